What follows belongs to an exercise in optimizing a design on an open flow for small area and few clock cycles; a production flow would make more cautious choices.
At most, simulation tests tie the RTL to the original design; equivalence was not proved.
Runs are listed by start time; runs that overlapped did not see each other's results, and the first one shown may already differ from the original design.
Some runs may be left out. An edit can pass the tests and still lose a function that they never use.
For runs 2 and 3, only the layout was checked, not whether the RTL still works.
Power is estimated from default activity; no workload was simulated.

==> design/flow/design.v <==
package ohma_pkg;
    localparam int SAMPLE_W = 16;
    localparam int WINDOW = 30;
    localparam logic [SAMPLE_W-1:0] LIMIT_RESET = 16'd7000;
    localparam int SUM_W = $clog2(65535 * WINDOW + 1);
    localparam int CNT_W = $clog2(WINDOW + 1);
endpackage
module ohma_cell (
    input  logic                           aclk,
    input  logic                           shift_en,
    input  logic [ohma_pkg::SAMPLE_W-1:0]  data_in,
    output logic [ohma_pkg::SAMPLE_W-1:0]  data_out
);
    logic [ohma_pkg::SAMPLE_W-1:0] value_reg;
    always_ff @(posedge aclk) begin
        if (shift_en) begin
            value_reg <= data_in;
        end
    end
    assign data_out = value_reg;
endmodule
module ohma_div (
    input  logic                           aclk,
    input  logic                           load,
    input  logic [ohma_pkg::SUM_W-1:0]     sum_in,
    input  logic                           rejected_in,
    output logic [ohma_pkg::SAMPLE_W-1:0]  average_out,
    output logic                           rejected_out
);
    logic [19:0] t;
    logic [20:0] acc;
    logic [15:0] est;
    logic [4:0]  rem;
    logic [15:0] quot;
    logic [15:0] average_reg;
    logic        rejected_reg;
    assign t    = sum_in[20:1];
    assign acc  = 21'(t) + 21'(t[19:4]) + 21'(t[19:8]) + 21'(t[19:12]) + 21'(t[19:16]);
    assign est  = acc[20:4];
    assign rem  = t[4:0] - 5'(est[4:0] * 5'd15);
    assign quot = est + 16'(rem >= 5'd15);
    always_ff @(posedge aclk) begin
        if (load) begin
            average_reg  <= quot;
            rejected_reg <= rejected_in;
        end
    end
    assign average_out  = average_reg;
    assign rejected_out = rejected_reg;
endmodule
module outlier_hold_moving_average_core (
    input  logic                           aclk,
    input  logic                           aresetn,
    input  logic                           s_valid,
    output logic                           s_ready,
    input  logic [ohma_pkg::SAMPLE_W-1:0]  s_distance_sample,
    output logic                           m_valid,
    input  logic                           m_ready,
    output logic [ohma_pkg::SAMPLE_W-1:0]  m_average_distance,
    output logic                           m_sample_rejected,
    input  logic                           cfg_valid,
    output logic                           cfg_ready,
    input  logic [ohma_pkg::SAMPLE_W-1:0]  cfg_data
);
    localparam int W = ohma_pkg::SAMPLE_W;
    localparam int N = ohma_pkg::WINDOW;
    logic [W-1:0]                  limit_reg;
    logic [ohma_pkg::SUM_W-1:0]    sum_reg;
    logic [ohma_pkg::CNT_W-1:0]    cnt_reg;
    logic                          rejected_reg;
    logic                          sum_valid_reg;
    logic                          m_valid_reg;
    logic                          out_load;
    logic                          accept;
    logic                          rejected;
    logic                          have_newest;
    logic                          have_oldest;
    logic [W-1:0]                  newest;
    logic [W-1:0]                  oldest;
    logic [W-1:0]                  entry;
    logic [W-1:0]                  chain [N];
    genvar i;
    generate
        for (i = 0; i < N; i++) begin : g_cell
            if (i == 0) begin : g_head
                ohma_cell u_cell (
                    .aclk     (aclk),
                    .shift_en (accept),
                    .data_in  (entry),
                    .data_out (chain[i])
                );
            end else begin : g_body
                ohma_cell u_cell (
                    .aclk     (aclk),
                    .shift_en (accept),
                    .data_in  (chain[i-1]),
                    .data_out (chain[i])
                );
            end
        end
    endgenerate
    assign out_load  = sum_valid_reg && (!m_valid_reg || m_ready);
    assign s_ready   = !sum_valid_reg || out_load;
    assign accept    = s_valid && s_ready;
    assign cfg_ready = 1'b1;
    assign have_newest = (cnt_reg != '0);
    assign have_oldest = (cnt_reg == ohma_pkg::CNT_W'(N));
    assign newest      = have_newest ? chain[0] : '0;
    assign oldest      = have_oldest ? chain[N-1] : '0;
    assign rejected = s_distance_sample > limit_reg;
    assign entry    = rejected ? newest : s_distance_sample;
    always_ff @(posedge aclk) begin
        if (!aresetn) begin
            limit_reg   <= ohma_pkg::LIMIT_RESET;
            sum_reg       <= '0;
            cnt_reg       <= '0;
            sum_valid_reg <= 1'b0;
            m_valid_reg   <= 1'b0;
        end else begin
            if (cfg_valid) begin
                limit_reg <= cfg_data;
            end
            if (accept) begin
                sum_reg <= sum_reg - ohma_pkg::SUM_W'(oldest) + ohma_pkg::SUM_W'(entry);
                if (!have_oldest) begin
                    cnt_reg <= cnt_reg + 1'b1;
                end
            end
            sum_valid_reg <= accept || (sum_valid_reg && !out_load);
            m_valid_reg   <= out_load || (m_valid_reg && !m_ready);
        end
    end
    always_ff @(posedge aclk) begin
        if (accept) begin
            rejected_reg <= rejected;
        end
    end
    ohma_div u_div (
        .aclk         (aclk),
        .load         (out_load),
        .sum_in       (sum_reg),
        .rejected_in  (rejected_reg),
        .average_out  (m_average_distance),
        .rejected_out (m_sample_rejected)
    );
    assign m_valid           = m_valid_reg;
endmodule
==> design/flow/run.sh <==
#!/bin/bash
# synth_recipe.tcl (not shown) runs the flow's synth.tcl, then flattens the netlist and writes it again
# the make line also repeats each setting of config.mk as NAME=value (left out here)
make -C /OpenROAD-flow-scripts/flow DESIGN_CONFIG=/design/flow/config.mk WORK_HOME=/design/flow/orfs CLKGATE_MAP_FILE= SYNTH_SCRIPT=/design/flow/synth_recipe.tcl finish
==> design/flow/config.mk <==
export PLATFORM = sky130hd
export DESIGN_NAME = outlier_hold_moving_average_core
export DESIGN_NICKNAME = outlier_hold_moving_average_core
export VERILOG_FILES = /design/flow/design.v
export SDC_FILE = /design/flow/constraint.sdc
export NUM_CORES = 4
export LEC_CHECK = 0
export CAP_MARGIN = 20
export CORE_MARGIN = 2
export CORE_UTILIZATION = 40
export SLEW_MARGIN = 20
==> design/flow/constraint.sdc <==
create_clock -name core_clock -period 6.0 [get_ports {aclk}]
set_input_delay 1.2000 -clock core_clock [delete_from_list [all_inputs] [get_ports {aclk}]]
set_output_delay 1.2000 -clock core_clock [all_outputs]
set_load 0.01 [all_outputs]
==> flow_metrics.py, run 1 <==
metrics = {
    "critical_path": {
        "cp.arrival_ns": 7.83,
        "library_cell_contributing_the_largest_single_delay_on_the_critical_path": "sky130_fd_sc_hd__fa_1",
        "criticalPathCategory": "flip-flop to flip-flop",
        "critical_path.max_fanout": 3,
        "cp-end-kind": "flip-flop",
        "required_time_reported_for_the_critical_path_endpoint_ns": 6.33,
        "slowest_delay_ns": 0.53,
        "timing.critical_path.from_type": "flip-flop",
    },
    "cells_and_area": {
        "leading_cell_type_in_the_layout_fill_and_taps_excluded": "sky130_fd_sc_hd__edfxtp_1",
        "syn2layout_area_growth_pct": 22.6,
        "layout.area.seq_mm2": 0.0158,
        "antenna_cells": 0,
        "fraction_of_final_layout_cells_with_drive_strength_greater_than_1_pct": 22.3,
        "final-instance-count-excl-fill": 2273,
        "multiInputGateArea_mm2": 0.00562,
        "postLayoutCoreUtil_pct": 49.5,
        "num-nets-final": 1711,
        "mostFrequentLayoutCells": "sky130_fd_sc_hd__edfxtp_1, sky130_fd_sc_hd__buf_4, sky130_fd_sc_hd__inv_1",
        "max_ffs_per_register": 464,
        "nFillCells": 4568,
    },
    "route": {
        "met2_length_mm": 16.5,
        "drtPass1Iterations": 5,
        "viasPerCell": 4.73,
        "detail-route-antenna-nets": 0,
        "drt_total_wl_mm": 36.8,
        "wl_met3_mm": 1.52,
        "dr.max_layer_used": "met4",
        "drc": 0,
        "vias_after_detailed_routing": 10700,
        "avgRoutedWirePerCell_um": 16.2,
        "drt_first_iter_violations": 774,
        "m1_wire_length_mm": 17.9,
    },
    "timing": {
        "setup_tns_ns": -14.06,
        "count_of_pins_over_their_slew_limit": 0,
        "hold_violations_final": 0,
        "max_freq_mhz": 133,
        "final.setup_skew_ns": 0.0289,
        "transition_time_of_the_tightest_slew_check_pin_ns": 1.08,
        "layout_min_cycle_time_ns": 7.50,
        "rsz0062_at_grt": "true",
        "final_setup_slack_of_the_worst_path_ns": -1.50,
        "total_setup_violations_reported_at_the_end_of_the_flow": 16,
        "min_period_over_period_pct": 125,
        "max_slew_margin_pct": 27.8,
    },
    "clock_tree": {
        "clock_latency_ns": 0.61,
        "numClockSinks": 542,
        "cts-htree-levels": 2,
        "hold_buffers": 0,
        "cts_root_buffer": "sky130_fd_sc_hd__clkbuf_16",
        "clkTransAtPathRegs_ns": 0.06,
        "tritoncts.num_buffers": 53,
        "tritoncts": "done",
        "clockBufferDepth": 3,
    },
    "floorplanning": {
        "die_h_um": 237,
        "initial_core_util_pct": 40.4,
        "io-pin-count": 57,
        "design.die.area_mm2": 0.0560,
        "die_x_um": 237,
        "core_area_mm2": 0.0536,
        "core.rowCount": 85,
    },
    "place": {
        "hpwl_mm": 23.8,
        "finalWeightedCongestion": 0.829,
        "post-place-cells": 2162,
        "port_buffers": 55,
    },
    "grt": {
        "groute.usage.overall_pct": 13.0,
        "grt_antenna_before_repair": 1,
        "largest_net_degree_at_the_start_of_global_routing": 158,
        "grt_pass1_vias": 10800,
        "globalRouteOverflowTotal": 0,
        "grt_pass1_wl_mm": 57.9,
    },
    "logic_synthesis": {
        "ys_dominant_reg_cell": "sky130_fd_sc_hd__edfxtp_1",
        "synth_enable_flop_cells": 498,
        "synth_area_mm2": 0.0216,
        "yosysTopAreaCell": "sky130_fd_sc_hd__edfxtp_1",
        "post_synthesis_async_set_or_reset_flop_share_pct": 0,
        "syn-instance-count": 1279,
        "fraction_of_synthesized_cell_area_taken_by_the_top_area_cell_type_pct": 69.1,
        "netlist-cell-type-count": 80,
        "yosys-top-cells-area": "sky130_fd_sc_hd__edfxtp_1, sky130_fd_sc_hd__ha_1, sky130_fd_sc_hd__dfxtp_1",
        "synth.avg_cell_area_um2": 16.9,
        "synth_seq_cells": 542,
        "seq_area_frac_synth_pct": 73.2,
        "syn_nets": 1456,
        "synth.yosys.warnings": 4,
    },
    "worst_hold_path": {
        "min-delay-path-class": "flip-flop to flip-flop",
    },
    "run_status": {
        "result_of_the_run": "finished with violations",
        "so.violations": "setup timing",
    },
    "run": {
        "max-cap-violations": 0,
    },
}
-- synth_stat cells, types with 29 or more instances --
library cell / number
sky130_fd_sc_hd__nand2_1: 50
sky130_fd_sc_hd__edfxtp_1: 498
sky130_fd_sc_hd__xnor2_1: 39
sky130_fd_sc_hd__inv_1: 110
sky130_fd_sc_hd__dfxtp_1: 44
sky130_fd_sc_hd__ha_1: 98
sky130_fd_sc_hd__o21ai_0: 30
sky130_fd_sc_hd__nor2_1: 29
sky130_fd_sc_hd__fa_1: 42
sky130_fd_sc_hd__nor2b_1: 33
sky130_fd_sc_hd__and2_1: 32
-- layer usage --
metal	up-vias	track usage [%]
met5	-	0
met4	0	4.16
met3	69	2.53
met2	186	19.7
met1	5277	19.1
li1	5212	-
-- critical path, delay by kind of cell (launching register included) --
family                   cells  cell delay [ns]
adder cells (fa/ha/maj)      9             3.48
AND/OR/NAND/NOR              4             1.22
AO/OA/AOI/OAI                7             1.17
XOR/XNOR                     5             0.70
flip-flops                   1             0.36
buffers and inverters        6             0.33
-- worst paths after layout --
kind	from	to	slack (ns)	cells after the start
worst max-delay path	sum_reg[11]$_SDFFE_PN0P_	u_div.average_reg[15]$_DFFE_PP_	-1.50	31
worst min-delay path	g_cell[16].g_body.u_cell.value_reg[9]$_DFFE_PP_	g_cell[17].g_body.u_cell.value_reg[9]$_DFFE_PP_	0.41	0
worst max register to register	sum_reg[11]$_SDFFE_PN0P_	u_div.average_reg[15]$_DFFE_PP_	-1.50	31
worst min register to register	g_cell[16].g_body.u_cell.value_reg[9]$_DFFE_PP_	g_cell[17].g_body.u_cell.value_reg[9]$_DFFE_PP_	0.41	0
-- stage by stage --
stage               hold WS, ns  instance area [um2]  setup slack [ns]
floorplan                 0.400                21800             -1.58
global placement          0.401                24300             -1.51
detailed placement        0.405                24300             -1.63
CTS                       0.403                26200             -1.54
global route              0.419                26500             -1.75
finish                    0.409                26500             -1.50
-- layout make-up --
class | instances | area share (%)
Tap cell | 696 | 3.28
Timing Repair Buffer | 228 | 7.24
Multi-Input combinational cell | 598 | 21.2
Clock buffer | 60 | 5.10
Clock inverter | 38 | 1.81
Sequential cell | 542 | 59.7
Inverter | 111 | 1.62
-- timing repair --
action	in CTS	in global routing
resized for setup	16	46
pin swaps	13	19
gates cloned	0	0
setup endpoints to repair	20	22
setup buffers	6	7
-- cell families after synthesis --
family / Yosys count / share of synthesized area, %
adders and majority gates: 141 / 9.60
DFF: 542 / 73.2
xor gates and xnor gates: 56 / 2.34
muxes: 43 / 2.09
AOI/OAI and AO/OA: 147 / 4.76
other: 1 / 0.0173
buffers and inverters: 139 / 2.52
and+or+nand+nor: 210 / 5.49
Testbench counts, summed over its fixed seeds: cycles 24,016.
Power of run 1 is left out: the tool's default activity adds up to more than one toggle a clock period on the data nets, which glitch-free logic cannot reach.
==> run 2: changes to the inputs <==
--- a/design/flow/design.v
+++ b/design/flow/design.v
@@ -21,31 +21,12 @@
 endmodule
 module ohma_div (
-    input  logic                           aclk,
-    input  logic                           load,
     input  logic [ohma_pkg::SUM_W-1:0]     sum_in,
-    input  logic                           rejected_in,
-    output logic [ohma_pkg::SAMPLE_W-1:0]  average_out,
-    output logic                           rejected_out
+    output logic [ohma_pkg::SAMPLE_W-1:0]  average_out
 );
     logic [19:0] t;
-    logic [20:0] acc;
-    logic [15:0] est;
-    logic [4:0]  rem;
-    logic [15:0] quot;
-    logic [15:0] average_reg;
-    logic        rejected_reg;
+    logic [36:0] prod;
     assign t    = sum_in[20:1];
-    assign acc  = 21'(t) + 21'(t[19:4]) + 21'(t[19:8]) + 21'(t[19:12]) + 21'(t[19:16]);
-    assign est  = acc[20:4];
-    assign rem  = t[4:0] - 5'(est[4:0] * 5'd15);
-    assign quot = est + 16'(rem >= 5'd15);
-    always_ff @(posedge aclk) begin
-        if (load) begin
-            average_reg  <= quot;
-            rejected_reg <= rejected_in;
-        end
-    end
-    assign average_out  = average_reg;
-    assign rejected_out = rejected_reg;
+    assign prod = 37'(t) * 37'h11111 + 37'h11111;
+    assign average_out = prod[20 +: ohma_pkg::SAMPLE_W];
 endmodule
 module outlier_hold_moving_average_core (
@@ -69,7 +50,5 @@
     logic [ohma_pkg::CNT_W-1:0]    cnt_reg;
     logic                          rejected_reg;
-    logic                          sum_valid_reg;
     logic                          m_valid_reg;
-    logic                          out_load;
     logic                          accept;
     logic                          rejected;
@@ -100,6 +79,5 @@
         end
     endgenerate
-    assign out_load  = sum_valid_reg && (!m_valid_reg || m_ready);
-    assign s_ready   = !sum_valid_reg || out_load;
+    assign s_ready   = !m_valid_reg || m_ready;
     assign accept    = s_valid && s_ready;
     assign cfg_ready = 1'b1;
@@ -113,8 +91,7 @@
         if (!aresetn) begin
             limit_reg   <= ohma_pkg::LIMIT_RESET;
-            sum_reg       <= '0;
-            cnt_reg       <= '0;
-            sum_valid_reg <= 1'b0;
-            m_valid_reg   <= 1'b0;
+            sum_reg     <= '0;
+            cnt_reg     <= '0;
+            m_valid_reg <= 1'b0;
         end else begin
             if (cfg_valid) begin
@@ -127,6 +104,5 @@
                 end
             end
-            sum_valid_reg <= accept || (sum_valid_reg && !out_load);
-            m_valid_reg   <= out_load || (m_valid_reg && !m_ready);
+            m_valid_reg <= accept || (m_valid_reg && !m_ready);
         end
     end
@@ -137,11 +113,8 @@
     end
     ohma_div u_div (
-        .aclk         (aclk),
-        .load         (out_load),
-        .sum_in       (sum_reg),
-        .rejected_in  (rejected_reg),
-        .average_out  (m_average_distance),
-        .rejected_out (m_sample_rejected)
+        .sum_in      (sum_reg),
+        .average_out (m_average_distance)
     );
+    assign m_sample_rejected = rejected_reg;
     assign m_valid           = m_valid_reg;
 endmodule
==> run 2 against run 1 <==
Net effect: the layout still fails its checks (setup timing); area after synthesis decreased by 1.6%; non-clock buffer count decreased by 30; worst setup slack improved by 1.0 ns; wire length decreased by 6.8%; sequential share of layout area decreased by 0.060 points; critical path depth decreased by 16; final area decreased by 3.3%; clock skew decreased by 0.010 ns; global-route usage decreased by 0.75 points; via count decreased by 1.4%; maximum frequency increased by 15%.
==> flow_metrics.py, run 2 <==
metrics = {
    "run_status": {
        "result_of_the_run": "finished with violations",
        "so.violations": "setup timing",
    },
    "grt": {
        "grt_pass1_wl_mm": 55.3,
        "globalRouteOverflowTotal": 0,
        "grtUsageMet2_pct": 18.6,
        "groute.usage.overall_pct": 12.3,
        "globalRoute.busiestLayer": "met2",
        "grt_antenna_before_repair": 0,
        "grt.met3_usage_pct": 1.84,
        "grt_pass1_vias": 10700,
        "global_route.usage.met1_pct": 18.5,
        "largest_net_degree_at_the_start_of_global_routing": 99,
    },
    "timing": {
        "hold_violations_final": 0,
        "final.setup_skew_ns": 0.0186,
        "layout_min_cycle_time_ns": 6.49,
        "setup_tns_ns": -3.26,
        "max_freq_mhz": 154,
        "min_period_over_period_pct": 108,
        "transition_time_of_the_tightest_slew_check_pin_ns": 0.952,
        "rsz0062_at_grt": "true",
        "total_setup_violations_reported_at_the_end_of_the_flow": 10,
        "count_of_pins_over_their_slew_limit": 0,
        "final_setup_slack_of_the_worst_path_ns": -0.494,
        "max_slew_margin_pct": 36.3,
    },
    "run": {
        "max-cap-violations": 0,
    },
    "critical_path": {
        "worst_path_most_repeated_cell": "sky130_fd_sc_hd__fa_1",
        "cp.arrival_ns": 5.29,
        "timing.critical_path.from_type": "flip-flop",
        "r2r-start": "limit_reg[1]$_SDFFE_PN0P_",
        "crit_path_cell_trace": "fa_2, fa_2, fa_1, fa_1, fa_1, ha_4, a21oi_4, o21ai_2, or4_4, a41oi_4, o31ai_4, or3_4, a31oi_4, xnor2_2, buf_2",
        "timing.rr.end": "sum_reg[17]$_SDFFE_PN0P_",
        "worst_path_dominant_cell_family": "adder cells",
        "cp_num_buf_inv": 1,
        "crit_path_start": "sum_reg[1]$_SDFFE_PN0P_",
        "worst-r2r-cell-count": 23,
        "library_cell_contributing_the_largest_single_delay_on_the_critical_path": "sky130_fd_sc_hd__fa_1",
        "critical_path_cell_count": 15,
        "criticalPathCategory": "flip-flop to primary output",
        "endpoint": "m_average_distance[12]",
        "required_time_reported_for_the_critical_path_endpoint_ns": 4.80,
        "slowest_delay_ns": 0.58,
        "r2r_setup_slack_ns": 1.05,
        "cp-end-kind": "primary output",
        "critical_path.max_fanout": 3,
    },
    "route": {
        "avgRoutedWirePerCell_um": 15.2,
        "detail-route-antenna-nets": 0,
        "vias_after_detailed_routing": 10600,
        "drt_first_iter_violations": 612,
        "drtPass1Iterations": 4,
        "viasPerCell": 4.69,
        "drt_total_wl_mm": 34.3,
        "drc": 0,
    },
    "floorplanning": {
        "die_h_um": 235,
        "initial_core_util_pct": 40.5,
        "design.die.area_mm2": 0.0551,
        "core_area_mm2": 0.0526,
        "core.rowCount": 84,
        "io-pin-count": 57,
        "die_x_um": 235,
    },
    "clock_tree": {
        "cts_root_buffer": "sky130_fd_sc_hd__clkbuf_16",
        "clockBufferDepth": 3,
        "clock_latency_ns": 0.56,
        "tritoncts.num_buffers": 50,
        "numClockSinks": 524,
        "tritoncts": "done",
        "cts-htree-levels": 2,
        "clkTransAtPathRegs_ns": 0.06,
        "hold_buffers": 0,
    },
    "cells_and_area": {
        "fraction_of_final_layout_cells_with_drive_strength_greater_than_1_pct": 18.2,
        "mostFrequentLayoutCells": "sky130_fd_sc_hd__edfxtp_1, sky130_fd_sc_hd__ha_1, sky130_fd_sc_hd__inv_1",
        "leading_cell_type_in_the_layout_fill_and_taps_excluded": "sky130_fd_sc_hd__edfxtp_1",
        "syn2layout_area_growth_pct": 20.4,
        "antenna_cells": 0,
        "max_ffs_per_register": 464,
        "postLayoutCoreUtil_pct": 48.8,
        "nFillCells": 4470,
        "num-nets-final": 1766,
    },
    "logic_synthesis": {
        "synth_area_mm2": 0.0213,
        "synth.avg_cell_area_um2": 16.4,
        "netlist-cell-type-count": 48,
        "ys_dominant_reg_cell": "sky130_fd_sc_hd__edfxtp_1",
        "synth.yosys.warnings": 3,
        "syn-instance-count": 1302,
        "fraction_of_synthesized_cell_area_taken_by_the_top_area_cell_type_pct": 67.8,
        "yosys-top-cells-area": "sky130_fd_sc_hd__edfxtp_1, sky130_fd_sc_hd__ha_1, sky130_fd_sc_hd__fa_1",
        "post_synthesis_async_set_or_reset_flop_share_pct": 0,
        "syn_nets": 1540,
        "yosysTopAreaCell": "sky130_fd_sc_hd__edfxtp_1",
        "netlist_top_cells_count": "sky130_fd_sc_hd__edfxtp_1, sky130_fd_sc_hd__ha_1, sky130_fd_sc_hd__inv_1, sky130_fd_sc_hd__nand2_1, sky130_fd_sc_hd__a21oi_1",
        "synth_enable_flop_cells": 481,
        "synth_seq_cells": 524,
        "yosysMostFrequentCell": "sky130_fd_sc_hd__edfxtp_1",
        "seq_area_frac_synth_pct": 71.9,
    },
    "power": {
        "leakage_nw": 10.2,
        "ir_drop_v": 0.000486,
        "power-per-cell-area_mw_per_mm2": 526,
    },
    "place": {
        "hpwl_mm": 22.8,
        "finalWeightedCongestion": 0.780,
        "port_buffers": 55,
    },
    "worst_hold_path": {
        "min-delay-path-class": "flip-flop to flip-flop",
        "worst_hold_startpoint": "g_cell[22].g_body.u_cell.value_reg[7]$_DFFE_PP_",
    },
}
## run 2: changes by cell type after synthesis, sizes merged, moves of 17 or more
| cell | delta |
|---|---|
| a21oi | +29 |
| mux2 | -17 |
| inv | +31 |
| edfxtp | -17 |
| ha | +56 |
| nor2b | -29 |
| nor2 | +18 |
## run 2: worst min path at each step
| stage | to | slack (ns) | cells after the start |
|---|---|---|---|
| floorplan | g_cell[10].g_body.u_cell.value_reg[0]$_DFFE_PP_ | 0.40 | 0 |
| global placement | g_cell[17].g_body.u_cell.value_reg[10]$_DFFE_PP_ | 0.40 | 0 |
| detailed placement | g_cell[12].g_body.u_cell.value_reg[8]$_DFFE_PP_ | 0.40 | 0 |
| CTS | g_cell[25].g_body.u_cell.value_reg[6]$_DFFE_PP_ | 0.41 | 0 |
| global route | g_cell[3].g_body.u_cell.value_reg[1]$_DFFE_PP_ | 0.42 | 0 |
| finish | g_cell[23].g_body.u_cell.value_reg[7]$_DFFE_PP_ | 0.41 | 0 |
## run 2: cells by family after synthesis
group / count (synthesis) / share of synthesized area, %
flip-flops: 524 / 71.9
adder cells (fa/ha/maj): 201 / 13.5
AND/OR/NAND/NOR: 181 / 4.04
AO/OA/AOI/OAI: 179 / 5.55
buffers and inverters: 166 / 2.94
XOR/XNOR: 39 / 1.60
multiplexers: 11 / 0.517
other: 1 / 0.0176
## run 2: metal layers
layer,vias up,share of wire [%]
li1,5232,-
met1,5155,50
met2,157,44
met3,51,3.5
met4,0,2.0
met5,-,0
## run 2: timing repair
| action | in CTS | in global routing |
|---|---|---|
| setup endpoints to repair | 16 | 17 |
| cloned | 0 | 0 |
| setup buffers | 5 | 8 |
| resized for setup | 76 | 52 |
| pin swaps | 17 | 29 |
## run 2: metrics by stage
step	instance area (um2)	total power (W)	hold WS [ns]	worst slack, ns	instances
after detailed placement	23700	0.00983	0.405	-0.702	2151
final	25700	0.0135	0.413	-0.494	2257
after global routing	25700	0.0145	0.418	-0.686	2257
after floorplan	21300	0.00769	0.400	0.0131	1302
after global placement	23700	0.00985	0.400	-0.602	2151
after CTS	25400	0.0131	0.414	-0.586	2249
## run 2: cell type report
type	instances	area, um2	share of cell area [%]
flip-flops and latches	524	15300	59.7
multi-input cells	612	5650	22.0
repair buffers	198	1650	6.44
clock buffers	59	1330	5.18
well taps	688	861	3.36
inverters	142	541	2.11
clock inverters	34	307	1.20
## run 2: report_power, final
part	switching, W	internal (W)
Sequential	0.000124	0.00431
Clock	0.00132	0.00177
Combinational	0.00310	0.00286
Total	0.00454	0.00894
## run 2: worst reg2reg max path, cell delays in order (launching register included)
cell and delay [ns]:
sky130_fd_sc_hd__dfxtp_1 0.33, sky130_fd_sc_hd__inv_1 0.04, sky130_fd_sc_hd__ha_1 0.28, sky130_fd_sc_hd__nor2b_1 0.13, sky130_fd_sc_hd__o21a_1 0.15, sky130_fd_sc_hd__o21ai_0 0.15
sky130_fd_sc_hd__a21oi_1 0.09, sky130_fd_sc_hd__o311a_1 0.34, sky130_fd_sc_hd__o21ai_2 0.27, sky130_fd_sc_hd__nor2_2 0.11, sky130_fd_sc_hd__buf_12 0.19, sky130_fd_sc_hd__a22oi_1 0.20
sky130_fd_sc_hd__buf_4 0.18, sky130_fd_sc_hd__fa_1 0.41, sky130_fd_sc_hd__inv_1 0.07, sky130_fd_sc_hd__ha_1 0.24, sky130_fd_sc_hd__a211oi_1 0.29, sky130_fd_sc_hd__o211ai_1 0.16
sky130_fd_sc_hd__a21o_1 0.20, sky130_fd_sc_hd__a211o_1 0.35, sky130_fd_sc_hd__a311oi_1 0.34, sky130_fd_sc_hd__xnor2_1 0.10, sky130_fd_sc_hd__a21oi_1 0.14, sky130_fd_sc_hd__nor2_1 0.05
==> run 3: changes to the inputs <==
--- a/design/flow/design.v
+++ b/design/flow/design.v
@@ -21,12 +21,27 @@
 endmodule
 module ohma_div (
+    input  logic                           aclk,
+    input  logic                           load,
     input  logic [ohma_pkg::SUM_W-1:0]     sum_in,
-    output logic [ohma_pkg::SAMPLE_W-1:0]  average_out
+    input  logic                           rejected_in,
+    output logic [ohma_pkg::SAMPLE_W-1:0]  average_out,
+    output logic                           rejected_out
 );
     logic [19:0] t;
-    logic [36:0] prod;
+    logic [15:0] quot;
+    logic [15:0] average_reg;
+    logic        rejected_reg;
     assign t    = sum_in[20:1];
-    assign prod = 37'(t) * 37'h11111 + 37'h11111;
-    assign average_out = prod[20 +: ohma_pkg::SAMPLE_W];
+    logic [36:0] p;
+    assign p    = 37'(t) * 37'h11111 + 37'h11111;
+    assign quot = p[35:20];
+    always_ff @(posedge aclk) begin
+        if (load) begin
+            average_reg  <= quot;
+            rejected_reg <= rejected_in;
+        end
+    end
+    assign average_out  = average_reg;
+    assign rejected_out = rejected_reg;
 endmodule
 module outlier_hold_moving_average_core (
@@ -50,5 +65,7 @@
     logic [ohma_pkg::CNT_W-1:0]    cnt_reg;
     logic                          rejected_reg;
+    logic                          sum_valid_reg;
     logic                          m_valid_reg;
+    logic                          out_load;
     logic                          accept;
     logic                          rejected;
@@ -79,5 +96,6 @@
         end
     endgenerate
-    assign s_ready   = !m_valid_reg || m_ready;
+    assign out_load  = sum_valid_reg && (!m_valid_reg || m_ready);
+    assign s_ready   = !sum_valid_reg || out_load;
     assign accept    = s_valid && s_ready;
     assign cfg_ready = 1'b1;
@@ -91,7 +109,8 @@
         if (!aresetn) begin
             limit_reg   <= ohma_pkg::LIMIT_RESET;
-            sum_reg     <= '0;
-            cnt_reg     <= '0;
-            m_valid_reg <= 1'b0;
+            sum_reg       <= '0;
+            cnt_reg       <= '0;
+            sum_valid_reg <= 1'b0;
+            m_valid_reg   <= 1'b0;
         end else begin
             if (cfg_valid) begin
@@ -104,5 +123,6 @@
                 end
             end
-            m_valid_reg <= accept || (m_valid_reg && !m_ready);
+            sum_valid_reg <= accept || (sum_valid_reg && !out_load);
+            m_valid_reg   <= out_load || (m_valid_reg && !m_ready);
         end
     end
@@ -113,8 +133,11 @@
     end
     ohma_div u_div (
-        .sum_in      (sum_reg),
-        .average_out (m_average_distance)
+        .aclk         (aclk),
+        .load         (out_load),
+        .sum_in       (sum_reg),
+        .rejected_in  (rejected_reg),
+        .average_out  (m_average_distance),
+        .rejected_out (m_sample_rejected)
     );
-    assign m_sample_rejected = rejected_reg;
     assign m_valid           = m_valid_reg;
 endmodule
==> run 3 against run 2 <==
Net effect: sequential power grew 7.9%; global-route usage grew 0.33 points; non-clock buffer count shrank 87; sequential cell count grew 18; sequential share of layout area grew 2.4 points; first-iteration DRC count grew 8.3%; count of clock-buffer cells in the layout grew 5; area after synthesis grew 2.8%; now clean on timing, DRC and antenna; clock power grew 12%; maximum frequency grew 12%; via count shrank 1.3%.
==> flow_metrics.py, run 3 <==
metrics = {
    "grt": {
        "globalRouteOverflowTotal": 0,
        "largest_net_degree_at_the_start_of_global_routing": 159,
        "grt_antenna_before_repair": 1,
        "groute.usage.overall_pct": 12.6,
        "grt_pass1_vias": 10500,
        "grt_pass1_wl_mm": 56.6,
    },
    "critical_path": {
        "library_cell_contributing_the_largest_single_delay_on_the_critical_path": "sky130_fd_sc_hd__fa_1",
        "worst_path_dominant_cell_family": "compound AO/OA/AOI/OAI gates",
        "worst_path_most_repeated_cell": "sky130_fd_sc_hd__a21o_1",
        "required_time_reported_for_the_critical_path_endpoint_ns": 6.49,
        "cp-end-kind": "flip-flop",
        "criticalPathCategory": "input pin to flip-flop",
        "cp.arrival_ns": 6.28,
        "timing.critical_path.from_type": "input pin",
        "critical_path.max_fanout": 9,
        "cp_num_buf_inv": 4,
        "slowest_delay_ns": 0.50,
        "crit_path_cell_trace": "clkdlybuf4s50_1, ha_1, a21o_1, a21o_1, a21o_1, a21o_1, a21oi_2, nor2b_1, o31a_1, buf_4, mux2_4, fa_1, inv_1, ha_1, buf_4, o21ai_1, nor4_1, a2111oi_4, o21ai_1, a211o_1, o31ai_2, xor2_1, o21ai_1",
    },
    "logic_synthesis": {
        "syn-instance-count": 1316,
        "synth_area_mm2": 0.0219,
        "fraction_of_synthesized_cell_area_taken_by_the_top_area_cell_type_pct": 68.3,
        "seq_area_frac_synth_pct": 72.3,
        "netlist-cell-type-count": 61,
        "synth_seq_cells": 542,
        "synth_enable_flop_cells": 498,
        "synth.avg_cell_area_um2": 16.6,
        "ys_dominant_reg_cell": "sky130_fd_sc_hd__edfxtp_1",
        "yosysTopAreaCell": "sky130_fd_sc_hd__edfxtp_1",
        "netlist_top_cells_count": "sky130_fd_sc_hd__edfxtp_1, sky130_fd_sc_hd__ha_1, sky130_fd_sc_hd__inv_1, sky130_fd_sc_hd__nand2_1, sky130_fd_sc_hd__a21oi_1",
        "yosysMostFrequentCell": "sky130_fd_sc_hd__edfxtp_1",
        "yosys-top-cells-area": "sky130_fd_sc_hd__edfxtp_1, sky130_fd_sc_hd__ha_1, sky130_fd_sc_hd__fa_1",
        "syn_nets": 1554,
        "synth.yosys.warnings": 4,
        "post_synthesis_async_set_or_reset_flop_share_pct": 0,
    },
    "worst_hold_path": {
        "min-delay-path-class": "flip-flop to flip-flop",
    },
    "floorplanning": {
        "core_area_mm2": 0.0539,
        "die_x_um": 238,
        "design.die.area_mm2": 0.0566,
        "core.rowCount": 85,
        "io-pin-count": 57,
        "die_h_um": 238,
        "initial_core_util_pct": 40.6,
    },
    "route": {
        "drt_first_iter_violations": 663,
        "drc": 0,
        "drt_total_wl_mm": 34.6,
        "avgRoutedWirePerCell_um": 15.7,
        "vias_after_detailed_routing": 10500,
        "detail-route-antenna-nets": 0,
        "drtPass1Iterations": 4,
        "viasPerCell": 4.76,
    },
    "timing": {
        "final.setup_skew_ns": 0.0229,
        "max_freq_mhz": 173,
        "fin_worst_hold_slack_ns": 0.402,
        "max_slew_margin_pct": 33.0,
        "count_of_pins_over_their_slew_limit": 0,
        "min_period_over_period_pct": 96.5,
        "total_setup_violations_reported_at_the_end_of_the_flow": 0,
        "hold_violations_final": 0,
        "rsz0062_at_grt": "true",
        "setup_tns_ns": 0,
        "transition_time_of_the_tightest_slew_check_pin_ns": 1.00,
        "layout_min_cycle_time_ns": 5.79,
    },
    "clock_tree": {
        "tritoncts.num_buffers": 53,
        "numClockSinks": 542,
        "cts-htree-levels": 2,
        "cts_root_buffer": "sky130_fd_sc_hd__clkbuf_16",
        "clockBufferDepth": 3,
        "hold_buffers": 0,
        "clkTransAtPathRegs_ns": 0.06,
        "clock_latency_ns": 0.61,
        "tritoncts": "done",
    },
    "cells_and_area": {
        "max_ffs_per_register": 464,
        "syn2layout_area_growth_pct": 16.4,
        "num-nets-final": 1701,
        "nFillCells": 4547,
        "postLayoutCoreUtil_pct": 47.3,
        "fraction_of_final_layout_cells_with_drive_strength_greater_than_1_pct": 10.6,
        "mostFrequentLayoutCells": "sky130_fd_sc_hd__edfxtp_1, sky130_fd_sc_hd__ha_1, sky130_fd_sc_hd__inv_1",
        "antenna_cells": 0,
        "stdcell_area_mm2": 0.0255,
        "leading_cell_type_in_the_layout_fill_and_taps_excluded": "sky130_fd_sc_hd__edfxtp_1",
    },
    "place": {
        "finalWeightedCongestion": 0.880,
        "hpwl_mm": 22.3,
        "placed_cell_area_mm2": 0.0237,
        "port_buffers": 55,
    },
    "run_status": {
        "result_of_the_run": "no timing/DRC/antenna violations",
    },
    "run": {
        "max-cap-violations": 0,
    },
    "power": {
        "power-per-cell-area_mw_per_mm2": 502,
        "ir_drop_v": 0.000234,
        "leakage_nw": 9.96,
    },
}
-- run 3: cell count changes after synthesis, moves of 9 or more --
cell                       change
sky130_fd_sc_hd__nand2_1      +21
sky130_fd_sc_hd__edfxtp_1     +17
sky130_fd_sc_hd__a22o_1       -16
sky130_fd_sc_hd__a22oi_1      -16
sky130_fd_sc_hd__mux2i_1      +16
sky130_fd_sc_hd__a21o_1       -11
sky130_fd_sc_hd__and2_1       -11
sky130_fd_sc_hd__clkbuf_1      -9
sky130_fd_sc_hd__nand4_1       -9
-- run 3: layout make-up --
cell class | count | area [um2] | area share (%)
clock inverters | 32 | 443 | 1.74
flip-flops and latches | 542 | 15800 | 62.1
inverters | 140 | 533 | 2.09
well taps | 696 | 871 | 3.42
clock buffers | 64 | 1370 | 5.36
multi-input cells | 615 | 5450 | 21.4
repair buffers | 111 | 996 | 3.91
-- run 3: per-stage QoR --
stage / total power, W / setup slack [ns] / instances
after detailed placement: 0.00938 / -0.423 / 2103
final: 0.0128 / 0.209 / 2200
after CTS: 0.0130 / 0.231 / 2199
after global placement: 0.00936 / -0.337 / 2103
after floorplan: 0.00810 / 0.337 / 1316
after global routing: 0.0138 / -0.0133 / 2200
-- run 3: kinds of logic (layout without fill, tap and decap cells) --
logic type / Yosys count / in the layout / share of synthesized area (%)
xor gates and xnor gates: 31 / 31 / 1.24
muxes: 35 / 35 / 1.70
adders and majority gates: 201 / 201 / 13.1
and+or+nand+nor: 189 / 189 / 3.95
other: 1 / 1 / 0.0171
buffers and inverters: 159 / 347 / 2.87
DFF: 542 / 542 / 72.3
AOI/OAI and AO/OA: 158 / 158 / 4.79
-- run 3: path summary, 6_finish.rpt --
check                           cells after the start                                              end                                            start  slack, ns
worst min-delay path                                0  g_cell[9].g_body.u_cell.value_reg[12]$_DFFE_PP_  g_cell[8].g_body.u_cell.value_reg[12]$_DFFE_PP_       0.40
worst min register to register                      0  g_cell[9].g_body.u_cell.value_reg[12]$_DFFE_PP_  g_cell[8].g_body.u_cell.value_reg[12]$_DFFE_PP_       0.40
worst max register to register                     16                  u_div.average_reg[15]$_DFFE_PP_                          sum_reg[6]$_SDFFE_PN0P_       0.76
worst max-delay path                               23                         sum_reg[19]$_SDFFE_PN0P_                             s_distance_sample[9]       0.21
-- run 3: timing repair --
item,4_1_cts,5_1_grt
setup endpoints to repair,0,3
gates resized for setup,0,6
setup buffers,0,1
-- run 3: routing by layer --
metal / wire [um] / share of wire, % / vias up / global-route usage, %
met3: 1630 / 4.7 / 58 / 2.90
met4: 884 / 2.6 / 0 / 4.15
met2: 14600 / 42 / 170 / 18.0
met1: 17500 / 50 / 5120 / 19.1
li1: - / - / 5113 / -
met5: 0 / 0 / - / 0
-- run 3: power breakdown --
part / total, W / leakage, nW / switching, W / internal [W]
sequential: 0.00479 / 5.24 / 0.000222 / 0.00457
clock: 0.00345 / 0.879 / 0.00139 / 0.00206
combinational: 0.00456 / 3.84 / 0.00249 / 0.00207
total: 0.0128 / 9.96 / 0.00410 / 0.00870
==> run 4: changes to the inputs <==
--- a/design/flow/design.v
+++ b/design/flow/design.v
@@ -29,11 +29,11 @@
 );
     logic [19:0] t;
+    logic [36:0] prod;
     logic [15:0] quot;
     logic [15:0] average_reg;
     logic        rejected_reg;
     assign t    = sum_in[20:1];
-    logic [36:0] p;
-    assign p    = 37'(t) * 37'h11111 + 37'h11111;
-    assign quot = p[35:20];
+    assign prod = 37'(t) * 37'h11111 + 37'h11111;
+    assign quot = prod[20 +: ohma_pkg::SAMPLE_W];
     always_ff @(posedge aclk) begin
         if (load) begin
==> run 4 against run 3 <==
Net effect: critical path depth unchanged; non-clock buffer count unchanged; synthesized cell count unchanged; final area unchanged; clock power about the same; via count unchanged; largest power group unchanged; sequential share of layout area unchanged; combinational power about the same; still clean; utilization unchanged.
==> flow_metrics.py, run 4 <==
metrics = {
    "run_status": {
        "result_of_the_run": "no timing/DRC/antenna violations",
    },
    "cells_and_area": {
        "num-nets-final": 1701,
        "stdcell_area_mm2": 0.0255,
        "syn2layout_area_growth_pct": 16.4,
        "mostFrequentLayoutCells": "sky130_fd_sc_hd__edfxtp_1, sky130_fd_sc_hd__ha_1, sky130_fd_sc_hd__inv_1",
        "antenna_cells": 0,
        "leading_cell_type_in_the_layout_fill_and_taps_excluded": "sky130_fd_sc_hd__edfxtp_1",
        "fraction_of_final_layout_cells_with_drive_strength_greater_than_1_pct": 10.6,
        "final-instance-count-excl-fill": 2200,
        "max_ffs_per_register": 464,
    },
    "critical_path": {
        "r2r_setup_slack_ns": 0.76,
        "timing.rr.end": "u_div.average_reg[15]$_DFFE_PP_",
        "cp.arrival_ns": 6.28,
        "r2r-start": "sum_reg[6]$_SDFFE_PN0P_",
        "required_time_reported_for_the_critical_path_endpoint_ns": 6.49,
        "critical_path.max_fanout": 9,
        "timing.critical_path.from_type": "input pin",
        "cp-end-kind": "flip-flop",
        "worst-r2r-cell-count": 16,
        "endpoint": "sum_reg[19]$_SDFFE_PN0P_",
        "crit_path_start": "s_distance_sample[9]",
        "criticalPathCategory": "input pin to flip-flop",
    },
    "clock_tree": {
        "numClockSinks": 542,
        "clkTransAtPathRegs_ns": 0.06,
        "hold_buffers": 0,
        "tritoncts": "done",
        "clock_latency_ns": 0.61,
        "clockBufferDepth": 3,
        "cts-htree-levels": 2,
        "cts_root_buffer": "sky130_fd_sc_hd__clkbuf_16",
        "tritoncts.num_buffers": 53,
    },
    "floorplanning": {
        "core.rowCount": 85,
        "die_h_um": 238,
        "initial_core_util_pct": 40.6,
        "io-pin-count": 57,
        "design.die.area_mm2": 0.0566,
        "die_x_um": 238,
        "core_area_mm2": 0.0539,
    },
    "grt": {
        "groute.usage.overall_pct": 12.6,
        "globalRouteOverflowTotal": 0,
        "grt_pass1_vias": 10500,
        "grt_pass1_wl_mm": 56.6,
        "largest_net_degree_at_the_start_of_global_routing": 159,
        "grt_antenna_before_repair": 1,
    },
    "timing": {
        "final.setup_skew_ns": 0.0229,
        "count_of_pins_over_their_slew_limit": 0,
        "total_setup_violations_reported_at_the_end_of_the_flow": 0,
        "max_freq_mhz": 173,
        "layout_min_cycle_time_ns": 5.79,
        "hold_violations_final": 0,
        "final_setup_slack_of_the_worst_path_ns": 0.209,
        "max_slew_margin_pct": 33.0,
        "rsz0062_at_grt": "true",
        "transition_time_of_the_tightest_slew_check_pin_ns": 1.00,
        "min_period_over_period_pct": 96.5,
    },
    "route": {
        "detail-route-antenna-nets": 0,
        "drt_first_iter_violations": 663,
        "drtPass1Iterations": 4,
        "viasPerCell": 4.76,
        "avgRoutedWirePerCell_um": 15.7,
        "vias_after_detailed_routing": 10500,
        "drt_total_wl_mm": 34.6,
        "drc": 0,
    },
    "logic_synthesis": {
        "post_synthesis_async_set_or_reset_flop_share_pct": 0,
        "syn_nets": 1554,
        "synth_seq_cells": 542,
        "synth_enable_flop_cells": 498,
        "synth.avg_cell_area_um2": 16.6,
        "seq_area_frac_synth_pct": 72.3,
        "yosysTopAreaCell": "sky130_fd_sc_hd__edfxtp_1",
        "yosysMostFrequentCell": "sky130_fd_sc_hd__edfxtp_1",
        "netlist_top_cells_count": "sky130_fd_sc_hd__edfxtp_1, sky130_fd_sc_hd__ha_1, sky130_fd_sc_hd__inv_1, sky130_fd_sc_hd__nand2_1, sky130_fd_sc_hd__a21oi_1",
        "fraction_of_synthesized_cell_area_taken_by_the_top_area_cell_type_pct": 68.3,
        "yosys-top-cells-area": "sky130_fd_sc_hd__edfxtp_1, sky130_fd_sc_hd__ha_1, sky130_fd_sc_hd__fa_1",
        "syn-instance-count": 1316,
        "ys_dominant_reg_cell": "sky130_fd_sc_hd__edfxtp_1",
        "synth.yosys.warnings": 4,
        "synth_area_mm2": 0.0219,
        "netlist-cell-type-count": 61,
    },
    "run": {
        "max-cap-violations": 0,
    },
    "place": {
        "placed_cell_area_mm2": 0.0237,
        "finalWeightedCongestion": 0.880,
        "post-place-cells": 2103,
        "hpwl_mm": 22.3,
        "port_buffers": 55,
        "dp_worst_setup_slack_ns": -0.423,
    },
    "power": {
        "ir_drop_v": 0.000234,
        "power-per-cell-area_mw_per_mm2": 502,
        "leakage_nw": 9.96,
    },
    "worst_hold_path": {
        "min_delay_path_depth": 0,
        "min-delay-path-class": "flip-flop to flip-flop",
    },
}
run 4: critical path, cell delays in order:
cell and delay (ns):
sky130_fd_sc_hd__clkdlybuf4s50_1 0.45, sky130_fd_sc_hd__ha_1 0.33, sky130_fd_sc_hd__a21o_1 0.18, sky130_fd_sc_hd__a21o_1 0.17
sky130_fd_sc_hd__a21o_1 0.17, sky130_fd_sc_hd__a21o_1 0.18, sky130_fd_sc_hd__a21oi_2 0.12, sky130_fd_sc_hd__nor2b_1 0.05
sky130_fd_sc_hd__o31a_1 0.31, sky130_fd_sc_hd__buf_4 0.22, sky130_fd_sc_hd__mux2_4 0.32, sky130_fd_sc_hd__fa_1 0.50
sky130_fd_sc_hd__inv_1 0.04, sky130_fd_sc_hd__ha_1 0.31, sky130_fd_sc_hd__buf_4 0.15, sky130_fd_sc_hd__o21ai_1 0.13
sky130_fd_sc_hd__nor4_1 0.12, sky130_fd_sc_hd__a2111oi_4 0.40, sky130_fd_sc_hd__o21ai_1 0.16, sky130_fd_sc_hd__a211o_1 0.32
sky130_fd_sc_hd__o31ai_2 0.21, sky130_fd_sc_hd__xor2_1 0.16, sky130_fd_sc_hd__o21ai_1 0.08
run 4: logic make-up (layout without fill, tap and decap cells):
group / after synthesis / in the layout / synth area share (%)
AO/OA/AOI/OAI: 158 / 158 / 4.79
XOR/XNOR: 31 / 31 / 1.24
adder cells (fa/ha/maj): 201 / 201 / 13.1
buffers and inverters: 159 / 347 / 2.87
flip-flops: 542 / 542 / 72.3
multiplexers: 35 / 35 / 1.70
other: 1 / 1 / 0.0171
AND/OR/NAND/NOR: 189 / 189 / 3.95
run 4: layout make-up:
cell class / instances / area, um2
repair buffers: 111 / 996
clock buffers: 64 / 1370
flip-flops and latches: 542 / 15800
well taps: 696 / 871
multi-input cells: 615 / 5450
clock inverters: 32 / 443
fillers: 4547 / 28400
inverters: 140 / 533
run 4: power breakdown:
group	leakage (nW)	internal, W	switching (W)	total (W)
combinational	3.84	0.00207	0.00249	0.00456
sequential	5.24	0.00457	0.000222	0.00479
clock	0.879	0.00206	0.00139	0.00345
total	9.96	0.00870	0.00410	0.0128
run 4: metrics by stage:
step                      power, W  utilization (%)  hold WS (ns)  TNS (ns)
after detailed placement   0.00938             43.9         0.405     -1.99
after CTS                   0.0130             47.2         0.409         0
after floorplan            0.00810                -         0.400         0
after global routing        0.0138             47.3         0.415   -0.0133
final                       0.0128             47.3         0.402         0
after global placement     0.00936             43.9         0.402     -1.21
run 4: worst min-delay path by stage:
stage,from,end,slack (ns)
6_report,g_cell[8].g_body.u_cell.value_reg[12]$_DFFE_PP_,g_cell[9].g_body.u_cell.value_reg[12]$_DFFE_PP_,0.40
5_1_grt,g_cell[3].g_body.u_cell.value_reg[15]$_DFFE_PP_,g_cell[4].g_body.u_cell.value_reg[15]$_DFFE_PP_,0.42
4_1_cts,g_cell[28].g_body.u_cell.value_reg[13]$_DFFE_PP_,g_cell[29].g_body.u_cell.value_reg[13]$_DFFE_PP_,0.41
3_5_place_dp,g_cell[9].g_body.u_cell.value_reg[4]$_DFFE_PP_,g_cell[10].g_body.u_cell.value_reg[4]$_DFFE_PP_,0.40
3_3_place_gp,g_cell[10].g_body.u_cell.value_reg[12]$_DFFE_PP_,g_cell[11].g_body.u_cell.value_reg[12]$_DFFE_PP_,0.40
2_1_floorplan,g_cell[9].g_body.u_cell.value_reg[0]$_DFFE_PP_,g_cell[10].g_body.u_cell.value_reg[0]$_DFFE_PP_,0.40
run 4: metal layers:
| layer | routed length, um | share of wire [%] | global-route usage, % |
|---|---|---|---|
| met4 | 884 | 2.6 | 4.15 |
| met1 | 17500 | 50 | 19.1 |
| met5 | 0 | 0 | 0 |
| met3 | 1630 | 4.7 | 2.90 |
| met2 | 14600 | 42 | 18.0 |
run 4: what timing repair did:
action	in CTS	in global routing
endpoints found under the setup margin	0	3
resized for setup	0	6
endpoints found under the hold margin	0	0
setup buffers	0	1
Testbench counts for the RTL of run 4, summed over its fixed seeds: cycles 24,016.
==> run 5: changes to the inputs <==
--- a/design/flow/config.mk
+++ b/design/flow/config.mk
@@ -9,3 +9,4 @@
 export CORE_MARGIN = 2
 export CORE_UTILIZATION = 40
+export CTS_BUF_LIST = sky130_fd_sc_hd__clkbuf_8
 export SLEW_MARGIN = 20
==> run 5 against run 4 <==
Net effect: critical path depth fell by 1; sequential power barely moved; total power fell by 3.9%; final area fell by 0.82%; register-to-register slack improved by 0.02 ns; clock skew fell by 0.0095 ns.
==> flow_metrics.py, run 5 <==
metrics = {
    "cells_and_area": {
        "mostFrequentLayoutCells": "sky130_fd_sc_hd__edfxtp_1, sky130_fd_sc_hd__inv_1, sky130_fd_sc_hd__ha_1",
        "max_ffs_per_register": 464,
        "fraction_of_final_layout_cells_with_drive_strength_greater_than_1_pct": 12.2,
        "antenna_cells": 0,
        "num-nets-final": 1734,
        "syn2layout_area_growth_pct": 15.5,
        "final-instance-count-excl-fill": 2258,
        "leading_cell_type_in_the_layout_fill_and_taps_excluded": "sky130_fd_sc_hd__edfxtp_1",
        "stdcell_area_mm2": 0.0253,
    },
    "grt": {
        "grt_pass1_vias": 10900,
        "grt_pass1_wl_mm": 57.9,
        "grt_antenna_before_repair": 1,
        "largest_net_degree_at_the_start_of_global_routing": 159,
        "globalRouteOverflowTotal": 0,
        "groute.usage.overall_pct": 13.0,
    },
    "worst_hold_path": {
        "min_delay_path_depth": 0,
        "hold_path_end": "g_cell[16].g_body.u_cell.value_reg[6]$_DFFE_PP_",
        "min-delay-path-class": "flip-flop to flip-flop",
        "worst_hold_startpoint": "g_cell[15].g_body.u_cell.value_reg[6]$_DFFE_PP_",
    },
    "power": {
        "power-per-cell-area_mw_per_mm2": 487,
        "ir_drop_v": 0.000225,
        "leakage_nw": 9.99,
        "power_w": 0.0123,
    },
    "critical_path": {
        "crit_path_start": "s_distance_sample[9]",
        "slowest_delay_ns": 0.51,
        "r2r_setup_slack_ns": 0.78,
        "cp.arrival_ns": 6.37,
        "criticalPathCategory": "input pin to flip-flop",
        "library_cell_contributing_the_largest_single_delay_on_the_critical_path": "sky130_fd_sc_hd__fa_1",
        "worst_path_most_repeated_cell": "sky130_fd_sc_hd__a21o_1",
        "timing.critical_path.from_type": "input pin",
        "cp-end-kind": "flip-flop",
        "r2r-start": "sum_reg[6]$_SDFFE_PN0P_",
        "required_time_reported_for_the_critical_path_endpoint_ns": 6.56,
        "worst-r2r-cell-count": 16,
        "critical_path.max_fanout": 4,
        "crit_path_cell_trace": "clkdlybuf4s50_1, ha_1, a21o_1, a21o_1, a21o_1, a21o_1, a21oi_2, nor2b_1, o31a_1, mux2_2, fa_1, inv_1, buf_4, ha_1, a211oi_1, nor4_1, a2111oi_4, o21ai_1, a211o_1, o31ai_2, xor2_1, o21ai_1",
        "timing.rr.end": "u_div.average_reg[15]$_DFFE_PP_",
    },
    "floorplanning": {
        "io-pin-count": 57,
        "initial_core_util_pct": 40.6,
        "design.die.area_mm2": 0.0566,
        "core.rowCount": 85,
        "die_h_um": 238,
        "core_area_mm2": 0.0539,
        "die_x_um": 238,
    },
    "logic_synthesis": {
        "netlist-cell-type-count": 61,
        "yosys-top-cells-area": "sky130_fd_sc_hd__edfxtp_1, sky130_fd_sc_hd__ha_1, sky130_fd_sc_hd__fa_1",
        "post_synthesis_async_set_or_reset_flop_share_pct": 0,
        "seq_area_frac_synth_pct": 72.3,
        "syn-instance-count": 1316,
        "ys_dominant_reg_cell": "sky130_fd_sc_hd__edfxtp_1",
        "synth.avg_cell_area_um2": 16.6,
        "yosysMostFrequentCell": "sky130_fd_sc_hd__edfxtp_1",
        "syn_nets": 1554,
        "fraction_of_synthesized_cell_area_taken_by_the_top_area_cell_type_pct": 68.3,
        "yosysTopAreaCell": "sky130_fd_sc_hd__edfxtp_1",
        "synth.yosys.warnings": 4,
        "synth_seq_cells": 542,
        "synth_area_mm2": 0.0219,
        "netlist_top_cells_count": "sky130_fd_sc_hd__edfxtp_1, sky130_fd_sc_hd__ha_1, sky130_fd_sc_hd__inv_1, sky130_fd_sc_hd__nand2_1, sky130_fd_sc_hd__a21oi_1",
        "synth_enable_flop_cells": 498,
    },
    "route": {
        "detail-route-antenna-nets": 0,
        "drc": 0,
        "drt_total_wl_mm": 35.4,
        "vias_after_detailed_routing": 10600,
        "drt_first_iter_violations": 675,
        "viasPerCell": 4.72,
        "avgRoutedWirePerCell_um": 15.7,
        "drtPass1Iterations": 4,
    },
    "timing": {
        "final_setup_slack_of_the_worst_path_ns": 0.191,
        "layout_min_cycle_time_ns": 5.81,
        "hold_violations_final": 0,
        "count_of_pins_over_their_slew_limit": 0,
        "min_period_over_period_pct": 96.8,
        "rsz0062_at_grt": "false",
        "final.setup_skew_ns": 0.0134,
        "max_slew_margin_pct": 33.5,
        "transition_time_of_the_tightest_slew_check_pin_ns": 0.993,
        "setup_tns_ns": 0,
        "max_freq_mhz": 172,
        "total_setup_violations_reported_at_the_end_of_the_flow": 0,
    },
    "clock_tree": {
        "hold_buffers": 0,
        "tritoncts.num_buffers": 86,
        "clock_latency_ns": 0.67,
        "cts_root_buffer": "sky130_fd_sc_hd__clkbuf_8",
        "clkTransAtPathRegs_ns": 0.07,
        "cts-htree-levels": 3,
        "clockBufferDepth": 3,
        "numClockSinks": 542,
        "tritoncts": "done",
    },
    "place": {
        "placed_cell_area_mm2": 0.0237,
        "dp_worst_setup_slack_ns": -0.423,
        "post-place-cells": 2103,
        "port_buffers": 55,
        "hpwl_mm": 22.3,
        "finalWeightedCongestion": 0.880,
    },
    "run_status": {
        "result_of_the_run": "no timing/DRC/antenna violations",
    },
    "run": {
        "max-cap-violations": 0,
    },
}
-- run 5: cell count changes in the layout (fill, tap and decap cells not counted), moves of 5 or more --
cell	change
sky130_fd_sc_hd__clkinv_1	+11
sky130_fd_sc_hd__clkbuf_8	+88
sky130_fd_sc_hd__clkinv_2	+5
sky130_fd_sc_hd__inv_1	+25
sky130_fd_sc_hd__clkbuf_16	-53
sky130_fd_sc_hd__bufinv_16	-7
sky130_fd_sc_hd__clkbuf_1	-11
-- run 5: timing repair --
item                                    CTS  global route
setup buffers                             0             1
endpoints found under the setup margin    0             3
endpoints found under the hold margin     0             0
resized for setup                         0             4
-- run 5: cells by family after synthesis --
kind of cell / Yosys count / share of synthesized area (%)
compound gates: 158 / 4.79
mux: 35 / 1.70
xor+xnor: 31 / 1.24
flops: 542 / 72.3
fa+ha+maj: 201 / 13.1
buf+inv: 159 / 2.87
simple gates: 189 / 3.95
other cells: 1 / 0.0171
-- run 5: worst max path at each step --
| stage | to | slack, ns | depth (start not counted) |
|---|---|---|---|
| after floorplan | sum_reg[20]$_SDFFE_PN0P_ | 0.34 | 21 |
| after global placement | sum_reg[20]$_SDFFE_PN0P_ | -0.34 | 21 |
| after detailed placement | sum_reg[20]$_SDFFE_PN0P_ | -0.42 | 21 |
| after CTS | sum_reg[19]$_SDFFE_PN0P_ | 0.31 | 22 |
| after global routing | sum_reg[20]$_SDFFE_PN0P_ | 0.01 | 21 |
| final | sum_reg[19]$_SDFFE_PN0P_ | 0.19 | 22 |
-- run 5: metrics by stage --
step | hold slack [ns] | utilization, %
floorplan | 0.400 | -
global placement | 0.402 | 43.9
detailed placement | 0.405 | 43.9
CTS | 0.404 | 46.9
global route | 0.411 | 46.9
finish | 0.407 | 46.9
-- run 5: routing by layer --
layer	part of all wire, %	up-vias	GRT usage (%)
met5	0	-	0
met3	4.8	63	3.15
met1	50	5191	19.2
met4	2.5	0	5.47
li1	-	5191	-
met2	42	204	18.4
-- run 5: cell type report --
class | count | area [um2]
Clock buffer | 88 | 1210
Clock inverter | 66 | 395
Fill cell | 4612 | 28600
Inverter | 140 | 533
Multi-Input combinational cell | 615 | 5440
Sequential cell | 542 | 15800
Tap cell | 696 | 871
Timing Repair Buffer | 111 | 996
-- run 5: power by group --
| part | internal (W) | switching (W) | total [W] |
|---|---|---|---|
| sequential | 0.00457 | 0.000222 | 0.00480 |
| combinational | 0.00207 | 0.00248 | 0.00455 |
| clock | 0.00151 | 0.00145 | 0.00296 |
-- run 5: worst max-delay path: cells and delay by family --
kind / cells / cell delay (ns)
simple gates: 2 / 0.21
compound gates: 12 / 2.68
fa+ha+maj: 3 / 1.15
xor+xnor: 1 / 0.16
mux: 1 / 0.33
buf+inv: 3 / 0.63
==> run 6: changes to the inputs <==
--- a/design/flow/config.mk
+++ b/design/flow/config.mk
@@ -9,4 +9,6 @@
 export CORE_MARGIN = 2
 export CORE_UTILIZATION = 40
-export CTS_BUF_LIST = sky130_fd_sc_hd__clkbuf_8
+export CTS_BUF_LIST = sky130_fd_sc_hd__clkbuf_16
+export CTS_CLUSTER_DIAMETER = 80
+export CTS_CLUSTER_SIZE = 30
 export SLEW_MARGIN = 20
==> run 6 against run 5 <==
Net effect: clock power decreased by 23%; global-route usage decreased by 0.90 points; sequential share of layout area increased by 1.5 points; register-to-register slack got worse by 0.03 ns; sequential cell count unchanged; critical path type unchanged; largest cell class unchanged.
==> flow_metrics.py, run 6 <==
metrics = {
    "grt": {
        "grt_pass1_vias": 10200,
        "grt_antenna_before_repair": 1,
        "largest_net_degree_at_the_start_of_global_routing": 159,
        "groute.usage.overall_pct": 12.1,
        "globalRouteOverflowTotal": 0,
        "grt_pass1_wl_mm": 55.1,
    },
    "run": {
        "max-cap-violations": 0,
    },
    "cells_and_area": {
        "stdcell_area_mm2": 0.0247,
        "max_ffs_per_register": 464,
        "final-instance-count-excl-fill": 2151,
        "fraction_of_final_layout_cells_with_drive_strength_greater_than_1_pct": 9.00,
        "leading_cell_type_in_the_layout_fill_and_taps_excluded": "sky130_fd_sc_hd__edfxtp_1",
        "syn2layout_area_growth_pct": 12.8,
        "num-nets-final": 1676,
        "mostFrequentLayoutCells": "sky130_fd_sc_hd__edfxtp_1, sky130_fd_sc_hd__ha_1, sky130_fd_sc_hd__inv_1",
        "nFillCells": 4617,
        "antenna_cells": 0,
        "postLayoutCoreUtil_pct": 45.8,
    },
    "clock_tree": {
        "clock_latency_ns": 0.61,
        "clockBufferDepth": 3,
        "numClockSinks": 542,
        "tritoncts.num_buffers": 28,
        "clkTransAtPathRegs_ns": 0.10,
        "tritoncts": "done",
        "cts_root_buffer": "sky130_fd_sc_hd__clkbuf_16",
        "cts-htree-levels": 1,
    },
    "place": {
        "hpwl_mm": 22.3,
        "port_buffers": 55,
        "placed_cell_area_mm2": 0.0237,
        "dp_worst_setup_slack_ns": -0.423,
        "finalWeightedCongestion": 0.880,
        "post-place-cells": 2103,
    },
    "logic_synthesis": {
        "post_synthesis_async_set_or_reset_flop_share_pct": 0,
        "synth.yosys.warnings": 4,
        "syn-instance-count": 1316,
        "yosysMostFrequentCell": "sky130_fd_sc_hd__edfxtp_1",
        "netlist_top_cells_count": "sky130_fd_sc_hd__edfxtp_1, sky130_fd_sc_hd__ha_1, sky130_fd_sc_hd__inv_1, sky130_fd_sc_hd__nand2_1, sky130_fd_sc_hd__a21oi_1",
        "seq_area_frac_synth_pct": 72.3,
        "syn_nets": 1554,
        "synth_area_mm2": 0.0219,
        "synth_seq_cells": 542,
        "yosysTopAreaCell": "sky130_fd_sc_hd__edfxtp_1",
        "synth.avg_cell_area_um2": 16.6,
        "netlist-cell-type-count": 61,
        "fraction_of_synthesized_cell_area_taken_by_the_top_area_cell_type_pct": 68.3,
        "ys_dominant_reg_cell": "sky130_fd_sc_hd__edfxtp_1",
        "yosys-top-cells-area": "sky130_fd_sc_hd__edfxtp_1, sky130_fd_sc_hd__ha_1, sky130_fd_sc_hd__fa_1",
        "synth_enable_flop_cells": 498,
    },
    "critical_path": {
        "cp-end-kind": "flip-flop",
        "r2r-start": "sum_reg[6]$_SDFFE_PN0P_",
        "library_cell_contributing_the_largest_single_delay_on_the_critical_path": "sky130_fd_sc_hd__fa_1",
        "endpoint": "sum_reg[19]$_SDFFE_PN0P_",
        "worst-r2r-cell-count": 16,
        "worst_path_most_repeated_cell": "sky130_fd_sc_hd__a21o_1",
        "slowest_delay_ns": 0.50,
        "crit_path_start": "s_distance_sample[9]",
        "required_time_reported_for_the_critical_path_endpoint_ns": 6.50,
        "crit_path_cell_trace": "clkdlybuf4s50_1, ha_1, a21o_1, a21o_1, a21o_1, a21o_1, a21oi_2, nor2b_1, o31a_1, buf_4, mux2_4, fa_1, inv_1, ha_1, buf_4, o21ai_1, nor4_1, a2111oi_4, o21ai_1, a211o_1, o31ai_2, xor2_1, o21ai_1",
        "timing.critical_path.from_type": "input pin",
        "critical_path.max_fanout": 9,
        "timing.rr.end": "u_div.average_reg[12]$_DFFE_PP_",
        "cp.arrival_ns": 6.28,
        "r2r_setup_slack_ns": 0.75,
        "criticalPathCategory": "input pin to flip-flop",
    },
    "floorplanning": {
        "core_area_mm2": 0.0539,
        "design.die.area_mm2": 0.0566,
        "initial_core_util_pct": 40.6,
        "die_h_um": 238,
        "core.rowCount": 85,
        "die_x_um": 238,
        "io-pin-count": 57,
    },
    "timing": {
        "fin_worst_hold_slack_ns": 0.415,
        "max_slew_margin_pct": 33.2,
        "final_setup_slack_of_the_worst_path_ns": 0.214,
        "layout_min_cycle_time_ns": 5.79,
        "transition_time_of_the_tightest_slew_check_pin_ns": 0.998,
        "min_period_over_period_pct": 96.4,
        "max_freq_mhz": 173,
        "count_of_pins_over_their_slew_limit": 0,
        "final.setup_skew_ns": 0.0279,
        "total_setup_violations_reported_at_the_end_of_the_flow": 0,
        "hold_violations_final": 0,
    },
    "route": {
        "drt_first_iter_violations": 684,
        "vias_after_detailed_routing": 10300,
        "detail-route-antenna-nets": 0,
        "viasPerCell": 4.77,
        "drt_total_wl_mm": 33.7,
        "drtPass1Iterations": 5,
        "drc": 0,
        "avgRoutedWirePerCell_um": 15.7,
    },
    "power": {
        "net-switching-power_w": 0.00400,
        "power-per-cell-area_mw_per_mm2": 470,
        "leakage_nw": 9.57,
        "clkPwrFrac_pct": 19.6,
        "combPwrFrac_pct": 39.2,
        "seq_power_share_pct": 41.2,
        "ir_drop_v": 0.000262,
        "swShare_pct": 34.4,
        "power_report.internal_total_w": 0.00762,
    },
    "run_status": {
        "result_of_the_run": "no timing/DRC/antenna violations",
    },
    "worst_hold_path": {
        "min-delay-path-class": "flip-flop to flip-flop",
    },
}
run 6: changes by cell type in the layout (fill, tap and decap cells not counted), sizes merged:
cell,change
bufinv,-2
clkbuf,-60
clkinv,-24
clkinvlp,-2
inv,-19
run 6: power groups by stage:
stage	clock network (W)	logic [W]	registers (W)
after floorplan	0	0.00329	0.00481
after global placement	0	0.00448	0.00487
after detailed placement	0	0.00450	0.00488
after CTS	0.00236	0.00459	0.00480
after global routing	0.00249	0.00531	0.00483
final	0.00227	0.00456	0.00479
run 6: final cells by class:
type	instances	area (um2)	area share, %
clock inverters	19	312	1.26
multi-input cells	615	5450	22.1
repair buffers	111	996	4.03
flip-flops and latches	542	15800	64.1
clock buffers	28	701	2.84
well taps	696	871	3.53
inverters	140	533	2.16
run 6: kinds of logic after synthesis:
group	Yosys count	synth area share [%]
buffers and inverters	159	2.87
other	1	0.0171
multiplexers	35	1.70
AND/OR/NAND/NOR	189	3.95
XOR/XNOR	31	1.24
flip-flops	542	72.3
adder cells (fa/ha/maj)	201	13.1
AO/OA/AOI/OAI	158	4.79
run 6: how the worst min path moves through the flow:
stage,from,endpoint,slack (ns),depth (start not counted)
CTS,g_cell[10].g_body.u_cell.value_reg[9]$_DFFE_PP_,g_cell[11].g_body.u_cell.value_reg[9]$_DFFE_PP_,0.42,0
global route,g_cell[12].g_body.u_cell.value_reg[15]$_DFFE_PP_,g_cell[13].g_body.u_cell.value_reg[15]$_DFFE_PP_,0.42,0
detailed placement,g_cell[9].g_body.u_cell.value_reg[4]$_DFFE_PP_,g_cell[10].g_body.u_cell.value_reg[4]$_DFFE_PP_,0.40,0
floorplan,g_cell[9].g_body.u_cell.value_reg[0]$_DFFE_PP_,g_cell[10].g_body.u_cell.value_reg[0]$_DFFE_PP_,0.40,0
global placement,g_cell[10].g_body.u_cell.value_reg[12]$_DFFE_PP_,g_cell[11].g_body.u_cell.value_reg[12]$_DFFE_PP_,0.40,0
finish,g_cell[10].g_body.u_cell.value_reg[9]$_DFFE_PP_,g_cell[11].g_body.u_cell.value_reg[9]$_DFFE_PP_,0.41,0
run 6: what timing repair did:
action	4_1_cts	5_1_grt
hold buffers	0	0
gates resized for setup	0	7
setup endpoints to repair	0	3
setup buffers	0	1
run 6: worst max-delay path: cells and delay by family:
kind                     cells  cell delay, ns
AO/OA/AOI/OAI               12            2.43
adder cells (fa/ha/maj)      3            1.14
buffers and inverters        4            0.86
multiplexers                 1            0.32
AND/OR/NAND/NOR              2            0.17
XOR/XNOR                     1            0.16
run 6: through the flow:
stage / power [W] / TNS, ns
final: 0.0116 / 0
after floorplan: 0.00810 / 0
after global placement: 0.00936 / -1.21
after global routing: 0.0126 / -0.00193
after detailed placement: 0.00938 / -1.99
after CTS: 0.0118 / 0
run 6: per-layer routing:
| metal | global-route usage, % | vias up | wire length, um |
|---|---|---|---|
| met5 | 0 | - | 0 |
| met2 | 17.7 | 151 | 14400 |
| met1 | 19.0 | 5033 | 17500 |
| met3 | 1.84 | 41 | 1320 |
| li1 | - | 5043 | - |
| met4 | 2.82 | 0 | 557 |
==> run 7: changes to the inputs <==
--- a/design/flow/config.mk
+++ b/design/flow/config.mk
@@ -9,6 +9,6 @@
 export CORE_MARGIN = 2
 export CORE_UTILIZATION = 40
-export CTS_BUF_LIST = sky130_fd_sc_hd__clkbuf_16
-export CTS_CLUSTER_DIAMETER = 80
-export CTS_CLUSTER_SIZE = 30
+export CTS_BUF_LIST = sky130_fd_sc_hd__clkbuf_8
+export CTS_CLUSTER_DIAMETER = 60
+export CTS_CLUSTER_SIZE = 20
 export SLEW_MARGIN = 20
==> run 7 against run 6 <==
Net effect: final cell count up 1.1%; die area unchanged; sequential power about the same; total power down 2.9%; area after synthesis unchanged; clock skew up 0.0082 ns; count of clock-buffer cells in the layout up 11; non-clock buffer count unchanged; wire length up 1.3%; still clean; register-to-register slack about the same; largest cell class unchanged; largest power group unchanged; synthesized cell count unchanged; maximum frequency down 0.10%.
==> flow_metrics.py, run 7 <==
metrics = {
    "run_status": {
        "result_of_the_run": "no timing/DRC/antenna violations",
    },
    "place": {
        "finalWeightedCongestion": 0.880,
        "post-place-cells": 2103,
        "dp_worst_setup_slack_ns": -0.423,
        "port_buffers": 55,
        "hpwl_mm": 22.3,
    },
    "worst_hold_path": {
        "worst_hold_startpoint": "g_cell[28].g_body.u_cell.value_reg[13]$_DFFE_PP_",
        "min_delay_path_depth": 0,
        "hold_path_end": "g_cell[29].g_body.u_cell.value_reg[13]$_DFFE_PP_",
        "min-delay-path-class": "flip-flop to flip-flop",
    },
    "logic_synthesis": {
        "synth_seq_cells": 542,
        "yosys-top-cells-area": "sky130_fd_sc_hd__edfxtp_1, sky130_fd_sc_hd__ha_1, sky130_fd_sc_hd__fa_1",
        "synth_enable_flop_cells": 498,
        "syn_nets": 1554,
        "synth-compound-area-share_pct": 4.79,
        "ys_dominant_reg_cell": "sky130_fd_sc_hd__edfxtp_1",
        "post_synthesis_async_set_or_reset_flop_share_pct": 0,
        "synth.avg_cell_area_um2": 16.6,
        "fraction_of_synthesized_cell_area_taken_by_the_top_area_cell_type_pct": 68.3,
        "netlist_top_cells_count": "sky130_fd_sc_hd__edfxtp_1, sky130_fd_sc_hd__ha_1, sky130_fd_sc_hd__inv_1, sky130_fd_sc_hd__nand2_1, sky130_fd_sc_hd__a21oi_1",
        "yosysTopAreaCell": "sky130_fd_sc_hd__edfxtp_1",
        "adder_cell_share_of_the_synthesized_area_pct": 13.1,
        "yosys.area_share.simple_pct": 3.95,
        "synth_mux_area_share_pct": 1.70,
        "netlist-cell-type-count": 61,
        "syn-instance-count": 1316,
        "yosysMostFrequentCell": "sky130_fd_sc_hd__edfxtp_1",
        "synth_area_mm2": 0.0219,
        "seq_area_frac_synth_pct": 72.3,
        "synth.yosys.warnings": 4,
        "post_synth_xor_area_fraction_pct": 1.24,
        "main_combinational_cell_family_by_area_after_synthesis": "adder cells",
    },
    "route": {
        "avgRoutedWirePerCell_um": 15.7,
        "drtPass1Iterations": 4,
        "vias_after_detailed_routing": 10300,
        "drt_first_iter_violations": 694,
        "detail-route-antenna-nets": 0,
        "drt_total_wl_mm": 34.1,
        "drc": 0,
        "viasPerCell": 4.73,
    },
    "clock_tree": {
        "cts_root_buffer": "sky130_fd_sc_hd__clkbuf_8",
        "tritoncts.num_buffers": 39,
        "tritoncts": "done",
        "clockBufferDepth": 3,
        "clock_latency_ns": 0.63,
        "cts-htree-levels": 2,
        "numClockSinks": 542,
        "clkTransAtPathRegs_ns": 0.11,
    },
    "critical_path": {
        "criticalPathCategory": "input pin to flip-flop",
        "cp.arrival_ns": 6.32,
        "required_time_reported_for_the_critical_path_endpoint_ns": 6.53,
        "r2r-start": "sum_reg[6]$_SDFFE_PN0P_",
        "crit_path_start": "s_distance_sample[9]",
        "critical_path.max_fanout": 4,
        "r2r_setup_slack_ns": 0.75,
        "cp-end-kind": "flip-flop",
        "timing.rr.end": "u_div.average_reg[15]$_DFFE_PP_",
        "timing.critical_path.from_type": "input pin",
        "worst-r2r-cell-count": 16,
    },
    "timing": {
        "final_setup_slack_of_the_worst_path_ns": 0.208,
        "min_period_over_period_pct": 96.5,
        "max_slew_margin_pct": 32.2,
        "count_of_pins_over_their_slew_limit": 0,
        "layout_min_cycle_time_ns": 5.79,
        "final.setup_skew_ns": 0.0360,
        "max_freq_mhz": 173,
        "rsz0062_at_grt": "false",
        "total_setup_violations_reported_at_the_end_of_the_flow": 0,
        "fin_worst_hold_slack_ns": 0.411,
        "hold_violations_final": 0,
        "transition_time_of_the_tightest_slew_check_pin_ns": 1.01,
    },
    "cells_and_area": {
        "postLayoutCoreUtil_pct": 45.4,
        "num-nets-final": 1687,
        "nFillCells": 4660,
        "fraction_of_final_layout_cells_with_drive_strength_greater_than_1_pct": 9.34,
        "syn2layout_area_growth_pct": 11.8,
        "final-instance-count-excl-fill": 2174,
        "max_ffs_per_register": 464,
        "antenna_cells": 0,
        "leading_cell_type_in_the_layout_fill_and_taps_excluded": "sky130_fd_sc_hd__edfxtp_1",
        "mostFrequentLayoutCells": "sky130_fd_sc_hd__edfxtp_1, sky130_fd_sc_hd__inv_1, sky130_fd_sc_hd__ha_1",
    },
    "floorplanning": {
        "core_area_mm2": 0.0539,
        "initial_core_util_pct": 40.6,
        "die_x_um": 238,
        "design.die.area_mm2": 0.0566,
        "io-pin-count": 57,
        "die_h_um": 238,
        "core.rowCount": 85,
    },
    "grt": {
        "globalRouteOverflowTotal": 0,
        "grt_pass1_vias": 10400,
        "groute.usage.overall_pct": 12.4,
        "grt_pass1_wl_mm": 55.7,
        "largest_net_degree_at_the_start_of_global_routing": 159,
        "grt_antenna_before_repair": 1,
    },
    "run": {
        "max-cap-violations": 0,
    },
    "power": {
        "ir_drop_v": 0.000238,
        "power-per-cell-area_mw_per_mm2": 461,
        "leakage_nw": 9.54,
    },
}
[run 7: cell counts after synthesis]
Identical to the previous run, type by type.
[run 7: how the worst max path moves through the flow]
stage / end / slack, ns / cells past startpoint
2_1_floorplan: sum_reg[20]$_SDFFE_PN0P_ / 0.34 / 21
3_3_place_gp: sum_reg[20]$_SDFFE_PN0P_ / -0.34 / 21
3_5_place_dp: sum_reg[20]$_SDFFE_PN0P_ / -0.42 / 21
4_1_cts: sum_reg[20]$_SDFFE_PN0P_ / 0.29 / 21
5_1_grt: sum_reg[19]$_SDFFE_PN0P_ / 0.02 / 22
6_report: sum_reg[19]$_SDFFE_PN0P_ / 0.21 / 22
[run 7: power breakdown]
group	internal [W]	leakage [nW]	switching [W]	total, W
combinational	0.00207	3.84	0.00248	0.00455
clock	0.000718	0.462	0.00123	0.00195
sequential	0.00456	5.24	0.000222	0.00479
[run 7: through the flow]
step	total power, W	setup TNS (ns)	area (um2)
after global placement	0.00936	-1.21	23700
after detailed placement	0.00938	-1.99	23700
final	0.0113	0	24500
after CTS	0.0114	0	24500
after floorplan	0.00810	0	21900
after global routing	0.0123	0	24500
[run 7: final cells by class]
class                           count  area, um2  area share [%]
Clock buffer                       39        537            2.19
Clock inverter                     31        267            1.09
Inverter                          140        533            2.18
Multi-Input combinational cell    615       5440            22.2
Sequential cell                   542      15800            64.7
Tap cell                          696        871            3.56
Timing Repair Buffer              111        996            4.07
[run 7: cell families after synthesis]
logic type / count (synthesis)
DFF: 542
adders and majority gates: 201
and+or+nand+nor: 189
buffers and inverters: 159
AOI/OAI and AO/OA: 158
muxes: 35
xor gates and xnor gates: 31
other: 1
[run 7: worst max-delay path, cell delays in order]
cell                              delay [ns]
sky130_fd_sc_hd__clkdlybuf4s50_1        0.44
sky130_fd_sc_hd__ha_1                   0.33
sky130_fd_sc_hd__a21o_1                 0.18
sky130_fd_sc_hd__a21o_1                 0.17
sky130_fd_sc_hd__a21o_1                 0.17
sky130_fd_sc_hd__a21o_1                 0.18
sky130_fd_sc_hd__a21oi_2                0.12
sky130_fd_sc_hd__nor2b_1                0.05
sky130_fd_sc_hd__o31a_1                 0.31
sky130_fd_sc_hd__mux2_2                 0.33
sky130_fd_sc_hd__fa_1                   0.51
sky130_fd_sc_hd__inv_1                  0.06
sky130_fd_sc_hd__buf_4                  0.13
sky130_fd_sc_hd__ha_1                   0.30
sky130_fd_sc_hd__a211oi_1               0.35
sky130_fd_sc_hd__nor4_1                 0.15
sky130_fd_sc_hd__a2111oi_4              0.40
sky130_fd_sc_hd__o21ai_1                0.16
sky130_fd_sc_hd__a211o_1                0.32
sky130_fd_sc_hd__o31ai_2                0.21
sky130_fd_sc_hd__xor2_1                 0.16
sky130_fd_sc_hd__o21ai_1                0.08
[run 7: repair_timing]
action | 4_1_cts | 5_1_grt
resized for setup | 0 | 4
endpoints found under the setup margin | 0 | 3
hold buffers | 0 | 0
setup buffers | 0 | 1
[run 7: per-layer routing]
metal | up-vias | track usage (%) | part of all wire, %
met5 | - | 0 | 0
met4 | 0 | 3.62 | 2.2
met3 | 50 | 2.58 | 4.4
met2 | 165 | 17.8 | 42
met1 | 5004 | 19.0 | 51
li1 | 5066 | - | -
==> run 8: changes to the inputs <==
--- a/design/flow/design.v
+++ b/design/flow/design.v
@@ -29,11 +29,11 @@
 );
     logic [19:0] t;
-    logic [36:0] prod;
+    logic [24:0] prod;
     logic [15:0] quot;
     logic [15:0] average_reg;
     logic        rejected_reg;
     assign t    = sum_in[20:1];
-    assign prod = 37'(t) * 37'h11111 + 37'h11111;
-    assign quot = prod[20 +: ohma_pkg::SAMPLE_W];
+    assign prod = 25'(t[19:11]) + 25'(t[19:7]) + 25'(t[19:3]) + (25'(t) << 1) + (25'(t) << 5) + 25'd34;
+    assign quot = prod[24:9];
     always_ff @(posedge aclk) begin
         if (load) begin
@@ -69,4 +69,13 @@
     logic                          out_load;
     logic                          accept;
+    logic [ohma_pkg::SUM_W-1:0]    sum_add;
+    logic [ohma_pkg::SUM_W-1:0]    sum_sub;
+    logic [ohma_pkg::SUM_W-1:0]    csa_s;
+    logic [ohma_pkg::SUM_W-1:0]    csa_c;
+    logic [ohma_pkg::SUM_W-1:0]    sum_next;
+    logic [W-1:0]                  gt0, eq0;
+    logic [7:0]                    gt1, eq1;
+    logic [3:0]                    gt2, eq2;
+    logic [1:0]                    gt3, eq3;
     logic                          rejected;
     logic                          have_newest;
@@ -104,9 +113,33 @@
     assign newest      = have_newest ? chain[0] : '0;
     assign oldest      = have_oldest ? chain[N-1] : '0;
-    assign rejected = s_distance_sample > limit_reg;
+    assign gt0 = s_distance_sample & ~limit_reg;
+    assign eq0 = ~(s_distance_sample ^ limit_reg);
+    genvar g;
+    generate
+        for (g = 0; g < 8; g++) begin : g_c1
+            assign gt1[g] = gt0[2*g+1] | (eq0[2*g+1] & gt0[2*g]);
+            assign eq1[g] = eq0[2*g+1] & eq0[2*g];
+        end
+        for (g = 0; g < 4; g++) begin : g_c2
+            assign gt2[g] = gt1[2*g+1] | (eq1[2*g+1] & gt1[2*g]);
+            assign eq2[g] = eq1[2*g+1] & eq1[2*g];
+        end
+        for (g = 0; g < 2; g++) begin : g_c3
+            assign gt3[g] = gt2[2*g+1] | (eq2[2*g+1] & gt2[2*g]);
+            assign eq3[g] = eq2[2*g+1] & eq2[2*g];
+        end
+    endgenerate
+    assign rejected = gt3[1] | (eq3[1] & gt3[0]);
     assign entry    = rejected ? newest : s_distance_sample;
+    assign sum_add  = ohma_pkg::SUM_W'(entry);
+    assign sum_sub  = ~(ohma_pkg::SUM_W'(oldest));
+    assign csa_s    = sum_reg ^ sum_add ^ sum_sub;
+    assign csa_c    = {(sum_reg[ohma_pkg::SUM_W-2:0] & sum_add[ohma_pkg::SUM_W-2:0])
+                     | (sum_reg[ohma_pkg::SUM_W-2:0] & sum_sub[ohma_pkg::SUM_W-2:0])
+                     | (sum_add[ohma_pkg::SUM_W-2:0] & sum_sub[ohma_pkg::SUM_W-2:0]), 1'b1};
+    assign sum_next = csa_s + csa_c;
     always_ff @(posedge aclk) begin
         if (!aresetn) begin
-            limit_reg   <= ohma_pkg::LIMIT_RESET;
+            limit_reg     <= ohma_pkg::LIMIT_RESET;
             sum_reg       <= '0;
             cnt_reg       <= '0;
@@ -118,5 +151,5 @@
             end
             if (accept) begin
-                sum_reg <= sum_reg - ohma_pkg::SUM_W'(oldest) + ohma_pkg::SUM_W'(entry);
+                sum_reg <= sum_next;
                 if (!have_oldest) begin
                     cnt_reg <= cnt_reg + 1'b1;
==> run 8 against run 7 <==
Net effect: first-iteration DRC count grew 1.6%; sequential power down 2%; worst setup slack gained 0.058 ns; maximum frequency up 1.0%; combinational power down 21%.
==> flow_metrics.py, run 8 <==
metrics = {
    "run_status": {
        "result_of_the_run": "no timing/DRC/antenna violations",
    },
    "floorplanning": {
        "io-pin-count": 57,
        "core_area_mm2": 0.0523,
        "die_h_um": 233,
        "design.die.area_mm2": 0.0545,
        "initial_core_util_pct": 40.2,
        "die_x_um": 233,
        "core.rowCount": 84,
    },
    "power": {
        "seq_power_share_pct": 45.7,
        "clkPwrFrac_pct": 19.6,
        "net-switching-power_w": 0.00344,
        "leakage_nw": 8.80,
        "power_report.internal_total_w": 0.00687,
        "power-per-cell-area_mw_per_mm2": 438,
        "swShare_pct": 33.4,
        "combPwrFrac_pct": 34.7,
        "power_w": 0.0103,
        "ir_drop_v": 0.000312,
    },
    "timing": {
        "final_setup_slack_of_the_worst_path_ns": 0.266,
        "transition_time_of_the_tightest_slew_check_pin_ns": 0.796,
        "count_of_pins_over_their_slew_limit": 0,
        "final.setup_skew_ns": 0.0486,
        "min_period_over_period_pct": 95.6,
        "hold_violations_final": 0,
        "rsz0062_at_grt": "false",
        "max_freq_mhz": 174,
        "layout_min_cycle_time_ns": 5.73,
        "total_setup_violations_reported_at_the_end_of_the_flow": 0,
        "max_slew_margin_pct": 46.9,
    },
    "clock_tree": {
        "clock_latency_ns": 0.64,
        "tritoncts": "done",
        "cts_root_buffer": "sky130_fd_sc_hd__clkbuf_8",
        "numClockSinks": 542,
        "clockBufferDepth": 3,
        "cts-htree-levels": 2,
        "tritoncts.num_buffers": 40,
        "number_of_post_cts_setup_repair_buffers": 0,
        "hold_buffers": 0,
        "clkTransAtPathRegs_ns": 0.12,
    },
    "grt": {
        "grt_antenna_before_repair": 1,
        "grt_pass1_wl_mm": 53.3,
        "grt_pass1_vias": 9918,
        "globalRouteOverflowTotal": 0,
        "groute.usage.overall_pct": 12.6,
        "largest_net_degree_at_the_start_of_global_routing": 114,
    },
    "critical_path": {
        "critical_path.max_fanout": 4,
        "criticalPathCategory": "flip-flop to flip-flop",
        "r2r_setup_slack_ns": 0.27,
        "timing.critical_path.from_type": "flip-flop",
        "required_time_reported_for_the_critical_path_endpoint_ns": 6.38,
        "cp-end-kind": "flip-flop",
        "cp.arrival_ns": 6.11,
    },
    "cells_and_area": {
        "syn2layout_area_growth_pct": 11.7,
        "postLayoutCoreUtil_pct": 44.9,
        "fraction_of_final_layout_cells_with_drive_strength_greater_than_1_pct": 7.19,
        "leading_cell_type_in_the_layout_fill_and_taps_excluded": "sky130_fd_sc_hd__edfxtp_1",
        "mostFrequentLayoutCells": "sky130_fd_sc_hd__edfxtp_1, sky130_fd_sc_hd__ha_1, sky130_fd_sc_hd__inv_1",
        "antenna_cells": 0,
        "num-nets-final": 1517,
        "max_ffs_per_register": 464,
    },
    "logic_synthesis": {
        "synth_enable_flop_cells": 498,
        "netlist-cell-type-count": 59,
        "fraction_of_synthesized_cell_area_taken_by_the_top_area_cell_type_pct": 71.0,
        "seq_area_frac_synth_pct": 75.2,
        "yosysMostFrequentCell": "sky130_fd_sc_hd__edfxtp_1",
        "synth_seq_cells": 542,
        "ys_dominant_reg_cell": "sky130_fd_sc_hd__edfxtp_1",
        "synth.yosys.warnings": 4,
        "yosysTopAreaCell": "sky130_fd_sc_hd__edfxtp_1",
        "syn-instance-count": 1230,
        "synth.avg_cell_area_um2": 17.1,
        "netlist_top_cells_count": "sky130_fd_sc_hd__edfxtp_1, sky130_fd_sc_hd__ha_1, sky130_fd_sc_hd__inv_1, sky130_fd_sc_hd__nand2_1, sky130_fd_sc_hd__nor2_1",
        "syn_nets": 1414,
        "yosys-top-cells-area": "sky130_fd_sc_hd__edfxtp_1, sky130_fd_sc_hd__ha_1, sky130_fd_sc_hd__fa_1",
        "post_synthesis_async_set_or_reset_flop_share_pct": 0,
        "synth_area_mm2": 0.0211,
    },
    "route": {
        "drt_first_iter_violations": 705,
        "drc": 0,
        "viasPerCell": 4.86,
        "drtPass1Iterations": 5,
        "detail-route-antenna-nets": 0,
        "vias_after_detailed_routing": 9960,
        "avgRoutedWirePerCell_um": 16.6,
        "drt_total_wl_mm": 34.1,
    },
    "worst_hold_path": {
        "min-delay-path-class": "flip-flop to flip-flop",
    },
    "place": {
        "finalWeightedCongestion": 0.860,
        "dp_worst_setup_slack_ns": -0.216,
        "hpwl_mm": 21.7,
        "port_buffers": 55,
    },
    "run": {
        "max-cap-violations": 0,
    },
}
==> run 8: layout make-up <==
class / instances / area (um2)
multi-input cells: 580 / 4820
well taps: 688 / 861
clock inverters: 32 / 299
clock buffers: 40 / 551
inverters: 82 / 315
fillers: 4585 / 28800
repair buffers: 87 / 848
flip-flops and latches: 542 / 15800
==> run 8: cell families (layout without fill, tap and decap cells) <==
group / after synthesis / count (layout) / share of synthesized area [%]
buf+inv: 108 / 241 / 1.96
simple gates: 197 / 197 / 4.29
xor+xnor: 40 / 40 / 1.66
compound gates: 168 / 168 / 5.24
fa+ha+maj: 147 / 147 / 10.3
mux: 27 / 27 / 1.29
other cells: 1 / 1 / 0.0178
flops: 542 / 542 / 75.2
==> run 8: worst paths after layout <==
check                                                                startpoint                                              end  cells past startpoint
worst max-delay path                                   sum_reg[13]$_SDFFE_PN0P_                   u_div.average_reg[9]$_DFFE_PP_                     19
worst min register to register  g_cell[24].g_body.u_cell.value_reg[2]$_DFFE_PP_  g_cell[25].g_body.u_cell.value_reg[2]$_DFFE_PP_                      0
worst max register to register                         sum_reg[13]$_SDFFE_PN0P_                   u_div.average_reg[9]$_DFFE_PP_                     19
worst min-delay path            g_cell[24].g_body.u_cell.value_reg[2]$_DFFE_PP_  g_cell[25].g_body.u_cell.value_reg[2]$_DFFE_PP_                      0
==> run 8: worst max-delay path, stage by stage (launching register included) <==
cell and delay, ns:
sky130_fd_sc_hd__dfxtp_1 0.38, sky130_fd_sc_hd__buf_4 0.19, sky130_fd_sc_hd__fa_1 0.43, sky130_fd_sc_hd__a21o_1 0.17
sky130_fd_sc_hd__a21oi_1 0.22, sky130_fd_sc_hd__o21bai_1 0.12, sky130_fd_sc_hd__a21oi_1 0.28, sky130_fd_sc_hd__xnor2_1 0.25
sky130_fd_sc_hd__fa_1 0.50, sky130_fd_sc_hd__fa_1 0.41, sky130_fd_sc_hd__ha_1 0.29, sky130_fd_sc_hd__ha_1 0.32
sky130_fd_sc_hd__a21o_1 0.19, sky130_fd_sc_hd__a2111oi_1 0.51, sky130_fd_sc_hd__buf_4 0.20, sky130_fd_sc_hd__a2111oi_0 0.06
sky130_fd_sc_hd__a211oi_1 0.49, sky130_fd_sc_hd__nand2_1 0.17, sky130_fd_sc_hd__a21oi_1 0.21, sky130_fd_sc_hd__xnor2_1 0.09
==> run 8: what timing repair did <==
item | 4_1_cts | 5_1_grt
endpoints found under the hold margin | 0 | 0
endpoints found under the setup margin | 0 | 4
resized for setup | 0 | 1
==> run 8: power groups by stage <==
stage               clock (W)  combinational (W)  sequential, W
global route          0.00223            0.00405        0.00475
detailed placement          0            0.00358        0.00480
CTS                   0.00212            0.00362        0.00472
global placement            0            0.00352        0.00480
finish                0.00202            0.00358        0.00471
floorplan                   0            0.00252        0.00482
==> run 8: routing by layer <==
| metal | vias to the layer above | wire [um] | track usage, % |
|---|---|---|---|
| met5 | - | 0 | 0 |
| met3 | 58 | 1370 | 2.44 |
| met2 | 168 | 15400 | 18.8 |
| li1 | 4770 | - | - |
| met1 | 4964 | 16400 | 18.1 |
| met4 | 0 | 968 | 4.75 |
==> run 8: per-stage QoR <==
step	hold WS, ns	instances	area, um2	setup TNS, ns
4_1_cts	0.400	2051	23500	0
5_1_grt	0.393	2051	23500	0
2_1_floorplan	0.400	1230	21100	0
3_5_place_dp	0.405	1979	22700	-0.908
6_report	0.404	2051	23500	0
3_3_place_gp	0.401	1979	22700	-0.142
Testbench counts for the RTL of run 8, summed over its fixed seeds: cycles 24,016.
==> run 9: changes to the inputs <==
--- a/design/flow/config.mk
+++ b/design/flow/config.mk
@@ -6,5 +6,5 @@
 export NUM_CORES = 4
 export LEC_CHECK = 0
-export CAP_MARGIN = 20
+export CAP_MARGIN = 5
 export CORE_MARGIN = 2
 export CORE_UTILIZATION = 40
@@ -12,3 +12,4 @@
 export CTS_CLUSTER_DIAMETER = 60
 export CTS_CLUSTER_SIZE = 20
-export SLEW_MARGIN = 20
+export GPL_TIMING_DRIVEN = 0
+export SLEW_MARGIN = 5
==> run 9 against run 8 <==
Net effect: total power down 0.15%; maximum frequency down 2.3%; sequential power up 1%; via count up 1.2%; global-route usage up 0.34 points; critical path depth up 1; count of clock-buffer cells in the layout up 3; critical path type is now input pin to flip-flop; largest cell class unchanged; highest routed layer unchanged.
==> flow_metrics.py, run 9 <==
metrics = {
    "critical_path": {
        "library_cell_contributing_the_largest_single_delay_on_the_critical_path": "sky130_fd_sc_hd__fa_1",
        "criticalPathCategory": "input pin to flip-flop",
        "worst_path_dominant_cell_family": "compound AO/OA/AOI/OAI gates",
        "cp-end-kind": "flip-flop",
        "cp_num_buf_inv": 3,
        "cp.arrival_ns": 6.37,
        "required_time_reported_for_the_critical_path_endpoint_ns": 6.50,
        "r2r_setup_slack_ns": 0.33,
        "critical_path.max_fanout": 10,
        "slowest_delay_ns": 0.46,
        "crit_path_cell_trace": "clkdlybuf4s50_1, ha_1, a21o_1, a21o_1, a21oi_1, a21oi_1, o31ai_4, a21oi_1, clkbuf_4, buf_4, mux2i_2, fa_1, ha_1, a21o_1, a221o_1, o31a_1, a311o_1, o221ai_2, xnor2_1, o21ai_1",
        "timing.critical_path.from_type": "input pin",
    },
    "logic_synthesis": {
        "syn_nets": 1414,
        "netlist-cell-type-count": 59,
        "syn-instance-count": 1230,
        "yosysTopAreaCell": "sky130_fd_sc_hd__edfxtp_1",
        "synth.yosys.warnings": 4,
        "yosys-top-cells-area": "sky130_fd_sc_hd__edfxtp_1, sky130_fd_sc_hd__ha_1, sky130_fd_sc_hd__fa_1",
        "yosysMostFrequentCell": "sky130_fd_sc_hd__edfxtp_1",
        "seq_area_frac_synth_pct": 75.2,
        "netlist_top_cells_count": "sky130_fd_sc_hd__edfxtp_1, sky130_fd_sc_hd__ha_1, sky130_fd_sc_hd__inv_1, sky130_fd_sc_hd__nand2_1, sky130_fd_sc_hd__nor2_1",
        "fraction_of_synthesized_cell_area_taken_by_the_top_area_cell_type_pct": 71.0,
        "post_synthesis_async_set_or_reset_flop_share_pct": 0,
        "synth_seq_cells": 542,
        "synth.avg_cell_area_um2": 17.1,
        "synth_enable_flop_cells": 498,
        "ys_dominant_reg_cell": "sky130_fd_sc_hd__edfxtp_1",
        "synth_area_mm2": 0.0211,
    },
    "timing": {
        "rsz0062_at_grt": "true",
        "fin_worst_hold_slack_ns": 0.410,
        "layout_min_cycle_time_ns": 5.87,
        "count_of_pins_over_their_slew_limit": 0,
        "max_freq_mhz": 170,
        "final.setup_skew_ns": 0.0363,
        "max_slew_margin_pct": 37.4,
        "min_period_over_period_pct": 97.8,
        "total_setup_violations_reported_at_the_end_of_the_flow": 0,
        "transition_time_of_the_tightest_slew_check_pin_ns": 0.939,
        "hold_violations_final": 0,
    },
    "power": {
        "power_report.internal_total_w": 0.00682,
        "power-per-cell-area_mw_per_mm2": 437,
        "net-switching-power_w": 0.00348,
        "swShare_pct": 33.8,
        "leakage_nw": 8.73,
        "combPwrFrac_pct": 33.1,
        "clkPwrFrac_pct": 20.4,
        "seq_power_share_pct": 46.5,
        "ir_drop_v": 0.000199,
    },
    "grt": {
        "largest_net_degree_at_the_start_of_global_routing": 135,
        "grt_pass1_wl_mm": 54.1,
        "globalRouteOverflowTotal": 0,
        "groute.usage.overall_pct": 12.9,
        "grt_antenna_before_repair": 2,
        "grt_pass1_vias": 9761,
    },
    "place": {
        "finalWeightedCongestion": 0.823,
        "port_buffers": 54,
        "hpwl_mm": 22.6,
        "post-place-cells": 1976,
    },
    "route": {
        "drt_first_iter_violations": 804,
        "avgRoutedWirePerCell_um": 17.0,
        "drc": 0,
        "drt_total_wl_mm": 34.8,
        "detail-route-antenna-nets": 0,
        "drtPass1Iterations": 5,
        "viasPerCell": 4.92,
        "vias_after_detailed_routing": 10100,
    },
    "cells_and_area": {
        "syn2layout_area_growth_pct": 11.9,
        "multiInputGateArea_mm2": 0.00487,
        "layout.area.seq_mm2": 0.0158,
        "fraction_of_final_layout_cells_with_drive_strength_greater_than_1_pct": 6.99,
        "leading_cell_type_in_the_layout_fill_and_taps_excluded": "sky130_fd_sc_hd__edfxtp_1",
        "final-instance-count-excl-fill": 2050,
        "nFillCells": 4526,
        "max_ffs_per_register": 464,
        "mostFrequentLayoutCells": "sky130_fd_sc_hd__edfxtp_1, sky130_fd_sc_hd__ha_1, sky130_fd_sc_hd__inv_1",
        "num-nets-final": 1516,
    },
    "floorplanning": {
        "design.die.area_mm2": 0.0545,
        "core.rowCount": 84,
        "core_area_mm2": 0.0523,
        "die_h_um": 233,
        "die_x_um": 233,
        "io-pin-count": 57,
        "initial_core_util_pct": 40.2,
    },
    "clock_tree": {
        "tritoncts": "done",
        "cts_root_buffer": "sky130_fd_sc_hd__clkbuf_8",
        "numClockSinks": 542,
        "tritoncts.num_buffers": 43,
        "cts-htree-levels": 2,
        "clkTransAtPathRegs_ns": 0.11,
        "clock_latency_ns": 0.62,
        "clockBufferDepth": 3,
    },
    "run": {
        "max-cap-violations": 0,
    },
    "worst_hold_path": {
        "min-delay-path-class": "flip-flop to flip-flop",
    },
    "run_status": {
        "result_of_the_run": "no timing/DRC/antenna violations",
    },
}
-- run 9: cell counts after synthesis --
Identical to the previous run, type by type.
-- run 9: final cells by class --
| class | count | area share [%] |
|---|---|---|
| clock buffers | 43 | 2.51 |
| diodes | 2 | 0.0212 |
| repair buffers | 58 | 2.76 |
| multi-input cells | 580 | 20.7 |
| plain buffers | 25 | 0.499 |
| well taps | 688 | 3.65 |
| clock inverters | 30 | 1.34 |
| flip-flops and latches | 542 | 67.2 |
| inverters | 82 | 1.31 |
-- run 9: kinds of logic (layout without fill, tap and decap cells) --
group                      Yosys count  in the layout  synth area share (%)
adders and majority gates          147            147                  10.3
buffers and inverters              108            238                  1.96
and+or+nand+nor                    197            197                  4.29
DFF                                542            542                  75.2
other                                1              3                0.0178
xor gates and xnor gates            40             40                  1.66
muxes                               27             27                  1.29
AOI/OAI and AO/OA                  168            168                  5.24
-- run 9: power by group through the flow --
stage | clock network (W) | registers (W) | logic (W)
finish | 0.00210 | 0.00478 | 0.00341
CTS | 0.00221 | 0.00480 | 0.00341
floorplan | 0 | 0.00482 | 0.00252
global route | 0.00233 | 0.00484 | 0.00389
detailed placement | 0 | 0.00488 | 0.00336
global placement | 0 | 0.00490 | 0.00331
-- run 9: worst register-to-register path: stages, from the launching register on --
cell                        delay (ns)
sky130_fd_sc_hd__dfxtp_1          0.45
sky130_fd_sc_hd__ha_1             0.29
sky130_fd_sc_hd__fa_1             0.41
sky130_fd_sc_hd__a21o_1           0.17
sky130_fd_sc_hd__a21oi_1          0.21
sky130_fd_sc_hd__o21bai_1         0.12
sky130_fd_sc_hd__a21oi_1          0.28
sky130_fd_sc_hd__o21ai_0          0.23
sky130_fd_sc_hd__xnor2_1          0.30
sky130_fd_sc_hd__fa_1             0.49
sky130_fd_sc_hd__fa_1             0.47
sky130_fd_sc_hd__ha_1             0.31
sky130_fd_sc_hd__ha_1             0.40
sky130_fd_sc_hd__nand4_1          0.15
sky130_fd_sc_hd__a2111oi_0        0.64
sky130_fd_sc_hd__a211oi_2         0.13
sky130_fd_sc_hd__nand4b_1         0.14
sky130_fd_sc_hd__nand2_1          0.08
sky130_fd_sc_hd__xnor2_1          0.13
-- run 9: repair_timing --
item	4_1_cts	5_1_grt
setup endpoints to repair	19	14
setup buffers	0	0
hold buffers	0	0
pin swaps	0	1
resized for setup	8	12
-- run 9: path summary, 6_finish.rpt --
kind                                                         from                                              end  depth (start not counted)
setup / recovery                             s_distance_sample[5]                         sum_reg[20]$_SDFFE_PN0P_                         20
hold / removal    g_cell[19].g_body.u_cell.value_reg[5]$_DFFE_PP_  g_cell[20].g_body.u_cell.value_reg[5]$_DFFE_PP_                          0
setup reg to reg                          sum_reg[8]$_SDFFE_PN0P_                  u_div.average_reg[13]$_DFFE_PP_                         18
hold reg to reg   g_cell[19].g_body.u_cell.value_reg[5]$_DFFE_PP_  g_cell[20].g_body.u_cell.value_reg[5]$_DFFE_PP_                          0
-- run 9: stage by stage --
stage | utilization (%) | setup slack [ns] | area, um2 | setup TNS, ns | total power, W
2_1_floorplan | - | 0.644 | 21100 | 0 | 0.00734
3_3_place_gp | 42.9 | -1.09 | 22500 | -509.97 | 0.00822
6_report | 45.0 | 0.133 | 23600 | 0 | 0.0103
5_1_grt | 45.0 | -0.0114 | 23600 | -0.0391 | 0.0111
3_5_place_dp | 43.1 | -1.05 | 22600 | -12.84 | 0.00824
4_1_cts | 44.9 | 0.0263 | 23500 | 0 | 0.0104
-- run 9: metal layers --
layer / share of wire, % / GRT usage [%] / up-vias
li1: - / - / 4789
met1: 49 / 19.3 / 5069
met2: 45 / 19.0 / 163
met3: 3.7 / 2.32 / 62
met4: 2.6 / 4.35 / 0
met5: 0 / 0 / -
==> run 10: changes to the inputs <==
==> design/flow/flow/run.sh (new file) <==
#!/bin/bash
# Layout flow: the standard flow (standard.sh, unchanged synthesis and steps) with two
# settings passed to ORFS through the environment:
#  - port buffers use the smallest buffer (buf_1) instead of the delay buffer ORFS picks;
#    every input and output port still gets its own buffer;
#  - clock tree synthesis with clkbuf_8 buffers, clusters of up to 20 sinks within 60 um,
#    and no dummy loads (unconnected inverters CTS adds only to balance the tree).
# Each tool's output goes to ORFS's own step logs under orfs/logs; make's output goes to
# flow_make.log here.
set -euo pipefail
cd "$(dirname "$0")/.."
export BUFFER_PORTS_ARGS="-buffer_cell sky130_fd_sc_hd__buf_1"
export CTS_ARGS="-sink_clustering_enable -repair_clock_nets -sink_clustering_size 20 -sink_clustering_max_diameter 60 -buf_list sky130_fd_sc_hd__clkbuf_8 -dont_use_dummy_load"
bash standard.sh > flow_make.log 2>&1
==> design/flow/standard.sh (new file) <==
#!/bin/bash
# synth_recipe.tcl (not shown) runs the flow's synth.tcl, then flattens the netlist and writes it again
# the make line also repeats each setting of config.mk as NAME=value (left out here)
make -C /OpenROAD-flow-scripts/flow DESIGN_CONFIG=/design/flow/config.mk WORK_HOME=/design/flow/orfs CLKGATE_MAP_FILE= SYNTH_SCRIPT=/design/flow/synth_recipe.tcl "${@:-finish}"
--- a/design/flow/config.mk
+++ b/design/flow/config.mk
@@ -6,5 +6,5 @@
 export NUM_CORES = 4
 export LEC_CHECK = 0
-export CAP_MARGIN = 5
+export CAP_MARGIN = 20
 export CORE_MARGIN = 2
 export CORE_UTILIZATION = 40
@@ -12,4 +12,3 @@
 export CTS_CLUSTER_DIAMETER = 60
 export CTS_CLUSTER_SIZE = 20
-export GPL_TIMING_DRIVEN = 0
-export SLEW_MARGIN = 5
+export SLEW_MARGIN = 20
removed: design/flow/run.sh
==> run 10 against run 9 <==
Net effect: via count decreased by 1.9%; still clean on timing, DRC and antenna; combinational power increased by 2%; die area unchanged; critical path type is now flip-flop to flip-flop; total power decreased by 4.5%.
==> flow_metrics.py, run 10 <==
metrics = {
    "critical_path": {
        "r2r-start": "sum_reg[13]$_SDFFE_PN0P_",
        "crit_path_cell_trace": "buf_4, fa_1, a21o_1, a21oi_1, o21bai_1, a21oi_1, xnor2_1, fa_1, fa_1, ha_1, ha_1, a21o_1, a2111oi_2, buf_4, a211oi_1, o211a_1, o21ai_1, o21ai_0, xnor2_1",
        "cp-end-kind": "flip-flop",
        "worst_path_dominant_cell_family": "compound AO/OA/AOI/OAI gates",
        "critical_path.max_fanout": 6,
        "critical_path_cell_count": 19,
        "worst-r2r-cell-count": 19,
        "timing.critical_path.from_type": "flip-flop",
        "cp.arrival_ns": 5.90,
        "crit_path_start": "sum_reg[13]$_SDFFE_PN0P_",
        "slowest_delay_ns": 0.49,
        "required_time_reported_for_the_critical_path_endpoint_ns": 6.32,
        "library_cell_contributing_the_largest_single_delay_on_the_critical_path": "sky130_fd_sc_hd__fa_1",
        "cp_num_buf_inv": 2,
        "worst_path_most_repeated_cell": "sky130_fd_sc_hd__fa_1",
        "criticalPathCategory": "flip-flop to flip-flop",
    },
    "worst_hold_path": {
        "worst_hold_startpoint": "g_cell[21].g_body.u_cell.value_reg[6]$_DFFE_PP_",
        "min-delay-path-class": "flip-flop to flip-flop",
        "min_delay_path_depth": 0,
    },
    "power": {
        "power_w": 0.00984,
        "power-per-cell-area_mw_per_mm2": 431,
        "seq_power_share_pct": 47.9,
        "clkPwrFrac_pct": 16.8,
        "ir_drop_v": 0.000184,
        "leakage_nw": 8.44,
        "net-switching-power_w": 0.00325,
        "combPwrFrac_pct": 35.3,
        "swShare_pct": 33.0,
        "power_report.internal_total_w": 0.00659,
    },
    "floorplanning": {
        "initial_core_util_pct": 40.2,
        "io-pin-count": 57,
        "die_x_um": 233,
        "design.die.area_mm2": 0.0545,
        "core.rowCount": 84,
        "core_area_mm2": 0.0523,
        "die_h_um": 233,
    },
    "run": {
        "max-cap-violations": 0,
    },
    "timing": {
        "rsz0062_at_grt": "false",
        "max_freq_mhz": 179,
        "layout_min_cycle_time_ns": 5.58,
        "setup_tns_ns": 0,
        "final.setup_skew_ns": 0.0775,
        "max_slew_margin_pct": 32.0,
        "fin_worst_hold_slack_ns": 0.335,
        "transition_time_of_the_tightest_slew_check_pin_ns": 1.02,
        "min_period_over_period_pct": 93.0,
        "total_setup_violations_reported_at_the_end_of_the_flow": 0,
        "count_of_pins_over_their_slew_limit": 0,
        "hold_violations_final": 0,
    },
    "grt": {
        "grt_pass1_wl_mm": 53.8,
        "largest_net_degree_at_the_start_of_global_routing": 149,
        "grt_pass1_vias": 9709,
        "globalRouteOverflowTotal": 0,
        "grt_antenna_before_repair": 0,
        "groute.usage.overall_pct": 12.8,
    },
    "clock_tree": {
        "tritoncts.num_buffers": 40,
        "hold_buffers": 0,
        "cts-htree-levels": 2,
        "cts_root_buffer": "sky130_fd_sc_hd__clkbuf_8",
        "tritoncts": "done",
        "clkTransAtPathRegs_ns": 0.12,
        "clockBufferDepth": 3,
        "clock_latency_ns": 0.60,
        "numClockSinks": 542,
    },
    "logic_synthesis": {
        "synth-compound-area-share_pct": 5.24,
        "synth_mux_area_share_pct": 1.29,
        "fraction_of_synthesized_cell_area_taken_by_the_top_area_cell_type_pct": 71.0,
        "post_synthesis_async_set_or_reset_flop_share_pct": 0,
        "yosysMostFrequentCell": "sky130_fd_sc_hd__edfxtp_1",
        "ys_dominant_reg_cell": "sky130_fd_sc_hd__edfxtp_1",
        "synth_area_mm2": 0.0211,
        "netlist_top_cells_count": "sky130_fd_sc_hd__edfxtp_1, sky130_fd_sc_hd__ha_1, sky130_fd_sc_hd__inv_1, sky130_fd_sc_hd__nand2_1, sky130_fd_sc_hd__nor2_1",
        "yosys-top-cells-area": "sky130_fd_sc_hd__edfxtp_1, sky130_fd_sc_hd__ha_1, sky130_fd_sc_hd__fa_1",
        "post_synth_xor_area_fraction_pct": 1.66,
        "adder_cell_share_of_the_synthesized_area_pct": 10.3,
        "synth_enable_flop_cells": 498,
        "netlist-cell-type-count": 59,
        "syn_nets": 1414,
        "synth_seq_cells": 542,
        "seq_area_frac_synth_pct": 75.2,
        "main_combinational_cell_family_by_area_after_synthesis": "adder cells",
        "yosys.area_share.simple_pct": 4.29,
        "syn-instance-count": 1230,
        "synth.avg_cell_area_um2": 17.1,
        "synth.yosys.warnings": 4,
        "yosysTopAreaCell": "sky130_fd_sc_hd__edfxtp_1",
    },
    "route": {
        "viasPerCell": 4.91,
        "vias_after_detailed_routing": 9891,
        "drtPass1Iterations": 4,
        "drt_first_iter_violations": 764,
        "drc": 0,
        "drt_total_wl_mm": 34.6,
        "avgRoutedWirePerCell_um": 17.2,
        "detail-route-antenna-nets": 0,
    },
    "cells_and_area": {
        "leading_cell_type_in_the_layout_fill_and_taps_excluded": "sky130_fd_sc_hd__edfxtp_1",
        "nFillCells": 4618,
        "mostFrequentLayoutCells": "sky130_fd_sc_hd__edfxtp_1, sky130_fd_sc_hd__ha_1, sky130_fd_sc_hd__inv_1",
        "syn2layout_area_growth_pct": 8.36,
        "num-nets-final": 1512,
        "max_ffs_per_register": 464,
        "fraction_of_final_layout_cells_with_drive_strength_greater_than_1_pct": 5.66,
        "antenna_cells": 0,
    },
    "run_status": {
        "result_of_the_run": "no timing/DRC/antenna violations",
    },
    "place": {
        "finalWeightedCongestion": 0.823,
        "hpwl_mm": 22.1,
        "port_buffers": 55,
    },
}
[run 10: through the flow]
stage	util, %	std cells	setup WS, ns	cell area (um2)
after detailed placement	42.5	1974	0.0954	22300
final	43.6	2014	0.420	22800
after global routing	43.6	2014	0.139	22800
after floorplan	-	1230	0.644	21100
after global placement	42.5	1974	0.202	22300
after CTS	43.6	2014	0.111	22800
[run 10: layout make-up]
class                   instances  area (um2)  area share, %
clock buffers                  40         551           2.41
multi-input cells             580        4820           21.1
flip-flops and latches        542       15800           69.4
repair buffers                 82         434           1.90
inverters                      82         315           1.38
well taps                     688         861           3.77
[run 10: path summary, 6_finish.rpt]
path / end / slack, ns
worst min-delay path: g_cell[22].g_body.u_cell.value_reg[6]$_DFFE_PP_ / 0.33
worst min register to register: g_cell[22].g_body.u_cell.value_reg[6]$_DFFE_PP_ / 0.33
worst max-delay path: u_div.average_reg[15]$_DFFE_PP_ / 0.42
worst max register to register: u_div.average_reg[15]$_DFFE_PP_ / 0.42
[run 10: per-layer routing]
layer  share of wire [%]  GRT usage (%)
met3                 3.7           2.31
met1                  48           18.5
met2                  46           19.4
met4                 2.6           4.61
met5                   0              0
[run 10: kinds of logic (layout without fill, tap and decap cells)]
group           after synthesis  count (layout)
flops                       542             542
simple gates                197             197
compound gates              168             168
fa+ha+maj                   147             147
buf+inv                     108             204
xor+xnor                     40              40
mux                          27              27
other cells                   1               1
[run 10: timing repair]
| item | in CTS | in global routing |
|---|---|---|
| setup buffers | 0 | 0 |
| endpoints found under the setup margin | 0 | 5 |
| gates resized for setup | 0 | 2 |
| hold endpoints to repair | 0 | 0 |
[run 10: power by group through the flow]
stage                     Sequential, W  Clock [W]  Combinational [W]
after floorplan                 0.00482          0            0.00252
after CTS                       0.00472    0.00175            0.00351
after global placement          0.00480          0            0.00343
after global routing            0.00475    0.00187            0.00396
after detailed placement        0.00480          0            0.00347
final                           0.00471    0.00166            0.00347
[run 10: worst reg2reg max path, stage by stage (launching register included)]
cell,delay (ns)
sky130_fd_sc_hd__dfxtp_1,0.33
sky130_fd_sc_hd__buf_4,0.20
sky130_fd_sc_hd__fa_1,0.44
sky130_fd_sc_hd__a21o_1,0.17
sky130_fd_sc_hd__a21oi_1,0.24
sky130_fd_sc_hd__o21bai_1,0.11
sky130_fd_sc_hd__a21oi_1,0.30
sky130_fd_sc_hd__xnor2_1,0.23
sky130_fd_sc_hd__fa_1,0.50
sky130_fd_sc_hd__fa_1,0.42
sky130_fd_sc_hd__ha_1,0.29
sky130_fd_sc_hd__ha_1,0.32
sky130_fd_sc_hd__a21o_1,0.20
sky130_fd_sc_hd__a2111oi_2,0.43
sky130_fd_sc_hd__buf_4,0.19
sky130_fd_sc_hd__a211oi_1,0.05
sky130_fd_sc_hd__o211a_1,0.26
sky130_fd_sc_hd__o21ai_1,0.33
sky130_fd_sc_hd__o21ai_0,0.16
sky130_fd_sc_hd__xnor2_1,0.15
==> run 11: changes to the inputs <==
--- a/design/flow/design.v
+++ b/design/flow/design.v
@@ -29,10 +29,121 @@
 );
     logic [19:0] t;
+    logic [24:0] row_a;
+    logic [24:0] row_b;
     logic [24:0] prod;
     logic [15:0] quot;
     logic [15:0] average_reg;
     logic        rejected_reg;
-    assign t    = sum_in[20:1];
-    assign prod = 25'(t[19:11]) + 25'(t[19:7]) + 25'(t[19:3]) + (25'(t) << 1) + (25'(t) << 5) + 25'd34;
+    assign t = sum_in[20:1];
+    logic s1, c2, s3, c4, s5, c6, s7, c8, s9, c10, s11, c12, s13, c14, s15, c16, s17, c18, s19, c20, s21, c22, s23, c24, s25, c26, s27, c28, s29, c30, s31, c32, s33, c34, s35, c36, s37, c38, s39, c40, s41, c42, s43, c44, s45, c46, s47, c48, s49, c50, s51, c52, s53, c54, s55, c56, s57, c58, s59, c60, s61, c62, s63, c64, s65, c66, s67, c68, s69, c70, s71, c72, s73, c74, s75, c76, s77, c78, s79, c80, s81, c82, s83, c84, s85, c86, s87, c88, s89, c90, s91, c92, s93, c94, s95, c96, s97, c98, s99, c100, s101, c102, s103, c104, s105, c106;
+    assign s1 = t[12] ^ t[8];
+    assign c2 = t[12] & t[8];
+    assign s3 = t[13] ^ t[9];
+    assign c4 = t[13] & t[9];
+    assign s5 = t[14] ^ t[10];
+    assign c6 = t[14] & t[10];
+    assign s7 = t[15] ^ t[11];
+    assign c8 = t[15] & t[11];
+    assign s9 = t[16] ^ t[12] ^ t[8];
+    assign c10 = (t[16] & t[12]) | (t[16] & t[8]) | (t[12] & t[8]);
+    assign s11 = t[4] ^ t[0];
+    assign c12 = t[4] & t[0];
+    assign s13 = t[17] ^ t[13] ^ t[9];
+    assign c14 = (t[17] & t[13]) | (t[17] & t[9]) | (t[13] & t[9]);
+    assign s15 = t[5] ^ t[1];
+    assign c16 = t[5] & t[1];
+    assign s17 = t[18] ^ t[14] ^ t[10];
+    assign c18 = (t[18] & t[14]) | (t[18] & t[10]) | (t[14] & t[10]);
+    assign s19 = t[6] ^ t[2];
+    assign c20 = t[6] & t[2];
+    assign s21 = t[19] ^ t[15] ^ t[11];
+    assign c22 = (t[19] & t[15]) | (t[19] & t[11]) | (t[15] & t[11]);
+    assign s23 = t[7] ^ t[3];
+    assign c24 = t[7] & t[3];
+    assign s25 = t[16] ^ t[12] ^ t[8];
+    assign c26 = (t[16] & t[12]) | (t[16] & t[8]) | (t[12] & t[8]);
+    assign s27 = t[17] ^ t[13];
+    assign c28 = t[17] & t[13];
+    assign s29 = t[18] ^ t[14];
+    assign c30 = t[18] & t[14];
+    assign s31 = t[19] ^ t[15];
+    assign c32 = t[19] & t[15];
+    assign s33 = s1 ^ t[4];
+    assign c34 = s1 & t[4];
+    assign s35 = c2 ^ s3 ^ t[5];
+    assign c36 = (c2 & s3) | (c2 & t[5]) | (s3 & t[5]);
+    assign s37 = c4 ^ s5 ^ t[6];
+    assign c38 = (c4 & s5) | (c4 & t[6]) | (s5 & t[6]);
+    assign s39 = c6 ^ s7 ^ t[7];
+    assign c40 = (c6 & s7) | (c6 & t[7]) | (s7 & t[7]);
+    assign s41 = c8 ^ s9 ^ s11;
+    assign c42 = (c8 & s9) | (c8 & s11) | (s9 & s11);
+    assign s43 = c10 ^ c12 ^ s13;
+    assign c44 = (c10 & c12) | (c10 & s13) | (c12 & s13);
+    assign s45 = c14 ^ c16 ^ s17;
+    assign c46 = (c14 & c16) | (c14 & s17) | (c16 & s17);
+    assign s47 = c18 ^ c20 ^ s21;
+    assign c48 = (c18 & c20) | (c18 & s21) | (c20 & s21);
+    assign s49 = c22 ^ c24 ^ s25;
+    assign c50 = (c22 & c24) | (c22 & s25) | (c24 & s25);
+    assign s51 = c26 ^ s27 ^ t[9];
+    assign c52 = (c26 & s27) | (c26 & t[9]) | (s27 & t[9]);
+    assign s53 = c28 ^ s29 ^ t[10];
+    assign c54 = (c28 & s29) | (c28 & t[10]) | (s29 & t[10]);
+    assign s55 = c30 ^ s31 ^ t[11];
+    assign c56 = (c30 & s31) | (c30 & t[11]) | (s31 & t[11]);
+    assign s57 = c32 ^ t[16] ^ t[12];
+    assign c58 = (c32 & t[16]) | (c32 & t[12]) | (t[16] & t[12]);
+    assign s59 = t[17] ^ t[13];
+    assign c60 = t[17] & t[13];
+    assign s61 = t[18] ^ t[14];
+    assign c62 = t[18] & t[14];
+    assign s63 = t[19] ^ t[15];
+    assign c64 = t[19] & t[15];
+    assign s65 = t[11] ^ t[7];
+    assign c66 = t[11] & t[7];
+    assign s67 = s33 ^ t[0] ^ 1'b1;
+    assign c68 = (s33 & t[0]) | (s33 & 1'b1) | (t[0] & 1'b1);
+    assign s69 = c34 ^ s35 ^ t[1];
+    assign c70 = (c34 & s35) | (c34 & t[1]) | (s35 & t[1]);
+    assign s71 = c36 ^ s37 ^ t[2];
+    assign c72 = (c36 & s37) | (c36 & t[2]) | (s37 & t[2]);
+    assign s73 = c38 ^ s39 ^ t[3];
+    assign c74 = (c38 & s39) | (c38 & t[3]) | (s39 & t[3]);
+    assign s75 = c40 ^ s41 ^ 1'b1;
+    assign c76 = (c40 & s41) | (c40 & 1'b1) | (s41 & 1'b1);
+    assign s77 = c42 ^ s43 ^ s15;
+    assign c78 = (c42 & s43) | (c42 & s15) | (s43 & s15);
+    assign s79 = c44 ^ s45 ^ s19;
+    assign c80 = (c44 & s45) | (c44 & s19) | (s45 & s19);
+    assign s81 = c46 ^ s47 ^ s23;
+    assign c82 = (c46 & s47) | (c46 & s23) | (s47 & s23);
+    assign s83 = c48 ^ s49 ^ t[4];
+    assign c84 = (c48 & s49) | (c48 & t[4]) | (s49 & t[4]);
+    assign s85 = c50 ^ s51 ^ t[5];
+    assign c86 = (c50 & s51) | (c50 & t[5]) | (s51 & t[5]);
+    assign s87 = c52 ^ s53 ^ t[6];
+    assign c88 = (c52 & s53) | (c52 & t[6]) | (s53 & t[6]);
+    assign s89 = c54 ^ s55 ^ t[7];
+    assign c90 = (c54 & s55) | (c54 & t[7]) | (s55 & t[7]);
+    assign s91 = c56 ^ s57 ^ t[8];
+    assign c92 = (c56 & s57) | (c56 & t[8]) | (s57 & t[8]);
+    assign s93 = c58 ^ s59 ^ t[9];
+    assign c94 = (c58 & s59) | (c58 & t[9]) | (s59 & t[9]);
+    assign s95 = c60 ^ s61 ^ t[10];
+    assign c96 = (c60 & s61) | (c60 & t[10]) | (s61 & t[10]);
+    assign s97 = c62 ^ s63 ^ t[11];
+    assign c98 = (c62 & s63) | (c62 & t[11]) | (s63 & t[11]);
+    assign s99 = c64 ^ t[16] ^ t[12];
+    assign c100 = (c64 & t[16]) | (c64 & t[12]) | (t[16] & t[12]);
+    assign s101 = t[17] ^ t[13];
+    assign c102 = t[17] & t[13];
+    assign s103 = t[18] ^ t[14];
+    assign c104 = t[18] & t[14];
+    assign s105 = t[19] ^ t[15];
+    assign c106 = t[19] & t[15];
+    assign row_a = {t[19], t[18], t[17], c106, c104, c102, c100, c98, c96, c94, c92, c90, c88, c86, c84, c82, c80, c78, c76, c74, c72, c70, c68, c66, s65};
+    assign row_b = {1'b0, 1'b0, 1'b0, t[16], s105, s103, s101, s99, s97, s95, s93, s91, s89, s87, s85, s83, s81, s79, s77, s75, s73, s71, s69, s67, t[3]};
+    assign prod = row_a + row_b;
     assign quot = prod[24:9];
     always_ff @(posedge aclk) begin
==> run 11 against run 10 <==
Net effect: final area fell by 2.7%; via count fell by 4.7%; combinational power fell by 17%; clock skew fell by 0.0049 ns; non-clock buffer count fell by 13; worst setup slack improved by 0.40 ns; utilization barely moved; sequential cell count did not move; hold slack improved by 0.044 ns; sequential share of layout area rose by 1.9 points; critical endpoint is now sum_reg[16]$_SDFFE_PN0P_.
==> flow_metrics.py, run 11 <==
metrics = {
    "clock_tree": {
        "cts_root_buffer": "sky130_fd_sc_hd__clkbuf_8",
        "cts-htree-levels": 2,
        "number_of_post_cts_setup_repair_buffers": 0,
        "clockBufferDepth": 3,
        "tritoncts": "done",
        "tritoncts.num_buffers": 39,
        "ctsResizeCount": 0,
        "numClockSinks": 542,
        "hold_buffers": 0,
        "clkTransAtPathRegs_ns": 0.11,
        "clock_latency_ns": 0.62,
    },
    "cells_and_area": {
        "num-nets-final": 1430,
        "mostFrequentLayoutCells": "sky130_fd_sc_hd__edfxtp_1, sky130_fd_sc_hd__inv_1, sky130_fd_sc_hd__nand2_1",
        "max_ffs_per_register": 464,
        "leading_cell_type_in_the_layout_fill_and_taps_excluded": "sky130_fd_sc_hd__edfxtp_1",
        "fraction_of_final_layout_cells_with_drive_strength_greater_than_1_pct": 5.19,
        "postLayoutCoreUtil_pct": 43.6,
        "syn2layout_area_growth_pct": 8.16,
        "antenna_cells": 0,
        "stdcell_area_mm2": 0.0222,
    },
    "place": {
        "hpwl_mm": 20.0,
        "finalWeightedCongestion": 0.806,
        "port_buffers": 55,
        "placed_cell_area_mm2": 0.0217,
    },
    "route": {
        "drc": 0,
        "drt_first_iter_violations": 746,
        "viasPerCell": 4.83,
        "avgRoutedWirePerCell_um": 16.3,
        "drtPass1Iterations": 4,
        "drt_total_wl_mm": 31.7,
        "vias_after_detailed_routing": 9422,
        "detail-route-antenna-nets": 0,
    },
    "power": {
        "net-switching-power_w": 0.00294,
        "swShare_pct": 31.8,
        "combPwrFrac_pct": 31.0,
        "ir_drop_v": 0.000199,
        "power_report.internal_total_w": 0.00631,
        "seq_power_share_pct": 51.2,
        "power-per-cell-area_mw_per_mm2": 417,
        "leakage_nw": 8.02,
        "power_w": 0.00925,
        "clkPwrFrac_pct": 17.7,
    },
    "logic_synthesis": {
        "synth_enable_flop_cells": 498,
        "post_synthesis_async_set_or_reset_flop_share_pct": 0,
        "yosys-top-cells-area": "sky130_fd_sc_hd__edfxtp_1, sky130_fd_sc_hd__ha_1, sky130_fd_sc_hd__fa_1",
        "yosysTopAreaCell": "sky130_fd_sc_hd__edfxtp_1",
        "netlist_top_cells_count": "sky130_fd_sc_hd__edfxtp_1, sky130_fd_sc_hd__inv_1, sky130_fd_sc_hd__nand2_1, sky130_fd_sc_hd__ha_1, sky130_fd_sc_hd__a21oi_1",
        "synth.avg_cell_area_um2": 17.3,
        "ys_dominant_reg_cell": "sky130_fd_sc_hd__edfxtp_1",
        "netlist-cell-type-count": 58,
        "synth_area_mm2": 0.0205,
        "synth.yosys.warnings": 4,
        "fraction_of_synthesized_cell_area_taken_by_the_top_area_cell_type_pct": 72.8,
        "seq_area_frac_synth_pct": 77.1,
        "yosysMostFrequentCell": "sky130_fd_sc_hd__edfxtp_1",
        "syn-instance-count": 1187,
        "syn_nets": 1343,
        "synth_seq_cells": 542,
    },
    "critical_path": {
        "critical_path.max_fanout": 7,
        "timing.rr.end": "sum_reg[16]$_SDFFE_PN0P_",
        "crit_path_start": "s_distance_sample[13]",
        "worst-r2r-cell-count": 18,
        "endpoint": "sum_reg[16]$_SDFFE_PN0P_",
        "cp-end-kind": "flip-flop",
        "cp.arrival_ns": 5.68,
        "timing.critical_path.from_type": "input pin",
        "required_time_reported_for_the_critical_path_endpoint_ns": 6.51,
        "criticalPathCategory": "input pin to flip-flop",
        "r2r_setup_slack_ns": 1.15,
        "r2r-start": "limit_reg[13]$_SDFFE_PN0P_",
    },
    "grt": {
        "grt_pass1_wl_mm": 51.2,
        "grt_pass1_vias": 9406,
        "largest_net_degree_at_the_start_of_global_routing": 131,
        "grt_antenna_before_repair": 0,
        "groute.usage.overall_pct": 12.2,
        "globalRouteOverflowTotal": 0,
    },
    "timing": {
        "count_of_pins_over_their_slew_limit": 0,
        "setup_tns_ns": 0,
        "max_slew_margin_pct": 40.0,
        "rsz0062_at_grt": "false",
        "min_period_over_period_pct": 86.3,
        "hold_violations_final": 0,
        "transition_time_of_the_tightest_slew_check_pin_ns": 0.899,
        "total_setup_violations_reported_at_the_end_of_the_flow": 0,
        "max_freq_mhz": 193,
        "final.setup_skew_ns": 0.0726,
        "layout_min_cycle_time_ns": 5.18,
    },
    "run": {
        "max-cap-violations": 0,
    },
    "floorplanning": {
        "die_h_um": 231,
        "die_x_um": 231,
        "initial_core_util_pct": 40.3,
        "io-pin-count": 57,
        "core.rowCount": 83,
        "design.die.area_mm2": 0.0532,
        "core_area_mm2": 0.0510,
    },
    "worst_hold_path": {
        "min-delay-path-class": "flip-flop to flip-flop",
        "worst_hold_startpoint": "g_cell[13].g_body.u_cell.value_reg[1]$_DFFE_PP_",
    },
    "run_status": {
        "result_of_the_run": "no timing/DRC/antenna violations",
    },
}
run 11: changes by cell type after synthesis, sizes merged, moves of 4 or more:
cell   delta
nand3     -4
a21o     -12
xnor2    -11
inv      +18
nor2     -13
ha       -28
a21oi     +8
o31ai     -5
nand2     +9
run 11: power by group through the flow:
stage,clock network (W),registers [W],logic [W]
3_3_place_gp,0,0.00483,0.00281
3_5_place_dp,0,0.00483,0.00285
2_1_floorplan,0,0.00479,0.00219
5_1_grt,0.00185,0.00479,0.00329
6_report,0.00164,0.00474,0.00287
4_1_cts,0.00174,0.00475,0.00288
run 11: worst max-delay path, stage by stage:
cell and delay (ns):
sky130_fd_sc_hd__buf_1 0.09, sky130_fd_sc_hd__ha_1 0.31, sky130_fd_sc_hd__a21oi_1 0.13, sky130_fd_sc_hd__nor2b_1 0.05, sky130_fd_sc_hd__o21ai_0 0.16, sky130_fd_sc_hd__nand2b_1 0.09
sky130_fd_sc_hd__a2111oi_0 0.50, sky130_fd_sc_hd__a21oi_2 0.25, sky130_fd_sc_hd__mux2i_1 0.49, sky130_fd_sc_hd__fa_1 0.55, sky130_fd_sc_hd__fa_1 0.47, sky130_fd_sc_hd__a21oi_1 0.17
sky130_fd_sc_hd__o21ai_0 0.12, sky130_fd_sc_hd__a21oi_1 0.26, sky130_fd_sc_hd__a21oi_1 0.20, sky130_fd_sc_hd__o21ai_0 0.25, sky130_fd_sc_hd__a2111oi_0 0.14, sky130_fd_sc_hd__a211o_1 0.24
run 11: per-layer routing:
metal | part of all wire (%) | track usage, % | vias to the layer above | wire, um
met4 | 2.0 | 3.33 | 0 | 635
met5 | 0 | 0 | - | 0
met2 | 41 | 17.2 | 167 | 13100
met3 | 4.6 | 2.71 | 48 | 1470
met1 | 52 | 19.0 | 4693 | 16500
li1 | - | - | 4514 | -
run 11: cell families (layout without fill, tap and decap cells):
kind of cell / count (synthesis) / count (layout) / synth area share (%)
buf+inv: 124 / 209 / 2.30
flops: 542 / 542 / 77.1
compound gates: 155 / 155 / 4.78
xor+xnor: 29 / 29 / 1.24
mux: 29 / 29 / 1.43
fa+ha+maj: 119 / 119 / 8.90
other cells: 1 / 1 / 0.0183
simple gates: 188 / 188 / 4.22
run 11: cell type report:
class                      count  area [um2]
clock buffer                  39         537
fill                        4436       28800
timing repair buffer          69         363
tap                          680         851
sequential                   542       15800
inverter                     101         387
multi-input combinational    521        4240
run 11: worst min-delay path by stage:
stage	slack, ns	to	depth (start not counted)
finish	0.38	g_cell[14].g_body.u_cell.value_reg[1]$_DFFE_PP_	0
detailed placement	0.40	g_cell[10].g_body.u_cell.value_reg[2]$_DFFE_PP_	0
floorplan	0.40	g_cell[10].g_body.u_cell.value_reg[0]$_DFFE_PP_	0
global placement	0.40	g_cell[19].g_body.u_cell.value_reg[5]$_DFFE_PP_	0
global route	0.38	g_cell[28].g_body.u_cell.value_reg[7]$_DFFE_PP_	0
CTS	0.38	g_cell[14].g_body.u_cell.value_reg[1]$_DFFE_PP_	0
run 11: through the flow:
step / hold slack [ns] / instances / setup slack (ns)
finish: 0.379 / 1952 / 0.821
global route: 0.378 / 1952 / 0.427
CTS: 0.379 / 1952 / 0.870
detailed placement: 0.405 / 1913 / 0.233
global placement: 0.401 / 1913 / 0.276
floorplan: 0.400 / 1187 / 0.266
Testbench counts for the RTL of run 11, summed over its fixed seeds: cycles 24,016.
==> run 12: changes to the inputs <==
--- a/design/flow/config.mk
+++ b/design/flow/config.mk
@@ -8,5 +8,5 @@
 export CAP_MARGIN = 20
 export CORE_MARGIN = 2
-export CORE_UTILIZATION = 40
+export CORE_UTILIZATION = 60
 export CTS_BUF_LIST = sky130_fd_sc_hd__clkbuf_8
 export CTS_CLUSTER_DIAMETER = 60
==> run 12 against run 11 <==
Net effect: hold slack lost 0.029 ns; sequential cell count is the same; total power shrank 1.1%; area after synthesis is the same; wire length shrank 4.0%; register-to-register slack lost 0.16 ns; final cell count shrank 12%; clock skew shrank 0.0016 ns; critical path type unchanged.
==> flow_metrics.py, run 12 <==
metrics = {
    "worst_hold_path": {
        "min-delay-path-class": "flip-flop to flip-flop",
        "hold_path_end": "g_cell[22].g_body.u_cell.value_reg[9]$_DFFE_PP_",
        "worst_hold_startpoint": "g_cell[21].g_body.u_cell.value_reg[9]$_DFFE_PP_",
        "min_delay_path_depth": 0,
    },
    "floorplanning": {
        "die_x_um": 189,
        "initial_core_util_pct": 61.1,
        "io-pin-count": 57,
        "die_h_um": 189,
        "core_area_mm2": 0.0336,
        "design.die.area_mm2": 0.0357,
        "core.rowCount": 67,
    },
    "timing": {
        "rsz0062_at_grt": "false",
        "count_of_pins_over_their_slew_limit": 0,
        "transition_time_of_the_tightest_slew_check_pin_ns": 0.772,
        "hold_violations_final": 0,
        "final_setup_slack_of_the_worst_path_ns": 0.606,
        "final.setup_skew_ns": 0.0710,
        "total_setup_violations_reported_at_the_end_of_the_flow": 0,
        "max_slew_margin_pct": 48.5,
        "setup_tns_ns": 0,
        "layout_min_cycle_time_ns": 5.39,
        "max_freq_mhz": 185,
        "min_period_over_period_pct": 89.9,
        "fin_worst_hold_slack_ns": 0.350,
    },
    "route": {
        "drt_first_iter_violations": 701,
        "drc": 0,
        "drt_total_wl_mm": 30.5,
        "vias_after_detailed_routing": 9199,
        "drtPass1Iterations": 5,
        "avgRoutedWirePerCell_um": 17.8,
        "viasPerCell": 5.36,
        "detail-route-antenna-nets": 0,
    },
    "critical_path": {
        "worst-r2r-cell-count": 19,
        "critical_path.max_fanout": 10,
        "timing.rr.end": "sum_reg[16]$_SDFFE_PN0P_",
        "worst_path_dominant_cell_family": "compound AO/OA/AOI/OAI gates",
        "worst_path_most_repeated_cell": "sky130_fd_sc_hd__a21oi_1",
        "slowest_delay_ns": 0.60,
        "library_cell_contributing_the_largest_single_delay_on_the_critical_path": "sky130_fd_sc_hd__a21oi_2",
        "criticalPathCategory": "input pin to flip-flop",
        "timing.critical_path.from_type": "input pin",
        "cp_num_buf_inv": 2,
        "cp-end-kind": "flip-flop",
        "r2r-start": "limit_reg[1]$_SDFFE_PN0P_",
        "required_time_reported_for_the_critical_path_endpoint_ns": 6.43,
        "r2r_setup_slack_ns": 0.99,
        "cp.arrival_ns": 5.83,
        "crit_path_cell_trace": "buf_1, ha_1, and3b_1, o21a_1, o21ai_0, a21oi_1, o2111ai_1, a21oi_2, mux2_2, fa_1, inv_1, fa_1, a21oi_1, o21ai_0, a21oi_1, a21oi_1, o21ai_0, a2111oi_0, a211o_1",
    },
    "logic_synthesis": {
        "synth.yosys.warnings": 4,
        "yosysTopAreaCell": "sky130_fd_sc_hd__edfxtp_1",
        "netlist_top_cells_count": "sky130_fd_sc_hd__edfxtp_1, sky130_fd_sc_hd__inv_1, sky130_fd_sc_hd__nand2_1, sky130_fd_sc_hd__ha_1, sky130_fd_sc_hd__a21oi_1",
        "yosys-top-cells-area": "sky130_fd_sc_hd__edfxtp_1, sky130_fd_sc_hd__ha_1, sky130_fd_sc_hd__fa_1",
        "fraction_of_synthesized_cell_area_taken_by_the_top_area_cell_type_pct": 72.8,
        "yosysMostFrequentCell": "sky130_fd_sc_hd__edfxtp_1",
        "netlist-cell-type-count": 58,
        "syn-instance-count": 1187,
        "synth.avg_cell_area_um2": 17.3,
        "synth_area_mm2": 0.0205,
        "seq_area_frac_synth_pct": 77.1,
        "post_synthesis_async_set_or_reset_flop_share_pct": 0,
        "synth_enable_flop_cells": 498,
        "synth_seq_cells": 542,
        "syn_nets": 1343,
        "ys_dominant_reg_cell": "sky130_fd_sc_hd__edfxtp_1",
    },
    "clock_tree": {
        "clockBufferDepth": 3,
        "tritoncts": "done",
        "hold_buffers": 0,
        "clock_latency_ns": 0.60,
        "cts-htree-levels": 2,
        "clkTransAtPathRegs_ns": 0.11,
        "numClockSinks": 542,
        "cts_root_buffer": "sky130_fd_sc_hd__clkbuf_8",
        "ctsResizeCount": 0,
        "number_of_post_cts_setup_repair_buffers": 0,
        "tritoncts.num_buffers": 36,
    },
    "run": {
        "max-cap-violations": 0,
    },
    "power": {
        "net-switching-power_w": 0.00289,
        "power-per-cell-area_mw_per_mm2": 418,
        "ir_drop_v": 0.000258,
        "power_report.internal_total_w": 0.00627,
        "seq_power_share_pct": 51.8,
        "leakage_nw": 8.00,
        "swShare_pct": 31.5,
        "combPwrFrac_pct": 31.4,
        "clkPwrFrac_pct": 16.8,
        "power_w": 0.00916,
    },
    "place": {
        "placed_cell_area_mm2": 0.0214,
        "hpwl_mm": 19.8,
        "port_buffers": 55,
        "finalWeightedCongestion": 0.829,
        "dp_worst_setup_slack_ns": 0.0763,
    },
    "grt": {
        "globalRouteOverflowTotal": 0,
        "grt_pass1_vias": 8993,
        "grt_antenna_before_repair": 0,
        "grt_pass1_wl_mm": 48.3,
        "largest_net_degree_at_the_start_of_global_routing": 106,
        "groute.usage.overall_pct": 17.5,
    },
    "cells_and_area": {
        "mostFrequentLayoutCells": "sky130_fd_sc_hd__edfxtp_1, sky130_fd_sc_hd__inv_1, sky130_fd_sc_hd__nand2_1",
        "leading_cell_type_in_the_layout_fill_and_taps_excluded": "sky130_fd_sc_hd__edfxtp_1",
        "stdcell_area_mm2": 0.0219,
        "antenna_cells": 0,
        "syn2layout_area_growth_pct": 6.57,
        "max_ffs_per_register": 464,
        "num-nets-final": 1426,
        "fraction_of_final_layout_cells_with_drive_strength_greater_than_1_pct": 4.89,
    },
    "run_status": {
        "result_of_the_run": "no timing/DRC/antenna violations",
    },
}
## run 12: cell count changes in the layout (fill, tap and decap cells not counted), sizes merged
| cell | before | now |
|---|---|---|
| buf | 68 | 67 |
| clkbuf | 40 | 37 |
## run 12: logic make-up (layout without fill, tap and decap cells)
kind of cell	Yosys count	after routing	share of synthesized area, %
buf+inv	124	205	2.30
compound gates	155	155	4.78
flops	542	542	77.1
fa+ha+maj	119	119	8.90
mux	29	29	1.43
simple gates	188	188	4.22
xor+xnor	29	29	1.24
other cells	1	1	0.0183
## run 12: final cells by class
| class | count | area [um2] |
|---|---|---|
| inverter | 101 | 387 |
| timing repair buffer | 68 | 368 |
| clock buffer | 36 | 495 |
| tap | 448 | 561 |
| fill | 2316 | 11700 |
| sequential | 542 | 15800 |
| multi-input combinational | 521 | 4240 |
## run 12: layer usage
| metal | wire (um) | part of all wire [%] | vias to the layer above | track usage [%] |
|---|---|---|---|---|
| met5 | 0 | 0 | - | 0 |
| met3 | 1370 | 4.5 | 41 | 3.10 |
| li1 | - | - | 4489 | - |
| met1 | 15900 | 52 | 4503 | 28.6 |
| met2 | 12700 | 42 | 166 | 24.4 |
| met4 | 533 | 1.7 | 0 | 4.75 |
## run 12: metrics by stage
stage               util (%)  std cells
detailed placement      63.6       1680
global route            65.1       1716
CTS                     65.1       1716
floorplan                  -       1187
global placement        63.6       1680
finish                  65.1       1716
## run 12: worst max-delay path by stage
stage                           from                  endpoint  slack [ns]  depth (start not counted)
2_1_floorplan                m_ready   sum_reg[0]$_SDFFE_PN0P_        0.27                          6
3_3_place_gp    s_distance_sample[1]  sum_reg[16]$_SDFFE_PN0P_        0.14                         20
3_5_place_dp    s_distance_sample[1]  sum_reg[16]$_SDFFE_PN0P_        0.08                         20
4_1_cts         s_distance_sample[1]  sum_reg[16]$_SDFFE_PN0P_        0.62                         20
5_1_grt        s_distance_sample[13]  sum_reg[16]$_SDFFE_PN0P_         0.1                         18
6_report        s_distance_sample[1]  sum_reg[16]$_SDFFE_PN0P_        0.61                         19
## run 12: worst register-to-register path, stage by stage (launching register included)
cell and delay (ns):
sky130_fd_sc_hd__dfxtp_1 0.33, sky130_fd_sc_hd__inv_1 0.05, sky130_fd_sc_hd__ha_1 0.26, sky130_fd_sc_hd__and3b_1 0.15, sky130_fd_sc_hd__o21a_1 0.11, sky130_fd_sc_hd__o21ai_0 0.08, sky130_fd_sc_hd__a21oi_1 0.20, sky130_fd_sc_hd__o2111ai_1 0.16
sky130_fd_sc_hd__a21oi_2 0.60, sky130_fd_sc_hd__mux2_2 0.45, sky130_fd_sc_hd__fa_1 0.54, sky130_fd_sc_hd__inv_1 0.07, sky130_fd_sc_hd__fa_1 0.41, sky130_fd_sc_hd__a21oi_1 0.21, sky130_fd_sc_hd__o21ai_0 0.11, sky130_fd_sc_hd__a21oi_1 0.29
sky130_fd_sc_hd__a21oi_1 0.22, sky130_fd_sc_hd__o21ai_0 0.28, sky130_fd_sc_hd__a2111oi_0 0.14, sky130_fd_sc_hd__a211o_1 0.24
## run 12: power by group through the flow
stage / clock, W / sequential, W / combinational, W
final: 0.00154 / 0.00474 / 0.00288
after global routing: 0.00172 / 0.00478 / 0.00327
after CTS: 0.00162 / 0.00475 / 0.00287
after detailed placement: 0 / 0.00483 / 0.00284
after global placement: 0 / 0.00483 / 0.00285
after floorplan: 0 / 0.00479 / 0.00219
==> run 13: changes to the inputs <==
--- a/design/flow/config.mk
+++ b/design/flow/config.mk
@@ -8,5 +8,5 @@
 export CAP_MARGIN = 20
 export CORE_MARGIN = 2
-export CORE_UTILIZATION = 60
+export CORE_UTILIZATION = 70
 export CTS_BUF_LIST = sky130_fd_sc_hd__clkbuf_8
 export CTS_CLUSTER_DIAMETER = 60
==> run 13 against run 12 <==
Net effect: critical path type unchanged; final cell count shrank 3.7%; sequential cell count is the same; register-to-register slack gained 0.09 ns; still clean on timing, DRC and antenna.
==> flow_metrics.py, run 13 <==
metrics = {
    "floorplanning": {
        "die_x_um": 175,
        "core.rowCount": 62,
        "die_h_um": 175,
        "io-pin-count": 57,
        "initial_core_util_pct": 71.4,
        "core_area_mm2": 0.0288,
        "design.die.area_mm2": 0.0307,
    },
    "cells_and_area": {
        "antenna_cells": 0,
        "mostFrequentLayoutCells": "sky130_fd_sc_hd__edfxtp_1, sky130_fd_sc_hd__inv_1, sky130_fd_sc_hd__nand2_1",
        "num-nets-final": 1426,
        "stdcell_area_mm2": 0.0218,
        "syn2layout_area_growth_pct": 6.11,
        "leading_cell_type_in_the_layout_fill_and_taps_excluded": "sky130_fd_sc_hd__edfxtp_1",
        "max_ffs_per_register": 464,
        "final-instance-count-excl-fill": 1652,
        "fraction_of_final_layout_cells_with_drive_strength_greater_than_1_pct": 4.81,
    },
    "logic_synthesis": {
        "netlist-cell-type-count": 58,
        "synth_seq_cells": 542,
        "yosysTopAreaCell": "sky130_fd_sc_hd__edfxtp_1",
        "syn-instance-count": 1187,
        "synth_enable_flop_cells": 498,
        "syn_nets": 1343,
        "yosys-top-cells-area": "sky130_fd_sc_hd__edfxtp_1, sky130_fd_sc_hd__ha_1, sky130_fd_sc_hd__fa_1",
        "yosysMostFrequentCell": "sky130_fd_sc_hd__edfxtp_1",
        "synth_area_mm2": 0.0205,
        "seq_area_frac_synth_pct": 77.1,
        "fraction_of_synthesized_cell_area_taken_by_the_top_area_cell_type_pct": 72.8,
        "ys_dominant_reg_cell": "sky130_fd_sc_hd__edfxtp_1",
        "post_synthesis_async_set_or_reset_flop_share_pct": 0,
        "netlist_top_cells_count": "sky130_fd_sc_hd__edfxtp_1, sky130_fd_sc_hd__inv_1, sky130_fd_sc_hd__nand2_1, sky130_fd_sc_hd__ha_1, sky130_fd_sc_hd__a21oi_1",
        "synth.yosys.warnings": 4,
        "synth.avg_cell_area_um2": 17.3,
    },
    "timing": {
        "hold_violations_final": 0,
        "total_setup_violations_reported_at_the_end_of_the_flow": 0,
        "max_freq_mhz": 190,
        "rsz0062_at_grt": "false",
        "final.setup_skew_ns": 0.0590,
        "count_of_pins_over_their_slew_limit": 0,
        "final_setup_slack_of_the_worst_path_ns": 0.732,
        "transition_time_of_the_tightest_slew_check_pin_ns": 0.961,
        "layout_min_cycle_time_ns": 5.27,
        "min_period_over_period_pct": 87.8,
        "max_slew_margin_pct": 36.0,
        "setup_tns_ns": 0,
    },
    "critical_path": {
        "cp-end-kind": "flip-flop",
        "criticalPathCategory": "input pin to flip-flop",
        "worst-r2r-cell-count": 19,
        "required_time_reported_for_the_critical_path_endpoint_ns": 6.48,
        "cp.arrival_ns": 5.75,
        "critical_path.max_fanout": 15,
        "timing.critical_path.from_type": "input pin",
    },
    "clock_tree": {
        "clkTransAtPathRegs_ns": 0.11,
        "tritoncts": "done",
        "numClockSinks": 542,
        "hold_buffers": 0,
        "number_of_post_cts_setup_repair_buffers": 0,
        "tritoncts.num_buffers": 37,
        "clockBufferDepth": 3,
        "clock_latency_ns": 0.57,
        "ctsResizeCount": 0,
        "cts-htree-levels": 2,
        "cts_root_buffer": "sky130_fd_sc_hd__clkbuf_8",
    },
    "route": {
        "detail-route-antenna-nets": 0,
        "drtPass1Iterations": 6,
        "viasPerCell": 5.72,
        "vias_after_detailed_routing": 9452,
        "drc": 0,
        "avgRoutedWirePerCell_um": 19.1,
        "drt_total_wl_mm": 31.6,
        "drt_first_iter_violations": 782,
    },
    "grt": {
        "grt_pass1_vias": 9574,
        "grt_pass1_wl_mm": 50.5,
        "largest_net_degree_at_the_start_of_global_routing": 138,
        "groute.usage.overall_pct": 21.5,
        "globalRouteOverflowTotal": 0,
        "grt_antenna_before_repair": 0,
    },
    "place": {
        "hpwl_mm": 21.1,
        "finalWeightedCongestion": 0.905,
        "port_buffers": 55,
        "dp_worst_setup_slack_ns": 0.224,
        "placed_cell_area_mm2": 0.0213,
        "post-place-cells": 1615,
    },
    "worst_hold_path": {
        "min-delay-path-class": "flip-flop to flip-flop",
        "min_delay_path_depth": 0,
    },
    "run": {
        "max-cap-violations": 0,
    },
    "power": {
        "leakage_nw": 8.00,
        "power-per-cell-area_mw_per_mm2": 424,
        "ir_drop_v": 0.000272,
    },
    "run_status": {
        "result_of_the_run": "no timing/DRC/antenna violations",
    },
}
## run 13: cells by family after synthesis
group / share of synthesized area (%)
other: 0.0183
AOI/OAI and AO/OA: 4.78
adders and majority gates: 8.90
buffers and inverters: 2.30
DFF: 77.1
and+or+nand+nor: 4.22
xor gates and xnor gates: 1.24
muxes: 1.43
## run 13: area by class of cell
class                           count  area [um2]
Clock buffer                       37         509
Sequential cell                   542       15800
Multi-Input combinational cell    521        4230
Inverter                          101         387
Timing Repair Buffer               67         348
Tap cell                          384         480
Fill cell                        1615        6990
## run 13: through the flow
step / total power, W / utilization [%] / hold WS (ns)
6_report: 0.00925 / 75.7 / 0.386
5_1_grt: 0.00983 / 75.7 / 0.382
4_1_cts: 0.00928 / 75.7 / 0.377
3_5_place_dp: 0.00772 / 73.9 / 0.405
3_3_place_gp: 0.00760 / 73.9 / 0.401
2_1_floorplan: 0.00698 / - / 0.400
## run 13: report_power, final
group / switching [W] / internal, W
Sequential: 0.000213 / 0.00454
Combinational: 0.00174 / 0.00119
Clock: 0.00100 / 0.000558
## run 13: final timing paths
| kind | end | slack (ns) | start |
|---|---|---|---|
| worst max register to register | sum_reg[16]$_SDFFE_PN0P_ | 1.08 | limit_reg[1]$_SDFFE_PN0P_ |
| worst max-delay path | sum_reg[16]$_SDFFE_PN0P_ | 0.73 | s_distance_sample[1] |
| worst min-delay path | g_cell[15].g_body.u_cell.value_reg[10]$_DFFE_PP_ | 0.39 | g_cell[14].g_body.u_cell.value_reg[10]$_DFFE_PP_ |
| worst min register to register | g_cell[15].g_body.u_cell.value_reg[10]$_DFFE_PP_ | 0.39 | g_cell[14].g_body.u_cell.value_reg[10]$_DFFE_PP_ |
## run 13: layer usage
metal / share of wire (%) / GRT usage (%) / wire (um)
met1: 47 / 33.3 / 14800
met2: 45 / 32.2 / 14100
met3: 6.3 / 4.24 / 1980
met4: 2.1 / 5.76 / 649
met5: 0 / 0 / 0
## run 13: critical path, cell delays in order
cell,delay [ns]
sky130_fd_sc_hd__buf_1,0.09
sky130_fd_sc_hd__ha_1,0.28
sky130_fd_sc_hd__and3b_1,0.15
sky130_fd_sc_hd__o21a_1,0.11
sky130_fd_sc_hd__o21ai_0,0.08
sky130_fd_sc_hd__a21oi_1,0.18
sky130_fd_sc_hd__o2111ai_1,0.16
sky130_fd_sc_hd__a21oi_2,0.43
sky130_fd_sc_hd__buf_4,0.34
sky130_fd_sc_hd__mux2i_1,0.39
sky130_fd_sc_hd__fa_1,0.46
sky130_fd_sc_hd__ha_1,0.38
sky130_fd_sc_hd__nand2_1,0.06
sky130_fd_sc_hd__o21ai_0,0.15
sky130_fd_sc_hd__a21oi_1,0.15
sky130_fd_sc_hd__a21oi_1,0.32
sky130_fd_sc_hd__o21ai_0,0.17
sky130_fd_sc_hd__a2111oi_0,0.47
sky130_fd_sc_hd__a211o_1,0.16
==> run 14: changes to the inputs <==
--- a/design/flow/design.v
+++ b/design/flow/design.v
@@ -21,10 +21,6 @@
 endmodule
 module ohma_div (
-    input  logic                           aclk,
-    input  logic                           load,
     input  logic [ohma_pkg::SUM_W-1:0]     sum_in,
-    input  logic                           rejected_in,
-    output logic [ohma_pkg::SAMPLE_W-1:0]  average_out,
-    output logic                           rejected_out
+    output logic [ohma_pkg::SAMPLE_W-1:0]  average_out
 );
     logic [19:0] t;
@@ -32,7 +28,4 @@
     logic [24:0] row_b;
     logic [24:0] prod;
-    logic [15:0] quot;
-    logic [15:0] average_reg;
-    logic        rejected_reg;
     assign t = sum_in[20:1];
     logic s1, c2, s3, c4, s5, c6, s7, c8, s9, c10, s11, c12, s13, c14, s15, c16, s17, c18, s19, c20, s21, c22, s23, c24, s25, c26, s27, c28, s29, c30, s31, c32, s33, c34, s35, c36, s37, c38, s39, c40, s41, c42, s43, c44, s45, c46, s47, c48, s49, c50, s51, c52, s53, c54, s55, c56, s57, c58, s59, c60, s61, c62, s63, c64, s65, c66, s67, c68, s69, c70, s71, c72, s73, c74, s75, c76, s77, c78, s79, c80, s81, c82, s83, c84, s85, c86, s87, c88, s89, c90, s91, c92, s93, c94, s95, c96, s97, c98, s99, c100, s101, c102, s103, c104, s105, c106;
@@ -146,13 +139,5 @@
     assign row_b = {1'b0, 1'b0, 1'b0, t[16], s105, s103, s101, s99, s97, s95, s93, s91, s89, s87, s85, s83, s81, s79, s77, s75, s73, s71, s69, s67, t[3]};
     assign prod = row_a + row_b;
-    assign quot = prod[24:9];
-    always_ff @(posedge aclk) begin
-        if (load) begin
-            average_reg  <= quot;
-            rejected_reg <= rejected_in;
-        end
-    end
-    assign average_out  = average_reg;
-    assign rejected_out = rejected_reg;
+    assign average_out = prod[24:9];
 endmodule
 module outlier_hold_moving_average_core (
@@ -176,7 +161,5 @@
     logic [ohma_pkg::CNT_W-1:0]    cnt_reg;
     logic                          rejected_reg;
-    logic                          sum_valid_reg;
     logic                          m_valid_reg;
-    logic                          out_load;
     logic                          accept;
     logic [ohma_pkg::SUM_W-1:0]    sum_add;
@@ -216,6 +199,5 @@
         end
     endgenerate
-    assign out_load  = sum_valid_reg && (!m_valid_reg || m_ready);
-    assign s_ready   = !sum_valid_reg || out_load;
+    assign s_ready   = !m_valid_reg || m_ready;
     assign accept    = s_valid && s_ready;
     assign cfg_ready = 1'b1;
@@ -255,5 +237,4 @@
             sum_reg       <= '0;
             cnt_reg       <= '0;
-            sum_valid_reg <= 1'b0;
             m_valid_reg   <= 1'b0;
         end else begin
@@ -267,6 +248,5 @@
                 end
             end
-            sum_valid_reg <= accept || (sum_valid_reg && !out_load);
-            m_valid_reg   <= out_load || (m_valid_reg && !m_ready);
+            m_valid_reg <= accept || (m_valid_reg && !m_ready);
         end
     end
@@ -277,11 +257,8 @@
     end
     ohma_div u_div (
-        .aclk         (aclk),
-        .load         (out_load),
-        .sum_in       (sum_reg),
-        .rejected_in  (rejected_reg),
-        .average_out  (m_average_distance),
-        .rejected_out (m_sample_rejected)
+        .sum_in      (sum_reg),
+        .average_out (m_average_distance)
     );
+    assign m_sample_rejected = rejected_reg;
     assign m_valid           = m_valid_reg;
 endmodule
--- a/design/flow/config.mk
+++ b/design/flow/config.mk
@@ -8,5 +8,5 @@
 export CAP_MARGIN = 20
 export CORE_MARGIN = 2
-export CORE_UTILIZATION = 70
+export CORE_UTILIZATION = 40
 export CTS_BUF_LIST = sky130_fd_sc_hd__clkbuf_8
 export CTS_CLUSTER_DIAMETER = 60
==> run 14 against run 13 <==
Net effect: combinational power grew 15%; first-iteration DRC count fell by 16%; clock power is essentially flat; final cell count is 15% higher; non-clock buffer count rose by 12; wire length down 0.87%; final area is 0.49% lower; sequential share of layout area decreased by 2.1 points; sequential power down 5.5%; register-to-register slack lost 0.11 ns; via count is 3.5% lower; largest power group unchanged.
==> flow_metrics.py, run 14 <==
metrics = {
    "route": {
        "drt_first_iter_violations": 657,
        "avgRoutedWirePerCell_um": 16.4,
        "drc": 0,
        "dr.max_layer_used": "met4",
        "wl_met3_mm": 1.04,
        "viasPerCell": 4.79,
        "drtPass1Iterations": 4,
        "m1_wire_length_mm": 16.1,
        "vias_after_detailed_routing": 9120,
        "drt_total_wl_mm": 31.3,
        "met2_length_mm": 13.4,
        "detail-route-antenna-nets": 0,
    },
    "timing": {
        "count_of_pins_over_their_slew_limit": 0,
        "total_setup_violations_reported_at_the_end_of_the_flow": 0,
        "transition_time_of_the_tightest_slew_check_pin_ns": 0.838,
        "final.setup_skew_ns": 0.0966,
        "max_slew_margin_pct": 44.2,
        "setup_tns_ns": 0,
        "rsz0062_at_grt": "false",
        "layout_min_cycle_time_ns": 5.75,
        "final_setup_slack_of_the_worst_path_ns": 0.253,
        "fin_worst_hold_slack_ns": 0.342,
        "min_period_over_period_pct": 95.8,
        "hold_violations_final": 0,
        "max_freq_mhz": 174,
    },
    "logic_synthesis": {
        "adder_cell_share_of_the_synthesized_area_pct": 9.15,
        "fraction_of_synthesized_cell_area_taken_by_the_top_area_cell_type_pct": 72.3,
        "syn-instance-count": 1149,
        "yosys-top-cells-area": "sky130_fd_sc_hd__edfxtp_1, sky130_fd_sc_hd__ha_1, sky130_fd_sc_hd__fa_1",
        "seq_area_frac_synth_pct": 76.6,
        "synth.avg_cell_area_um2": 17.4,
        "yosysTopAreaCell": "sky130_fd_sc_hd__edfxtp_1",
        "yosysMostFrequentCell": "sky130_fd_sc_hd__edfxtp_1",
        "ys_dominant_reg_cell": "sky130_fd_sc_hd__edfxtp_1",
        "synth_area_mm2": 0.0200,
        "yosys.area_share.simple_pct": 3.86,
        "post_synth_xor_area_fraction_pct": 1.36,
        "netlist-cell-type-count": 55,
        "main_combinational_cell_family_by_area_after_synthesis": "adder cells",
        "synth_enable_flop_cells": 481,
        "post_synthesis_async_set_or_reset_flop_share_pct": 0,
        "synth_seq_cells": 524,
        "synth-compound-area-share_pct": 5.06,
        "synth_mux_area_share_pct": 1.52,
        "netlist_top_cells_count": "sky130_fd_sc_hd__edfxtp_1, sky130_fd_sc_hd__inv_1, sky130_fd_sc_hd__nand2_1, sky130_fd_sc_hd__ha_1, sky130_fd_sc_hd__a21oi_1",
        "synth.yosys.warnings": 3,
        "syn_nets": 1305,
    },
    "clock_tree": {
        "tritoncts": "done",
        "clock_latency_ns": 0.61,
        "cts_root_buffer": "sky130_fd_sc_hd__clkbuf_8",
        "tritoncts.num_buffers": 38,
        "cts-htree-levels": 2,
        "numClockSinks": 524,
        "clockBufferDepth": 3,
        "clkTransAtPathRegs_ns": 0.11,
    },
    "grt": {
        "grt_pass1_vias": 9200,
        "largest_net_degree_at_the_start_of_global_routing": 106,
        "groute.usage.overall_pct": 12.6,
        "globalRouteOverflowTotal": 0,
        "grt_antenna_before_repair": 0,
        "grt_pass1_wl_mm": 50.3,
    },
    "critical_path": {
        "required_time_reported_for_the_critical_path_endpoint_ns": 4.80,
        "criticalPathCategory": "flip-flop to primary output",
        "r2r-start": "limit_reg[5]$_SDFFE_PN0P_",
        "cp.arrival_ns": 4.55,
        "worst-r2r-cell-count": 17,
        "cp-end-kind": "primary output",
        "crit_path_start": "sum_reg[18]$_SDFFE_PN0P_",
        "timing.critical_path.from_type": "flip-flop",
        "critical_path.max_fanout": 8,
    },
    "power": {
        "combPwrFrac_pct": 35.6,
        "clkPwrFrac_pct": 16.8,
        "power-per-cell-area_mw_per_mm2": 436,
        "leakage_nw": 7.90,
        "ir_drop_v": 0.000205,
        "net-switching-power_w": 0.00321,
        "power_report.internal_total_w": 0.00624,
        "swShare_pct": 33.9,
        "seq_power_share_pct": 47.5,
    },
    "worst_hold_path": {
        "min-delay-path-class": "flip-flop to flip-flop",
        "min_delay_path_depth": 0,
        "worst_hold_startpoint": "g_cell[21].g_body.u_cell.value_reg[9]$_DFFE_PP_",
    },
    "cells_and_area": {
        "max_ffs_per_register": 464,
        "num-nets-final": 1397,
        "mostFrequentLayoutCells": "sky130_fd_sc_hd__edfxtp_1, sky130_fd_sc_hd__inv_1, sky130_fd_sc_hd__nand2_1",
        "nFillCells": 4317,
        "fraction_of_final_layout_cells_with_drive_strength_greater_than_1_pct": 6.30,
        "leading_cell_type_in_the_layout_fill_and_taps_excluded": "sky130_fd_sc_hd__edfxtp_1",
        "multiInputGateArea_mm2": 0.00420,
        "antenna_cells": 0,
        "postLayoutCoreUtil_pct": 44.1,
        "layout.area.seq_mm2": 0.0153,
        "final-instance-count-excl-fill": 1903,
        "syn2layout_area_growth_pct": 8.56,
    },
    "floorplanning": {
        "die_x_um": 227,
        "core.rowCount": 81,
        "initial_core_util_pct": 40.6,
        "design.die.area_mm2": 0.0517,
        "core_area_mm2": 0.0492,
        "die_h_um": 227,
        "io-pin-count": 57,
    },
    "run": {
        "max-cap-violations": 0,
    },
    "place": {
        "port_buffers": 55,
        "dp_worst_setup_slack_ns": 0.129,
        "post-place-cells": 1863,
        "finalWeightedCongestion": 0.852,
        "hpwl_mm": 20.5,
    },
    "run_status": {
        "result_of_the_run": "no timing/DRC/antenna violations",
    },
}
## run 14: cell types whose count changed after synthesis, moves of 4 or more
| cell | before | now |
|---|---|---|
| sky130_fd_sc_hd__edfxtp_1 | 498 | 481 |
| sky130_fd_sc_hd__nor2_1 | 38 | 21 |
| sky130_fd_sc_hd__a21o_1 | 14 | 24 |
| sky130_fd_sc_hd__a21oi_1 | 58 | 48 |
| sky130_fd_sc_hd__nand2_1 | 83 | 78 |
| sky130_fd_sc_hd__nor2b_1 | 7 | 2 |
| sky130_fd_sc_hd__a31oi_1 | 3 | 7 |
| sky130_fd_sc_hd__o21ai_0 | 30 | 26 |
## run 14: layout make-up
class	count	area share (%)
inverter	99	1.75
sequential	524	70.6
timing repair buffer	79	2.05
tap	664	3.83
clock buffer	38	2.41
multi-input combinational	499	19.4
## run 14: per-stage QoR
stage	area, um2	total power (W)
final	21700	0.00945
after global routing	21700	0.0101
after CTS	21700	0.00955
after detailed placement	21100	0.00792
after global placement	21100	0.00787
after floorplan	20000	0.00700
## run 14: timing repair
item,in CTS,in global routing
hold buffers,0,0
resized for setup,1,3
endpoints found under the setup margin,1,3
pin swaps,0,1
setup buffers,0,1
## run 14: final timing paths
path | end | slack (ns)
max | m_average_distance[14] | 0.25
min | g_cell[22].g_body.u_cell.value_reg[9]$_DFFE_PP_ | 0.34
max reg2reg | sum_reg[20]$_SDFFE_PN0P_ | 0.97
min reg2reg | g_cell[22].g_body.u_cell.value_reg[9]$_DFFE_PP_ | 0.34
## run 14: critical path, stage by stage (launching register included)
cell and delay, ns:
sky130_fd_sc_hd__dfxtp_1 0.40, sky130_fd_sc_hd__buf_4 0.19, sky130_fd_sc_hd__ha_1 0.30, sky130_fd_sc_hd__fa_1 0.55, sky130_fd_sc_hd__fa_1 0.45, sky130_fd_sc_hd__ha_1 0.42
sky130_fd_sc_hd__and4_1 0.26, sky130_fd_sc_hd__and4_1 0.22, sky130_fd_sc_hd__o2111ai_1 0.12, sky130_fd_sc_hd__nand3_2 0.21, sky130_fd_sc_hd__a221o_1 0.40, sky130_fd_sc_hd__nand2_1 0.09
sky130_fd_sc_hd__xnor2_1 0.14, sky130_fd_sc_hd__buf_1 0.20
## run 14: routing by layer
metal | track usage [%] | up-vias
li1 | - | 4404
met1 | 19.2 | 4522
met2 | 18.3 | 135
met3 | 2.28 | 59
met4 | 4.03 | 0
met5 | 0 | -
## run 14: cell families after synthesis
group                      count (synthesis)
other                                      1
and+or+nand+nor                          165
muxes                                     30
DFF                                      524
adders and majority gates                119
AOI/OAI and AO/OA                        153
xor gates and xnor gates                  31
buffers and inverters                    126
## run 14: power by group through the flow
stage                     registers (W)  logic (W)  clock network (W)
after floorplan                 0.00453    0.00247                  0
after global placement          0.00457    0.00330                  0
after detailed placement        0.00458    0.00334                  0
after CTS                       0.00450    0.00337            0.00168
after global routing            0.00453    0.00383            0.00179
final                           0.00449    0.00337            0.00159
Testbench counts for the RTL of run 14, summed over its fixed seeds: cycles 24,008.
==> run 15: changes to the inputs <==
--- a/design/flow/flow/run.sh
+++ b/design/flow/flow/run.sh
@@ -11,4 +11,4 @@
 cd "$(dirname "$0")/.."
 export BUFFER_PORTS_ARGS="-buffer_cell sky130_fd_sc_hd__buf_1"
-export CTS_ARGS="-sink_clustering_enable -repair_clock_nets -sink_clustering_size 20 -sink_clustering_max_diameter 60 -buf_list sky130_fd_sc_hd__clkbuf_8 -dont_use_dummy_load"
+export CTS_ARGS="-sink_clustering_enable -repair_clock_nets -sink_clustering_size 30 -sink_clustering_max_diameter 70 -buf_list {sky130_fd_sc_hd__clkbuf_8 sky130_fd_sc_hd__clkbuf_16} -dont_use_dummy_load"
 bash standard.sh > flow_make.log 2>&1
==> run 15 against run 14 <==
Net effect: register-to-register slack gained 0.05 ns; via count shrank 0.87%; still clean; largest cell class unchanged; first-iteration DRC count grew 14%; sequential power is essentially flat; synthesized cell count is the same; clock skew shrank 0.0016 ns; maximum frequency grew 0.19%; sequential cell count is the same; total power grew 2.9%; final area grew 0.82%; critical path type unchanged; hold slack gained 0.028 ns; final cell count shrank 0.53%.
==> flow_metrics.py, run 15 <==
metrics = {
    "run_status": {
        "result_of_the_run": "no timing/DRC/antenna violations",
    },
    "power": {
        "swShare_pct": 33.1,
        "combPwrFrac_pct": 34.6,
        "ir_drop_v": 0.000228,
        "power_report.internal_total_w": 0.00650,
        "power-per-cell-area_mw_per_mm2": 444,
        "net-switching-power_w": 0.00322,
        "seq_power_share_pct": 46.2,
        "clkPwrFrac_pct": 19.1,
        "leakage_nw": 7.97,
    },
    "cells_and_area": {
        "fraction_of_final_layout_cells_with_drive_strength_greater_than_1_pct": 5.53,
        "mostFrequentLayoutCells": "sky130_fd_sc_hd__edfxtp_1, sky130_fd_sc_hd__inv_1, sky130_fd_sc_hd__nand2_1",
        "num-nets-final": 1387,
        "leading_cell_type_in_the_layout_fill_and_taps_excluded": "sky130_fd_sc_hd__edfxtp_1",
        "stdcell_area_mm2": 0.0219,
        "max_ffs_per_register": 464,
        "antenna_cells": 0,
        "syn2layout_area_growth_pct": 9.45,
    },
    "logic_synthesis": {
        "synth_enable_flop_cells": 481,
        "ys_dominant_reg_cell": "sky130_fd_sc_hd__edfxtp_1",
        "yosysMostFrequentCell": "sky130_fd_sc_hd__edfxtp_1",
        "synth.yosys.warnings": 3,
        "post_synthesis_async_set_or_reset_flop_share_pct": 0,
        "syn-instance-count": 1149,
        "synth.avg_cell_area_um2": 17.4,
        "yosys-top-cells-area": "sky130_fd_sc_hd__edfxtp_1, sky130_fd_sc_hd__ha_1, sky130_fd_sc_hd__fa_1",
        "fraction_of_synthesized_cell_area_taken_by_the_top_area_cell_type_pct": 72.3,
        "syn_nets": 1305,
        "yosysTopAreaCell": "sky130_fd_sc_hd__edfxtp_1",
        "seq_area_frac_synth_pct": 76.6,
        "netlist_top_cells_count": "sky130_fd_sc_hd__edfxtp_1, sky130_fd_sc_hd__inv_1, sky130_fd_sc_hd__nand2_1, sky130_fd_sc_hd__ha_1, sky130_fd_sc_hd__a21oi_1",
        "netlist-cell-type-count": 55,
        "synth_seq_cells": 524,
        "synth_area_mm2": 0.0200,
    },
    "clock_tree": {
        "clkTransAtPathRegs_ns": 0.10,
        "clockBufferDepth": 3,
        "clock_latency_ns": 0.60,
        "cts-htree-levels": 1,
        "numClockSinks": 524,
        "cts_root_buffer": "sky130_fd_sc_hd__clkbuf_16",
        "tritoncts": "done",
        "hold_buffers": 0,
        "tritoncts.num_buffers": 28,
    },
    "floorplanning": {
        "initial_core_util_pct": 40.6,
        "core.rowCount": 81,
        "core_area_mm2": 0.0492,
        "die_x_um": 227,
        "die_h_um": 227,
        "io-pin-count": 57,
        "design.die.area_mm2": 0.0517,
    },
    "critical_path": {
        "cp-end-kind": "primary output",
        "r2r-start": "limit_reg[5]$_SDFFE_PN0P_",
        "critical_path.max_fanout": 8,
        "timing.critical_path.from_type": "flip-flop",
        "cp.arrival_ns": 4.54,
        "r2r_setup_slack_ns": 1.02,
        "required_time_reported_for_the_critical_path_endpoint_ns": 4.80,
        "criticalPathCategory": "flip-flop to primary output",
        "crit_path_start": "sum_reg[18]$_SDFFE_PN0P_",
    },
    "grt": {
        "globalRouteOverflowTotal": 0,
        "groute.usage.overall_pct": 12.3,
        "grt_antenna_before_repair": 0,
        "largest_net_degree_at_the_start_of_global_routing": 106,
        "grt_pass1_wl_mm": 49.8,
        "grt_pass1_vias": 9103,
    },
    "timing": {
        "total_setup_violations_reported_at_the_end_of_the_flow": 0,
        "hold_violations_final": 0,
        "setup_tns_ns": 0,
        "layout_min_cycle_time_ns": 5.74,
        "transition_time_of_the_tightest_slew_check_pin_ns": 0.836,
        "max_slew_margin_pct": 44.3,
        "rsz0062_at_grt": "false",
        "count_of_pins_over_their_slew_limit": 0,
        "min_period_over_period_pct": 95.6,
        "final.setup_skew_ns": 0.0950,
        "max_freq_mhz": 174,
    },
    "worst_hold_path": {
        "worst_hold_startpoint": "g_cell[9].g_body.u_cell.value_reg[1]$_DFFE_PP_",
        "min-delay-path-class": "flip-flop to flip-flop",
    },
    "route": {
        "vias_after_detailed_routing": 9041,
        "drc": 0,
        "viasPerCell": 4.78,
        "drtPass1Iterations": 5,
        "drt_total_wl_mm": 31.1,
        "avgRoutedWirePerCell_um": 16.4,
        "detail-route-antenna-nets": 0,
        "drt_first_iter_violations": 748,
    },
    "place": {
        "finalWeightedCongestion": 0.852,
        "port_buffers": 55,
        "placed_cell_area_mm2": 0.0211,
        "hpwl_mm": 20.5,
    },
    "run": {
        "max-cap-violations": 0,
    },
}
## run 15: cell counts after synthesis
Identical to the previous run, type by type.
## run 15: kinds of logic (layout without fill, tap and decap cells)
group | after synthesis | after routing | synth area share [%]
AND/OR/NAND/NOR | 165 | 165 | 3.86
adder cells (fa/ha/maj) | 119 | 119 | 9.15
other | 1 | 1 | 0.0188
AO/OA/AOI/OAI | 153 | 153 | 5.06
buffers and inverters | 126 | 206 | 2.41
multiplexers | 30 | 30 | 1.52
XOR/XNOR | 31 | 31 | 1.36
flip-flops | 524 | 524 | 76.6
## run 15: layout make-up
class | count | area, um2
Clock buffer | 28 | 701
Timing Repair Buffer | 79 | 445
Tap cell | 664 | 831
Fill cell | 4300 | 27300
Sequential cell | 524 | 15300
Inverter | 99 | 379
Multi-Input combinational cell | 499 | 4200
## run 15: repair_timing
action / CTS / global route
setup endpoints to repair: 1 / 3
gates resized for setup: 1 / 3
setup buffers: 0 / 1
gates cloned: 0 / 0
pin swaps: 0 / 1
## run 15: per-layer routing
metal | vias up | global-route usage [%] | wire, um
met5 | - | 0 | 0
met4 | 0 | 2.68 | 672
met3 | 46 | 1.97 | 916
met2 | 118 | 18.3 | 13400
met1 | 4481 | 19.0 | 16100
li1 | 4396 | - | -
## run 15: stage by stage
| step | instances | power (W) | utilization (%) | hold WS (ns) | setup WS, ns |
|---|---|---|---|---|---|
| after global routing | 1893 | 0.0104 | 44.5 | 0.371 | 0.0529 |
| after global placement | 1863 | 0.00787 | 43.0 | 0.400 | 0.200 |
| after floorplan | 1149 | 0.00700 | - | 0.400 | 0.620 |
| final | 1893 | 0.00972 | 44.5 | 0.370 | 0.264 |
| after detailed placement | 1863 | 0.00792 | 43.0 | 0.405 | 0.129 |
| after CTS | 1891 | 0.00980 | 44.4 | 0.372 | 0.0973 |
## run 15: critical path, stage by stage, from the launching register on
cell and delay (ns):
sky130_fd_sc_hd__dfxtp_1 0.39, sky130_fd_sc_hd__buf_4 0.19, sky130_fd_sc_hd__ha_1 0.30, sky130_fd_sc_hd__fa_1 0.55, sky130_fd_sc_hd__fa_1 0.45, sky130_fd_sc_hd__ha_1 0.42
sky130_fd_sc_hd__and4_1 0.26, sky130_fd_sc_hd__and4_1 0.22, sky130_fd_sc_hd__o2111ai_1 0.12, sky130_fd_sc_hd__nand3_2 0.21, sky130_fd_sc_hd__a221o_1 0.40, sky130_fd_sc_hd__nand2_1 0.09
sky130_fd_sc_hd__xnor2_1 0.14, sky130_fd_sc_hd__buf_1 0.20
## run 15: final timing paths
kind | cells after the start | endpoint
max | 13 | m_average_distance[14]
min | 0 | g_cell[10].g_body.u_cell.value_reg[1]$_DFFE_PP_
max reg2reg | 17 | sum_reg[20]$_SDFFE_PN0P_
min reg2reg | 0 | g_cell[10].g_body.u_cell.value_reg[1]$_DFFE_PP_
## run 15: power by group through the flow
stage	sequential, W	clock (W)	combinational (W)
CTS	0.00450	0.00193	0.00337
finish	0.00449	0.00186	0.00337
global placement	0.00457	0	0.00330
global route	0.00453	0.00204	0.00383
floorplan	0.00453	0	0.00247
detailed placement	0.00458	0	0.00334
==> run 16: changes to the inputs <==
--- a/design/flow/flow/run.sh
+++ b/design/flow/flow/run.sh
@@ -11,4 +11,4 @@
 cd "$(dirname "$0")/.."
 export BUFFER_PORTS_ARGS="-buffer_cell sky130_fd_sc_hd__buf_1"
-export CTS_ARGS="-sink_clustering_enable -repair_clock_nets -sink_clustering_size 30 -sink_clustering_max_diameter 70 -buf_list {sky130_fd_sc_hd__clkbuf_8 sky130_fd_sc_hd__clkbuf_16} -dont_use_dummy_load"
+export CTS_ARGS="-sink_clustering_enable -repair_clock_nets -sink_clustering_size 22 -sink_clustering_max_diameter 50 -buf_list sky130_fd_sc_hd__clkbuf_8 -dont_use_dummy_load"
 bash standard.sh > flow_make.log 2>&1
==> run 16 against run 15 <==
Net effect: maximum frequency is 0.17% lower; count of clock-buffer cells in the layout is 14 higher; critical path type unchanged; largest power group unchanged; first-iteration DRC count is 7.1% lower; die area stayed put; register-to-register slack hardly changed; combinational power hardly changed; non-clock buffer count stayed put; still clean.
==> flow_metrics.py, run 16 <==
metrics = {
    "route": {
        "detail-route-antenna-nets": 0,
        "drt_total_wl_mm": 31.4,
        "viasPerCell": 4.78,
        "drc": 0,
        "vias_after_detailed_routing": 9111,
        "avgRoutedWirePerCell_um": 16.5,
        "drtPass1Iterations": 4,
        "drt_first_iter_violations": 695,
    },
    "logic_synthesis": {
        "yosys-top-cells-area": "sky130_fd_sc_hd__edfxtp_1, sky130_fd_sc_hd__ha_1, sky130_fd_sc_hd__fa_1",
        "synth.yosys.warnings": 3,
        "syn-instance-count": 1149,
        "synth_area_mm2": 0.0200,
        "yosysMostFrequentCell": "sky130_fd_sc_hd__edfxtp_1",
        "syn_nets": 1305,
        "yosysTopAreaCell": "sky130_fd_sc_hd__edfxtp_1",
        "synth_seq_cells": 524,
        "synth.avg_cell_area_um2": 17.4,
        "post_synthesis_async_set_or_reset_flop_share_pct": 0,
        "seq_area_frac_synth_pct": 76.6,
        "netlist-cell-type-count": 55,
        "ys_dominant_reg_cell": "sky130_fd_sc_hd__edfxtp_1",
        "fraction_of_synthesized_cell_area_taken_by_the_top_area_cell_type_pct": 72.3,
        "synth_enable_flop_cells": 481,
        "netlist_top_cells_count": "sky130_fd_sc_hd__edfxtp_1, sky130_fd_sc_hd__inv_1, sky130_fd_sc_hd__nand2_1, sky130_fd_sc_hd__ha_1, sky130_fd_sc_hd__a21oi_1",
    },
    "run_status": {
        "result_of_the_run": "no timing/DRC/antenna violations",
    },
    "cells_and_area": {
        "postLayoutCoreUtil_pct": 44.2,
        "leading_cell_type_in_the_layout_fill_and_taps_excluded": "sky130_fd_sc_hd__edfxtp_1",
        "max_ffs_per_register": 464,
        "multiInputGateArea_mm2": 0.00420,
        "syn2layout_area_growth_pct": 8.83,
        "antenna_cells": 0,
        "nFillCells": 4323,
        "fraction_of_final_layout_cells_with_drive_strength_greater_than_1_pct": 6.60,
        "num-nets-final": 1401,
        "mostFrequentLayoutCells": "sky130_fd_sc_hd__edfxtp_1, sky130_fd_sc_hd__inv_1, sky130_fd_sc_hd__nand2_1",
        "layout.area.seq_mm2": 0.0153,
    },
    "floorplanning": {
        "design.die.area_mm2": 0.0517,
        "io-pin-count": 57,
        "core.rowCount": 81,
        "die_x_um": 227,
        "initial_core_util_pct": 40.6,
        "die_h_um": 227,
        "core_area_mm2": 0.0492,
    },
    "clock_tree": {
        "hold_buffers": 0,
        "numClockSinks": 524,
        "tritoncts.num_buffers": 42,
        "cts-htree-levels": 2,
        "tritoncts": "done",
        "clock_latency_ns": 0.60,
        "clockBufferDepth": 3,
        "clkTransAtPathRegs_ns": 0.12,
        "cts_root_buffer": "sky130_fd_sc_hd__clkbuf_8",
    },
    "timing": {
        "final.setup_skew_ns": 0.0662,
        "max_freq_mhz": 174,
        "max_slew_margin_pct": 46.5,
        "hold_violations_final": 0,
        "setup_tns_ns": 0,
        "min_period_over_period_pct": 95.8,
        "rsz0062_at_grt": "false",
        "layout_min_cycle_time_ns": 5.75,
        "count_of_pins_over_their_slew_limit": 0,
        "transition_time_of_the_tightest_slew_check_pin_ns": 0.803,
        "total_setup_violations_reported_at_the_end_of_the_flow": 0,
    },
    "grt": {
        "grt_antenna_before_repair": 0,
        "grt_pass1_wl_mm": 50.4,
        "largest_net_degree_at_the_start_of_global_routing": 106,
        "grtUsageMet2_pct": 18.3,
        "grt.met3_usage_pct": 2.47,
        "grt_pass1_vias": 9218,
        "globalRoute.busiestLayer": "met1",
        "global_route.usage.met1_pct": 19.0,
        "groute.usage.overall_pct": 12.6,
        "globalRouteOverflowTotal": 0,
    },
    "critical_path": {
        "required_time_reported_for_the_critical_path_endpoint_ns": 4.80,
        "timing.critical_path.from_type": "flip-flop",
        "crit_path_cell_trace": "fa_1, inv_1, fa_1, inv_1, fa_1, ha_1, nand3_1, nor3_2, o21ai_1, o21ai_2, a21oi_1, or3b_1, a32oi_1, buf_1",
        "cp-end-kind": "primary output",
        "library_cell_contributing_the_largest_single_delay_on_the_critical_path": "sky130_fd_sc_hd__fa_1",
        "slowest_delay_ns": 0.51,
        "cp.arrival_ns": 4.55,
        "critical_path.max_fanout": 5,
        "worst_path_most_repeated_cell": "sky130_fd_sc_hd__fa_1",
        "criticalPathCategory": "flip-flop to primary output",
    },
    "power": {
        "ir_drop_v": 0.000202,
        "power-per-cell-area_mw_per_mm2": 438,
        "leakage_nw": 7.92,
    },
    "place": {
        "hpwl_mm": 20.5,
        "port_buffers": 55,
        "finalWeightedCongestion": 0.852,
    },
    "worst_hold_path": {
        "min-delay-path-class": "flip-flop to flip-flop",
    },
    "run": {
        "max-cap-violations": 0,
    },
}
## run 16: cell counts after synthesis
Identical to the previous run, type by type.
## run 16: repair_timing
item                       CTS  global route
gates resized for setup      1             4
setup buffers                0             1
pin swaps                    0             1
setup endpoints to repair    1             5
cloned                       0             0
## run 16: per-stage QoR
step | power, W | worst slack, ns | instances | cell area [um2] | hold slack [ns]
after floorplan | 0.00700 | 0.620 | 1149 | 20000 | 0.400
after global placement | 0.00787 | 0.200 | 1863 | 21100 | 0.400
after detailed placement | 0.00792 | 0.129 | 1863 | 21100 | 0.405
after CTS | 0.00961 | 0.0490 | 1905 | 21700 | 0.356
after global routing | 0.0102 | 0.0294 | 1907 | 21700 | 0.359
final | 0.00952 | 0.254 | 1907 | 21700 | 0.354
## run 16: cell type report
class	instances	area share [%]
tap	664	3.82
clock buffer	42	2.66
multi-input combinational	499	19.3
timing repair buffer	79	2.05
inverter	99	1.74
sequential	524	70.4
## run 16: routing by layer
layer  vias to the layer above  share of wire (%)  wire length [um]
met5                         -                  0                 0
met4                         0                2.5               782
met3                        59                3.9              1240
met2                       143                 43             13500
met1                      4497                 51             15900
li1                       4412                  -                 -
## run 16: cells by family after synthesis
logic type	Yosys count	synth area share, %
compound gates	153	5.06
xor+xnor	31	1.36
fa+ha+maj	119	9.15
buf+inv	126	2.41
flops	524	76.6
mux	30	1.52
other cells	1	0.0188
simple gates	165	3.86
## run 16: critical path, delay by kind of cell, from the launching register on
| kind | cells | cell delay, ns |
|---|---|---|
| DFF | 1 | 0.37 |
| and+or+nand+nor | 3 | 0.76 |
| adders and majority gates | 4 | 1.79 |
| buffers and inverters | 3 | 0.29 |
| AOI/OAI and AO/OA | 4 | 0.75 |
## run 16: report_power, final
part           total [W]  internal (W)  switching (W)
Clock            0.00166      0.000627        0.00103
Combinational    0.00337       0.00136        0.00201
Sequential       0.00449       0.00431       0.000178
Total            0.00952       0.00630        0.00322
## run 16: worst paths after layout
path,start,depth (start not counted),slack (ns),end
setup reg to reg,limit_reg[5]$_SDFFE_PN0P_,17,1.01,sum_reg[20]$_SDFFE_PN0P_
setup / recovery,sum_reg[14]$_SDFFE_PN0P_,14,0.25,m_average_distance[13]
hold reg to reg,g_cell[28].g_body.u_cell.value_reg[14]$_DFFE_PP_,0,0.35,g_cell[29].g_body.u_cell.value_reg[14]$_DFFE_PP_
hold / removal,g_cell[28].g_body.u_cell.value_reg[14]$_DFFE_PP_,0,0.35,g_cell[29].g_body.u_cell.value_reg[14]$_DFFE_PP_
==> run 17: changes to the inputs <==
--- a/design/flow/flow/run.sh
+++ b/design/flow/flow/run.sh
@@ -11,4 +11,4 @@
 cd "$(dirname "$0")/.."
 export BUFFER_PORTS_ARGS="-buffer_cell sky130_fd_sc_hd__buf_1"
-export CTS_ARGS="-sink_clustering_enable -repair_clock_nets -sink_clustering_size 22 -sink_clustering_max_diameter 50 -buf_list sky130_fd_sc_hd__clkbuf_8 -dont_use_dummy_load"
+export CTS_ARGS="-sink_clustering_enable -repair_clock_nets -sink_clustering_size 16 -sink_clustering_max_diameter 50 -buf_list {sky130_fd_sc_hd__clkbuf_4 sky130_fd_sc_hd__clkbuf_8} -dont_use_dummy_load"
 bash standard.sh > flow_make.log 2>&1
==> run 17 against run 16 <==
Net effect: maximum frequency about the same; combinational power about the same; wire length down 0.12%; area after synthesis unchanged; clock power up 4%.
==> flow_metrics.py, run 17 <==
metrics = {
    "critical_path": {
        "slowest_delay_ns": 0.55,
        "crit_path_cell_trace": "buf_4, ha_1, fa_1, fa_1, ha_1, and4_1, and4_1, o2111ai_1, nand3_2, a221o_1, nand2_1, xnor2_1, buf_1",
        "cp-end-kind": "primary output",
        "required_time_reported_for_the_critical_path_endpoint_ns": 4.80,
        "worst_path_dominant_cell_family": "adder cells",
        "library_cell_contributing_the_largest_single_delay_on_the_critical_path": "sky130_fd_sc_hd__fa_1",
        "timing.critical_path.from_type": "flip-flop",
        "critical_path.max_fanout": 8,
        "criticalPathCategory": "flip-flop to primary output",
        "cp_num_buf_inv": 2,
        "cp.arrival_ns": 4.54,
    },
    "timing": {
        "rsz0062_at_grt": "false",
        "min_period_over_period_pct": 95.7,
        "total_setup_violations_reported_at_the_end_of_the_flow": 0,
        "layout_min_cycle_time_ns": 5.74,
        "count_of_pins_over_their_slew_limit": 0,
        "setup_tns_ns": 0,
        "max_freq_mhz": 174,
        "transition_time_of_the_tightest_slew_check_pin_ns": 0.834,
        "max_slew_margin_pct": 44.4,
        "hold_violations_final": 0,
        "final.setup_skew_ns": 0.0761,
    },
    "grt": {
        "largest_net_degree_at_the_start_of_global_routing": 106,
        "grt_pass1_vias": 9251,
        "globalRouteOverflowTotal": 0,
        "groute.usage.overall_pct": 12.7,
        "grt_antenna_before_repair": 0,
        "grt_pass1_wl_mm": 50.6,
    },
    "route": {
        "drtPass1Iterations": 5,
        "drt_first_iter_violations": 645,
        "drt_total_wl_mm": 31.4,
        "detail-route-antenna-nets": 0,
        "drc": 0,
        "vias_after_detailed_routing": 9123,
        "viasPerCell": 4.77,
        "avgRoutedWirePerCell_um": 16.4,
    },
    "logic_synthesis": {
        "synth_seq_cells": 524,
        "synth_area_mm2": 0.0200,
        "synth_enable_flop_cells": 481,
        "netlist-cell-type-count": 55,
        "yosys-top-cells-area": "sky130_fd_sc_hd__edfxtp_1, sky130_fd_sc_hd__ha_1, sky130_fd_sc_hd__fa_1",
        "netlist_top_cells_count": "sky130_fd_sc_hd__edfxtp_1, sky130_fd_sc_hd__inv_1, sky130_fd_sc_hd__nand2_1, sky130_fd_sc_hd__ha_1, sky130_fd_sc_hd__a21oi_1",
        "ys_dominant_reg_cell": "sky130_fd_sc_hd__edfxtp_1",
        "seq_area_frac_synth_pct": 76.6,
        "syn_nets": 1305,
        "syn-instance-count": 1149,
        "synth.yosys.warnings": 3,
        "synth.avg_cell_area_um2": 17.4,
        "post_synthesis_async_set_or_reset_flop_share_pct": 0,
        "yosysMostFrequentCell": "sky130_fd_sc_hd__edfxtp_1",
        "yosysTopAreaCell": "sky130_fd_sc_hd__edfxtp_1",
        "fraction_of_synthesized_cell_area_taken_by_the_top_area_cell_type_pct": 72.3,
    },
    "place": {
        "finalWeightedCongestion": 0.852,
        "post-place-cells": 1863,
        "hpwl_mm": 20.5,
        "port_buffers": 55,
    },
    "cells_and_area": {
        "leading_cell_type_in_the_layout_fill_and_taps_excluded": "sky130_fd_sc_hd__edfxtp_1",
        "antenna_cells": 0,
        "syn2layout_area_growth_pct": 9.11,
        "max_ffs_per_register": 464,
        "mostFrequentLayoutCells": "sky130_fd_sc_hd__edfxtp_1, sky130_fd_sc_hd__inv_1, sky130_fd_sc_hd__nand2_1",
        "fraction_of_final_layout_cells_with_drive_strength_greater_than_1_pct": 6.90,
        "num-nets-final": 1405,
        "final-instance-count-excl-fill": 1911,
    },
    "run_status": {
        "result_of_the_run": "no timing/DRC/antenna violations",
    },
    "floorplanning": {
        "io-pin-count": 57,
        "core_area_mm2": 0.0492,
        "die_h_um": 227,
        "die_x_um": 227,
        "core.rowCount": 81,
        "initial_core_util_pct": 40.6,
        "design.die.area_mm2": 0.0517,
    },
    "clock_tree": {
        "clock_latency_ns": 0.60,
        "numClockSinks": 524,
        "cts-htree-levels": 2,
        "cts_root_buffer": "sky130_fd_sc_hd__clkbuf_8",
        "tritoncts.num_buffers": 46,
        "tritoncts": "done",
        "clockBufferDepth": 3,
        "hold_buffers": 0,
        "clkTransAtPathRegs_ns": 0.09,
    },
    "run": {
        "max-cap-violations": 0,
    },
    "power": {
        "power-per-cell-area_mw_per_mm2": 440,
        "power_w": 0.00959,
        "ir_drop_v": 0.000191,
        "leakage_nw": 7.95,
    },
    "worst_hold_path": {
        "min-delay-path-class": "flip-flop to flip-flop",
    },
}
## run 17: area by class of cell
cell class / instances / area (um2)
fillers: 4313 / 27400
inverters: 99 / 379
clock buffers: 46 / 633
well taps: 664 / 831
repair buffers: 79 / 445
multi-input cells: 499 / 4200
flip-flops and latches: 524 / 15300
## run 17: logic make-up (layout without fill, tap and decap cells)
family	Yosys count	count (layout)	synth area share [%]
AND/OR/NAND/NOR	165	165	3.86
multiplexers	30	30	1.52
XOR/XNOR	31	31	1.36
other	1	1	0.0188
buffers and inverters	126	224	2.41
adder cells (fa/ha/maj)	119	119	9.15
flip-flops	524	524	76.6
AO/OA/AOI/OAI	153	153	5.06
## run 17: worst paths after layout
kind              slack [ns]  cells past startpoint                                            start                                               to
setup reg to reg        0.99                     17                        limit_reg[5]$_SDFFE_PN0P_                         sum_reg[20]$_SDFFE_PN0P_
setup / recovery        0.26                     13                         sum_reg[18]$_SDFFE_PN0P_                           m_average_distance[14]
hold reg to reg         0.37                      0  g_cell[18].g_body.u_cell.value_reg[4]$_DFFE_PP_  g_cell[19].g_body.u_cell.value_reg[4]$_DFFE_PP_
hold / removal          0.37                      0  g_cell[18].g_body.u_cell.value_reg[4]$_DFFE_PP_  g_cell[19].g_body.u_cell.value_reg[4]$_DFFE_PP_
## run 17: layer usage
metal	vias to the layer above	track usage (%)	wire length, um
met5	-	0	0
met4	0	4.26	713
met3	61	2.49	1270
met2	147	18.2	13500
met1	4490	19.2	15900
li1	4425	-	-
## run 17: repair_timing
| action | in CTS | in global routing |
|---|---|---|
| pin swaps | 0 | 2 |
| gates resized for setup | 1 | 4 |
| setup endpoints to repair | 1 | 5 |
| setup buffers | 0 | 1 |
## run 17: through the flow
stage / util (%) / hold slack (ns) / setup slack, ns / instance area (um2)
floorplan: - / 0.400 / 0.620 / 20000
global placement: 43.0 / 0.400 / 0.200 / 21100
detailed placement: 43.0 / 0.405 / 0.129 / 21100
CTS: 44.3 / 0.370 / 0.0476 / 21800
global route: 44.3 / 0.372 / 0.0256 / 21800
finish: 44.3 / 0.368 / 0.257 / 21800
## run 17: worst register-to-register path: stages, from the launching register on
cell and delay, ns:
sky130_fd_sc_hd__dfxtp_1 0.34, sky130_fd_sc_hd__inv_1 0.04, sky130_fd_sc_hd__ha_1 0.30, sky130_fd_sc_hd__a21o_1 0.19
sky130_fd_sc_hd__a21oi_1 0.14, sky130_fd_sc_hd__o211ai_1 0.10, sky130_fd_sc_hd__a211oi_1 0.25, sky130_fd_sc_hd__o41a_1 0.48
sky130_fd_sc_hd__mux2i_1 0.47, sky130_fd_sc_hd__fa_1 0.54, sky130_fd_sc_hd__fa_1 0.49, sky130_fd_sc_hd__a21o_1 0.20
sky130_fd_sc_hd__a221oi_2 0.37, sky130_fd_sc_hd__a221oi_2 0.16, sky130_fd_sc_hd__o21ai_2 0.27, sky130_fd_sc_hd__a21oi_1 0.14
sky130_fd_sc_hd__o221ai_2 0.20, sky130_fd_sc_hd__mux2i_1 0.23
## run 17: power by group
part | leakage, nW | internal, W | switching (W) | total [W]
Sequential | 5.02 | 0.00431 | 0.000177 | 0.00449
Clock | 0.331 | 0.000684 | 0.00104 | 0.00173
Combinational | 2.61 | 0.00136 | 0.00201 | 0.00337
==> run 18: changes to the inputs <==
--- a/design/flow/design.v
+++ b/design/flow/design.v
@@ -168,8 +168,8 @@
     logic [ohma_pkg::SUM_W-1:0]    csa_c;
     logic [ohma_pkg::SUM_W-1:0]    sum_next;
-    logic [W-1:0]                  gt0, eq0;
-    logic [7:0]                    gt1, eq1;
-    logic [3:0]                    gt2, eq2;
-    logic [1:0]                    gt3, eq3;
+    logic [W-1:0]                  gt0, pr0;
+    logic [7:0]                    gt1, pr1;
+    logic [3:0]                    gt2, pr2;
+    logic [1:0]                    gt3, pr3;
     logic                          rejected;
     logic                          have_newest;
@@ -207,21 +207,21 @@
     assign oldest      = have_oldest ? chain[N-1] : '0;
     assign gt0 = s_distance_sample & ~limit_reg;
-    assign eq0 = ~(s_distance_sample ^ limit_reg);
+    assign pr0 = s_distance_sample | ~limit_reg;
     genvar g;
     generate
         for (g = 0; g < 8; g++) begin : g_c1
-            assign gt1[g] = gt0[2*g+1] | (eq0[2*g+1] & gt0[2*g]);
-            assign eq1[g] = eq0[2*g+1] & eq0[2*g];
+            assign gt1[g] = gt0[2*g+1] | (pr0[2*g+1] & gt0[2*g]);
+            assign pr1[g] = pr0[2*g+1] & pr0[2*g];
         end
         for (g = 0; g < 4; g++) begin : g_c2
-            assign gt2[g] = gt1[2*g+1] | (eq1[2*g+1] & gt1[2*g]);
-            assign eq2[g] = eq1[2*g+1] & eq1[2*g];
+            assign gt2[g] = gt1[2*g+1] | (pr1[2*g+1] & gt1[2*g]);
+            assign pr2[g] = pr1[2*g+1] & pr1[2*g];
         end
         for (g = 0; g < 2; g++) begin : g_c3
-            assign gt3[g] = gt2[2*g+1] | (eq2[2*g+1] & gt2[2*g]);
-            assign eq3[g] = eq2[2*g+1] & eq2[2*g];
+            assign gt3[g] = gt2[2*g+1] | (pr2[2*g+1] & gt2[2*g]);
+            assign pr3[g] = pr2[2*g+1] & pr2[2*g];
         end
     endgenerate
-    assign rejected = gt3[1] | (eq3[1] & gt3[0]);
+    assign rejected = gt3[1] | (pr3[1] & gt3[0]);
     assign entry    = rejected ? newest : s_distance_sample;
     assign sum_add  = ohma_pkg::SUM_W'(entry);
--- a/design/flow/flow/run.sh
+++ b/design/flow/flow/run.sh
@@ -11,4 +11,4 @@
 cd "$(dirname "$0")/.."
 export BUFFER_PORTS_ARGS="-buffer_cell sky130_fd_sc_hd__buf_1"
-export CTS_ARGS="-sink_clustering_enable -repair_clock_nets -sink_clustering_size 16 -sink_clustering_max_diameter 50 -buf_list {sky130_fd_sc_hd__clkbuf_4 sky130_fd_sc_hd__clkbuf_8} -dont_use_dummy_load"
+export CTS_ARGS="-sink_clustering_enable -repair_clock_nets -sink_clustering_size 20 -sink_clustering_max_diameter 60 -buf_list sky130_fd_sc_hd__clkbuf_8 -dont_use_dummy_load"
 bash standard.sh > flow_make.log 2>&1
==> run 18 against run 17 <==
Net effect: critical path type unchanged; largest power group unchanged; count of clock-buffer cells in the layout decreased by 10; register-to-register slack lost 0.07 ns; highest routed layer unchanged; largest cell class unchanged; sequential share of layout area increased by 1.2 points; hold slack improved by 0.019 ns; global-route usage fell by 0.084 points; synthesized cell count shrank 3.8%.
==> flow_metrics.py, run 18 <==
metrics = {
    "run_status": {
        "result_of_the_run": "no timing/DRC/antenna violations",
    },
    "place": {
        "placed_cell_area_mm2": 0.0209,
        "hpwl_mm": 20.2,
        "port_buffers": 55,
        "finalWeightedCongestion": 0.834,
    },
    "power": {
        "power-per-cell-area_mw_per_mm2": 466,
        "leakage_nw": 7.62,
        "ir_drop_v": 0.000294,
    },
    "timing": {
        "max_slew_margin_pct": 27.9,
        "layout_min_cycle_time_ns": 5.78,
        "rsz0062_at_grt": "true",
        "setup_tns_ns": 0,
        "min_period_over_period_pct": 96.4,
        "final.setup_skew_ns": 0.0857,
        "transition_time_of_the_tightest_slew_check_pin_ns": 1.08,
        "total_setup_violations_reported_at_the_end_of_the_flow": 0,
        "max_freq_mhz": 173,
        "count_of_pins_over_their_slew_limit": 0,
        "hold_violations_final": 0,
    },
    "critical_path": {
        "criticalPathCategory": "flip-flop to primary output",
        "r2r-start": "limit_reg[0]$_SDFFE_PN0P_",
        "timing.critical_path.from_type": "flip-flop",
        "cp.arrival_ns": 4.58,
        "critical_path.max_fanout": 5,
        "r2r_setup_slack_ns": 0.92,
        "worst-r2r-cell-count": 18,
        "timing.rr.end": "sum_reg[20]$_SDFFE_PN0P_",
        "cp-end-kind": "primary output",
        "required_time_reported_for_the_critical_path_endpoint_ns": 4.80,
    },
    "grt": {
        "groute.usage.overall_pct": 12.6,
        "grt_pass1_vias": 8768,
        "largest_net_degree_at_the_start_of_global_routing": 138,
        "globalRouteOverflowTotal": 0,
        "grt_pass1_wl_mm": 49.5,
        "grt_antenna_before_repair": 0,
    },
    "worst_hold_path": {
        "min_delay_path_depth": 0,
        "hold_path_end": "g_cell[16].g_body.u_cell.value_reg[8]$_DFFE_PP_",
        "min-delay-path-class": "flip-flop to flip-flop",
        "worst_hold_startpoint": "g_cell[15].g_body.u_cell.value_reg[8]$_DFFE_PP_",
    },
    "logic_synthesis": {
        "seq_area_frac_synth_pct": 77.6,
        "syn_nets": 1246,
        "fraction_of_synthesized_cell_area_taken_by_the_top_area_cell_type_pct": 73.2,
        "synth.avg_cell_area_um2": 17.8,
        "netlist_top_cells_count": "sky130_fd_sc_hd__edfxtp_1, sky130_fd_sc_hd__inv_1, sky130_fd_sc_hd__ha_1, sky130_fd_sc_hd__nand2_1, sky130_fd_sc_hd__fa_1",
        "synth.yosys.warnings": 3,
        "syn-instance-count": 1105,
        "post_synthesis_async_set_or_reset_flop_share_pct": 0,
        "synth_seq_cells": 524,
        "synth_area_mm2": 0.0197,
        "synth_enable_flop_cells": 481,
        "yosysMostFrequentCell": "sky130_fd_sc_hd__edfxtp_1",
        "netlist-cell-type-count": 74,
        "yosysTopAreaCell": "sky130_fd_sc_hd__edfxtp_1",
        "yosys-top-cells-area": "sky130_fd_sc_hd__edfxtp_1, sky130_fd_sc_hd__fa_1, sky130_fd_sc_hd__dfxtp_1",
        "ys_dominant_reg_cell": "sky130_fd_sc_hd__edfxtp_1",
    },
    "floorplanning": {
        "die_h_um": 226,
        "design.die.area_mm2": 0.0511,
        "die_x_um": 226,
        "core_area_mm2": 0.0488,
        "io-pin-count": 57,
        "initial_core_util_pct": 40.4,
        "core.rowCount": 81,
    },
    "route": {
        "drc": 0,
        "drtPass1Iterations": 5,
        "viasPerCell": 4.84,
        "avgRoutedWirePerCell_um": 16.8,
        "drt_total_wl_mm": 31.3,
        "drt_first_iter_violations": 673,
        "vias_after_detailed_routing": 9026,
        "detail-route-antenna-nets": 0,
    },
    "clock_tree": {
        "clock_latency_ns": 0.62,
        "numClockSinks": 524,
        "clockBufferDepth": 3,
        "hold_buffers": 0,
        "tritoncts.num_buffers": 36,
        "clkTransAtPathRegs_ns": 0.11,
        "ctsResizeCount": 0,
        "cts-htree-levels": 2,
        "tritoncts": "done",
        "cts_root_buffer": "sky130_fd_sc_hd__clkbuf_8",
        "number_of_post_cts_setup_repair_buffers": 0,
    },
    "cells_and_area": {
        "mostFrequentLayoutCells": "sky130_fd_sc_hd__edfxtp_1, sky130_fd_sc_hd__inv_1, sky130_fd_sc_hd__nand2_1, sky130_fd_sc_hd__ha_1, sky130_fd_sc_hd__buf_1",
        "num-nets-final": 1344,
        "leading_cell_type_in_the_layout_fill_and_taps_excluded": "sky130_fd_sc_hd__edfxtp_1",
        "stdcell_area_mm2": 0.0214,
        "max_ffs_per_register": 464,
        "syn2layout_area_growth_pct": 8.59,
        "antenna_cells": 0,
        "fraction_of_final_layout_cells_with_drive_strength_greater_than_1_pct": 7.24,
    },
    "run": {
        "max-cap-violations": 0,
    },
}
[run 18: cell count changes after synthesis, sizes merged, moves of 5 or more]
cell | before | now
a21o | 24 | 18
a22o | 0 | 14
ha | 74 | 59
inv | 99 | 76
mux2i | 27 | 11
nand2 | 78 | 59
nand2b | 4 | 9
nand4 | 14 | 4
nor2 | 21 | 44
nor2b | 2 | 10
o21ai | 31 | 25
[run 18: logic make-up (layout without fill, tap and decap cells)]
kind of cell / after synthesis / after routing / synth area share (%)
adders and majority gates: 107 / 107 / 8.48
other: 1 / 1 / 0.0190
buffers and inverters: 98 / 194 / 2.03
xor gates and xnor gates: 33 / 33 / 1.47
DFF: 524 / 524 / 77.6
muxes: 11 / 11 / 0.558
and+or+nand+nor: 169 / 169 / 4.02
AOI/OAI and AO/OA: 162 / 162 / 5.83
[run 18: stage by stage]
stage,utilization (%),power (W),hold slack [ns],cells,setup WS (ns)
2_1_floorplan,-,0.00742,0.400,1105,0.417
3_3_place_gp,42.7,0.00838,0.402,1829,0.0308
3_5_place_dp,42.7,0.00842,0.405,1829,0.00924
4_1_cts,43.8,0.0100,0.393,1865,0.0115
5_1_grt,43.8,0.0107,0.400,1865,0.000850
6_report,43.8,0.00999,0.387,1865,0.216
[run 18: cell type report]
cell class,count,area (um2)
tap,664,831
multi-input combinational,483,4060
inverter,77,299
sequential,524,15300
fill,4339,27400
clock buffer,36,495
timing repair buffer,81,427
[run 18: how the worst max path moves through the flow]
stage | to | depth (start not counted) | start | slack [ns]
finish | m_average_distance[9] | 13 | sum_reg[9]$_SDFFE_PN0P_ | 0.22
global route | m_average_distance[6] | 15 | sum_reg[16]$_SDFFE_PN0P_ | 0.0008
CTS | m_average_distance[13] | 12 | sum_reg[12]$_SDFFE_PN0P_ | 0.01
detailed placement | sum_reg[20]$_SDFFE_PN0P_ | 19 | s_distance_sample[0] | 0.009
global placement | sum_reg[20]$_SDFFE_PN0P_ | 19 | s_distance_sample[0] | 0.03
floorplan | g_cell[0].g_head.u_cell.value_reg[0]$_DFFE_PP_ | 4 | m_ready | 0.42
[run 18: report_power, final]
part	internal [W]	leakage (nW)	switching (W)
logic	0.00162	2.34	0.00232
registers	0.00432	5.02	0.000185
clock network	0.000543	0.259	0.00100
[run 18: worst max-delay path: stages (launching register included)]
cell	delay, ns
sky130_fd_sc_hd__dfxtp_1	0.34
sky130_fd_sc_hd__fa_1	0.63
sky130_fd_sc_hd__fa_1	0.46
sky130_fd_sc_hd__fa_1	0.45
sky130_fd_sc_hd__ha_1	0.38
sky130_fd_sc_hd__a21o_1	0.24
sky130_fd_sc_hd__a21oi_1	0.17
sky130_fd_sc_hd__o21ai_0	0.12
sky130_fd_sc_hd__a2111oi_1	0.42
sky130_fd_sc_hd__a21oi_1	0.13
sky130_fd_sc_hd__nor4_1	0.25
sky130_fd_sc_hd__nor3_1	0.11
sky130_fd_sc_hd__xor2_1	0.15
sky130_fd_sc_hd__buf_1	0.17
[run 18: per-layer routing]
layer  track usage [%]  share of wire (%)  vias to the layer above  wire, um
met1              20.6                 54                     4506     16800
met5                 0                  0                        -         0
met3              2.72                4.8                       48      1500
met4              3.57                2.1                        0       665
li1                  -                  -                     4295         -
met2              16.5                 39                      177     12300
Testbench counts for the RTL of run 18, summed over its fixed seeds: cycles 24,008.
==> run 19: changes to the inputs <==
--- a/design/flow/config.mk
+++ b/design/flow/config.mk
@@ -12,3 +12,4 @@
 export CTS_CLUSTER_DIAMETER = 60
 export CTS_CLUSTER_SIZE = 20
+export GPL_TIMING_DRIVEN = 0
 export SLEW_MARGIN = 20
==> run 19 against run 18 <==
Net effect: still clean on timing, DRC and antenna; critical path depth is the same; first-iteration DRC count grew 15%; via count shrank 0.27%; global-route usage shrank 0.46 points; maximum frequency grew 0.24%; area after synthesis is the same; sequential share of layout area grew 0.069 points; sequential cell count is the same; critical endpoint unchanged.
==> flow_metrics.py, run 19 <==
metrics = {
    "critical_path": {
        "timing.critical_path.from_type": "flip-flop",
        "timing.rr.end": "sum_reg[20]$_SDFFE_PN0P_",
        "cp.arrival_ns": 4.57,
        "critical_path.max_fanout": 5,
        "r2r-start": "limit_reg[0]$_SDFFE_PN0P_",
        "criticalPathCategory": "flip-flop to primary output",
        "worst-r2r-cell-count": 21,
        "required_time_reported_for_the_critical_path_endpoint_ns": 4.80,
        "cp-end-kind": "primary output",
        "r2r_setup_slack_ns": 0.78,
        "crit_path_start": "sum_reg[9]$_SDFFE_PN0P_",
    },
    "floorplanning": {
        "core_area_mm2": 0.0488,
        "die_h_um": 226,
        "io-pin-count": 57,
        "initial_core_util_pct": 40.4,
        "design.die.area_mm2": 0.0511,
        "core.rowCount": 81,
        "die_x_um": 226,
    },
    "grt": {
        "grt_pass1_wl_mm": 47.9,
        "groute.usage.overall_pct": 12.1,
        "grt_pass1_vias": 8711,
        "largest_net_degree_at_the_start_of_global_routing": 154,
        "grt_antenna_before_repair": 0,
        "globalRouteOverflowTotal": 0,
    },
    "timing": {
        "setup_tns_ns": 0,
        "final.setup_skew_ns": 0.0901,
        "transition_time_of_the_tightest_slew_check_pin_ns": 0.965,
        "layout_min_cycle_time_ns": 5.77,
        "total_setup_violations_reported_at_the_end_of_the_flow": 0,
        "max_slew_margin_pct": 34.8,
        "rsz0062_at_grt": "true",
        "count_of_pins_over_their_slew_limit": 0,
        "min_period_over_period_pct": 96.2,
        "max_freq_mhz": 173,
        "hold_violations_final": 0,
    },
    "cells_and_area": {
        "stdcell_area_mm2": 0.0214,
        "max_ffs_per_register": 464,
        "nFillCells": 4327,
        "num-nets-final": 1342,
        "antenna_cells": 0,
        "final-instance-count-excl-fill": 1863,
        "mostFrequentLayoutCells": "sky130_fd_sc_hd__edfxtp_1, sky130_fd_sc_hd__inv_1, sky130_fd_sc_hd__nand2_1, sky130_fd_sc_hd__ha_1, sky130_fd_sc_hd__buf_1",
        "leading_cell_type_in_the_layout_fill_and_taps_excluded": "sky130_fd_sc_hd__edfxtp_1",
        "postLayoutCoreUtil_pct": 43.8,
        "syn2layout_area_growth_pct": 8.56,
        "fraction_of_final_layout_cells_with_drive_strength_greater_than_1_pct": 6.51,
    },
    "worst_hold_path": {
        "min_delay_path_depth": 0,
        "worst_hold_startpoint": "g_cell[27].g_body.u_cell.value_reg[7]$_DFFE_PP_",
        "hold_path_end": "g_cell[28].g_body.u_cell.value_reg[7]$_DFFE_PP_",
        "min-delay-path-class": "flip-flop to flip-flop",
    },
    "route": {
        "drt_total_wl_mm": 30.8,
        "viasPerCell": 4.83,
        "vias_after_detailed_routing": 9002,
        "avgRoutedWirePerCell_um": 16.5,
        "drt_first_iter_violations": 773,
        "drtPass1Iterations": 5,
        "drc": 0,
        "detail-route-antenna-nets": 0,
    },
    "logic_synthesis": {
        "yosys-top-cells-area": "sky130_fd_sc_hd__edfxtp_1, sky130_fd_sc_hd__fa_1, sky130_fd_sc_hd__dfxtp_1",
        "seq_area_frac_synth_pct": 77.6,
        "yosysMostFrequentCell": "sky130_fd_sc_hd__edfxtp_1",
        "synth.yosys.warnings": 3,
        "synth_seq_cells": 524,
        "synth_area_mm2": 0.0197,
        "yosysTopAreaCell": "sky130_fd_sc_hd__edfxtp_1",
        "fraction_of_synthesized_cell_area_taken_by_the_top_area_cell_type_pct": 73.2,
        "synth_enable_flop_cells": 481,
        "syn_nets": 1246,
        "synth.avg_cell_area_um2": 17.8,
        "ys_dominant_reg_cell": "sky130_fd_sc_hd__edfxtp_1",
        "netlist_top_cells_count": "sky130_fd_sc_hd__edfxtp_1, sky130_fd_sc_hd__inv_1, sky130_fd_sc_hd__ha_1, sky130_fd_sc_hd__nand2_1, sky130_fd_sc_hd__fa_1",
        "post_synthesis_async_set_or_reset_flop_share_pct": 0,
        "netlist-cell-type-count": 74,
        "syn-instance-count": 1105,
    },
    "clock_tree": {
        "clockBufferDepth": 3,
        "numClockSinks": 524,
        "clock_latency_ns": 0.58,
        "clkTransAtPathRegs_ns": 0.11,
        "tritoncts": "done",
        "cts-htree-levels": 2,
        "hold_buffers": 0,
        "tritoncts.num_buffers": 35,
        "cts_root_buffer": "sky130_fd_sc_hd__clkbuf_8",
    },
    "place": {
        "finalWeightedCongestion": 0.769,
        "post-place-cells": 1826,
        "port_buffers": 54,
        "placed_cell_area_mm2": 0.0209,
        "hpwl_mm": 20.0,
    },
    "power": {
        "ir_drop_v": 0.000287,
        "power_w": 0.00982,
        "power-per-cell-area_mw_per_mm2": 459,
        "leakage_nw": 7.58,
    },
    "run": {
        "max-cap-violations": 0,
    },
    "run_status": {
        "result_of_the_run": "no timing/DRC/antenna violations",
    },
}
-- run 19: cell counts after synthesis --
No cell type changed its count.
-- run 19: per-layer routing --
metal | track usage [%] | part of all wire [%] | vias to the layer above | routed length [um]
li1 | - | - | 4285 | -
met2 | 17.3 | 42 | 141 | 12900
met4 | 3.50 | 1.9 | 0 | 578
met1 | 19.1 | 52 | 4531 | 16100
met5 | 0 | 0 | - | 0
met3 | 1.89 | 3.9 | 45 | 1190
-- run 19: worst max-delay path: stages, from the launching register on --
cell and delay, ns:
sky130_fd_sc_hd__dfxtp_2 0.38, sky130_fd_sc_hd__fa_1 0.63, sky130_fd_sc_hd__fa_1 0.45, sky130_fd_sc_hd__fa_1 0.45, sky130_fd_sc_hd__ha_1 0.38, sky130_fd_sc_hd__a21o_1 0.23
sky130_fd_sc_hd__a21oi_1 0.19, sky130_fd_sc_hd__o21ai_0 0.13, sky130_fd_sc_hd__a2111oi_1 0.42, sky130_fd_sc_hd__a21oi_1 0.13, sky130_fd_sc_hd__nor4_2 0.26, sky130_fd_sc_hd__nor3_1 0.10
sky130_fd_sc_hd__xor2_1 0.13, sky130_fd_sc_hd__buf_1 0.16
-- run 19: worst max path at each step --
stage                                                     end  slack [ns]  cells after the start
2_1_floorplan  g_cell[0].g_head.u_cell.value_reg[0]$_DFFE_PP_        0.42                      4
5_1_grt                                 m_average_distance[8]       -0.05                     13
6_report                                m_average_distance[9]        0.23                     13
3_3_place_gp                         sum_reg[18]$_SDFFE_PN0P_       -1.01                      6
4_1_cts                              sum_reg[20]$_SDFFE_PN0P_        0.01                     21
3_5_place_dp                         sum_reg[20]$_SDFFE_PN0P_       -0.58                     21
-- run 19: cell families (layout without fill, tap and decap cells) --
family | count (synthesis) | after routing | share of synthesized area, %
AO/OA/AOI/OAI | 162 | 162 | 5.83
XOR/XNOR | 33 | 33 | 1.47
adder cells (fa/ha/maj) | 107 | 107 | 8.48
buffers and inverters | 98 | 192 | 2.03
flip-flops | 524 | 524 | 77.6
multiplexers | 11 | 11 | 0.558
other | 1 | 1 | 0.0190
AND/OR/NAND/NOR | 169 | 169 | 4.02
-- run 19: timing repair --
action,in CTS,in global routing
pin swaps,0,1
gates resized for setup,3,16
setup buffers,0,2
endpoints found under the setup margin,2,11
gates cloned,0,0
-- run 19: where the power goes --
| group | switching [W] | internal [W] |
|---|---|---|
| Combinational | 0.00219 | 0.00156 |
| Clock | 0.000993 | 0.000529 |
| Sequential | 0.000217 | 0.00433 |
-- run 19: per-stage QoR --
step	hold slack, ns	worst slack [ns]
after floorplan	0.400	0.417
after global placement	0.400	-1.01
after detailed placement	0.405	-0.575
after CTS	0.371	0.0103
after global routing	0.387	-0.0479
final	0.370	0.230
-- run 19: layout make-up --
cell class                 instances  area (um2)  area share [%]
inverter                          77         292            1.36
tap                              664         831            3.88
multi-input combinational        483        4060            18.9
buffer                            21         130           0.608
timing repair buffer              59         300            1.40
sequential                       524       15300            71.6
clock buffer                      35         482            2.25

separate check: timing with driven ports:
No port has a modelled driver above. Below, the same layouts with a new extraction and two added sets of constraints. Step 1, drivers: a clkbuf_16 drives aclk and a buf_2 each remaining input, both assumed. Step 2 adds t to the input delays and takes it off the output delays; t is the mean of the earliest and latest rising clock arrival at the registers after step 1. Input paths then give back, and output paths get back, about the clock's delay inside the block. a / b / c = ideal / step 1 / step 2; a / b = the first two.
run | t, ns | setup WS [ns] | worst setup path after step 2 | worst register clock-pin slew, ns | cell pins on the clock port's net
run 1 | 0.645 | -1.499 / -1.499 / -1.499 | register to register | 0.06 / 0.06 | 1
run 2 | 0.604 | -0.494 / -0.546 / -0.280 | input to register | 0.07 / 0.07 | 1
run 3 | 0.651 | 0.209 / 0.241 / -0.410 | input to register | 0.07 / 0.07 | 1
run 4 | 0.651 | 0.209 / 0.241 / -0.410 | input to register | 0.07 / 0.07 | 1
run 5 | 0.714 | 0.191 / 0.221 / -0.493 | input to register | 0.07 / 0.07 | 1
run 6 | 0.651 | 0.214 / 0.245 / -0.405 | input to register | 0.11 / 0.11 | 1
run 7 | 0.667 | 0.208 / 0.236 / -0.432 | input to register | 0.12 / 0.12 | 1
run 8 | 0.665 | 0.266 / 0.266 / -0.234 | input to register | 0.12 / 0.12 | 1
run 9 | 0.668 | 0.133 / 0.160 / -0.508 | input to register | 0.12 / 0.12 | 1
run 10 | 0.630 | 0.420 / 0.420 / 0.080 | input to register | 0.12 / 0.12 | 1
run 11 | 0.639 | 0.821 / 0.846 / 0.207 | input to register | 0.12 / 0.12 | 1
run 12 | 0.611 | 0.606 / 0.637 / 0.026 | input to register | 0.12 / 0.12 | 1
run 13 | 0.593 | 0.732 / 0.757 / 0.165 | input to register | 0.11 / 0.11 | 1
run 14 | 0.614 | 0.253 / 0.201 / 0.054 | input to register | 0.12 / 0.12 | 1
run 15 | 0.608 | 0.264 / 0.213 / 0.083 | input to register | 0.11 / 0.11 | 1
run 16 | 0.635 | 0.254 / 0.204 / 0.079 | input to register | 0.12 / 0.12 | 1
run 17 | 0.625 | 0.257 / 0.209 / 0.080 | input to register | 0.10 / 0.10 | 1
run 18 | 0.619 | 0.216 / 0.173 / -0.094 | input to register | 0.12 / 0.12 | 1
run 19 | 0.585 | 0.230 / 0.183 / -0.226 | input to register | 0.12 / 0.12 | 1
With both steps, setup timing fails in 9 of these runs, where it was met with ideal ports. The setup slack of run 5, which loses most, moves by +0.030 ns with the drivers and by -0.684 ns with both steps.
